From an optimization exercise on the open Yosys and OpenROAD flow, aimed at small area, a short achievable clock period and few clock cycles per item; shortcuts taken in it are not production practice. In this exercise RTL edits were held to simulation tests only and were not proved equivalent to the original. Order is by start time. A run may have started before the one above it ended, and the first run may already hold edits. Some runs may be left out. An edit can pass the tests and still lose a function that they never use.

==> flow/design.v <==
`default_nettype none
package rse_pkg;
  localparam int unsigned DataW   = 32;
  localparam int unsigned FuncW   = 3;
  localparam int unsigned StatusW = 3;
  localparam logic [FuncW-1:0] FuncPush = 3'd0;
  localparam logic [FuncW-1:0] FuncAdd  = 3'd1;
  localparam logic [FuncW-1:0] FuncSub  = 3'd2;
  localparam logic [FuncW-1:0] FuncMul  = 3'd3;
  localparam logic [FuncW-1:0] FuncDiv  = 3'd4;
  localparam logic [StatusW-1:0] StatusOk       = 3'd0;
  localparam logic [StatusW-1:0] StatusFew      = 3'd1;
  localparam logic [StatusW-1:0] StatusDivZero  = 3'd2;
  localparam logic [StatusW-1:0] StatusCount    = 3'd3;
  localparam logic [StatusW-1:0] StatusOverflow = 3'd4;
endpackage
`default_nettype wire
`default_nettype none
module rse_stack #(
  parameter int unsigned STACK_DEPTH = 16
) (
  input  wire logic                                clk_i,
  input  wire logic                                we_i,
  input  wire logic [$clog2(STACK_DEPTH)-1:0]      waddr_i,
  input  wire logic [rse_pkg::DataW-1:0]           wdata_i,
  input  wire logic [$clog2(STACK_DEPTH)-1:0]      raddr_a_i,
  input  wire logic [$clog2(STACK_DEPTH)-1:0]      raddr_b_i,
  output logic [rse_pkg::DataW-1:0]                rdata_a_o,
  output logic [rse_pkg::DataW-1:0]                rdata_b_o
);
  logic [rse_pkg::DataW-1:0] mem_q [STACK_DEPTH];
  always_ff @(posedge clk_i) begin
    if (we_i) begin
      mem_q[waddr_i] <= wdata_i;
    end
  end
  always_ff @(posedge clk_i) begin
    rdata_a_o <= mem_q[raddr_a_i];
    rdata_b_o <= mem_q[raddr_b_i];
  end
endmodule
`default_nettype wire
`default_nettype none
module rse_div (
  input  wire logic                          clk_i,
  input  wire logic                          rst_ni,
  input  wire logic                          start_i,
  input  wire logic [rse_pkg::DataW-1:0]     dividend_i,
  input  wire logic [rse_pkg::DataW-1:0]     divisor_i,
  output logic                               done_o,
  output logic [rse_pkg::DataW-1:0]          quotient_o
);
  localparam int unsigned W    = rse_pkg::DataW;
  localparam int unsigned CntW = $clog2(W);
  localparam logic [CntW-1:0] CntLast = CntW'(W - 1);
  logic            busy_q, busy_d;
  logic            done_q, done_d;
  logic [CntW-1:0] cnt_q, cnt_d;
  logic            neg_q, neg_d;
  logic [W-1:0]    rem_q, rem_d;
  logic [W-1:0]    quo_q, quo_d;
  logic [W-1:0]    mag_q, mag_d;
  logic [W:0]      rem_sh;
  logic            ge;
  assign rem_sh = {rem_q, quo_q[W-1]};
  assign ge     = rem_sh >= {1'b0, mag_q};
  always_comb begin
    busy_d = busy_q;
    done_d = 1'b0;
    cnt_d  = cnt_q;
    neg_d  = neg_q;
    rem_d  = rem_q;
    quo_d  = quo_q;
    mag_d  = mag_q;
    if (start_i) begin
      busy_d = 1'b1;
      cnt_d  = '0;
      neg_d  = dividend_i[W-1] ^ divisor_i[W-1];
      rem_d  = '0;
      quo_d  = dividend_i[W-1] ? W'(0) - dividend_i : dividend_i;
      mag_d  = divisor_i[W-1] ? W'(0) - divisor_i : divisor_i;
    end else if (busy_q) begin
      rem_d = ge ? W'(rem_sh - {1'b0, mag_q}) : rem_sh[W-1:0];
      quo_d = {quo_q[W-2:0], ge};
      cnt_d = cnt_q + CntW'(1);
      if (cnt_q == CntLast) begin
        busy_d = 1'b0;
        done_d = 1'b1;
      end
    end
  end
  always_ff @(posedge clk_i or negedge rst_ni) begin
    if (!rst_ni) begin
      busy_q <= 1'b0;
      done_q <= 1'b0;
      cnt_q  <= '0;
    end else begin
      busy_q <= busy_d;
      done_q <= done_d;
      cnt_q  <= cnt_d;
    end
  end
  always_ff @(posedge clk_i) begin
    neg_q <= neg_d;
    rem_q <= rem_d;
    quo_q <= quo_d;
    mag_q <= mag_d;
  end
  assign done_o     = done_q;
  assign quotient_o = neg_q ? W'(0) - quo_q : quo_q;
endmodule
`default_nettype wire
`default_nettype none
module rpn_stack_evaluator_unit #(
  parameter int unsigned STACK_DEPTH = 16
) (
  input  wire logic        clk_i,
  input  wire logic        rst_ni,
  input  wire logic        s_axis_tvalid_i,
  output logic             s_axis_tready_o,
  input  wire logic [31:0] s_axis_tdata_i,   
  input  wire logic [2:0]  s_axis_tuser_i,   
  input  wire logic        s_axis_tlast_i,
  output logic             m_axis_tvalid_o,
  input  wire logic        m_axis_tready_i,
  output logic [31:0]      m_axis_tdata_o,   
  output logic [2:0]       m_axis_tuser_o    
);
  localparam int unsigned W  = rse_pkg::DataW;
  localparam int unsigned AW = $clog2(STACK_DEPTH);
  localparam int unsigned CW = $clog2(STACK_DEPTH + 1);
  localparam logic [CW-1:0] CountFull = CW'(STACK_DEPTH);
  localparam logic [CW-1:0] CountOne  = CW'(1);
  localparam logic [CW-1:0] CountTwo  = CW'(2);
  localparam logic [2:0] SIdle   = 3'd0;
  localparam logic [2:0] SDecode = 3'd1;
  localparam logic [2:0] SDiv    = 3'd2;
  localparam logic [2:0] SWrite  = 3'd3;
  localparam logic [2:0] SFinish = 3'd4;
  logic [2:0]                   state_q, state_d;
  logic [CW-1:0]                count_q, count_d;
  logic [rse_pkg::StatusW-1:0]  err_q, err_d;
  logic [rse_pkg::FuncW-1:0]    func_q;
  logic [W-1:0]                 num_q;
  logic                         last_q;
  logic [W-1:0]                 res_q, res_d;
  logic [W-1:0]                 bottom_q;
  logic                         out_valid_q, out_valid_d;
  logic [rse_pkg::StatusW-1:0]  out_status_q, out_status_d;
  logic [W-1:0]                 out_value_q, out_value_d;
  logic                         accept;
  logic                         we;
  logic [AW-1:0]                waddr;
  logic [W-1:0]                 wdata;
  logic [AW-1:0]                raddr_a, raddr_b;
  logic [W-1:0]                 rhs, lhs;
  logic                         div_start, div_done;
  logic [W-1:0]                 div_quo;
  logic [CW-1:0]                count_m1, count_m2;
  assign count_m1 = count_q - CountOne;
  assign count_m2 = count_q - CountTwo;
  assign raddr_a  = count_m1[AW-1:0];
  assign raddr_b  = count_m2[AW-1:0];
  rse_stack #(
    .STACK_DEPTH(STACK_DEPTH)
  ) u_stack (
    .clk_i     (clk_i),
    .we_i      (we),
    .waddr_i   (waddr),
    .wdata_i   (wdata),
    .raddr_a_i (raddr_a),
    .raddr_b_i (raddr_b),
    .rdata_a_o (rhs),
    .rdata_b_o (lhs)
  );
  rse_div u_div (
    .clk_i      (clk_i),
    .rst_ni     (rst_ni),
    .start_i    (div_start),
    .dividend_i (lhs),
    .divisor_i  (rhs),
    .done_o     (div_done),
    .quotient_o (div_quo)
  );
  assign s_axis_tready_o = (state_q == SIdle);
  assign accept          = s_axis_tvalid_i && s_axis_tready_o;
  always_comb begin
    state_d      = state_q;
    count_d      = count_q;
    err_d        = err_q;
    res_d        = res_q;
    out_valid_d  = out_valid_q && !m_axis_tready_i;
    out_status_d = out_status_q;
    out_value_d  = out_value_q;
    we           = 1'b0;
    waddr        = count_q[AW-1:0];
    wdata        = num_q;
    div_start    = 1'b0;
    case (state_q)
      SIdle: begin
        if (accept) begin
          state_d = SDecode;
        end
      end
      SDecode: begin
        state_d = SFinish;
        if (err_q == rse_pkg::StatusOk) begin
          case (func_q)
            rse_pkg::FuncPush: begin
              if (count_q == CountFull) begin
                err_d = rse_pkg::StatusOverflow;
              end else begin
                we      = 1'b1;
                count_d = count_q + CountOne;
              end
            end
            rse_pkg::FuncAdd, rse_pkg::FuncSub, rse_pkg::FuncMul, rse_pkg::FuncDiv: begin
              if (count_q < CountTwo) begin
                err_d = rse_pkg::StatusFew;
              end else begin
                case (func_q)
                  rse_pkg::FuncAdd: begin
                    res_d   = lhs + rhs;
                    state_d = SWrite;
                  end
                  rse_pkg::FuncSub: begin
                    res_d   = lhs - rhs;
                    state_d = SWrite;
                  end
                  rse_pkg::FuncMul: begin
                    res_d   = W'(lhs * rhs);
                    state_d = SWrite;
                  end
                  default: begin
                    if (rhs == '0) begin
                      err_d = rse_pkg::StatusDivZero;
                    end else begin
                      div_start = 1'b1;
                      state_d   = SDiv;
                    end
                  end
                endcase
              end
            end
            default: begin
            end
          endcase
        end
      end
      SDiv: begin
        if (div_done) begin
          res_d   = div_quo;
          state_d = SWrite;
        end
      end
      SWrite: begin
        we      = 1'b1;
        waddr   = count_m2[AW-1:0];
        wdata   = res_q;
        count_d = count_m1;
        state_d = SFinish;
      end
      SFinish: begin
        if (!last_q) begin
          state_d = SIdle;
        end else if (!out_valid_q || m_axis_tready_i) begin
          out_valid_d = 1'b1;
          out_value_d = '0;
          if (err_q != rse_pkg::StatusOk) begin
            out_status_d = err_q;
          end else if (count_q == CountOne) begin
            out_status_d = rse_pkg::StatusOk;
            out_value_d  = bottom_q;
          end else begin
            out_status_d = rse_pkg::StatusCount;
          end
          count_d = '0;
          err_d   = rse_pkg::StatusOk;
          state_d = SIdle;
        end
      end
      default: begin
        state_d = SIdle;
      end
    endcase
  end
  always_ff @(posedge clk_i or negedge rst_ni) begin
    if (!rst_ni) begin
      state_q     <= SIdle;
      count_q     <= '0;
      err_q       <= rse_pkg::StatusOk;
      out_valid_q <= 1'b0;
    end else begin
      state_q     <= state_d;
      count_q     <= count_d;
      err_q       <= err_d;
      out_valid_q <= out_valid_d;
    end
  end
  always_ff @(posedge clk_i) begin
    if (accept) begin
      func_q <= s_axis_tuser_i;
      num_q  <= s_axis_tdata_i;
      last_q <= s_axis_tlast_i;
    end
    if (we && (waddr == '0)) begin
      bottom_q <= wdata;
    end
    res_q        <= res_d;
    out_status_q <= out_status_d;
    out_value_q  <= out_value_d;
  end
  assign m_axis_tvalid_o = out_valid_q;
  assign m_axis_tdata_o  = out_value_q;
  assign m_axis_tuser_o  = out_status_q;
endmodule
`default_nettype wire
==> flow/run.sh <==
#!/bin/bash
# synth_recipe.tcl (not shown) runs the flow's synth.tcl, then flattens the netlist and writes it again
# the make line also repeats each setting of config.mk as NAME=value (left out here)
make -C /OpenROAD-flow-scripts/flow DESIGN_CONFIG=/design/flow/config.mk WORK_HOME=/design/flow/orfs CLKGATE_MAP_FILE= SYNTH_SCRIPT=/design/flow/synth_recipe.tcl finish
==> flow/config.mk <==
export PLATFORM = sky130hd
export DESIGN_NAME = rpn_stack_evaluator_unit
export DESIGN_NICKNAME = rpn_stack_evaluator_unit
export VERILOG_FILES = /design/flow/design.v
export SDC_FILE = /design/flow/constraint.sdc
export NUM_CORES = 4
export LEC_CHECK = 0
export CAP_MARGIN = 20
export CORE_MARGIN = 2
export CORE_UTILIZATION = 40
export SLEW_MARGIN = 20
==> flow/constraint.sdc <==
create_clock -name core_clock -period 10.0 [get_ports {clk_i}]
set_input_delay 2.0000 -clock core_clock [delete_from_list [all_inputs] [get_ports {clk_i}]]
set_output_delay 2.0000 -clock core_clock [all_outputs]
set_load 0.01 [all_outputs]
==> results.json, run 1 <==
{
  "vias": 35700,
  "dieArea_um2": 140000,
  "cts_sinks": 795,
  "die_h_um": 374,
  "worstPathArrival_ns": 8.42,
  "fin_tns_setup_ns": 0,
  "hpwl_um": 107000,
  "grt_max_degree": 67,
  "ios": 77,
  "synth_cells": 4396,
  "wl_per_cell_um": 24.7,
  "grt.overflow.total": 0,
  "final_antenna_net_count": 0,
  "synth_fa_ha_area_share_pct": 19.5,
  "clock_latency_ns": 0.68,
  "reg2reg_to": "res_q[31]",
  "clk_pin_slew_worst_paths_ns": 0.06,
  "worstPathRequired_ns": 10.49,
  "fillCellCount": 12300,
  "timing.hold.ws_ns": 0.480,
  "cp_common_cell": "fa_1",
  "synth_edf_count": 680,
  "gp_congestion": 0.912,
  "async_reset_ff_share_pct": 2.39,
  "synth_cell_types": 79,
  "drive_gt1_share_pct": 13.6,
  "grt_pass1_wl_um": 234000,
  "fp-row-count": 135,
  "yosys_register_bits": 795,
  "antenna_found_initial": 6,
  "drt_iter0_drc": 3112,
  "hold_path.startpoint": "u_div.rem_q[31]",
  "clock_path_buffers": 3,
  "r2r_slack_ns": 2.07,
  "min_period_over_period_pct": 79.3,
  "htree_levels": 3,
  "portBuffers": 76,
  "core_area_um2": 136000,
  "outcome": "complete, no violations",
  "skew_ns": 0.0283,
  "synth_simple_gate_area_share_pct": 10.8,
  "maxUsedRoutingLayer": "met4",
  "die_w_um": 374,
  "timing.fmax_mhz": 126,
  "fin_crit_ns": 7.93,
  "holdBufCountCts": 0,
  "worst_pin_slew_ns": 1.06,
  "nets": 5042,
  "wl_met2_um": 74600,
  "synth-seq-area-share_pct": 41.6,
  "setup_viol_count_final": 0,
  "syn_area_um2": 54900,
  "worst_r2r_path_depth": 22,
  "path_buf_inv": 3,
  "synth_mux_area_share_pct": 13.3,
  "cp_slowest_cell": "dfxtp_1",
  "root_buffer": "clkbuf_16",
  "finalWirelength_um": 154000,
  "met1Wirelength_um": 63900,
  "cts_buffers": 86,
  "critical-path-top-delay-family": "adder cells",
  "placed_area_um2": 57800,
  "cap_violations": 0,
  "reg2reg_from": "u_stack.rdata_a_o[4]",
  "via_per_inst": 5.71,
  "drc": 0,
  "syn_area_per_cell_um2": 12.5,
  "area_delta_synth_final_pct": 10.5,
  "rsz0062_at_grt": "false",
  "hold_viol": 0,
  "synthFlopType": "edfxtp_1",
  "min_path_cells": 2,
  "criticalPathCategory": "flop to flop",
  "whs_endpoint": "u_div.rem_q[31]",
  "track_usage_pct": 22.2,
  "synthXorXnorAreaFrac_pct": 3.94,
  "yosysWarnings": 3,
  "synth_compound_area_share_pct": 5.99,
  "drt_first_pass_iters": 5,
  "slew_headroom_pct": 29.4,
  "max_stage_delay_ns": 0.84,
  "endpoint_kind": "flop",
  "synth_comb_area_leader": "adder cells",
  "startpoint_type": "flop",
  "stdcell_area_um2": 60600,
  "final_max_slew_viol_count": 0,
  "regArea_um2": 22800,
  "crit_path_max_fanout": 21,
  "cts_tree": "built",
  "path_cells": "buf_4, and2_1, fa_1, inv_1, fa_1, fa_1, fa_1, inv_1, fa_1, fa_1, fa_1, fa_1, ha_1, a21o_1, a21o_1, a21o_1, a2111oi_0, nor4b_1, a211oi_1, a21oi_1, xnor2_1, a221oi_1",
  "synth_fp_nets": 5045,
  "multi_input_comb_area_um2": 29500,
  "cts_setup_buffers": 0,
  "post_cts_resized": 0,
  "grt_pass1_vias": 36900,
  "start_util_pct": 40.4,
  "hp-class": "flop to flop",
  "dr_wl_met3_um": 11200
}
[layer usage]
metal | track usage, % | vias to the layer above
met5 | 0 | -
met2 | 37.1 | 1425
met4 | 6.90 | 0
met3 | 2.93 | 283
li1 | - | 15500
met1 | 30.2 | 18500
[kinds of logic after synthesis]
| kind of cell | after synthesis |
|---|---|
| AO/OA/AOI/OAI | 510 |
| adder cells (fa/ha/maj) | 609 |
| buffers and inverters | 716 |
| multiplexers | 329 |
| XOR/XNOR | 247 |
| flip-flops | 795 |
| AND/OR/NAND/NOR | 1190 |
[layout by cell type (no fill, tap or decap), drive strengths merged, types with 97 or more instances in the layout]
cell and n:
xnor2 138, nand2 496, ha 199, inv 458, o21ai 157, buf 97
nor2 128, xor2 109, edfxtp 680, and2 354, fa 410, mux4 320
clkbuf 112
[worst register-to-register path, delay by kind of cell (launching register included)]
family / cells / cell delay (ns)
flops: 1 / 0.84
buf+inv: 3 / 0.48
xor+xnor: 1 / 0.15
simple gates: 2 / 0.28
fa+ha+maj: 9 / 4.22
compound gates: 7 / 1.77
[sequential cells by signal, indices dropped and copies added, names as in the netlist, 3 cells and up]
| signal | cells |
|---|---|
| u_stack.mem_q | 481 |
| num_q | 32 |
| out_value_q | 32 |
| res_q | 32 |
| u_div.mag_q | 32 |
| u_div.quo_q | 32 |
| u_div.rem_q | 32 |
| u_stack.rdata_a_o | 32 |
| u_stack.rdata_b_o | 32 |
| bottom_q | 31 |
| count_q | 5 |
| u_div.cnt_q | 5 |
| err_q | 3 |
| func_q | 3 |
| out_status_q | 3 |
| state_q | 3 |
[cell usage after synthesis (all sizes together) (32+ instances only)]
library cell	number	share of area [%]
a21o	45	0.62
a21oi	92	0.84
a31oi	34	0.39
and2	354	4.0
clkbuf	233	1.6
dfxtp	96	3.5
edfxtp	680	37
fa	410	15
ha	199	4.5
inv	452	3.1
mux4	320	13
nand2	496	3.4
nor2	128	0.88
o21ai	157	1.4
or3	32	0.36
xnor2	138	2.2
xor2	109	1.7
[layout make-up]
class,count,share of cell area [%]
diodes,4,0.0165
clock buffers,112,3.86
clock inverters,47,0.832
inverters,452,2.80
multi-input cells,2885,48.7
flip-flops and latches,795,37.6
well taps,1781,3.67
repair buffers,173,2.46
[worst max path at each step]
| stage | startpoint | end | slack [ns] | depth (start not counted) |
|---|---|---|---|---|
| CTS | u_stack.rdata_a_o[4] | res_q[31] | 2.04 | 22 |
| global route | u_stack.rdata_a_o[8] | res_q[23] | 1.72 | 23 |
| detailed placement | u_stack.rdata_a_o[4] | res_q[31] | 2.06 | 22 |
| global placement | u_stack.rdata_a_o[4] | res_q[31] | 2.22 | 22 |
| finish | u_stack.rdata_a_o[4] | res_q[31] | 2.07 | 22 |
| floorplan | u_stack.rdata_a_o[6] | res_q[31] | 2.82 | 23 |
[per-stage QoR]
step | util (%) | setup WS, ns | std cells
after global routing | 44.6 | 1.72 | 6245
after CTS | 44.6 | 2.04 | 6245
after detailed placement | 42.5 | 2.06 | 6086
after global placement | 42.5 | 2.22 | 6086
after floorplan | - | 2.82 | 4396
final | 44.7 | 2.07 | 6249
Testbench counts, summed over its fixed seeds: cycles 213,746, tokens 32,033.
Power of run 1 is left out: the tool's default activity adds up to more than one toggle a clock period on the data nets, which glitch-free logic cannot reach.
==> run 2: changes to the inputs <==
==> flow/design.v (replaced) <==
`default_nettype none
package rse_pkg;
  localparam int unsigned DataW   = 32;
  localparam int unsigned FuncW   = 3;
  localparam int unsigned StatusW = 3;
  localparam logic [FuncW-1:0] FuncPush = 3'd0;
  localparam logic [FuncW-1:0] FuncAdd  = 3'd1;
  localparam logic [FuncW-1:0] FuncSub  = 3'd2;
  localparam logic [FuncW-1:0] FuncMul  = 3'd3;
  localparam logic [FuncW-1:0] FuncDiv  = 3'd4;
  localparam logic [StatusW-1:0] StatusOk       = 3'd0;
  localparam logic [StatusW-1:0] StatusFew      = 3'd1;
  localparam logic [StatusW-1:0] StatusDivZero  = 3'd2;
  localparam logic [StatusW-1:0] StatusCount    = 3'd3;
  localparam logic [StatusW-1:0] StatusOverflow = 3'd4;
endpackage
`default_nettype wire
`default_nettype none
module rse_stack #(
  parameter int unsigned ENTRIES = 14
) (
  input  wire logic                            clk_i,
  input  wire logic                            we_i,
  input  wire logic [$clog2(ENTRIES)-1:0]      waddr_i,
  input  wire logic [rse_pkg::DataW-1:0]       wdata_i,
  input  wire logic [$clog2(ENTRIES)-1:0]      raddr_i,
  output logic [rse_pkg::DataW-1:0]            rdata_o
);
  logic [rse_pkg::DataW-1:0] mem_q [ENTRIES];
  always_ff @(posedge clk_i) begin
    if (we_i) begin
      mem_q[waddr_i] <= wdata_i;
    end
  end
  assign rdata_o = mem_q[raddr_i];
endmodule
`default_nettype wire
`default_nettype none
module rse_clz (
  input  wire logic [31:0] a_i,
  output logic [5:0]       n_o
);
  always_comb begin
    n_o = 6'd32;
    for (int i = 0; i < 32; i++) begin
      if (a_i[i]) n_o = 6'(31 - i);
    end
  end
endmodule
`default_nettype wire
`default_nettype none
module rpn_stack_evaluator_unit #(
  parameter int unsigned STACK_DEPTH = 16
) (
  input  wire logic        clk_i,
  input  wire logic        rst_ni,
  input  wire logic        s_axis_tvalid_i,
  output logic             s_axis_tready_o,
  input  wire logic [31:0] s_axis_tdata_i,   
  input  wire logic [2:0]  s_axis_tuser_i,   
  input  wire logic        s_axis_tlast_i,
  output logic             m_axis_tvalid_o,
  input  wire logic        m_axis_tready_i,
  output logic [31:0]      m_axis_tdata_o,   
  output logic [2:0]       m_axis_tuser_o    
);
  localparam int unsigned W  = rse_pkg::DataW;
  localparam int unsigned ME = STACK_DEPTH - 2;      
  localparam int unsigned MW = $clog2(ME);
  localparam int unsigned CW = $clog2(STACK_DEPTH + 1);
  localparam logic [2:0] SIdle = 3'd0;
  localparam logic [2:0] SMul  = 3'd1;
  localparam logic [2:0] SDivA = 3'd2;
  localparam logic [2:0] SDiv  = 3'd3;
  localparam logic [2:0] SFix  = 3'd4;
  logic                        in_v_q;
  logic [rse_pkg::FuncW-1:0]   in_f_q;
  logic [W-1:0]                in_d_q;
  logic                        in_l_q;
  logic [W-1:0]                t_q, t_d;
  logic [W-1:0]                n_q, n_d;
  logic [CW-1:0]               cnt_q, cnt_d;
  logic [rse_pkg::StatusW-1:0] err_q, err_d;
  logic [2:0]                  st_q, st_d;
  logic [W-1:0]                x_q, x_d;
  logic [4:0]                  it_q, it_d;
  logic                        neg_q, neg_d;
  logic                        prev_q, prev_d;
  logic                        opl_q, opl_d;       
  logic                        hold_q, hold_d;     
  logic                        ov_q, ov_d;
  logic [rse_pkg::StatusW-1:0] os_q, os_d;
  logic [W-1:0]                ox_q, ox_d;
  logic                        accept, exec, out_free;
  logic                        mem_we;
  logic [MW-1:0]               mem_waddr, mem_raddr;
  logic [W-1:0]                mem_rdata;
  logic [CW-1:0]               cnt_m2, cnt_m3;
  logic                        a_en, b_inv, b_cin;
  logic [W-1:0]                b_op;
  logic [W:0]                  sum;
  logic [5:0]                  clz_n, clz_t;
  logic                        sgn_mask;
  logic [5:0]                  shamt;
  logic [2:0]                  bd;
  logic                        bd_zero, bd_two, bd_neg;
  logic                        mul_done;
  logic [W-1:0]                quo;
  logic                        fin;
  logic [CW-1:0]               fin_cnt;
  logic [rse_pkg::StatusW-1:0] fin_err;
  logic [W-1:0]                fin_val;
  assign exec            = in_v_q && (st_q == SIdle) && !hold_q;
  assign s_axis_tready_o = !in_v_q || ((st_q == SIdle) && !hold_q);
  assign accept          = s_axis_tvalid_i && s_axis_tready_o;
  assign out_free        = !ov_q || m_axis_tready_i;
  assign cnt_m2    = cnt_q - CW'(2);
  assign cnt_m3    = cnt_q - CW'(3);
  assign mem_waddr = cnt_m2[MW-1:0];
  assign mem_raddr = cnt_m3[MW-1:0];
  rse_stack #(
    .ENTRIES(ME)
  ) u_stack (
    .clk_i   (clk_i),
    .we_i    (mem_we),
    .waddr_i (mem_waddr),
    .wdata_i (n_q),
    .raddr_i (mem_raddr),
    .rdata_o (mem_rdata)
  );
  assign sgn_mask = (st_q == SIdle);
  rse_clz u_clz_n (.a_i(n_q ^ {W{n_q[W-1] & sgn_mask}}), .n_o(clz_n));
  rse_clz u_clz_t (.a_i(t_q ^ {W{t_q[W-1] & sgn_mask}}), .n_o(clz_t));
  assign shamt = clz_t - clz_n;
  assign bd      = {x_q[1], x_q[0], prev_q};
  assign bd_zero = (bd == 3'b000) || (bd == 3'b111);
  assign bd_two  = (bd == 3'b011) || (bd == 3'b100);
  assign bd_neg  = bd[2] && !bd_zero;
  assign mul_done = (x_q[W-1:1] == '0) || (x_q[W-1:1] == '1);
  assign sum = {1'b0, (a_en ? n_q : W'(0))} + {1'b0, b_op ^ {W{b_inv}}} + (W+1)'(b_cin);
  assign quo = {x_q[W-2:0], sum[W]};
  always_comb begin
    a_en  = 1'b1;
    b_op  = t_q;
    b_inv = 1'b0;
    b_cin = 1'b0;
    case (st_q)
      SIdle: begin
        if (in_f_q == rse_pkg::FuncSub) begin
          b_inv = 1'b1;
          b_cin = 1'b1;
        end else if (in_f_q == rse_pkg::FuncDiv) begin
          a_en  = 1'b0;
          b_inv = 1'b1;
          b_cin = 1'b1;
        end
      end
      SMul: begin
        b_op  = bd_zero ? W'(0) : (bd_two ? {t_q[W-2:0], 1'b0} : t_q);
        b_inv = bd_neg;
        b_cin = bd_neg;
      end
      SDiv: begin
        b_inv = 1'b1;
        b_cin = 1'b1;
      end
      SFix: begin
        a_en  = 1'b0;
        b_cin = 1'b1;
      end
      default: begin
      end
    endcase
  end
  always_comb begin
    t_d     = t_q;
    n_d     = n_q;
    cnt_d   = cnt_q;
    err_d   = err_q;
    st_d    = st_q;
    x_d     = x_q;
    it_d    = it_q;
    neg_d   = neg_q;
    prev_d  = prev_q;
    opl_d   = opl_q;
    mem_we  = 1'b0;
    fin     = hold_q;
    if (exec) begin
      if (err_q == rse_pkg::StatusOk) begin
        case (in_f_q)
          rse_pkg::FuncPush: begin
            if (cnt_q == CW'(STACK_DEPTH)) begin
              err_d = rse_pkg::StatusOverflow;
            end else begin
              mem_we = (cnt_q >= CW'(2));
              n_d    = t_q;
              t_d    = in_d_q;
              cnt_d  = cnt_q + CW'(1);
            end
          end
          rse_pkg::FuncAdd, rse_pkg::FuncSub, rse_pkg::FuncMul, rse_pkg::FuncDiv: begin
            if (cnt_q < CW'(2)) begin
              err_d = rse_pkg::StatusFew;
            end else if (in_f_q == rse_pkg::FuncMul) begin
              st_d   = SMul;
              prev_d = 1'b0;
              n_d    = '0;
              if (clz_n > clz_t) begin
                x_d = n_q;
              end else begin
                x_d = t_q;
                t_d = n_q;
              end
            end else if (in_f_q == rse_pkg::FuncDiv) begin
              if (t_q == '0) begin
                err_d = rse_pkg::StatusDivZero;
              end else begin
                st_d  = SDivA;
                neg_d = n_q[W-1] ^ t_q[W-1];
                n_d   = n_q[W-1] ? W'(0) - n_q : n_q;
                t_d   = t_q[W-1] ? sum[W-1:0] : t_q;
              end
            end else begin
              t_d   = sum[W-1:0];
              n_d   = mem_rdata;
              cnt_d = cnt_q - CW'(1);
            end
          end
          default: begin
          end
        endcase
      end
      if (in_l_q) begin
        if (st_d == SIdle) begin
          fin = 1'b1;
        end else begin
          opl_d = 1'b1;
        end
      end
    end
    case (st_q)
      SMul: begin
        n_d    = sum[W-1:0];
        x_d    = {{2{x_q[W-1]}}, x_q[W-1:2]};
        prev_d = x_q[1];
        t_d    = {t_q[W-3:0], 2'b00};
        if (mul_done) begin
          st_d  = SIdle;
          t_d   = sum[W-1:0];
          n_d   = mem_rdata;
          cnt_d = cnt_q - CW'(1);
          fin   = opl_q;
          opl_d = 1'b0;
        end
      end
      SDivA: begin
        if (clz_t < clz_n) begin
          st_d  = SIdle;
          t_d   = '0;
          n_d   = mem_rdata;
          cnt_d = cnt_q - CW'(1);
          fin   = opl_q;
          opl_d = 1'b0;
        end else begin
          st_d = SDiv;
          t_d  = t_q << shamt[4:0];
          it_d = shamt[4:0];
          x_d  = '0;
        end
      end
      SDiv: begin
        if (sum[W]) begin
          n_d = sum[W-1:0];
        end
        x_d  = quo;
        t_d  = {1'b0, t_q[W-1:1]};
        it_d = it_q - 5'd1;
        if (it_q == 5'd0) begin
          if (neg_q) begin
            st_d = SFix;
            t_d  = ~quo;
          end else begin
            st_d  = SIdle;
            t_d   = quo;
            n_d   = mem_rdata;
            cnt_d = cnt_q - CW'(1);
            fin   = opl_q;
            opl_d = 1'b0;
          end
        end
      end
      SFix: begin
        st_d  = SIdle;
        t_d   = sum[W-1:0];
        n_d   = mem_rdata;
        cnt_d = cnt_q - CW'(1);
        fin   = opl_q;
        opl_d = 1'b0;
      end
      default: begin
      end
    endcase
  end
  assign fin_cnt = cnt_d;
  assign fin_err = err_d;
  assign fin_val = t_d;
  always_comb begin
    ov_d   = ov_q && !m_axis_tready_i;
    os_d   = os_q;
    ox_d   = ox_q;
    hold_d = 1'b0;
    if (fin) begin
      if (out_free) begin
        ov_d = 1'b1;
        ox_d = '0;
        if (fin_err != rse_pkg::StatusOk) begin
          os_d = fin_err;
        end else if (fin_cnt == CW'(1)) begin
          os_d = rse_pkg::StatusOk;
          ox_d = fin_val;
        end else begin
          os_d = rse_pkg::StatusCount;
        end
      end else begin
        hold_d = 1'b1;
      end
    end
  end
  always_ff @(posedge clk_i or negedge rst_ni) begin
    if (!rst_ni) begin
      in_v_q <= 1'b0;
      cnt_q  <= '0;
      err_q  <= rse_pkg::StatusOk;
      st_q   <= SIdle;
      opl_q  <= 1'b0;
      hold_q <= 1'b0;
      ov_q   <= 1'b0;
    end else begin
      if (accept) begin
        in_v_q <= 1'b1;
      end else if (exec) begin
        in_v_q <= 1'b0;
      end
      st_q   <= st_d;
      opl_q  <= opl_d;
      hold_q <= hold_d;
      ov_q   <= ov_d;
      if (fin && out_free) begin
        cnt_q <= '0;
        err_q <= rse_pkg::StatusOk;
      end else begin
        cnt_q <= cnt_d;
        err_q <= err_d;
      end
    end
  end
  always_ff @(posedge clk_i) begin
    if (accept) begin
      in_f_q <= s_axis_tuser_i;
      in_d_q <= s_axis_tdata_i;
      in_l_q <= s_axis_tlast_i;
    end
    t_q    <= t_d;
    n_q    <= n_d;
    x_q    <= x_d;
    it_q   <= it_d;
    neg_q  <= neg_d;
    prev_q <= prev_d;
    os_q   <= os_d;
    ox_q   <= ox_d;
  end
  assign m_axis_tvalid_o = ov_q;
  assign m_axis_tdata_o  = ox_q;
  assign m_axis_tuser_o  = os_q;
endmodule
`default_nettype wire
==> run 2 against run 1 <==
Critical path depth down 1. Design area down 34%. Core utilization up 0.82 points. Routed wire length down 16%. Global-route usage up 5.9 points. Largest cell class is now sequential cells.
==> results.json, run 2 <==
{
  "outcome": "complete, no violations",
  "clk_pin_slew_worst_paths_ns": 0.06,
  "area_delta_synth_final_pct": 12.9,
  "criticalPathCategory": "flop to flop",
  "slew_headroom_pct": 12.2,
  "synth_largest_area_cell": "edfxtp_1",
  "root_buffer": "clkbuf_16",
  "cts_tree": "built",
  "hold_viol": 0,
  "met1Wirelength_um": 52200,
  "path_cells": "or4b_2, a21oi_1, a21oi_1, nor3_1, o21ai_0, a21oi_1, a221oi_1, o21ai_0, a31oi_1, ha_1, fa_2, nor2b_1, o21ai_0, a21boi_1, o21ai_0, a21oi_1, and2_1, nor3_1, nor3_1, or3_1, nor3_1",
  "drt_iter0_drc": 4247,
  "startpoint_type": "flop",
  "die_w_um": 302,
  "synth_fp_nets": 3283,
  "synthFlopType": "edfxtp_1",
  "drive_gt1_share_pct": 13.9,
  "fp-row-count": 109,
  "crit_path_max_fanout": 27,
  "nets": 3272,
  "synth_cell_types": 88,
  "finalWirelength_um": 129000,
  "final_antenna_net_count": 0,
  "cp_slowest_cell": "dfxtp_1",
  "diodes": 0,
  "fin_crit_ns": 7.41,
  "timing.fmax_mhz": 135,
  "yosysTopAreaCellShare_pct": 44.6,
  "grt.overflow.total": 0,
  "fillCellCount": 8153,
  "syn_area_um2": 35500,
  "final_max_slew_viol_count": 0,
  "antenna_found_initial": 2,
  "htree_levels": 3,
  "cts_setup_buffers": 0,
  "max_stage_delay_ns": 0.97,
  "rsz0062_at_grt": "false",
  "synth_edf_count": 527,
  "ios": 77,
  "cts_buffers": 71,
  "synth-seq-area-share_pct": 51.0,
  "clock_latency_ns": 0.64,
  "synth_cells": 3193,
  "drc": 0,
  "holdBufCountCts": 0,
  "yosys-top-cells-area": "edfxtp_1 45%, mux4_2 7.6%, dfxtp_1 5.4%",
  "largest_reg_flops": 448,
  "regMostFlops": "u_stack.mem_q",
  "start_util_pct": 40.3,
  "maxUsedRoutingLayer": "met5",
  "drt_first_pass_iters": 7,
  "worstPathArrival_ns": 7.74,
  "grt_pass1_wl_um": 188000,
  "yosys_register_bits": 637,
  "hp-class": "flop to flop",
  "gp_congestion": 1.01,
  "fin_tns_setup_ns": 0,
  "vias": 28500,
  "wl_met2_um": 54800,
  "skew_ns": 0.0436,
  "async_reset_ff_share_pct": 2.35,
  "core_area_um2": 88100,
  "wl_per_cell_um": 29.4,
  "worstPathRequired_ns": 10.33,
  "cap_violations": 0,
  "track_usage_pct": 28.1,
  "setup_viol_count_final": 0,
  "dieArea_um2": 91100,
  "post_cts_resized": 0,
  "syn_area_per_cell_um2": 11.1,
  "grt_pass1_vias": 26700,
  "via_per_inst": 6.47,
  "clock_path_buffers": 3,
  "portBuffers": 76,
  "mostFrequentLayoutCell": "edfxtp_1",
  "ys_top_cells_by_count": "527 x edfxtp_1, 282 x nand2_1, 236 x clkbuf_1, 236 x o21ai_0, 199 x a21oi_1",
  "grt_max_degree": 67,
  "synth.most_common_cell": "edfxtp_1",
  "yosysWarnings": 3,
  "die_h_um": 302,
  "worst_pin_slew_ns": 1.31,
  "min_period_over_period_pct": 74.1,
  "cts_sinks": 637,
  "dr_wl_met3_um": 15100,
  "endpoint_kind": "flop",
  "layout_common_cells": "527 x edfxtp_1, 282 x nand2_1, 233 x o21ai_0",
  "hpwl_um": 84900
}
run 2: cell count changes after synthesis, sizes merged, moves of 55 or more:
| cell | delta |
|---|---|
| mux2i | +104 |
| and2 | -282 |
| inv | -399 |
| xor2 | -81 |
| o21ai | +94 |
| nand2 | -213 |
| a21oi | +107 |
| o221ai | +62 |
| mux4 | -200 |
| ha | -152 |
| a22oi | +55 |
| edfxtp | -153 |
| fa | -407 |
| nor2 | +71 |
run 2: metrics by stage:
step	util, %	hold WS (ns)	worst slack, ns	instances	cell area [um^2]
floorplan	-	0.464	3.34	3193	35500
global placement	42.9	0.473	2.73	4273	37800
detailed placement	42.9	0.480	2.61	4273	37800
CTS	45.4	0.492	2.56	4399	40000
global route	45.5	0.531	2.11	4400	40100
finish	45.5	0.494	2.59	4400	40100
run 2: cells by family after synthesis:
logic type	share of synthesized area, %
DFF	51.0
and+or+nand+nor	11.4
buffers and inverters	3.88
AOI/OAI and AO/OA	17.9
adders and majority gates	1.83
xor gates and xnor gates	3.08
muxes	10.9
run 2: worst paths after layout:
check	cells past startpoint	endpoint	start	slack [ns]
setup / recovery	21	ox_q[8]	n_q[31]	2.59
hold / removal	1	opl_q	opl_q	0.49
setup reg to reg	21	ox_q[8]	n_q[31]	2.59
hold reg to reg	1	opl_q	opl_q	0.49
max in group asynchronous	1	cnt_q[0]	rst_ni	7.62
min in group asynchronous	1	st_q[0]	rst_ni	1.81
run 2: cell type report:
cell class	count	area, um^2	area share (%)
well taps	1165	1460	3.64
clock inverters	37	350	0.874
clock buffers	89	1850	4.63
flip-flops and latches	637	18100	45.2
multi-input cells	2207	16300	40.7
inverters	53	199	0.497
repair buffers	212	1790	4.48
run 2: worst max-delay path: cells and delay by family, from the launching register on:
family          cells  cell delay (ns)
simple gates        8             2.94
compound gates     11             2.40
flops               1             0.97
fa+ha+maj           2             0.75
run 2: routing by layer:
layer / up-vias / GRT usage, %
met1: 14000 / 38.5
met4: 6 / 14.1
li1: 12300 / -
met5: - / 0.259
met2: 1779 / 41.2
met3: 393 / 7.43
Testbench counts for the RTL of run 2, summed over its fixed seeds: cycles 76,038, tokens 32,033.
Power of run 2 is left out for the same reason.
==> run 3: changes to the inputs <==
--- a/flow/design.v
+++ b/flow/design.v
@@ -88,6 +88,10 @@
   logic                        prev_q, prev_d;
   logic                        opl_q, opl_d;       
   logic                        hold_q, hold_d;     
+  logic                        rdy_q, rdy_d;       
+  logic                        in_v_d;
+  logic [4:0]                  sh_q, sh_d;         
+  logic                        qz_q, qz_d;         
   logic                        ov_q, ov_d;
   logic [rse_pkg::StatusW-1:0] os_q, os_d;
   logic [W-1:0]                ox_q, ox_d;
@@ -100,8 +104,8 @@
   logic [W-1:0]                b_op;
   logic [W:0]                  sum;
   logic [5:0]                  clz_n, clz_t;
-  logic                        sgn_mask;
-  logic [5:0]                  shamt;
+  logic                        pow_n, pow_t;
+  logic [6:0]                  shamt;
   logic [2:0]                  bd;
   logic                        bd_zero, bd_two, bd_neg;
   logic                        mul_done;
@@ -111,7 +115,7 @@
   logic [rse_pkg::StatusW-1:0] fin_err;
   logic [W-1:0]                fin_val;
   assign exec            = in_v_q && (st_q == SIdle) && !hold_q;
-  assign s_axis_tready_o = !in_v_q || ((st_q == SIdle) && !hold_q);
+  assign s_axis_tready_o = rdy_q;
   assign accept          = s_axis_tvalid_i && s_axis_tready_o;
   assign out_free        = !ov_q || m_axis_tready_i;
   assign cnt_m2    = cnt_q - CW'(2);
@@ -128,10 +132,11 @@
     .raddr_i (mem_raddr),
     .rdata_o (mem_rdata)
   );
-  assign sgn_mask = (st_q == SIdle);
-  rse_clz u_clz_n (.a_i(n_q ^ {W{n_q[W-1] & sgn_mask}}), .n_o(clz_n));
-  rse_clz u_clz_t (.a_i(t_q ^ {W{t_q[W-1] & sgn_mask}}), .n_o(clz_t));
-  assign shamt = clz_t - clz_n;
+  rse_clz u_clz_n (.a_i(n_q ^ {W{n_q[W-1]}}), .n_o(clz_n));
+  rse_clz u_clz_t (.a_i(t_q ^ {W{t_q[W-1]}}), .n_o(clz_t));
+  assign pow_n = n_q[W-1] && ((~n_q[W-1:1] & n_q[W-2:0]) == '0);
+  assign pow_t = t_q[W-1] && ((~t_q[W-1:1] & t_q[W-2:0]) == '0);
+  assign shamt = 7'(clz_t) + 7'(pow_n) - 7'(clz_n) - 7'(pow_t);
   assign bd      = {x_q[1], x_q[0], prev_q};
   assign bd_zero = (bd == 3'b000) || (bd == 3'b111);
   assign bd_two  = (bd == 3'b011) || (bd == 3'b100);
@@ -185,6 +190,9 @@
     opl_d   = opl_q;
     mem_we  = 1'b0;
     fin     = hold_q;
+    fin_val = t_q;
+    sh_d    = sh_q;
+    qz_d    = qz_q;
     if (exec) begin
       if (err_q == rse_pkg::StatusOk) begin
         case (in_f_q)
@@ -196,6 +204,7 @@
               n_d    = t_q;
               t_d    = in_d_q;
               cnt_d  = cnt_q + CW'(1);
+              fin_val = in_d_q;
             end
           end
           rse_pkg::FuncAdd, rse_pkg::FuncSub, rse_pkg::FuncMul, rse_pkg::FuncDiv: begin
@@ -217,6 +226,8 @@
               end else begin
                 st_d  = SDivA;
                 neg_d = n_q[W-1] ^ t_q[W-1];
+                sh_d  = shamt[4:0];
+                qz_d  = shamt[6];
                 n_d   = n_q[W-1] ? W'(0) - n_q : n_q;
                 t_d   = t_q[W-1] ? sum[W-1:0] : t_q;
               end
@@ -224,6 +235,7 @@
               t_d   = sum[W-1:0];
               n_d   = mem_rdata;
               cnt_d = cnt_q - CW'(1);
+              fin_val = sum[W-1:0];
             end
           end
           default: begin
@@ -250,21 +262,23 @@
           n_d   = mem_rdata;
           cnt_d = cnt_q - CW'(1);
           fin   = opl_q;
+          fin_val = sum[W-1:0];
           opl_d = 1'b0;
         end
       end
       SDivA: begin
-        if (clz_t < clz_n) begin
+        if (qz_q) begin
           st_d  = SIdle;
           t_d   = '0;
+          fin_val = '0;
           n_d   = mem_rdata;
           cnt_d = cnt_q - CW'(1);
           fin   = opl_q;
           opl_d = 1'b0;
         end else begin
           st_d = SDiv;
-          t_d  = t_q << shamt[4:0];
-          it_d = shamt[4:0];
+          t_d  = t_q << sh_q;
+          it_d = sh_q;
           x_d  = '0;
         end
       end
@@ -282,6 +296,7 @@
           end else begin
             st_d  = SIdle;
             t_d   = quo;
+            fin_val = quo;
             n_d   = mem_rdata;
             cnt_d = cnt_q - CW'(1);
             fin   = opl_q;
@@ -292,6 +307,7 @@
       SFix: begin
         st_d  = SIdle;
         t_d   = sum[W-1:0];
+        fin_val = sum[W-1:0];
         n_d   = mem_rdata;
         cnt_d = cnt_q - CW'(1);
         fin   = opl_q;
@@ -303,7 +319,6 @@
   end
   assign fin_cnt = cnt_d;
   assign fin_err = err_d;
-  assign fin_val = t_d;
   always_comb begin
     ov_d   = ov_q && !m_axis_tready_i;
     os_d   = os_q;
@@ -326,6 +341,8 @@
       end
     end
   end
+  assign in_v_d = accept || (in_v_q && !exec);
+  assign rdy_d  = !in_v_d || ((st_d == SIdle) && !hold_d);
   always_ff @(posedge clk_i or negedge rst_ni) begin
     if (!rst_ni) begin
       in_v_q <= 1'b0;
@@ -335,16 +352,14 @@
       opl_q  <= 1'b0;
       hold_q <= 1'b0;
       ov_q   <= 1'b0;
+      rdy_q  <= 1'b0;
     end else begin
-      if (accept) begin
-        in_v_q <= 1'b1;
-      end else if (exec) begin
-        in_v_q <= 1'b0;
-      end
+      in_v_q <= in_v_d;
       st_q   <= st_d;
       opl_q  <= opl_d;
       hold_q <= hold_d;
       ov_q   <= ov_d;
+      rdy_q  <= rdy_d;
       if (fin && out_free) begin
         cnt_q <= '0;
         err_q <= rse_pkg::StatusOk;
@@ -365,6 +380,8 @@
     x_q    <= x_d;
     it_q   <= it_d;
     neg_q  <= neg_d;
+    sh_q   <= sh_d;
+    qz_q   <= qz_d;
     prev_q <= prev_d;
     os_q   <= os_d;
     ox_q   <= ox_d;
==> run 3 against run 2 <==
Still clean on timing, DRC and antenna. Via count rose by 9.6%. Die area rose by 6.3%. Non-clock buffer count increased by 11. First-iteration DRC count is 0.26% lower. Critical path depth grew 2. Count of clock-buffer cells in the layout shrank 2. Cell count rose by 9.7%. Routed wire length is 13% higher. Design area increased by 6.0%. Synthesized area is 6.4% higher. Clock skew is 0.018 ns lower. Sequential cell count increased by 7. Critical endpoint is now ox_q[31].
==> results.json, run 3 <==
{
  "dr_wl_met3_um": 15500,
  "core_area_um2": 93500,
  "min_period_over_period_pct": 65.4,
  "async_reset_ff_share_pct": 2.48,
  "outcome": "complete, no violations",
  "worstPathArrival_ns": 7.02,
  "endpoint": "ox_q[31]",
  "drc": 0,
  "hold_viol": 0,
  "worst_pin_slew_ns": 1.18,
  "cts_setup_buffers": 0,
  "grt_pass1_wl_um": 211000,
  "hp-class": "flop to flop",
  "clk_pin_slew_worst_paths_ns": 0.07,
  "htree_levels": 3,
  "reg2reg_from": "st_q[2]",
  "vias": 31200,
  "portBuffers": 76,
  "clock_latency_ns": 0.66,
  "syn_area_um2": 37800,
  "syn_area_per_cell_um2": 10.6,
  "reg2reg_to": "ox_q[31]",
  "grt_pass1_vias": 29300,
  "synth.most_common_cell": "edfxtp_1",
  "root_buffer": "clkbuf_16",
  "yosysTopAreaCellShare_pct": 44.9,
  "synth_cells": 3568,
  "synth_edf_count": 565,
  "ios": 77,
  "die_w_um": 311,
  "hpwl_um": 95400,
  "fin_crit_ns": 6.54,
  "setup_viol_count_final": 0,
  "cts_buffers": 73,
  "cts_tree": "built",
  "regMostFlops": "u_stack.mem_q",
  "criticalPathCategory": "flop to flop",
  "r2r_slack_ns": 3.46,
  "nets": 3624,
  "start_util_pct": 40.4,
  "slew_headroom_pct": 21.1,
  "drt_first_pass_iters": 9,
  "cap_violations": 0,
  "holdBufCountCts": 0,
  "final_antenna_net_count": 0,
  "met1Wirelength_um": 58300,
  "gp_congestion": 1.05,
  "cts_sinks": 644,
  "skew_ns": 0.0253,
  "drive_gt1_share_pct": 12.8,
  "via_per_inst": 6.47,
  "mostFrequentLayoutCell": "edfxtp_1",
  "synth_largest_area_cell": "edfxtp_1",
  "post_cts_resized": 0,
  "finalWirelength_um": 146000,
  "fin_tns_setup_ns": 0,
  "yosys-top-cells-area": "edfxtp_1 45%, mux4_2 6.7%, mux2i_1 4.9%",
  "clock_path_buffers": 3,
  "startpoint": "st_q[2]",
  "largest_reg_flops": 448,
  "startpoint_type": "flop",
  "wl_met2_um": 62200,
  "rsz0062_at_grt": "false",
  "antenna_found_initial": 4,
  "maxUsedRoutingLayer": "met5",
  "layout_common_cells": "565 x edfxtp_1, 369 x nand2_1, 319 x a21oi_1",
  "area_delta_synth_final_pct": 12.4,
  "timing.fmax_mhz": 153,
  "worst_r2r_path_depth": 23,
  "die_h_um": 311,
  "worstPathRequired_ns": 10.48,
  "dieArea_um2": 96900,
  "fp-row-count": 112,
  "drt_iter0_drc": 4236,
  "synth_fp_nets": 3675,
  "grt.overflow.total": 0,
  "grt_max_degree": 67,
  "synthFlopType": "edfxtp_1",
  "track_usage_pct": 29.6,
  "synth-seq-area-share_pct": 49.3,
  "yosysWarnings": 3,
  "timing.hold.ws_ns": 0.503,
  "wl_per_cell_um": 30.2,
  "ys_top_cells_by_count": "565 x edfxtp_1, 372 x nand2_1, 321 x a21oi_1, 321 x nor2_1, 282 x clkbuf_1",
  "crit_path_max_fanout": 31,
  "yosys_register_bits": 644,
  "endpoint_kind": "flop",
  "final_max_slew_viol_count": 0,
  "synth_cell_types": 92
}
[run 3: cells by family (layout without fill, tap and decap cells)]
kind of cell | count (synthesis) | count (layout) | share of synthesized area, %
adder cells (fa/ha/maj) | 68 | 68 | 2.37
XOR/XNOR | 126 | 126 | 2.92
AO/OA/AOI/OAI | 1029 | 1029 | 17.6
AND/OR/NAND/NOR | 970 | 970 | 11.3
buffers and inverters | 420 | 423 | 4.39
flip-flops | 644 | 644 | 49.3
other | 0 | 1 | 0
multiplexers | 311 | 311 | 12.0
[run 3: area by class of cell]
class	instances	area [um^2]
antenna	1	2.50
clock buffer	87	1910
clock inverter	42	404
fill	8628	51000
inverter	71	267
multi-input combinational	2504	17800
sequential	644	18600
tap	1254	1570
timing repair buffer	223	1880
[run 3: layer usage]
metal  vias up  track usage [%]
li1      13400                -
met1     15300             40.4
met2      2062             43.2
met3       441             6.62
met4         6             17.3
met5         -                0
[run 3: worst max-delay path, stage by stage (launching register included)]
cell and delay, ns:
dfrtp_1 0.62, nand2b_1 0.29, nor2_2 0.47, buf_4 0.42, inv_1 0.12, nor2_2 0.11
buf_4 0.36, o221ai_1 0.19, xnor2_1 0.32, ha_1 0.28, nor2b_1 0.13, o21ai_1 0.16
a21boi_1 0.11, o21ai_1 0.13, nand2b_1 0.10, a31oi_1 0.35, o21ai_2 0.18, o2bb2ai_1 0.22
a311oi_1 0.49, o31ai_1 0.17, xor2_1 0.49, nand2_1 0.10, a221o_1 0.33, a31oi_1 0.19
[run 3: worst min-delay path by stage]
stage	cells past startpoint	start	slack, ns	endpoint
5_1_grt	1	opl_q	0.53	opl_q
2_1_floorplan	1	opl_q	0.46	opl_q
4_1_cts	1	opl_q	0.50	opl_q
6_report	1	opl_q	0.50	opl_q
3_3_place_gp	1	opl_q	0.48	opl_q
3_5_place_dp	1	opl_q	0.49	opl_q
[run 3: through the flow]
step | setup slack (ns) | utilization, % | cell area, um^2 | std cells
detailed placement | 3.57 | 42.9 | 40100 | 4695
global placement | 3.74 | 42.9 | 40100 | 4695
finish | 3.46 | 45.4 | 42400 | 4826
CTS | 3.50 | 45.4 | 42400 | 4824
global route | 3.01 | 45.4 | 42400 | 4826
floorplan | 4.51 | - | 37800 | 3568
Testbench counts for the RTL of run 3, summed over its fixed seeds: cycles 76,038, tokens 32,033.
Power of run 3 is not shown: the default activity estimate is doubtful for this run.
==> run 4: changes to the inputs <==
--- a/flow/config.mk
+++ b/flow/config.mk
@@ -5,7 +5,9 @@
 export SDC_FILE = /design/flow/constraint.sdc
 export NUM_CORES = 4
 export LEC_CHECK = 0
+export ABC_CLOCK_PERIOD_IN_PS = 3000
 export CAP_MARGIN = 20
 export CORE_MARGIN = 2
 export CORE_UTILIZATION = 40
+export SETUP_SLACK_MARGIN = 5
 export SLEW_MARGIN = 20
==> run 4 against run 3 <==
Synthesized area is the same. Cell count grew 1.8%. Routed wire length shrank 0.37%. Sequential share of layout area shrank 2.0 points. Die area is the same. Largest cell class unchanged. Highest routed layer unchanged.
==> results.json, run 4 <==
{
  "area_delta_synth_final_pct": 17.9,
  "htree_levels": 3,
  "cts_sinks": 644,
  "clk_pin_slew_worst_paths_ns": 0.06,
  "hold_viol": 0,
  "worstPathRequired_ns": 10.54,
  "start_util_pct": 40.4,
  "hold_path.startpoint": "opl_q",
  "synth-seq-area-share_pct": 49.3,
  "startpoint_type": "flop",
  "nets": 3711,
  "root_buffer": "clkbuf_16",
  "fp-row-count": 112,
  "grt_pass1_vias": 29200,
  "r2r_slack_ns": 4.89,
  "grt_max_degree": 69,
  "layout_common_cells": "565 x edfxtp_1, 354 x nand2_1, 308 x a21oi_1",
  "finalWirelength_um": 145000,
  "synth_fp_nets": 3675,
  "clock_path_buffers": 3,
  "hp-class": "flop to flop",
  "gp_congestion": 1.05,
  "die_h_um": 311,
  "synth_cell_types": 92,
  "timing.fmax_mhz": 196,
  "fin_tns_setup_ns": 0,
  "reg2reg_from": "st_q[1]",
  "yosysWarnings": 3,
  "antenna_found_initial": 2,
  "worst_r2r_path_depth": 24,
  "synth_cells": 3568,
  "synth.most_common_cell": "edfxtp_1",
  "final_antenna_net_count": 0,
  "largest_reg_flops": 448,
  "drt_iter0_drc": 4678,
  "final_max_slew_viol_count": 0,
  "synthFlopType": "edfxtp_1",
  "startpoint": "st_q[1]",
  "portBuffers": 76,
  "clock_latency_ns": 0.66,
  "cap_violations": 0,
  "vias": 31700,
  "worstPathArrival_ns": 5.65,
  "cts_tree": "built",
  "setup_viol_count_final": 0,
  "via_per_inst": 6.46,
  "synth_edf_count": 565,
  "hpwl_um": 91200,
  "async_reset_ff_share_pct": 2.48,
  "track_usage_pct": 28.9,
  "endpoint": "n_q[0]",
  "syn_area_um2": 37800,
  "yosys-top-cells-area": "edfxtp_1 45%, mux4_2 6.7%, mux2i_1 4.9%",
  "worst_pin_slew_ns": 1.20,
  "syn_area_per_cell_um2": 10.6,
  "core_area_um2": 93500,
  "endpoint_kind": "flop",
  "mostFrequentLayoutCell": "edfxtp_1",
  "ys_top_cells_by_count": "565 x edfxtp_1, 372 x nand2_1, 321 x a21oi_1, 321 x nor2_1, 282 x clkbuf_1",
  "drt_first_pass_iters": 7,
  "yosysTopAreaCellShare_pct": 44.9,
  "skew_ns": 0.0238,
  "fin_crit_ns": 5.11,
  "drc": 0,
  "grt.overflow.total": 0,
  "crit_path_max_fanout": 13,
  "ios": 77,
  "criticalPathCategory": "flop to flop",
  "die_w_um": 311,
  "reg2reg_to": "n_q[0]",
  "outcome": "complete, no violations",
  "cts_buffers": 76,
  "rsz0062_at_grt": "true",
  "yosys_register_bits": 644,
  "synth_largest_area_cell": "edfxtp_1",
  "wl_per_cell_um": 29.6,
  "slew_headroom_pct": 19.6,
  "min_period_over_period_pct": 51.1,
  "dieArea_um2": 96900,
  "grt_pass1_wl_um": 208000,
  "regMostFlops": "u_stack.mem_q",
  "drive_gt1_share_pct": 17.9
}
-- run 4: logic make-up (layout without fill, tap and decap cells) --
family | Yosys count | in the layout | share of synthesized area (%)
compound gates | 1029 | 1034 | 17.6
simple gates | 970 | 970 | 11.3
flops | 644 | 644 | 49.3
buf+inv | 420 | 505 | 4.39
mux | 311 | 311 | 12.0
xor+xnor | 126 | 126 | 2.92
fa+ha+maj | 68 | 68 | 2.37
other cells | 0 | 1 | 0
-- run 4: final cells by class --
type	instances	area (um^2)
antenna	1	2.50
clock inverter	38	467
tap	1254	1570
fill	8449	49000
timing repair buffer	302	2980
sequential	644	18700
multi-input combinational	2509	18500
inverter	71	275
clock buffer	94	2020
-- run 4: critical path, stage by stage, from the launching register on --
cell	delay, ns
dfrtp_2	0.45
buf_12	0.15
clkinvlp_4	0.16
buf_6	0.27
nand2_1	0.14
nor2_2	0.21
nor2_1	0.10
fa_2	0.40
inv_2	0.06
fa_2	0.19
a21o_1	0.14
a21oi_2	0.06
o21bai_1	0.19
a21oi_2	0.10
o21ai_2	0.27
a31oi_4	0.17
o21ai_4	0.21
a41oi_2	0.17
nand2_2	0.12
a221o_1	0.22
a31oi_4	0.15
buf_4	0.19
buf_12	0.13
a211o_4	0.41
a221o_1	0.34
-- run 4: per-stage QoR --
step / hold slack [ns] / std cells / utilization (%) / area [um^2] / setup slack [ns]
4_1_cts: 0.495 / 4873 / 46.5 / 43500 / 4.94
3_3_place_gp: 0.475 / 4681 / 42.8 / 40000 / 3.95
5_1_grt: 0.527 / 4912 / 47.6 / 44500 / 4.76
2_1_floorplan: 0.464 / 3568 / - / 37800 / 5.04
6_report: 0.495 / 4913 / 47.6 / 44500 / 4.89
3_5_place_dp: 0.482 / 4681 / 42.8 / 40000 / 3.87
-- run 4: routing by layer --
| layer | vias up | global-route usage, % | wire, um |
|---|---|---|---|
| met4 | 2 | 14.1 | 8460 |
| li1 | 13600 | - | - |
| met5 | - | 0 | 14 |
| met1 | 15600 | 39.4 | 57200 |
| met2 | 2094 | 42.9 | 62700 |
| met3 | 445 | 7.06 | 17100 |
-- run 4: worst min path at each step --
stage	cells past startpoint	endpoint
after floorplan	1	opl_q
after global placement	1	opl_q
after detailed placement	1	opl_q
after CTS	1	opl_q
after global routing	1	opl_q
final	1	opl_q
-- run 4: what timing repair did --
item	CTS	global route
gates resized for setup	77	131
cloned	8	7
setup endpoints to repair	190	137
pin swaps	25	59
hold endpoints to repair	0	0
hold buffers	0	0
setup buffers	52	32
Power of run 4 is left out: the tool's default activity adds up to more than one toggle a clock period on the data nets, which glitch-free logic cannot reach.
==> run 5: changes to the inputs <==
--- a/flow/design.v
+++ b/flow/design.v
@@ -49,6 +49,43 @@
 endmodule
 `default_nettype wire
 `default_nettype none
+module rse_add (
+  input  wire logic [31:0] a_i,
+  input  wire logic [31:0] b_i,
+  input  wire logic        cin_i,
+  output logic [31:0]      sum_o,
+  output logic             cout_o
+);
+  logic [32:0] g [7];
+  logic [32:0] p [7];
+  always_comb begin
+    g[0][0] = cin_i;
+    p[0][0] = 1'b0;
+    for (int i = 0; i < 32; i++) begin
+      g[0][i+1] = a_i[i] & b_i[i];
+      p[0][i+1] = a_i[i] ^ b_i[i];
+    end
+    for (int l = 0; l < 7; l++) begin
+      if (l > 0) begin
+        for (int i = 0; i < 33; i++) begin
+          if ((i >> (l - 1)) % 2 == 1) begin
+            g[l][i] = g[l-1][i] | (p[l-1][i] & g[l-1][((i >> (l - 1)) << (l - 1)) - 1]);
+            p[l][i] = p[l-1][i] & p[l-1][((i >> (l - 1)) << (l - 1)) - 1];
+          end else begin
+            g[l][i] = g[l-1][i];
+            p[l][i] = p[l-1][i];
+          end
+        end
+      end
+    end
+    for (int i = 0; i < 32; i++) begin
+      sum_o[i] = p[0][i+1] ^ g[6][i];
+    end
+    cout_o = g[6][32];
+  end
+endmodule
+`default_nettype wire
+`default_nettype none
 module rpn_stack_evaluator_unit #(
   parameter int unsigned STACK_DEPTH = 16
 ) (
@@ -103,6 +140,7 @@
   logic                        a_en, b_inv, b_cin;
   logic [W-1:0]                b_op;
   logic [W:0]                  sum;
+  logic [W-1:0]                n_abs;
   logic [5:0]                  clz_n, clz_t;
   logic                        pow_n, pow_t;
   logic [6:0]                  shamt;
@@ -142,7 +180,20 @@
   assign bd_two  = (bd == 3'b011) || (bd == 3'b100);
   assign bd_neg  = bd[2] && !bd_zero;
   assign mul_done = (x_q[W-1:1] == '0) || (x_q[W-1:1] == '1);
-  assign sum = {1'b0, (a_en ? n_q : W'(0))} + {1'b0, b_op ^ {W{b_inv}}} + (W+1)'(b_cin);
+  rse_add u_add (
+    .a_i    (a_en ? n_q : W'(0)),
+    .b_i    (b_op ^ {W{b_inv}}),
+    .cin_i  (b_cin),
+    .sum_o  (sum[W-1:0]),
+    .cout_o (sum[W])
+  );
+  rse_add u_absn (
+    .a_i    (n_q ^ {W{n_q[W-1]}}),
+    .b_i    (W'(0)),
+    .cin_i  (n_q[W-1]),
+    .sum_o  (n_abs),
+    .cout_o ()
+  );
   assign quo = {x_q[W-2:0], sum[W]};
   always_comb begin
     a_en  = 1'b1;
@@ -228,7 +279,7 @@
                 neg_d = n_q[W-1] ^ t_q[W-1];
                 sh_d  = shamt[4:0];
                 qz_d  = shamt[6];
-                n_d   = n_q[W-1] ? W'(0) - n_q : n_q;
+                n_d   = n_abs;
                 t_d   = t_q[W-1] ? sum[W-1:0] : t_q;
               end
             end else begin
--- a/flow/config.mk
+++ b/flow/config.mk
@@ -5,7 +5,7 @@
 export SDC_FILE = /design/flow/constraint.sdc
 export NUM_CORES = 4
 export LEC_CHECK = 0
-export ABC_CLOCK_PERIOD_IN_PS = 3000
+export ABC_AREA = 1
 export CAP_MARGIN = 20
 export CORE_MARGIN = 2
 export CORE_UTILIZATION = 40
==> run 5 against run 4 <==
Clock skew grew 0.014 ns. Setup slack improved by 0.15 ns. Highest routed layer unchanged. Global-route usage up 5.3 points. Sequential share of layout area grew 1.1 points. Maximum frequency up 2.9%. Cell count increased by 11%. Critical path type unchanged. Still clean on timing, DRC and antenna.
==> results.json, run 5 <==
{
  "place_ws_ns": 2.79,
  "cp_slowest_cell": "fa_2",
  "vias": 35100,
  "final_antenna_net_count": 0,
  "grt.overflow.total": 0,
  "largest_reg_flops": 448,
  "via_per_inst": 6.41,
  "hold_viol": 0,
  "core_area_um2": 91700,
  "criticalPathCategory": "flop to flop",
  "endpoint_kind": "flop",
  "cts_tree": "built",
  "fillCellCount": 8747,
  "cap_violations": 0,
  "rsz0062_at_grt": "true",
  "synth.most_common_cell": "nand2_1",
  "worstPathRequired_ns": 10.55,
  "gp_congestion": 1.07,
  "synth_cell_types": 74,
  "mostFrequentLayoutCell": "nand2_1",
  "layout_common_cells": "685 x nand2_1, 565 x edfxtp_1, 458 x nor2_1",
  "worstPathArrival_ns": 5.52,
  "root_buffer": "clkbuf_16",
  "dp.cells": 5233,
  "synth_cells": 4155,
  "worst_r2r_path_depth": 34,
  "cts_sinks": 644,
  "drt_first_pass_iters": 7,
  "die_w_um": 308,
  "syn_area_um2": 37000,
  "yosysTopAreaCellShare_pct": 45.8,
  "wl_per_cell_um": 30.6,
  "die_h_um": 308,
  "outcome": "complete, no violations",
  "fin_crit_ns": 4.97,
  "clock_latency_ns": 0.68,
  "final_max_slew_viol_count": 0,
  "hp-class": "flop to flop",
  "holdBufCountCts": 0,
  "drc": 0,
  "async_reset_ff_share_pct": 2.48,
  "ios": 77,
  "portBuffers": 76,
  "hold_path.startpoint": "opl_q",
  "syn_area_per_cell_um2": 8.92,
  "hpwl_um": 107000,
  "synth_largest_area_cell": "edfxtp_1",
  "skew_ns": 0.0375,
  "final_cells": 5472,
  "grt_max_degree": 142,
  "finalWirelength_um": 167000,
  "area_delta_synth_final_pct": 17.0,
  "cts_buffers": 74,
  "yosys-top-cells-area": "edfxtp_1 46%, nand2_1 7.1%, o21ai_0 6.2%",
  "slew_headroom_pct": 18.5,
  "regMostFlops": "u_stack.mem_q",
  "clock_path_buffers": 3,
  "htree_levels": 3,
  "cp_common_cell": "nand2_2",
  "synth-seq-area-share_pct": 50.3,
  "dieArea_um2": 95100,
  "clk_pin_slew_worst_paths_ns": 0.06,
  "start_util_pct": 40.4,
  "drive_gt1_share_pct": 12.6,
  "fp-row-count": 111,
  "setup_viol_count_final": 0,
  "max_stage_delay_ns": 0.47,
  "grt_pass1_wl_um": 232000,
  "min_period_over_period_pct": 49.7,
  "crit_path_max_fanout": 8,
  "timing.fmax_mhz": 201,
  "drt_iter0_drc": 5736,
  "nets": 4341,
  "fin_tns_setup_ns": 0,
  "antenna_found_initial": 6,
  "grt_pass1_vias": 31600,
  "startpoint": "st_q[0]",
  "worst_slack_ns": 5.03,
  "track_usage_pct": 34.2,
  "worst_pin_slew_ns": 1.19,
  "synth_fp_nets": 4270,
  "ys_top_cells_by_count": "705 x nand2_1, 565 x edfxtp_1, 488 x nor2_1, 459 x o21ai_0, 294 x inv_1",
  "min_path_cells": 2,
  "synthFlopType": "edfxtp_1",
  "yosys_register_bits": 644,
  "startpoint_type": "flop",
  "synth_edf_count": 565,
  "reg2reg_from": "st_q[0]",
  "yosysWarnings": 6
}
[run 5: cell count changes after synthesis, sizes merged, moves of 36 or more]
| cell | delta |
|---|---|
| and2 | -51 |
| o221ai | +63 |
| clkbuf | -36 |
| a21oi | -44 |
| a211oi | -59 |
| mux2i | -163 |
| inv | +246 |
| mux4 | -113 |
| o21ai | +263 |
| nand2 | +338 |
| nor2 | +180 |
[run 5: worst paths after layout]
kind,to,slack (ns)
min reg2reg,opl_q,0.53
min in group asynchronous,opl_q,1.79
max in group asynchronous,cnt_q[0],7.63
max reg2reg,n_q[30],5.03
min,opl_q,0.53
max,n_q[30],5.03
[run 5: kinds of logic after synthesis]
group	count (synthesis)	synth area share, %
flops	644	50.3
xor+xnor	131	3.25
mux	23	0.621
buf+inv	617	6.51
fa+ha+maj	75	2.72
simple gates	1388	15.4
compound gates	1277	21.2
[run 5: final cells by class]
class | instances | area [um^2] | share of cell area [%]
repair inverters | 3 | 23.8 | 0.0548
clock buffers | 88 | 1900 | 4.39
clock inverters | 46 | 548 | 1.26
flip-flops and latches | 644 | 18700 | 43.0
diodes | 2 | 5.00 | 0.0115
multi-input cells | 2895 | 16800 | 38.7
inverters | 327 | 1310 | 3.01
repair buffers | 281 | 2650 | 6.12
well taps | 1186 | 1480 | 3.42
[run 5: metrics by stage]
| stage | cell area (um^2) | utilization [%] | hold slack [ns] |
|---|---|---|---|
| global route | 43300 | 47.3 | 0.528 |
| floorplan | 37100 | - | 0.480 |
| CTS | 42400 | 46.2 | 0.520 |
| detailed placement | 39100 | 42.7 | 0.509 |
| finish | 43400 | 47.3 | 0.527 |
| global placement | 39100 | 42.7 | 0.506 |
[run 5: routing by layer]
| layer | GRT usage [%] | share of wire (%) |
|---|---|---|
| met1 | 44.4 | 38 |
| met3 | 10.9 | 12 |
| met5 | 0 | 0.046 |
| met2 | 49.7 | 42 |
| met4 | 20.6 | 7.8 |
[run 5: timing repair]
| item | CTS | global route |
|---|---|---|
| setup buffers | 42 | 50 |
| setup endpoints to repair | 156 | 181 |
| resized for setup | 79 | 127 |
| pin swaps | 13 | 45 |
| gates cloned | 6 | 5 |
[run 5: worst max-delay path: cells and delay by family, from the launching register on]
kind / cells / cell delay [ns]
compound gates: 7 / 0.93
xor+xnor: 1 / 0.19
fa+ha+maj: 2 / 0.85
buf+inv: 11 / 1.28
flops: 1 / 0.38
simple gates: 13 / 1.15
Testbench counts for the RTL of run 5, summed over its fixed seeds: cycles 76,038, tokens 32,033.
Power of run 5 is not shown: the default activity estimate is doubtful for this run.
==> run 6: changes to the inputs <==
--- a/flow/config.mk
+++ b/flow/config.mk
@@ -5,7 +5,6 @@
 export SDC_FILE = /design/flow/constraint.sdc
 export NUM_CORES = 4
 export LEC_CHECK = 0
-export ABC_AREA = 1
 export CAP_MARGIN = 20
 export CORE_MARGIN = 2
 export CORE_UTILIZATION = 40
==> run 6 against run 5 <==
Count of clock-buffer cells in the layout increased by 2. Sequential cell count unchanged. Global-route usage decreased by 4.4 points. Maximum frequency decreased by 7.9%. Die area increased by 0.57%. Cell count decreased by 13%. Clock skew increased by 0.0032 ns.
==> results.json, run 6 <==
{
  "final_util_pct": 48.6,
  "layout_common_cells": "565 x edfxtp_1, 299 x nor2_1, 266 x a21oi_1",
  "gp_congestion": 1.02,
  "fillCellCount": 8330,
  "synth_largest_area_cell": "edfxtp_1",
  "clock_latency_ns": 0.66,
  "dieArea_um2": 95600,
  "core_area_um2": 91900,
  "endpoint_kind": "flop",
  "worst_pin_slew_ns": 1.22,
  "finalWirelength_um": 146000,
  "grt_max_degree": 97,
  "wl_per_cell_um": 30.5,
  "start_util_pct": 40.5,
  "final_max_slew_viol_count": 0,
  "synthFlopType": "edfxtp_1",
  "criticalPathCategory": "flop to flop",
  "startpoint_type": "flop",
  "drc": 0,
  "clk_pin_slew_worst_paths_ns": 0.06,
  "fin_tns_setup_ns": 0,
  "regMostFlops": "u_stack.mem_q",
  "yosysTopAreaCellShare_pct": 45.5,
  "vias": 31500,
  "area_delta_synth_final_pct": 19.8,
  "timing.hold.ws_ns": 0.545,
  "rsz0062_at_grt": "true",
  "skew_ns": 0.0406,
  "drt_first_pass_iters": 10,
  "ios": 77,
  "async_reset_ff_share_pct": 2.48,
  "die_h_um": 309,
  "setup_viol_count_final": 0,
  "ys_top_cells_by_count": "565 x edfxtp_1, 335 x nor2_1, 297 x a21oi_1, 279 x clkbuf_1, 209 x nand2_1",
  "htree_levels": 3,
  "track_usage_pct": 29.8,
  "synth-seq-area-share_pct": 50.0,
  "die_w_um": 309,
  "synth.most_common_cell": "edfxtp_1",
  "grt_pass1_wl_um": 208000,
  "synth_cell_types": 90,
  "hold_viol": 0,
  "synth_edf_count": 565,
  "cts_sinks": 644,
  "via_per_inst": 6.59,
  "syn_area_per_cell_um2": 10.9,
  "min_period_over_period_pct": 53.9,
  "synth_cells": 3410,
  "cts_buffers": 72,
  "syn_area_um2": 37300,
  "worstPathRequired_ns": 10.47,
  "portBuffers": 76,
  "yosysWarnings": 6,
  "outcome": "complete, no violations",
  "hp-class": "flop to flop",
  "cap_violations": 0,
  "grt_pass1_vias": 29000,
  "crit_path_max_fanout": 6,
  "synth_fp_nets": 3525,
  "final_antenna_net_count": 0,
  "yosys-top-cells-area": "edfxtp_1 46%, mux4_2 7.0%, mux2i_1 4.4%",
  "nets": 3595,
  "drt_iter0_drc": 5009,
  "mostFrequentLayoutCell": "edfxtp_1",
  "antenna_found_initial": 4,
  "grt.overflow.total": 0,
  "drive_gt1_share_pct": 20.6,
  "fp-row-count": 111,
  "slew_headroom_pct": 16.6,
  "timing.fmax_mhz": 185,
  "cts_tree": "built",
  "fin_crit_ns": 5.39,
  "clock_path_buffers": 3,
  "hpwl_um": 90700,
  "largest_reg_flops": 448,
  "root_buffer": "clkbuf_16",
  "yosys_register_bits": 644,
  "holdBufCountCts": 0,
  "worstPathArrival_ns": 5.86
}
-- run 6: changes by cell type in the layout (fill, tap and decap cells not counted), sizes merged, moves of 38 or more --
| cell | delta |
|---|---|
| xnor2 | +41 |
| o221ai | -65 |
| mux4 | +116 |
| and2 | +47 |
| a22oi | +39 |
| o22ai | -38 |
| o21ai | -261 |
| buf | +53 |
| nand2 | -503 |
| mux2i | +139 |
| inv | -255 |
| nor2 | -164 |
| a211oi | +54 |
-- run 6: per-stage QoR --
stage	setup WS (ns)	instance area, um^2	std cells
after detailed placement	3.22	39700	4524
final	4.61	44600	4777
after floorplan	4.94	37600	3410
after CTS	4.46	43500	4734
after global placement	3.34	39700	4524
after global routing	4.42	44600	4776
-- run 6: kinds of logic after synthesis --
kind of cell / Yosys count / share of synthesized area [%]
xor+xnor: 141 / 3.31
compound gates: 1016 / 17.7
fa+ha+maj: 77 / 2.75
mux: 289 / 11.7
flops: 644 / 50.0
simple gates: 842 / 10.4
buf+inv: 401 / 4.15
-- run 6: timing repair --
item | in CTS | in global routing
resized for setup | 137 | 187
pin swaps | 67 | 97
setup buffers | 71 | 37
cloned | 12 | 5
setup endpoints to repair | 153 | 133
-- run 6: final cells by class --
class / count / area [um^2] / share of cell area [%]
repair buffers: 335 / 3320 / 7.44
clock buffers: 90 / 1910 / 4.28
clock inverters: 37 / 442 / 0.989
flip-flops and latches: 644 / 18700 / 41.8
inverters: 60 / 263 / 0.589
multi-input cells: 2367 / 18500 / 41.4
well taps: 1243 / 1560 / 3.48
diodes: 1 / 2.50 / 0.00561
-- run 6: worst max-delay path, cell delays in order (launching register included) --
cell and delay (ns):
edfxtp_1 0.51, inv_2 0.13, nor2_4 0.05, o21bai_4 0.15, nor3_4 0.05, a21oi_2 0.15
o2bb2ai_4 0.09, buf_12 0.13, buf_12 0.14, buf_8 0.13, xnor2_1 0.12, ha_1 0.30
a21o_1 0.21, a31o_4 0.24, a21oi_4 0.15, o21bai_4 0.10, a41o_4 0.24, o21ai_4 0.16
a21oi_2 0.08, a211o_1 0.26, and4_4 0.16, nor3_4 0.17, o21bai_4 0.12, fa_2 0.41
a31oi_1 0.76, o221ai_1 0.20
-- run 6: final timing paths --
check	cells after the start	slack, ns	startpoint	to
worst max-delay path	25	4.61	in_f_q[1]	n_q[2]
worst min-delay path	2	0.54	opl_q	opl_q
worst max register to register	25	4.61	in_f_q[1]	n_q[2]
worst min register to register	2	0.54	opl_q	opl_q
max in group asynchronous	1	7.61	rst_ni	cnt_q[0]
min in group asynchronous	1	1.82	rst_ni	cnt_q[3]
-- run 6: routing by layer --
layer / vias to the layer above / routed length, um / global-route usage, % / share of wire (%)
met3: 474 / 20100 / 9.75 / 14
met4: 2 / 8530 / 14.4 / 5.8
li1: 13200 / - / - / -
met2: 2326 / 59100 / 41.3 / 40
met5: - / 13 / 0 / 0.0089
met1: 15500 / 58200 / 41.8 / 40
Power of run 6 is not shown: the default activity estimate is doubtful for this run.
==> run 7: changes to the inputs <==
--- a/flow/design.v
+++ b/flow/design.v
@@ -111,7 +111,7 @@
   localparam logic [2:0] SDiv  = 3'd3;
   localparam logic [2:0] SFix  = 3'd4;
   logic                        in_v_q;
-  logic [rse_pkg::FuncW-1:0]   in_f_q;
+  logic                        in_push_q, in_add_q, in_sub_q, in_mul_q, in_div_q;
   logic [W-1:0]                in_d_q;
   logic                        in_l_q;
   logic [W-1:0]                t_q, t_d;
@@ -137,15 +137,16 @@
   logic [MW-1:0]               mem_waddr, mem_raddr;
   logic [W-1:0]                mem_rdata;
   logic [CW-1:0]               cnt_m2, cnt_m3;
-  logic                        a_en, b_inv, b_cin;
+  logic                        c_a_en, c_a_inv, c_b_zero, c_b_two, c_b_inv, c_b_cin;
+  logic                        a_a_en_q, a_a_inv_q, a_b_zero_q, a_b_two_q, a_b_inv_q, a_b_cin_q;
+  logic [2:0]                  bd_d;
+  logic                        in_push_d, in_add_d, in_sub_d, in_mul_d, in_div_d;
   logic [W-1:0]                b_op;
   logic [W:0]                  sum;
-  logic [W-1:0]                n_abs;
   logic [5:0]                  clz_n, clz_t;
   logic                        pow_n, pow_t;
   logic [6:0]                  shamt;
-  logic [2:0]                  bd;
-  logic                        bd_zero, bd_two, bd_neg;
+  logic [1:0]                  cls_n, cls_t;
   logic                        mul_done;
   logic [W-1:0]                quo;
   logic                        fin;
@@ -174,55 +175,56 @@
   rse_clz u_clz_t (.a_i(t_q ^ {W{t_q[W-1]}}), .n_o(clz_t));
   assign pow_n = n_q[W-1] && ((~n_q[W-1:1] & n_q[W-2:0]) == '0);
   assign pow_t = t_q[W-1] && ((~t_q[W-1:1] & t_q[W-2:0]) == '0);
+  assign cls_n = 2'(n_q[W-1:7] == '0 || n_q[W-1:7] == '1) + 2'(n_q[W-1:15] == '0 || n_q[W-1:15] == '1);
+  assign cls_t = 2'(t_q[W-1:7] == '0 || t_q[W-1:7] == '1) + 2'(t_q[W-1:15] == '0 || t_q[W-1:15] == '1);
   assign shamt = 7'(clz_t) + 7'(pow_n) - 7'(clz_n) - 7'(pow_t);
-  assign bd      = {x_q[1], x_q[0], prev_q};
-  assign bd_zero = (bd == 3'b000) || (bd == 3'b111);
-  assign bd_two  = (bd == 3'b011) || (bd == 3'b100);
-  assign bd_neg  = bd[2] && !bd_zero;
+  assign bd_d    = {x_d[1], x_d[0], prev_d};
   assign mul_done = (x_q[W-1:1] == '0) || (x_q[W-1:1] == '1);
+  assign b_op = a_b_zero_q ? W'(0) : (a_b_two_q ? {t_q[W-2:0], 1'b0} : t_q);
   rse_add u_add (
-    .a_i    (a_en ? n_q : W'(0)),
-    .b_i    (b_op ^ {W{b_inv}}),
-    .cin_i  (b_cin),
+    .a_i    ((n_q & {W{a_a_en_q}}) ^ {W{a_a_inv_q}}),
+    .b_i    (b_op ^ {W{a_b_inv_q}}),
+    .cin_i  (a_b_cin_q),
     .sum_o  (sum[W-1:0]),
     .cout_o (sum[W])
   );
-  rse_add u_absn (
-    .a_i    (n_q ^ {W{n_q[W-1]}}),
-    .b_i    (W'(0)),
-    .cin_i  (n_q[W-1]),
-    .sum_o  (n_abs),
-    .cout_o ()
-  );
   assign quo = {x_q[W-2:0], sum[W]};
   always_comb begin
-    a_en  = 1'b1;
-    b_op  = t_q;
-    b_inv = 1'b0;
-    b_cin = 1'b0;
-    case (st_q)
+    c_a_en  = 1'b1;
+    c_a_inv = 1'b0;
+    c_b_zero = 1'b0;
+    c_b_two = 1'b0;
+    c_b_inv = 1'b0;
+    c_b_cin = 1'b0;
+    case (st_d)
       SIdle: begin
-        if (in_f_q == rse_pkg::FuncSub) begin
-          b_inv = 1'b1;
-          b_cin = 1'b1;
-        end else if (in_f_q == rse_pkg::FuncDiv) begin
-          a_en  = 1'b0;
-          b_inv = 1'b1;
-          b_cin = 1'b1;
+        if (in_sub_d) begin
+          c_b_inv = 1'b1;
+          c_b_cin = 1'b1;
+        end else if (in_div_d) begin
+          c_a_en  = 1'b0;
+          c_b_inv = 1'b1;
+          c_b_cin = 1'b1;
         end
       end
       SMul: begin
-        b_op  = bd_zero ? W'(0) : (bd_two ? {t_q[W-2:0], 1'b0} : t_q);
-        b_inv = bd_neg;
-        b_cin = bd_neg;
+        c_b_zero = (bd_d == 3'b000) || (bd_d == 3'b111);
+        c_b_two  = (bd_d == 3'b011) || (bd_d == 3'b100);
+        c_b_inv  = bd_d[2] && !c_b_zero;
+        c_b_cin  = c_b_inv;
+      end
+      SDivA: begin
+        c_a_inv  = 1'b1;
+        c_b_zero = 1'b1;
+        c_b_cin  = 1'b1;
       end
       SDiv: begin
-        b_inv = 1'b1;
-        b_cin = 1'b1;
+        c_b_inv = 1'b1;
+        c_b_cin = 1'b1;
       end
       SFix: begin
-        a_en  = 1'b0;
-        b_cin = 1'b1;
+        c_a_en  = 1'b0;
+        c_b_cin = 1'b1;
       end
       default: begin
       end
@@ -246,8 +248,7 @@
     qz_d    = qz_q;
     if (exec) begin
       if (err_q == rse_pkg::StatusOk) begin
-        case (in_f_q)
-          rse_pkg::FuncPush: begin
+        if (in_push_q) begin
             if (cnt_q == CW'(STACK_DEPTH)) begin
               err_d = rse_pkg::StatusOverflow;
             end else begin
@@ -257,21 +258,20 @@
               cnt_d  = cnt_q + CW'(1);
               fin_val = in_d_q;
             end
-          end
-          rse_pkg::FuncAdd, rse_pkg::FuncSub, rse_pkg::FuncMul, rse_pkg::FuncDiv: begin
+        end else if (in_add_q || in_sub_q || in_mul_q || in_div_q) begin
             if (cnt_q < CW'(2)) begin
               err_d = rse_pkg::StatusFew;
-            end else if (in_f_q == rse_pkg::FuncMul) begin
+            end else if (in_mul_q) begin
               st_d   = SMul;
               prev_d = 1'b0;
               n_d    = '0;
-              if (clz_n > clz_t) begin
+              if (cls_n > cls_t) begin
                 x_d = n_q;
               end else begin
                 x_d = t_q;
                 t_d = n_q;
               end
-            end else if (in_f_q == rse_pkg::FuncDiv) begin
+            end else if (in_div_q) begin
               if (t_q == '0) begin
                 err_d = rse_pkg::StatusDivZero;
               end else begin
@@ -279,7 +279,6 @@
                 neg_d = n_q[W-1] ^ t_q[W-1];
                 sh_d  = shamt[4:0];
                 qz_d  = shamt[6];
-                n_d   = n_abs;
                 t_d   = t_q[W-1] ? sum[W-1:0] : t_q;
               end
             end else begin
@@ -288,10 +287,7 @@
               cnt_d = cnt_q - CW'(1);
               fin_val = sum[W-1:0];
             end
-          end
-          default: begin
-          end
-        endcase
+        end
       end
       if (in_l_q) begin
         if (st_d == SIdle) begin
@@ -328,6 +324,7 @@
           opl_d = 1'b0;
         end else begin
           st_d = SDiv;
+          n_d  = n_q[W-1] ? sum[W-1:0] : n_q;
           t_d  = t_q << sh_q;
           it_d = sh_q;
           x_d  = '0;
@@ -393,6 +390,11 @@
     end
   end
   assign in_v_d = accept || (in_v_q && !exec);
+  assign in_push_d = accept ? (s_axis_tuser_i == rse_pkg::FuncPush) : in_push_q;
+  assign in_add_d  = accept ? (s_axis_tuser_i == rse_pkg::FuncAdd)  : in_add_q;
+  assign in_sub_d  = accept ? (s_axis_tuser_i == rse_pkg::FuncSub)  : in_sub_q;
+  assign in_mul_d  = accept ? (s_axis_tuser_i == rse_pkg::FuncMul)  : in_mul_q;
+  assign in_div_d  = accept ? (s_axis_tuser_i == rse_pkg::FuncDiv)  : in_div_q;
   assign rdy_d  = !in_v_d || ((st_d == SIdle) && !hold_d);
   always_ff @(posedge clk_i or negedge rst_ni) begin
     if (!rst_ni) begin
@@ -422,10 +424,20 @@
   end
   always_ff @(posedge clk_i) begin
     if (accept) begin
-      in_f_q <= s_axis_tuser_i;
       in_d_q <= s_axis_tdata_i;
       in_l_q <= s_axis_tlast_i;
     end
+    in_push_q  <= in_push_d;
+    in_add_q   <= in_add_d;
+    in_sub_q   <= in_sub_d;
+    in_mul_q   <= in_mul_d;
+    in_div_q   <= in_div_d;
+    a_a_en_q   <= c_a_en;
+    a_a_inv_q  <= c_a_inv;
+    a_b_zero_q <= c_b_zero;
+    a_b_two_q  <= c_b_two;
+    a_b_inv_q  <= c_b_inv;
+    a_b_cin_q  <= c_b_cin;
     t_q    <= t_d;
     n_q    <= n_d;
     x_q    <= x_d;
--- a/flow/config.mk
+++ b/flow/config.mk
@@ -5,6 +5,7 @@
 export SDC_FILE = /design/flow/constraint.sdc
 export NUM_CORES = 4
 export LEC_CHECK = 0
+export ABC_AREA = 1
 export CAP_MARGIN = 20
 export CORE_MARGIN = 2
 export CORE_UTILIZATION = 40
==> run 7 against run 6 <==
Synthesized cell count is 20% higher. Cell count is 13% higher. Count of clock-buffer cells in the layout is 9 higher. Hold slack worse by 0.018 ns. Core utilization is 2.3 points lower. Synthesized area is 0.19% lower. Routed wire length is 5.2% higher. First-iteration DRC count is 4.4% lower. Critical path depth is 11 lower. Die area is 0.18% lower. Register-to-register slack better by 0.27 ns. Critical endpoint is now ox_q[30].
==> results.json, run 7 <==
{
  "antenna_found_initial": 9,
  "setup_viol_count_final": 0,
  "startpoint_type": "flop",
  "synth_largest_area_cell": "edfxtp_1",
  "grt_max_degree": 178,
  "min_path_cells": 2,
  "slew_headroom_pct": 30.4,
  "cp.depth": 14,
  "yosysTopAreaCellShare_pct": 48.0,
  "hold_viol": 0,
  "skew_ns": 0.0505,
  "wl_per_cell_um": 28.4,
  "nets": 4209,
  "timing.fmax_mhz": 195,
  "hpwl_um": 99400,
  "outcome": "complete, no violations",
  "htree_levels": 3,
  "ys_top_cells_by_count": "602 x nand2_1, 595 x edfxtp_1, 545 x o21ai_0, 468 x nor2_1, 311 x inv_1",
  "synth.most_common_cell": "nand2_1",
  "fin_crit_ns": 5.13,
  "synth_cell_types": 78,
  "worst_r2r_path_depth": 14,
  "reg2reg_from": "x_q[1]",
  "finalWirelength_um": 154000,
  "final_antenna_net_count": 0,
  "synth_edf_count": 595,
  "via_per_inst": 6.21,
  "die_h_um": 309,
  "yosys-top-cells-area": "edfxtp_1 48%, o21ai_0 7.3%, nand2_1 6.1%",
  "grt_pass1_vias": 31100,
  "fp-row-count": 111,
  "start_util_pct": 40.5,
  "placed_area_um2": 39200,
  "portBuffers": 76,
  "rsz0062_at_grt": "false",
  "final_util_pct": 46.3,
  "root_buffer": "clkbuf_16",
  "synth_fp_nets": 4197,
  "syn_area_per_cell_um2": 9.10,
  "ios": 77,
  "dieArea_um2": 95400,
  "drive_gt1_share_pct": 9.76,
  "core_area_um2": 91900,
  "fin_tns_setup_ns": 0,
  "clock_path_buffers": 3,
  "max_stage_delay_ns": 0.53,
  "syn_area_um2": 37200,
  "reg2reg_to": "ox_q[30]",
  "cp_slowest_cell": "nor4_2",
  "path_cells": "inv_1, nand4_1, nor4_2, nand4_1, nand2_4, nor2_4, clkinv_2, nand2_4, inv_2, o21ai_1, nor3_2, nand2_1, buf_4, a21oi_1",
  "r2r_slack_ns": 4.87,
  "clock_latency_ns": 0.70,
  "drc": 0,
  "endpoint": "ox_q[30]",
  "track_usage_pct": 31.4,
  "critical-path-top-delay-family": "simple AND/OR/NAND/NOR gates",
  "grt_pass1_wl_um": 217000,
  "worstPathArrival_ns": 5.58,
  "die_w_um": 309,
  "area_delta_synth_final_pct": 14.4,
  "mostFrequentLayoutCell": "nand2_1",
  "yosys_register_bits": 652,
  "place_ws_ns": 4.57,
  "clk_pin_slew_worst_paths_ns": 0.06,
  "synthFlopType": "edfxtp_1",
  "criticalPathCategory": "flop to flop",
  "hp-class": "flop to flop",
  "gp_congestion": 1.11,
  "crit_path_max_fanout": 32,
  "cts_buffers": 75,
  "regMostFlops": "u_stack.mem_q",
  "largest_reg_flops": 448,
  "layout_common_cells": "597 x nand2_1, 595 x edfxtp_1, 541 x o21ai_0",
  "cap_violations": 0,
  "startpoint": "x_q[1]",
  "worst_pin_slew_ns": 1.02,
  "stdcell_area_um2": 42500,
  "yosysWarnings": 6,
  "endpoint_kind": "flop",
  "cts_sinks": 652,
  "final_max_slew_viol_count": 0,
  "worstPathRequired_ns": 10.45,
  "vias": 33600,
  "min_period_over_period_pct": 51.3,
  "drt_iter0_drc": 4787,
  "cts_tree": "built",
  "synth_cells": 4088,
  "drt_first_pass_iters": 7,
  "grt.overflow.total": 0,
  "async_reset_ff_share_pct": 2.45,
  "path_buf_inv": 4,
  "worst_slack_ns": 4.87,
  "synth-seq-area-share_pct": 51.3
}
-- run 7: cell types whose count changed in the layout (fill, tap and decap cells not counted), moves of 49 or more --
cell,delta
nand2_1,+392
o21ai_0,+389
inv_1,+252
nor2_1,+153
mux2i_1,-134
mux4_2,-116
o221ai_1,+73
xor2_1,+71
buf_4,-65
a211oi_1,-49
-- run 7: cell families after synthesis --
| family | Yosys count | synth area share [%] |
|---|---|---|
| AOI/OAI and AO/OA | 1306 | 21.5 |
| and+or+nand+nor | 1237 | 13.6 |
| DFF | 652 | 51.3 |
| buffers and inverters | 642 | 6.65 |
| xor gates and xnor gates | 167 | 3.97 |
| adders and majority gates | 69 | 2.50 |
| muxes | 15 | 0.404 |
-- run 7: through the flow --
stage | std cells | hold slack (ns)
5_1_grt | 5405 | 0.556
2_1_floorplan | 4088 | 0.482
3_3_place_gp | 5197 | 0.503
3_5_place_dp | 5197 | 0.513
4_1_cts | 5348 | 0.524
6_report | 5407 | 0.526
-- run 7: final cells by class --
type / instances / area (um^2)
multi-input cells: 2795 / 15900
repair inverters: 1 / 8.76
repair buffers: 238 / 2190
diodes: 3 / 7.51
inverters: 337 / 1310
clock buffers: 99 / 1990
well taps: 1243 / 1560
fillers: 8893 / 49400
flip-flops and latches: 652 / 19100
clock inverters: 39 / 479
-- run 7: routing by layer --
layer | vias to the layer above | share of wire (%) | track usage, %
li1 | 14700 | - | -
met1 | 16000 | 39 | 40.7
met2 | 2255 | 41 | 45.9
met3 | 607 | 13 | 9.81
met4 | 10 | 7.2 | 18.9
met5 | - | 0.11 | 0
-- run 7: repair_timing --
action / 4_1_cts / 5_1_grt
gates cloned: 1 / 5
hold buffers: 0 / 0
hold endpoints to repair: 0 / 0
setup buffers: 12 / 50
endpoints found under the setup margin: 210 / 175
gates resized for setup: 14 / 53
pin swaps: 1 / 8
-- run 7: how the worst min path moves through the flow --
| stage | from | to | slack, ns |
|---|---|---|---|
| 6_report | in_v_q | in_v_q | 0.53 |
| 5_1_grt | opl_q | opl_q | 0.56 |
| 4_1_cts | opl_q | opl_q | 0.52 |
| 3_5_place_dp | in_v_q | in_v_q | 0.51 |
| 3_3_place_gp | opl_q | opl_q | 0.50 |
| 2_1_floorplan | in_v_q | in_v_q | 0.48 |
-- run 7: worst reg2reg max path, cell delays in order (launching register included) --
cell      delay [ns]
dfxtp_1         0.43
inv_1           0.34
nand4_1         0.26
nor4_2          0.53
nand4_1         0.22
nand2_4         0.32
nor2_4          0.15
clkinv_2        0.45
nand2_4         0.35
inv_2           0.50
o21ai_1         0.22
nor3_2          0.26
nand2_1         0.08
buf_4           0.29
a21oi_1         0.49
Testbench counts for the RTL of run 7, summed over its fixed seeds: cycles 76,500, tokens 32,033.
Power of run 7 is not shown: the default activity estimate is doubtful for this run.
==> run 8: changes to the inputs <==
--- a/flow/design.v
+++ b/flow/design.v
@@ -147,7 +147,8 @@
   logic                        pow_n, pow_t;
   logic [6:0]                  shamt;
   logic [1:0]                  cls_n, cls_t;
-  logic                        mul_done;
+  logic                        mul_done_q, mul_done_d;   
+  logic                        it_last_q, it_last_d;
   logic [W-1:0]                quo;
   logic                        fin;
   logic [CW-1:0]               fin_cnt;
@@ -179,7 +180,8 @@
   assign cls_t = 2'(t_q[W-1:7] == '0 || t_q[W-1:7] == '1) + 2'(t_q[W-1:15] == '0 || t_q[W-1:15] == '1);
   assign shamt = 7'(clz_t) + 7'(pow_n) - 7'(clz_n) - 7'(pow_t);
   assign bd_d    = {x_d[1], x_d[0], prev_d};
-  assign mul_done = (x_q[W-1:1] == '0) || (x_q[W-1:1] == '1);
+  assign mul_done_d = (x_d[W-1:1] == '0) || (x_d[W-1:1] == '1);
+  assign it_last_d  = (it_d == 5'd0);
   assign b_op = a_b_zero_q ? W'(0) : (a_b_two_q ? {t_q[W-2:0], 1'b0} : t_q);
   rse_add u_add (
     .a_i    ((n_q & {W{a_a_en_q}}) ^ {W{a_a_inv_q}}),
@@ -303,7 +305,7 @@
         x_d    = {{2{x_q[W-1]}}, x_q[W-1:2]};
         prev_d = x_q[1];
         t_d    = {t_q[W-3:0], 2'b00};
-        if (mul_done) begin
+        if (mul_done_q) begin
           st_d  = SIdle;
           t_d   = sum[W-1:0];
           n_d   = mem_rdata;
@@ -337,7 +339,7 @@
         x_d  = quo;
         t_d  = {1'b0, t_q[W-1:1]};
         it_d = it_q - 5'd1;
-        if (it_q == 5'd0) begin
+        if (it_last_q) begin
           if (neg_q) begin
             st_d = SFix;
             t_d  = ~quo;
@@ -438,6 +440,8 @@
     a_b_two_q  <= c_b_two;
     a_b_inv_q  <= c_b_inv;
     a_b_cin_q  <= c_b_cin;
+    mul_done_q <= mul_done_d;
+    it_last_q  <= it_last_d;
     t_q    <= t_d;
     n_q    <= n_d;
     x_q    <= x_d;
==> run 8 against run 7 <==
Sequential cell count is 2 higher. Register-to-register slack worse by 0.02 ns. Via count is 6.0% higher. Highest routed layer unchanged. Design area is 2.6% higher. First-iteration DRC count is 20% higher. Maximum frequency is 0.35% lower. Critical path depth is 4 higher. Critical endpoint is now mul_done_q. Routed wire length is 13% higher.
==> results.json, run 8 <==
{
  "outcome": "complete, no violations",
  "worstPathRequired_ns": 10.59,
  "clock_path_buffers": 3,
  "fillCellCount": 9023,
  "setup_viol_count_final": 0,
  "nets": 4404,
  "fp-row-count": 112,
  "portBuffers": 76,
  "yosysTopAreaCellShare_pct": 46.9,
  "timing.fmax_mhz": 194,
  "fin_tns_setup_ns": 0,
  "hold_viol": 0,
  "async_reset_ff_share_pct": 2.45,
  "slew_headroom_pct": 9.98,
  "endpoint_kind": "flop",
  "yosysWarnings": 6,
  "multi_input_comb_area_um2": 16500,
  "gp_congestion": 1.11,
  "grt.overflow.total": 0,
  "synthFlopType": "edfxtp_1",
  "drc": 0,
  "root_buffer": "clkbuf_16",
  "crit_path_max_fanout": 29,
  "final_antenna_net_count": 0,
  "drt_first_pass_iters": 10,
  "layout_common_cells": "631 x nand2_1, 589 x edfxtp_1, 507 x o21ai_0",
  "skew_ns": 0.0373,
  "synth_largest_area_cell": "edfxtp_1",
  "min_period_over_period_pct": 51.5,
  "yosys_register_bits": 654,
  "synth_edf_count": 589,
  "drive_gt1_share_pct": 10.8,
  "via_per_inst": 6.34,
  "die_h_um": 311,
  "drt_iter0_drc": 5736,
  "largest_reg_flops": 448,
  "regArea_um2": 19100,
  "grt_max_degree": 116,
  "hp-class": "flop to flop",
  "cts_sinks": 654,
  "path_buf_inv": 5,
  "finalWirelength_um": 173000,
  "cts_tree": "built",
  "synth_cells": 4240,
  "grt_pass1_vias": 32500,
  "wl_per_cell_um": 30.9,
  "dieArea_um2": 96800,
  "ys_top_cells_by_count": "641 x nand2_1, 589 x edfxtp_1, 516 x o21ai_0, 502 x nor2_1, 327 x inv_1",
  "cap_violations": 0,
  "htree_levels": 3,
  "yosys-top-cells-area": "edfxtp_1 47%, o21ai_0 6.8%, nand2_1 6.4%",
  "track_usage_pct": 34.5,
  "criticalPathCategory": "flop to flop",
  "regMostFlops": "u_stack.mem_q",
  "path_cells": "buf_4, nor4_1, nand4_1, o41ai_1, ha_1, ha_1, inv_1, o21bai_1, o21ai_4, buf_4, inv_6, buf_4, nor2_1, o22ai_1, o21ai_0, nand4_1, nor4_2, o2bb2ai_1",
  "core_area_um2": 93500,
  "fin_crit_ns": 5.15,
  "worstPathArrival_ns": 5.74,
  "max_stage_delay_ns": 0.49,
  "die_w_um": 311,
  "cp_slowest_cell": "edfxtp_1",
  "hpwl_um": 114000,
  "clock_latency_ns": 0.69,
  "syn_area_per_cell_um2": 8.90,
  "rsz0062_at_grt": "true",
  "syn_area_um2": 37700,
  "start_util_pct": 40.4,
  "clk_pin_slew_worst_paths_ns": 0.07,
  "cp_common_cell": "buf_4",
  "worst_pin_slew_ns": 1.34,
  "synth_fp_nets": 4349,
  "ios": 77,
  "critical-path-top-delay-family": "compound AO/OA/AOI/OAI gates",
  "vias": 35600,
  "synth.most_common_cell": "nand2_1",
  "startpoint_type": "flop",
  "synth-seq-area-share_pct": 50.5,
  "mostFrequentLayoutCell": "nand2_1",
  "area_delta_synth_final_pct": 15.6,
  "cts_buffers": 77,
  "grt_pass1_wl_um": 242000,
  "synth_cell_types": 72,
  "antenna_found_initial": 5,
  "final_max_slew_viol_count": 0
}
[run 8: cell count changes in the layout (fill, tap and decap cells not counted), moves of 15 or more]
cell / delta
buf_4: +51
nand2_1: +34
nor2_1: +30
o21ai_0: -34
o211ai_1: +37
a21oi_1: -21
xor2_1: -15
nand3_1: +39
o22ai_1: +40
o221ai_1: -22
[run 8: worst paths after layout]
check | start | to | slack [ns] | cells past startpoint
max | n_q[25] | mul_done_q | 4.85 | 18
min | prev_q | prev_q | 0.52 | 2
max reg2reg | n_q[25] | mul_done_q | 4.85 | 18
min reg2reg | prev_q | prev_q | 0.52 | 2
max in group asynchronous | rst_ni | cnt_q[0] | 7.57 | 1
min in group asynchronous | rst_ni | ov_q | 1.80 | 1
[run 8: worst register-to-register path, delay by kind of cell (launching register included)]
kind                       cells  cell delay (ns)
adders and majority gates      2             0.70
DFF                            1             0.49
and+or+nand+nor                5             1.28
AOI/OAI and AO/OA              6             1.35
buffers and inverters          5             1.22
[run 8: layout make-up]
type	count	share of cell area (%)
Inverter	358	3.18
Clock buffer	94	4.68
Sequential cell	654	43.7
Antenna cell	1	0.00573
Multi-Input combinational cell	2915	37.9
Clock inverter	45	0.984
Timing Repair Buffer	289	5.96
Tap cell	1254	3.60
[run 8: metal layers]
| metal | share of wire, % | routed length [um] | vias to the layer above | GRT usage [%] |
|---|---|---|---|---|
| met5 | 0.025 | 44 | - | 0 |
| met2 | 41 | 71600 | 2404 | 49.4 |
| met1 | 39 | 68300 | 17300 | 46.0 |
| met4 | 5.8 | 10000 | 8 | 17.0 |
| met3 | 14 | 23400 | 541 | 12.5 |
| li1 | - | - | 15300 | - |
[run 8: through the flow]
stage	instance area, um^2	utilization [%]	instances	hold slack, ns	setup WS (ns)
finish	43600	46.7	5610	0.521	4.85
global route	43600	46.7	5609	0.559	4.85
CTS	43000	46.0	5559	0.519	5.00
detailed placement	40000	42.8	5380	0.496	3.23
global placement	39900	42.7	5379	0.498	3.29
floorplan	37700	-	4240	0.473	5.10
[run 8: kinds of logic after synthesis]
group                      after synthesis  share of synthesized area, %
adders and majority gates               69                          2.47
buffers and inverters                  673                          6.82
xor gates and xnor gates               137                          3.18
DFF                                    654                          50.5
and+or+nand+nor                       1358                          14.7
muxes                                   19                         0.504
AOI/OAI and AO/OA                     1330                          21.8
[run 8: repair_timing]
action                     4_1_cts  5_1_grt
pin swaps                        6       11
setup buffers                   37       45
setup endpoints to repair      549       93
gates resized for setup         48       59
cloned                           3        5
hold buffers                     0        0
Testbench counts for the RTL of run 8, summed over its fixed seeds: cycles 76,500, tokens 32,033.
Power of run 8 is not shown: the default activity estimate is doubtful for this run.
==> run 9: changes to the inputs <==
--- a/flow/design.v
+++ b/flow/design.v
@@ -19,20 +19,11 @@
 module rse_stack #(
   parameter int unsigned ENTRIES = 14
 ) (
-  input  wire logic                            clk_i,
-  input  wire logic                            we_i,
-  input  wire logic [$clog2(ENTRIES)-1:0]      waddr_i,
-  input  wire logic [rse_pkg::DataW-1:0]       wdata_i,
+  input  wire logic [ENTRIES*rse_pkg::DataW-1:0] mem_i,
   input  wire logic [$clog2(ENTRIES)-1:0]      raddr_i,
   output logic [rse_pkg::DataW-1:0]            rdata_o
 );
-  logic [rse_pkg::DataW-1:0] mem_q [ENTRIES];
-  always_ff @(posedge clk_i) begin
-    if (we_i) begin
-      mem_q[waddr_i] <= wdata_i;
-    end
-  end
-  assign rdata_o = mem_q[raddr_i];
+  assign rdata_o = mem_i[raddr_i*rse_pkg::DataW +: rse_pkg::DataW];
 endmodule
 `default_nettype wire
 `default_nettype none
@@ -136,6 +127,8 @@
   logic                        mem_we;
   logic [MW-1:0]               mem_waddr, mem_raddr;
   logic [W-1:0]                mem_rdata;
+  logic [W-1:0]                mem_q [ME];
+  logic [ME*W-1:0]             mem_flat;
   logic [CW-1:0]               cnt_m2, cnt_m3;
   logic                        c_a_en, c_a_inv, c_b_zero, c_b_two, c_b_inv, c_b_cin;
   logic                        a_a_en_q, a_a_inv_q, a_b_zero_q, a_b_two_q, a_b_inv_q, a_b_cin_q;
@@ -154,6 +147,8 @@
   logic [CW-1:0]               fin_cnt;
   logic [rse_pkg::StatusW-1:0] fin_err;
   logic [W-1:0]                fin_val;
+  logic                        t_sum, n_sum, f_sum;
+  logic                        rs_q, rs_d;         
   assign exec            = in_v_q && (st_q == SIdle) && !hold_q;
   assign s_axis_tready_o = rdy_q;
   assign accept          = s_axis_tvalid_i && s_axis_tready_o;
@@ -162,13 +157,20 @@
   assign cnt_m3    = cnt_q - CW'(3);
   assign mem_waddr = cnt_m2[MW-1:0];
   assign mem_raddr = cnt_m3[MW-1:0];
+  always_ff @(posedge clk_i) begin
+    if (mem_we) begin
+      mem_q[mem_waddr] <= n_q;
+    end
+  end
+  always_comb begin
+    for (int i = 0; i < ME; i++) begin
+      mem_flat[i*W +: W] = mem_q[i];
+    end
+  end
   rse_stack #(
     .ENTRIES(ME)
   ) u_stack (
-    .clk_i   (clk_i),
-    .we_i    (mem_we),
-    .waddr_i (mem_waddr),
-    .wdata_i (n_q),
+    .mem_i   (mem_flat),
     .raddr_i (mem_raddr),
     .rdata_o (mem_rdata)
   );
@@ -221,8 +223,8 @@
         c_b_cin  = 1'b1;
       end
       SDiv: begin
-        c_b_inv = 1'b1;
-        c_b_cin = 1'b1;
+        c_b_inv = !rs_d;
+        c_b_cin = !rs_d;
       end
       SFix: begin
         c_a_en  = 1'b0;
@@ -246,6 +248,10 @@
     mem_we  = 1'b0;
     fin     = hold_q;
     fin_val = t_q;
+    t_sum   = 1'b0;
+    rs_d    = rs_q;
+    n_sum   = 1'b0;
+    f_sum   = 1'b0;
     sh_d    = sh_q;
     qz_d    = qz_q;
     if (exec) begin
@@ -281,13 +287,13 @@
                 neg_d = n_q[W-1] ^ t_q[W-1];
                 sh_d  = shamt[4:0];
                 qz_d  = shamt[6];
-                t_d   = t_q[W-1] ? sum[W-1:0] : t_q;
+                t_sum = t_q[W-1];
               end
             end else begin
-              t_d   = sum[W-1:0];
+              t_sum = 1'b1;
               n_d   = mem_rdata;
               cnt_d = cnt_q - CW'(1);
-              fin_val = sum[W-1:0];
+              f_sum = 1'b1;
             end
         end
       end
@@ -301,17 +307,18 @@
     end
     case (st_q)
       SMul: begin
-        n_d    = sum[W-1:0];
+        n_sum  = 1'b1;
         x_d    = {{2{x_q[W-1]}}, x_q[W-1:2]};
         prev_d = x_q[1];
         t_d    = {t_q[W-3:0], 2'b00};
         if (mul_done_q) begin
           st_d  = SIdle;
-          t_d   = sum[W-1:0];
+          t_sum = 1'b1;
+          n_sum = 1'b0;
           n_d   = mem_rdata;
           cnt_d = cnt_q - CW'(1);
           fin   = opl_q;
-          fin_val = sum[W-1:0];
+          f_sum = 1'b1;
           opl_d = 1'b0;
         end
       end
@@ -326,16 +333,16 @@
           opl_d = 1'b0;
         end else begin
           st_d = SDiv;
-          n_d  = n_q[W-1] ? sum[W-1:0] : n_q;
+          n_sum = n_q[W-1];
+          rs_d  = 1'b0;
           t_d  = t_q << sh_q;
           it_d = sh_q;
           x_d  = '0;
         end
       end
       SDiv: begin
-        if (sum[W]) begin
-          n_d = sum[W-1:0];
-        end
+        n_sum = 1'b1;
+        rs_d  = !sum[W];
         x_d  = quo;
         t_d  = {1'b0, t_q[W-1:1]};
         it_d = it_q - 5'd1;
@@ -347,6 +354,7 @@
             st_d  = SIdle;
             t_d   = quo;
             fin_val = quo;
+            n_sum = 1'b0;
             n_d   = mem_rdata;
             cnt_d = cnt_q - CW'(1);
             fin   = opl_q;
@@ -356,8 +364,8 @@
       end
       SFix: begin
         st_d  = SIdle;
-        t_d   = sum[W-1:0];
-        fin_val = sum[W-1:0];
+        t_sum = 1'b1;
+        f_sum = 1'b1;
         n_d   = mem_rdata;
         cnt_d = cnt_q - CW'(1);
         fin   = opl_q;
@@ -382,7 +390,7 @@
           os_d = fin_err;
         end else if (fin_cnt == CW'(1)) begin
           os_d = rse_pkg::StatusOk;
-          ox_d = fin_val;
+          ox_d = f_sum ? sum[W-1:0] : fin_val;
         end else begin
           os_d = rse_pkg::StatusCount;
         end
@@ -441,9 +449,10 @@
     a_b_inv_q  <= c_b_inv;
     a_b_cin_q  <= c_b_cin;
     mul_done_q <= mul_done_d;
+    rs_q       <= rs_d;
     it_last_q  <= it_last_d;
-    t_q    <= t_d;
-    n_q    <= n_d;
+    t_q    <= t_sum ? sum[W-1:0] : t_d;
+    n_q    <= n_sum ? sum[W-1:0] : n_d;
     x_q    <= x_d;
     it_q   <= it_d;
     neg_q  <= neg_d;
--- a/flow/config.mk
+++ b/flow/config.mk
@@ -8,6 +8,8 @@
 export ABC_AREA = 1
 export CAP_MARGIN = 20
 export CORE_MARGIN = 2
-export CORE_UTILIZATION = 40
+export CORE_UTILIZATION = 55
 export SETUP_SLACK_MARGIN = 5
 export SLEW_MARGIN = 20
+export SYNTH_HIERARCHICAL = 1
+export SYNTH_MINIMUM_KEEP_SIZE = 200
==> run 9 against run 8 <==
Die area shrank 28%. Synthesized area shrank 0.89%. Critical path depth is the same. Highest routed layer unchanged. Non-clock buffer count shrank 85. Clock skew grew 0.0093 ns.
==> results.json, run 9 <==
{
  "path_cells": "inv_1, a21oi_1, o21ai_0, xor2_1, ha_1, nand2_1, nand2_1, a21oi_2, nand2_4, nand2_2, nand2_4, a21oi_1, fa_1, inv_1, inv_1, o21ai_0, o22ai_1, nor2_1",
  "drt_iter0_drc": 4808,
  "mostFrequentLayoutCell": "nand2_1",
  "drive_gt1_share_pct": 8.33,
  "setup_viol_count_final": 0,
  "nets": 4314,
  "synth_largest_area_cell": "edfxtp_1",
  "min_period_over_period_pct": 49.9,
  "synth.most_common_cell": "nand2_1",
  "syn_area_per_cell_um2": 8.79,
  "synthFlopType": "edfxtp_1",
  "synth_cells": 4253,
  "r2r_slack_ns": 5.01,
  "timing.fmax_mhz": 200,
  "grt.overflow.total": 0,
  "grt_pass1_wl_um": 205000,
  "wl_per_cell_um": 27.5,
  "largest_reg_flops": 448,
  "track_usage_pct": 39.7,
  "fin_tns_setup_ns": 0,
  "rsz0062_at_grt": "true",
  "endpoint_kind": "flop",
  "regMostFlops": "mem_q",
  "ys_top_cells_by_count": "994 x nand2_1, 558 x edfxtp_1, 438 x o21ai_0, 362 x a21oi_1, 340 x inv_1",
  "die_w_um": 265,
  "yosysWarnings": 11,
  "yosysTopAreaCellShare_pct": 44.8,
  "cp_slowest_cell": "edfxtp_1",
  "synth_fp_nets": 4361,
  "outcome": "complete, no violations",
  "drc": 0,
  "layout_common_cells": "994 x nand2_1, 558 x edfxtp_1, 430 x o21ai_0",
  "syn_area_um2": 37400,
  "grt_max_degree": 180,
  "yosys_register_bits": 655,
  "cts_buffers": 71,
  "placed_area_um2": 38900,
  "synth_cell_types": 67,
  "regArea_um2": 18800,
  "hp-class": "flop to flop",
  "dieArea_um2": 70100,
  "die_h_um": 265,
  "hold_viol": 0,
  "holdBufCountCts": 0,
  "drt_first_pass_iters": 9,
  "path_buf_inv": 3,
  "stdcell_area_um2": 41600,
  "clock_path_buffers": 3,
  "hpwl_um": 93400,
  "async_reset_ff_share_pct": 2.44,
  "synth-seq-area-share_pct": 50.2,
  "cts_sinks": 655,
  "fin_crit_ns": 4.99,
  "final_max_slew_viol_count": 0,
  "yosys-top-cells-area": "edfxtp_1 45%, nand2_1 10%, o21ai_0 5.9%",
  "clk_pin_slew_worst_paths_ns": 0.06,
  "max_stage_delay_ns": 0.70,
  "start_util_pct": 55.6,
  "root_buffer": "clkbuf_16",
  "criticalPathCategory": "flop to flop",
  "via_per_inst": 6.50,
  "area_delta_synth_final_pct": 11.1,
  "fillCellCount": 5764,
  "multi_input_comb_area_um2": 16200,
  "final_antenna_net_count": 0,
  "finalWirelength_um": 141000,
  "slew_headroom_pct": 17.7,
  "cp_common_cell": "inv_1",
  "cts_tree": "built",
  "vias": 33400,
  "crit_path_max_fanout": 16,
  "core_area_um2": 67300,
  "worst_pin_slew_ns": 1.22,
  "grt_pass1_vias": 30300,
  "ios": 77,
  "htree_levels": 3,
  "worstPathArrival_ns": 5.34,
  "cap_violations": 0,
  "clock_latency_ns": 0.66,
  "critical-path-top-delay-family": "compound AO/OA/AOI/OAI gates",
  "gp_congestion": 1.15,
  "synth_edf_count": 558,
  "fp-row-count": 95,
  "startpoint_type": "flop",
  "antenna_found_initial": 10,
  "worstPathRequired_ns": 10.35,
  "portBuffers": 76,
  "skew_ns": 0.0466
}
==> run 9: path summary, 6_finish.rpt <==
kind                             start        to  cells after the start
min in group asynchronous       rst_ni   st_q[0]                      1
worst max-delay path            t_q[3]   ox_q[0]                     18
worst min-delay path              rs_q      rs_q                      2
worst max register to register  t_q[3]   ox_q[0]                     18
worst min register to register    rs_q      rs_q                      2
max in group asynchronous       rst_ni  cnt_q[0]                      1
==> run 9: cells by family after synthesis <==
| logic type | after synthesis | share of synthesized area, % |
|---|---|---|
| XOR/XNOR | 141 | 3.30 |
| multiplexers | 27 | 0.723 |
| buffers and inverters | 685 | 7.10 |
| adder cells (fa/ha/maj) | 68 | 2.46 |
| AO/OA/AOI/OAI | 1240 | 20.6 |
| flip-flops | 655 | 50.2 |
| AND/OR/NAND/NOR | 1437 | 15.7 |
==> run 9: layout make-up <==
class | count | share of cell area (%)
Timing Repair Buffer | 204 | 4.34
Tap cell | 873 | 2.63
Multi-Input combinational cell | 2913 | 39.0
Sequential cell | 655 | 45.2
Clock buffer | 95 | 4.66
Clock inverter | 34 | 0.828
Antenna cell | 4 | 0.0241
Inverter | 361 | 3.32
==> run 9: worst register-to-register path, delay by kind of cell, from the launching register on <==
kind	cells	cell delay (ns)
adders and majority gates	2	0.75
and+or+nand+nor	6	0.70
xor gates and xnor gates	1	0.17
AOI/OAI and AO/OA	6	1.91
DFF	1	0.70
buffers and inverters	3	0.52
==> run 9: metal layers <==
layer / track usage, % / routed length (um)
met1: 53.0 / 54700
met3: 10.2 / 16500
met2: 59.1 / 59800
met4: 22.4 / 10100
met5: 0 / 48
==> run 9: what timing repair did <==
item,in CTS,in global routing
resized for setup,5,27
pin swaps,0,1
endpoints found under the setup margin,7,17
endpoints found under the hold margin,0,0
setup buffers,0,29
gates cloned,0,2
==> run 9: Yosys stat by module, one instance, submodules excluded <==
module / cells inside / area [um^2]
rpn_stack_evaluator_unit: 3943 / 35700
rse_add: 310 / 1740
==> run 9: through the flow <==
step	util, %	instances	hold WS, ns	worst slack, ns
floorplan	-	4253	0.429	5.42
global placement	57.8	4972	0.476	4.72
detailed placement	57.8	4972	0.474	4.75
CTS	61.2	5101	0.488	5.01
global route	61.8	5137	0.543	4.86
finish	61.8	5139	0.486	5.01
Testbench counts for the RTL of run 9, summed over its fixed seeds: cycles 76,500, tokens 32,033.
Power of run 9 is not shown: the default activity estimate is doubtful for this run.
==> run 10: changes to the inputs <==
--- a/flow/design.v
+++ b/flow/design.v
@@ -19,11 +19,20 @@
 module rse_stack #(
   parameter int unsigned ENTRIES = 14
 ) (
-  input  wire logic [ENTRIES*rse_pkg::DataW-1:0] mem_i,
+  input  wire logic                            clk_i,
+  input  wire logic                            we_i,
+  input  wire logic [$clog2(ENTRIES)-1:0]      waddr_i,
+  input  wire logic [rse_pkg::DataW-1:0]       wdata_i,
   input  wire logic [$clog2(ENTRIES)-1:0]      raddr_i,
   output logic [rse_pkg::DataW-1:0]            rdata_o
 );
-  assign rdata_o = mem_i[raddr_i*rse_pkg::DataW +: rse_pkg::DataW];
+  logic [rse_pkg::DataW-1:0] mem_q [ENTRIES];
+  always_ff @(posedge clk_i) begin
+    if (we_i) begin
+      mem_q[waddr_i] <= wdata_i;
+    end
+  end
+  assign rdata_o = mem_q[raddr_i];
 endmodule
 `default_nettype wire
 `default_nettype none
@@ -127,8 +136,6 @@
   logic                        mem_we;
   logic [MW-1:0]               mem_waddr, mem_raddr;
   logic [W-1:0]                mem_rdata;
-  logic [W-1:0]                mem_q [ME];
-  logic [ME*W-1:0]             mem_flat;
   logic [CW-1:0]               cnt_m2, cnt_m3;
   logic                        c_a_en, c_a_inv, c_b_zero, c_b_two, c_b_inv, c_b_cin;
   logic                        a_a_en_q, a_a_inv_q, a_b_zero_q, a_b_two_q, a_b_inv_q, a_b_cin_q;
@@ -157,20 +164,13 @@
   assign cnt_m3    = cnt_q - CW'(3);
   assign mem_waddr = cnt_m2[MW-1:0];
   assign mem_raddr = cnt_m3[MW-1:0];
-  always_ff @(posedge clk_i) begin
-    if (mem_we) begin
-      mem_q[mem_waddr] <= n_q;
-    end
-  end
-  always_comb begin
-    for (int i = 0; i < ME; i++) begin
-      mem_flat[i*W +: W] = mem_q[i];
-    end
-  end
   rse_stack #(
     .ENTRIES(ME)
   ) u_stack (
-    .mem_i   (mem_flat),
+    .clk_i   (clk_i),
+    .we_i    (mem_we),
+    .waddr_i (mem_waddr),
+    .wdata_i (n_q),
     .raddr_i (mem_raddr),
     .rdata_o (mem_rdata)
   );
--- a/flow/config.mk
+++ b/flow/config.mk
@@ -11,5 +11,3 @@
 export CORE_UTILIZATION = 55
 export SETUP_SLACK_MARGIN = 5
 export SLEW_MARGIN = 20
-export SYNTH_HIERARCHICAL = 1
-export SYNTH_MINIMUM_KEEP_SIZE = 200
==> run 10 against run 9 <==
Setup slack gained 0.084 ns. Critical path depth shrank 1. Synthesized area shrank 3.1%. Global-route usage grew 0.95 points.
==> results.json, run 10 <==
{
  "drt_first_pass_iters": 9,
  "cts_sinks": 655,
  "timing.fmax_mhz": 204,
  "root_buffer": "clkbuf_16",
  "drc": 0,
  "cts_buffers": 71,
  "fin_crit_ns": 4.90,
  "drive_gt1_share_pct": 8.77,
  "grt_max_degree": 192,
  "portBuffers": 76,
  "syn_area_um2": 36200,
  "async_reset_ff_share_pct": 2.44,
  "regMostFlops": "u_stack.mem_q",
  "clk_pin_slew_worst_paths_ns": 0.07,
  "fp-row-count": 94,
  "synth_cell_types": 67,
  "grt_pass1_vias": 30600,
  "core_area_um2": 65500,
  "diodes": 0,
  "crit_path_max_fanout": 49,
  "track_usage_pct": 40.7,
  "fin_tns_setup_ns": 0,
  "final_max_slew_viol_count": 0,
  "clock_path_buffers": 3,
  "nets": 4136,
  "dieArea_um2": 67900,
  "drt_iter0_drc": 5148,
  "ys_top_cells_by_count": "627 x nand2_1, 573 x o21ai_0, 558 x edfxtp_1, 465 x nor2_1, 277 x a21oi_1",
  "regArea_um2": 18800,
  "clock_latency_ns": 0.65,
  "reg2reg_from": "it_last_q",
  "synth.most_common_cell": "nand2_1",
  "gp_congestion": 1.08,
  "hold_viol": 0,
  "mostFrequentLayoutCell": "nand2_1",
  "outcome": "complete, no violations",
  "die_w_um": 261,
  "hold_path.startpoint": "rs_q",
  "layout_common_cells": "625 x nand2_1, 571 x o21ai_0, 558 x edfxtp_1",
  "hp-class": "flop to flop",
  "yosysWarnings": 6,
  "cts_tree": "built",
  "yosys_register_bits": 655,
  "skew_ns": 0.0399,
  "startpoint_type": "flop",
  "multi_input_comb_area_um2": 15500,
  "yosysTopAreaCellShare_pct": 46.2,
  "criticalPathCategory": "flop to flop",
  "antenna_found_initial": 0,
  "die_h_um": 261,
  "worstPathArrival_ns": 5.33,
  "area_delta_synth_final_pct": 13.5,
  "htree_levels": 3,
  "startpoint": "it_last_q",
  "yosys-top-cells-area": "edfxtp_1 46%, o21ai_0 7.9%, nand2_1 6.5%",
  "grt_pass1_wl_um": 202000,
  "synth_largest_area_cell": "edfxtp_1",
  "cap_violations": 0,
  "wl_per_cell_um": 28.6,
  "endpoint_kind": "flop",
  "hpwl_um": 94600,
  "via_per_inst": 6.68,
  "vias": 33000,
  "setup_viol_count_final": 0,
  "grt.overflow.total": 0,
  "worstPathRequired_ns": 10.42,
  "syn_area_per_cell_um2": 9.02,
  "largest_reg_flops": 448,
  "synth-seq-area-share_pct": 51.8,
  "fillCellCount": 5358,
  "slew_headroom_pct": 20.2,
  "worst_pin_slew_ns": 1.18,
  "start_util_pct": 55.3,
  "finalWirelength_um": 141000,
  "synth_edf_count": 558,
  "min_period_over_period_pct": 49.0,
  "synth_fp_nets": 4125,
  "ios": 77,
  "final_antenna_net_count": 0,
  "rsz0062_at_grt": "true",
  "synthFlopType": "edfxtp_1",
  "synth_cells": 4016
}
## run 10: changes by cell type after synthesis, moves of 32 or more
cell and delta:
o21ai_0 +135, o22ai_1 +76, nand2_1 -367, inv_1 -78
a32o_1 -32, a21oi_1 -85, o221ai_1 -34, nor2_1 +230
## run 10: final cells by class
type	instances	share of cell area, %
Tap cell	864	2.63
Clock buffer	88	4.63
Clock inverter	40	0.989
Sequential cell	655	45.7
Inverter	287	2.73
Timing Repair Buffer	222	5.62
Multi-Input combinational cell	2790	37.7
## run 10: cells by family after synthesis
family | after synthesis | synth area share [%]
fa+ha+maj | 69 | 2.57
compound gates | 1256 | 20.5
xor+xnor | 160 | 3.87
buf+inv | 572 | 6.06
simple gates | 1274 | 14.3
mux | 30 | 0.829
flops | 655 | 51.8
## run 10: worst paths after layout
| path | end | cells past startpoint | slack [ns] |
|---|---|---|---|
| max reg2reg | ox_q[23] | 17 | 5.10 |
| min in group asynchronous | in_v_q | 1 | 1.84 |
| min reg2reg | rs_q | 2 | 0.49 |
| min | rs_q | 2 | 0.49 |
| max in group asynchronous | cnt_q[0] | 1 | 7.51 |
| max | ox_q[23] | 17 | 5.10 |
## run 10: what timing repair did
action	4_1_cts	5_1_grt
setup buffers	8	43
setup endpoints to repair	241	276
pin swaps	3	9
hold buffers	0	0
cloned	1	4
resized for setup	30	40
## run 10: layer usage
metal	global-route usage, %	wire [um]	vias to the layer above
met5	0.997	90	-
met4	24.3	10400	2
met3	8.24	16500	533
met2	62.2	62500	2383
met1	53.6	51800	15800
li1	-	-	14300
## run 10: worst max-delay path: stages (launching register included)
cell and delay, ns:
dfxtp_1 0.29, buf_4 0.23, inv_1 0.17, buf_4 0.32, nor2_1 0.10, inv_1 0.21
nor2_4 0.17, nor2_4 0.49, nand2_4 0.40, inv_6 0.44, nor2_1 0.11, a21oi_1 0.19
nand3_1 0.10, nand3b_1 0.26, nor3_2 0.15, buf_4 0.33, inv_2 0.29, a221oi_2 0.32
## run 10: per-stage QoR
stage | setup WS [ns] | utilization, % | hold WS, ns | area (um^2) | std cells
after floorplan | 5.23 | - | 0.424 | 36200 | 4016
after global placement | 4.32 | 57.6 | 0.443 | 37700 | 4750
after detailed placement | 4.25 | 58.0 | 0.461 | 38000 | 4762
after CTS | 5.00 | 61.8 | 0.482 | 40500 | 4899
after global routing | 4.78 | 62.8 | 0.520 | 41100 | 4946
final | 5.10 | 62.8 | 0.486 | 41100 | 4946
Testbench counts for the RTL of run 10, summed over its fixed seeds: cycles 76,500, tokens 32,033.
Power of run 10 is not shown: the default activity estimate is doubtful for this run.
==> run 11: changes to the inputs <==
--- a/flow/config.mk
+++ b/flow/config.mk
@@ -9,5 +9,6 @@
 export CAP_MARGIN = 20
 export CORE_MARGIN = 2
 export CORE_UTILIZATION = 55
+export CTS_BUF_LIST = sky130_fd_sc_hd__clkbuf_8
 export SETUP_SLACK_MARGIN = 5
 export SLEW_MARGIN = 20
==> run 11 against run 10 <==
Still clean on timing, DRC and antenna. Global-route usage up 0.11 points. Via count about the same. Sequential share of layout area up 0.31 points. Setup slack worse by 0.041 ns. Hold slack worse by 0.0079 ns. Count of clock-buffer cells in the layout up 26. Synthesized cell count unchanged. Die area unchanged. Design area down 0.66%. Non-clock buffer count down 10. Sequential cell count unchanged. Cell count up 1.2%. Highest routed layer unchanged.
==> results.json, run 11 <==
{
  "gp_congestion": 1.08,
  "cp_common_cell": "buf_4",
  "r2r_slack_ns": 5.05,
  "synth.most_common_cell": "nand2_1",
  "clock_path_buffers": 3,
  "max_stage_delay_ns": 0.50,
  "wl_met2_um": 62600,
  "die_h_um": 261,
  "largest_reg_flops": 448,
  "synth_fp_nets": 4125,
  "cts_tree": "built",
  "via_per_inst": 6.59,
  "drc": 0,
  "ios": 77,
  "yosys_register_bits": 655,
  "root_buffer": "clkbuf_8",
  "worst_r2r_path_depth": 17,
  "endpoint_kind": "flop",
  "rsz0062_at_grt": "true",
  "final_antenna_net_count": 0,
  "fin_tns_setup_ns": 0,
  "yosys-top-cells-area": "edfxtp_1 46%, o21ai_0 7.9%, nand2_1 6.5%",
  "slew_headroom_pct": 20.5,
  "synth_edf_count": 558,
  "async_reset_ff_share_pct": 2.44,
  "endpoint": "ox_q[23]",
  "hpwl_um": 94600,
  "drt_first_pass_iters": 9,
  "worstPathRequired_ns": 10.51,
  "wl_per_cell_um": 28.3,
  "clk_pin_slew_worst_paths_ns": 0.06,
  "criticalPathCategory": "flop to flop",
  "grt.overflow.total": 0,
  "worstPathArrival_ns": 5.45,
  "cp_slowest_cell": "nor2_4",
  "dr_wl_met3_um": 16900,
  "clock_latency_ns": 0.78,
  "dieArea_um2": 67900,
  "startpoint": "it_last_q",
  "core_area_um2": 65500,
  "finalWirelength_um": 142000,
  "reg2reg_from": "it_last_q",
  "yosysWarnings": 6,
  "syn_area_um2": 36200,
  "fp-row-count": 94,
  "fin_crit_ns": 4.95,
  "synth_cells": 4016,
  "ys_top_cells_by_count": "627 x nand2_1, 573 x o21ai_0, 558 x edfxtp_1, 465 x nor2_1, 277 x a21oi_1",
  "maxUsedRoutingLayer": "met5",
  "worst_pin_slew_ns": 1.18,
  "mostFrequentLayoutCell": "nand2_1",
  "syn_area_per_cell_um2": 9.02,
  "synth_cell_types": 67,
  "hold_viol": 0,
  "antenna_found_initial": 3,
  "synthFlopType": "edfxtp_1",
  "min_period_over_period_pct": 49.5,
  "cap_violations": 0,
  "cts_buffers": 106,
  "htree_levels": 3,
  "cts_sinks": 655,
  "grt_pass1_vias": 31000,
  "synth-seq-area-share_pct": 51.8,
  "reg2reg_to": "ox_q[23]",
  "met1Wirelength_um": 52100,
  "drive_gt1_share_pct": 9.42,
  "layout_common_cells": "625 x nand2_1, 572 x o21ai_0, 558 x edfxtp_1",
  "skew_ns": 0.116,
  "area_delta_synth_final_pct": 12.8,
  "startpoint_type": "flop",
  "outcome": "complete, no violations",
  "drt_iter0_drc": 5229,
  "final_max_slew_viol_count": 0,
  "vias": 33000,
  "synth_largest_area_cell": "edfxtp_1",
  "nets": 4161,
  "start_util_pct": 55.3,
  "path_cells": "buf_4, inv_1, buf_4, nor2_1, inv_1, nor2_4, nor2_4, nand2_4, inv_6, nor2_1, a21oi_1, nand3_1, nand3b_1, nor3_2, buf_4, inv_2, a221oi_2",
  "crit_path_max_fanout": 49,
  "hp-class": "flop to flop",
  "track_usage_pct": 40.8,
  "timing.fmax_mhz": 202,
  "yosysTopAreaCellShare_pct": 46.2,
  "die_w_um": 261,
  "grt_max_degree": 192,
  "regMostFlops": "u_stack.mem_q",
  "portBuffers": 76,
  "grt_pass1_wl_um": 203000,
  "setup_viol_count_final": 0
}
[run 11: cell counts after synthesis]
No cell type changed its count.
[run 11: layout make-up]
type                       count  area [um^2]
antenna                        2         5.00
sequential                   655        18800
clock buffer                 114         1570
timing repair buffer         212         2180
clock inverter                83          592
inverter                     287         1120
tap                          864         1080
fill                        5476        24600
multi-input combinational   2790        15500
[run 11: metrics by stage]
stage / cell area [um^2] / setup slack (ns) / instances / util (%) / hold WS, ns
5_1_grt: 40900 / 4.82 / 5006 / 62.4 / 0.519
3_3_place_gp: 37700 / 4.32 / 4750 / 57.6 / 0.443
4_1_cts: 40400 / 4.99 / 4968 / 61.6 / 0.481
3_5_place_dp: 38000 / 4.25 / 4762 / 58.0 / 0.461
6_report: 40900 / 5.05 / 5007 / 62.4 / 0.478
2_1_floorplan: 36200 / 5.23 / 4016 / - / 0.424
[run 11: worst min path at each step]
| stage | to | depth (start not counted) | start |
|---|---|---|---|
| 2_1_floorplan | rs_q | 2 | rs_q |
| 3_3_place_gp | rs_q | 2 | rs_q |
| 3_5_place_dp | rs_q | 2 | rs_q |
| 4_1_cts | rs_q | 2 | rs_q |
| 5_1_grt | rs_q | 2 | rs_q |
| 6_report | rs_q | 2 | rs_q |
[run 11: repair_timing]
item,4_1_cts,5_1_grt
resized for setup,32,35
hold buffers,0,0
setup buffers,8,34
cloned,1,3
pin swaps,3,10
endpoints found under the setup margin,277,249
[run 11: per-layer routing]
| layer | track usage [%] | up-vias |
|---|---|---|
| met5 | 0 | - |
| met4 | 23.5 | 4 |
| met3 | 9.40 | 562 |
| met2 | 62.4 | 2401 |
| met1 | 53.3 | 15700 |
| li1 | - | 14400 |
[run 11: kinds of logic after synthesis]
family | share of synthesized area, %
xor+xnor | 3.87
fa+ha+maj | 2.57
compound gates | 20.5
flops | 51.8
buf+inv | 6.06
simple gates | 14.3
mux | 0.829
[run 11: worst max-delay path: cells and delay by family, from the launching register on]
family,cells,cell delay (ns)
buffers and inverters,7,2.00
and+or+nand+nor,8,1.79
AOI/OAI and AO/OA,2,0.50
DFF,1,0.30
Power of run 11 is not shown: the default activity estimate is doubtful for this run.
==> run 12: changes to the inputs <==
==> flow/flow/run.sh (new file) <==
#!/bin/bash
set -euo pipefail
bash standard.sh SETUP_SLACK_MARGIN=6 finish > flow.log 2>&1
==> flow/standard.sh (new file) <==
#!/bin/bash
# synth_recipe.tcl (not shown) runs the flow's synth.tcl, then flattens the netlist and writes it again
# the make line also repeats each setting of config.mk as NAME=value (left out here)
make -C /OpenROAD-flow-scripts/flow DESIGN_CONFIG=/design/flow/config.mk WORK_HOME=/design/flow/orfs CLKGATE_MAP_FILE= SYNTH_SCRIPT=/design/flow/synth_recipe.tcl "${@:-finish}"
--- a/flow/config.mk
+++ b/flow/config.mk
@@ -9,6 +9,4 @@
 export CAP_MARGIN = 20
 export CORE_MARGIN = 2
 export CORE_UTILIZATION = 55
-export CTS_BUF_LIST = sky130_fd_sc_hd__clkbuf_8
-export SETUP_SLACK_MARGIN = 5
 export SLEW_MARGIN = 20
removed: flow/run.sh
==> run 12 against run 11 <==
Non-clock buffer count increased by 172. First-iteration DRC count is 4.7% higher. Critical endpoint is now t_q[0]. Still clean on timing, DRC and antenna. Global-route usage grew 3.3 points. Sequential cell count unchanged. Register-to-register slack gained 0.43 ns. Count of clock-buffer cells in the layout decreased by 27. Clock skew is 0.074 ns lower. Design area grew 7.3%. Core utilization up 4.5 points. Critical path type unchanged. Maximum frequency up 9.5%.
==> results.json, run 12 <==
{
  "outcome": "complete, no violations",
  "yosys-top-cells-area": "edfxtp_1 46%, o21ai_0 7.9%, nand2_1 6.5%",
  "layout_common_cells": "605 x nand2_1, 558 x edfxtp_1, 525 x o21ai_0",
  "hpwl_um": 98200,
  "drt_iter0_drc": 5473,
  "fin_tns_setup_ns": 0,
  "synth_compound_area_share_pct": 20.5,
  "met1_usage_pct": 56.0,
  "max_stage_delay_ns": 0.77,
  "grt_pass1_vias": 32100,
  "root_buffer": "clkbuf_16",
  "clock_path_buffers": 3,
  "cts_tree": "built",
  "syn_area_per_cell_um2": 9.02,
  "die_h_um": 261,
  "hold_viol": 0,
  "final_max_slew_viol_count": 0,
  "cp_slowest_cell": "edfxtp_1",
  "grtUsageMet3_pct": 11.1,
  "crit_path_max_fanout": 10,
  "fp-row-count": 94,
  "clk_pin_slew_worst_paths_ns": 0.06,
  "start_util_pct": 55.3,
  "htree_levels": 3,
  "slew_headroom_pct": 16.0,
  "ys_top_cells_by_count": "627 x nand2_1, 573 x o21ai_0, 558 x edfxtp_1, 465 x nor2_1, 277 x a21oi_1",
  "ios": 77,
  "regMostFlops": "u_stack.mem_q",
  "nets": 4300,
  "async_reset_ff_share_pct": 2.44,
  "worst_pin_slew_ns": 1.25,
  "grt.busiest_layer": "met2",
  "timing.fmax_mhz": 221,
  "clock_latency_ns": 0.64,
  "endpoint_kind": "flop",
  "via_per_inst": 6.79,
  "synth_comb_area_leader": "compound AO/OA/AOI/OAI gates",
  "path_buf_inv": 2,
  "yosysTopAreaCellShare_pct": 46.2,
  "critical-path-top-delay-family": "compound AO/OA/AOI/OAI gates",
  "vias": 34800,
  "yosysWarnings": 6,
  "min_period_over_period_pct": 45.2,
  "syn_area_um2": 36200,
  "cts_sinks": 655,
  "synth-seq-area-share_pct": 51.8,
  "portBuffers": 76,
  "skew_ns": 0.0417,
  "startpoint_type": "flop",
  "fin_crit_ns": 4.52,
  "cts_buffers": 72,
  "synth_cell_types": 67,
  "synth_largest_area_cell": "edfxtp_1",
  "synth_edf_count": 558,
  "path_cells": "inv_1, a21oi_1, o21ai_0, xor2_1, ha_1, a21boi_2, or2_4, a21oi_4, o21ai_4, nand2_2, nand3_4, nand3_4, nand2_2, a21o_1, fa_2, inv_4, nand2_4, a32oi_1, o211ai_1, nand2_1, o21ai_1",
  "synth_mux_area_share_pct": 0.829,
  "synthFlopType": "edfxtp_1",
  "setup_viol_count_final": 0,
  "synth_fa_ha_area_share_pct": 2.57,
  "cap_violations": 0,
  "drc": 0,
  "wl_per_cell_um": 30.1,
  "drive_gt1_share_pct": 15.7,
  "mostFrequentLayoutCell": "nand2_1",
  "gp_congestion": 1.11,
  "holdBufCountCts": 0,
  "core_area_um2": 65500,
  "worstPathRequired_ns": 10.38,
  "grt_pass1_wl_um": 217000,
  "drt_first_pass_iters": 9,
  "hp-class": "flop to flop",
  "synthXorXnorAreaFrac_pct": 3.87,
  "final_antenna_net_count": 0,
  "synth_cells": 4016,
  "largest_reg_flops": 448,
  "grt_max_degree": 99,
  "rsz0062_at_grt": "true",
  "antenna_found_initial": 10,
  "yosys_register_bits": 655,
  "synth_fp_nets": 4125,
  "dieArea_um2": 67900,
  "track_usage_pct": 44.1,
  "synth.most_common_cell": "nand2_1",
  "synth_simple_gate_area_share_pct": 14.3,
  "criticalPathCategory": "flop to flop",
  "gr-usage-met2_pct": 67.4,
  "worstPathArrival_ns": 4.90,
  "grt.overflow.total": 0,
  "area_delta_synth_final_pct": 21.0,
  "finalWirelength_um": 154000,
  "die_w_um": 261
}
-- run 12: area by class of cell --
| type | count | area, um^2 |
|---|---|---|
| fillers | 5023 | 21700 |
| inverters | 287 | 1200 |
| flip-flops and latches | 655 | 18800 |
| well taps | 864 | 1080 |
| repair inverters | 1 | 8.76 |
| multi-input cells | 2790 | 16300 |
| clock buffers | 87 | 1890 |
| repair buffers | 384 | 4060 |
| diodes | 4 | 10.0 |
| clock inverters | 46 | 498 |
-- run 12: what timing repair did --
item	4_1_cts	5_1_grt
setup buffers	129	73
gates resized for setup	180	157
pin swaps	62	65
cloned	8	3
endpoints found under the setup margin	637	510
-- run 12: kinds of logic after synthesis --
kind of cell,after synthesis
simple gates,1274
compound gates,1256
fa+ha+maj,69
mux,30
buf+inv,572
xor+xnor,160
flops,655
-- run 12: routing by layer --
| metal | up-vias | part of all wire [%] |
|---|---|---|
| met5 | - | 0.034 |
| met1 | 16600 | 35 |
| met2 | 2818 | 44 |
| li1 | 14700 | - |
| met3 | 668 | 13 |
| met4 | 8 | 7.9 |
-- run 12: worst paths after layout --
path	from	end	slack (ns)	cells after the start
min in group asynchronous	rst_ni	st_q[0]	1.83	1
hold / removal	rs_q	rs_q	0.49	2
max in group asynchronous	rst_ni	cnt_q[0]	7.59	1
setup / recovery	t_q[8]	t_q[0]	5.48	21
setup reg to reg	t_q[8]	t_q[0]	5.48	21
hold reg to reg	rs_q	rs_q	0.49	2
-- run 12: stage by stage --
| stage | utilization, % | hold slack (ns) | std cells | instance area, um^2 | setup WS, ns |
|---|---|---|---|---|---|
| detailed placement | 58.3 | 0.449 | 4768 | 38200 | 4.82 |
| global placement | 57.8 | 0.462 | 4756 | 37900 | 4.91 |
| finish | 66.9 | 0.489 | 5118 | 43800 | 5.48 |
| global route | 66.9 | 0.502 | 5115 | 43800 | 5.28 |
| CTS | 65.1 | 0.461 | 5038 | 42700 | 5.65 |
| floorplan | - | 0.424 | 4016 | 36400 | 5.34 |
-- run 12: worst register-to-register path, delay by kind of cell, from the launching register on --
kind,cells,cell delay [ns]
fa+ha+maj,2,0.71
simple gates,7,0.82
xor+xnor,1,0.17
compound gates,9,1.35
flops,1,0.77
buf+inv,2,0.46
Power of run 12 is not shown: the default activity estimate is doubtful for this run.
==> run 13: changes to the inputs <==
==> flow/run.sh (new file) <==
#!/bin/bash
# synth_recipe.tcl (not shown) runs the flow's synth.tcl, then flattens the netlist and writes it again
# the make line also repeats each setting of config.mk as NAME=value (left out here)
make -C /OpenROAD-flow-scripts/flow DESIGN_CONFIG=/design/flow/config.mk WORK_HOME=/design/flow/orfs CLKGATE_MAP_FILE= SYNTH_SCRIPT=/design/flow/synth_recipe.tcl finish
--- a/flow/config.mk
+++ b/flow/config.mk
@@ -5,8 +5,9 @@
 export SDC_FILE = /design/flow/constraint.sdc
 export NUM_CORES = 4
 export LEC_CHECK = 0
-export ABC_AREA = 1
+export ABC_AREA = 0
 export CAP_MARGIN = 20
 export CORE_MARGIN = 2
 export CORE_UTILIZATION = 55
+export SETUP_SLACK_MARGIN = 5
 export SLEW_MARGIN = 20
removed: flow/flow/run.sh
removed: flow/standard.sh
==> run 13 against run 12 <==
Still clean on timing, DRC and antenna. First-iteration DRC count is 21% lower. Routed wire length is 17% lower. Register-to-register slack worse by 0.36 ns. Global-route usage is 6.8 points lower.
==> results.json, run 13 <==
{
  "timing.fmax_mhz": 205,
  "synth_cell_types": 80,
  "yosysTopAreaCellShare_pct": 46.6,
  "area_delta_synth_final_pct": 13.9,
  "rsz0062_at_grt": "true",
  "reg2reg_to": "mul_done_q",
  "yosys-top-cells-area": "edfxtp_1 47%, mux4_2 8.4%, dfxtp_1 4.5%",
  "setup_viol_count_final": 0,
  "startpoint_type": "flop",
  "yosysWarnings": 6,
  "cts_tree": "built",
  "hpwl_um": 83300,
  "path_cells": "buf_6, or4_1, or4_4, nor3_4, nand2b_1, ha_1, inv_1, ha_1, nor2b_4, o21ai_4, buf_12, clkbuf_16, a21oi_1, o21ai_0, a222oi_1, buf_4, nor4_1, nand4_1, o21ai_0",
  "fillCellCount": 4963,
  "grt_pass1_wl_um": 183000,
  "cts_buffers": 71,
  "synth.most_common_cell": "edfxtp_1",
  "slew_headroom_pct": 19.8,
  "grt_max_degree": 93,
  "die_w_um": 260,
  "outcome": "complete, no violations",
  "max_stage_delay_ns": 0.56,
  "hold_viol": 0,
  "fp-row-count": 93,
  "crit_path_max_fanout": 19,
  "track_usage_pct": 37.3,
  "final_antenna_net_count": 0,
  "synth-seq-area-share_pct": 52.2,
  "regArea_um2": 18800,
  "grt.overflow.total": 0,
  "syn_area_um2": 36000,
  "via_per_inst": 6.96,
  "ios": 77,
  "vias": 28700,
  "synth_edf_count": 558,
  "met1_usage_pct": 52.3,
  "htree_levels": 3,
  "cap_violations": 0,
  "stdcell_area_um2": 41000,
  "placed_area_um2": 37800,
  "clock_latency_ns": 0.65,
  "hp-class": "flop to flop",
  "regMostFlops": "u_stack.mem_q",
  "layout_common_cells": "558 x edfxtp_1, 364 x nand2_1, 235 x o21ai_0",
  "endpoint_kind": "flop",
  "clk_pin_slew_worst_paths_ns": 0.06,
  "reg2reg_from": "t_q[15]",
  "cp_slowest_cell": "or4_4",
  "r2r_slack_ns": 5.12,
  "grtUsageMet3_pct": 9.23,
  "fin_crit_ns": 4.88,
  "gp_congestion": 1.04,
  "synth_fp_nets": 3291,
  "largest_reg_flops": 448,
  "gr-usage-met2_pct": 55.7,
  "hold_path.startpoint": "rs_q",
  "drc": 0,
  "root_buffer": "clkbuf_16",
  "nets": 3328,
  "worstPathRequired_ns": 10.55,
  "finalWirelength_um": 127000,
  "ys_top_cells_by_count": "558 x edfxtp_1, 364 x nand2_1, 242 x o21ai_0, 233 x clkbuf_1, 214 x nor2_1",
  "synth_largest_area_cell": "edfxtp_1",
  "drt_iter0_drc": 4300,
  "multi_input_comb_area_um2": 16000,
  "die_h_um": 260,
  "synth_cells": 3182,
  "wl_per_cell_um": 30.9,
  "final_max_slew_viol_count": 0,
  "mostFrequentLayoutCell": "edfxtp_1",
  "whs_endpoint": "rs_q",
  "criticalPathCategory": "flop to flop",
  "fin_tns_setup_ns": 0,
  "grt.busiest_layer": "met2",
  "worst_r2r_path_depth": 19,
  "synthFlopType": "edfxtp_1",
  "clock_path_buffers": 3,
  "skew_ns": 0.0287,
  "yosys_register_bits": 655,
  "min_period_over_period_pct": 48.8,
  "syn_area_per_cell_um2": 11.3,
  "async_reset_ff_share_pct": 2.44,
  "core_area_um2": 64600,
  "diodes": 0,
  "min_path_cells": 2,
  "grt_pass1_vias": 27200,
  "worstPathArrival_ns": 5.42,
  "holdBufCountCts": 0,
  "antenna_found_initial": 4,
  "drt_first_pass_iters": 10,
  "drive_gt1_share_pct": 16.8,
  "cts_sinks": 655,
  "dieArea_um2": 67500,
  "start_util_pct": 55.7,
  "worst_pin_slew_ns": 1.19,
  "portBuffers": 76
}
[run 13: layer usage]
layer / vias up / wire length (um) / part of all wire (%)
met3: 387 / 15000 / 12
met1: 14200 / 50500 / 40
met4: 4 / 5810 / 4.6
met5: - / 27 / 0.021
li1: 12200 / - / -
met2: 1999 / 56200 / 44
[run 13: logic make-up (layout without fill, tap and decap cells)]
family	count (synthesis)	in the layout	share of synthesized area [%]
xor gates and xnor gates	128	128	3.12
and+or+nand+nor	870	870	11.0
DFF	655	655	52.2
AOI/OAI and AO/OA	790	790	14.2
muxes	289	289	12.9
buffers and inverters	381	473	4.04
adders and majority gates	69	69	2.59
[run 13: critical path: cells and delay by family (launching register included)]
kind	cells	cell delay [ns]
buf+inv	5	0.81
compound gates	5	0.88
flops	1	0.39
fa+ha+maj	2	0.46
simple gates	7	2.23
[run 13: through the flow]
stage | cells | hold WS, ns | util, % | setup WS, ns
global placement | 3938 | 0.464 | 58.5 | 3.82
detailed placement | 3938 | 0.458 | 58.5 | 3.89
finish | 4129 | 0.486 | 63.5 | 5.12
CTS | 4090 | 0.479 | 62.6 | 4.96
global route | 4129 | 0.504 | 63.5 | 4.89
floorplan | 3182 | 0.421 | - | 4.99
[run 13: how the worst max path moves through the flow]
stage	startpoint	end
6_report	t_q[15]	mul_done_q
2_1_floorplan	t_q[15]	t_q[0]
3_5_place_dp	a_b_two_q	a_b_cin_q
5_1_grt	n_q[3]	a_b_cin_q
4_1_cts	a_b_two_q	a_b_cin_q
3_3_place_gp	a_b_two_q	a_b_cin_q
[run 13: area by class of cell]
type,count,area share [%]
multi-input combinational,2146,39.1
clock buffer,86,4.50
sequential,655,45.9
inverter,86,0.800
clock inverter,42,1.34
tap,855,2.61
timing repair buffer,259,5.74
[run 13: timing repair]
item,in CTS,in global routing
endpoints found under the setup margin,40,271
gates cloned,0,5
setup buffers,24,34
pin swaps,2,21
gates resized for setup,21,47
Power of run 13 is not shown: the default activity estimate is doubtful for this run.
==> run 14: changes to the inputs <==
--- a/flow/config.mk
+++ b/flow/config.mk
@@ -9,5 +9,6 @@
 export CAP_MARGIN = 20
 export CORE_MARGIN = 2
 export CORE_UTILIZATION = 55
+export CTS_BUF_LIST = sky130_fd_sc_hd__clkbuf_8
 export SETUP_SLACK_MARGIN = 5
 export SLEW_MARGIN = 20
==> run 14 against run 13 <==
Non-clock buffer count decreased by 5. Still clean. Sequential cell count unchanged. Core utilization is 0.54 points lower. Via count rose by 0.91%. Critical endpoint unchanged. Sequential share of layout area increased by 0.40 points. Synthesized area unchanged. Critical path depth grew 1. Design area decreased by 0.85%.
==> results.json, run 14 <==
{
  "synth-seq-area-share_pct": 52.2,
  "yosys_register_bits": 655,
  "synth.most_common_cell": "edfxtp_1",
  "fin_crit_ns": 4.93,
  "portBuffers": 76,
  "wl_per_cell_um": 30.4,
  "final_antenna_net_count": 0,
  "nets": 3358,
  "antenna_found_initial": 5,
  "min_period_over_period_pct": 49.3,
  "async_reset_ff_share_pct": 2.44,
  "dieArea_um2": 67500,
  "placed_area_um2": 37800,
  "cts_buffers": 106,
  "holdBufCountCts": 0,
  "endpoint_kind": "flop",
  "clock_path_buffers": 3,
  "synth_fp_nets": 3291,
  "ys_top_cells_by_count": "558 x edfxtp_1, 364 x nand2_1, 242 x o21ai_0, 233 x clkbuf_1, 214 x nor2_1",
  "drt_iter0_drc": 4357,
  "synth_edf_count": 558,
  "synth_cells": 3182,
  "root_buffer": "clkbuf_8",
  "finalWirelength_um": 128000,
  "layout_common_cells": "558 x edfxtp_1, 364 x nand2_1, 235 x o21ai_0",
  "cts_tree": "built",
  "grt_max_degree": 93,
  "vias": 29000,
  "skew_ns": 0.0507,
  "worstPathArrival_ns": 5.60,
  "drive_gt1_share_pct": 17.4,
  "fp-row-count": 93,
  "slew_headroom_pct": 23.0,
  "worstPathRequired_ns": 10.67,
  "core_area_um2": 64600,
  "gp_congestion": 1.04,
  "grt_pass1_vias": 27400,
  "htree_levels": 3,
  "area_delta_synth_final_pct": 13.0,
  "yosys-top-cells-area": "edfxtp_1 47%, mux4_2 8.4%, dfxtp_1 4.5%",
  "grt.overflow.total": 0,
  "die_h_um": 260,
  "ios": 77,
  "largest_reg_flops": 448,
  "final_max_slew_viol_count": 0,
  "stdcell_area_um2": 40600,
  "syn_area_per_cell_um2": 11.3,
  "fillCellCount": 5024,
  "cts_sinks": 655,
  "hpwl_um": 83300,
  "yosysWarnings": 6,
  "hold_viol": 0,
  "rsz0062_at_grt": "true",
  "drt_first_pass_iters": 9,
  "die_w_um": 260,
  "drc": 0,
  "outcome": "complete, no violations",
  "r2r_slack_ns": 5.07,
  "worst_pin_slew_ns": 1.15,
  "clock_latency_ns": 0.76,
  "track_usage_pct": 37.3,
  "fin_tns_setup_ns": 0,
  "mostFrequentLayoutCell": "edfxtp_1",
  "syn_area_um2": 36000,
  "grt_pass1_wl_um": 184000,
  "yosysTopAreaCellShare_pct": 46.6,
  "crit_path_max_fanout": 12,
  "synth_largest_area_cell": "edfxtp_1",
  "regMostFlops": "u_stack.mem_q",
  "criticalPathCategory": "flop to flop",
  "hp-class": "flop to flop",
  "start_util_pct": 55.7,
  "synth_cell_types": 80,
  "setup_viol_count_final": 0,
  "timing.fmax_mhz": 203,
  "synthFlopType": "edfxtp_1",
  "clk_pin_slew_worst_paths_ns": 0.07,
  "startpoint_type": "flop",
  "via_per_inst": 6.90,
  "cap_violations": 0
}
==> run 14: worst max-delay path: stages, from the launching register on <==
cell	delay (ns)
edfxtp_1	0.43
buf_12	0.18
or4_1	0.51
or4_4	0.56
nor3_4	0.14
nand2b_4	0.15
ha_1	0.15
inv_1	0.04
ha_1	0.30
nor2b_2	0.18
o21ai_4	0.22
buf_12	0.17
clkbuf_16	0.17
nor2_1	0.05
a21oi_2	0.11
o21ai_0	0.09
a222oi_1	0.48
nand4_1	0.26
nor4_4	0.47
nand2_1	0.08
o21ai_0	0.08
==> run 14: final timing paths <==
kind | start | to | depth (start not counted)
worst max-delay path | t_q[15] | mul_done_q | 20
worst min-delay path | rs_q | rs_q | 2
worst max register to register | t_q[15] | mul_done_q | 20
worst min register to register | rs_q | rs_q | 2
max in group asynchronous | rst_ni | cnt_q[0] | 1
min in group asynchronous | rst_ni | ov_q | 1
==> run 14: stage by stage <==
| stage | hold slack (ns) | setup slack [ns] | util [%] | instances |
|---|---|---|---|---|
| 2_1_floorplan | 0.421 | 4.99 | - | 3182 |
| 3_3_place_gp | 0.464 | 3.82 | 58.5 | 3938 |
| 3_5_place_dp | 0.458 | 3.89 | 58.5 | 3938 |
| 4_1_cts | 0.480 | 4.94 | 62.1 | 4162 |
| 5_1_grt | 0.506 | 4.90 | 62.9 | 4199 |
| 6_report | 0.491 | 5.07 | 62.9 | 4200 |
==> run 14: area by class of cell <==
class / count / area (um^2) / area share (%)
clock buffer: 111 / 1530 / 3.76
multi-input combinational: 2146 / 16000 / 39.4
timing repair buffer: 254 / 2300 / 5.65
inverter: 86 / 328 / 0.806
tap: 855 / 1070 / 2.63
antenna: 4 / 10.0 / 0.0246
clock inverter: 89 / 574 / 1.41
sequential: 655 / 18800 / 46.3
==> run 14: what timing repair did <==
action / 4_1_cts / 5_1_grt
pin swaps: 3 / 22
gates cloned: 0 / 4
endpoints found under the setup margin: 41 / 313
resized for setup: 21 / 42
setup buffers: 24 / 30
==> run 14: kinds of logic after synthesis <==
kind of cell               after synthesis  synth area share, %
AOI/OAI and AO/OA                      790                 14.2
and+or+nand+nor                        870                 11.0
buffers and inverters                  381                 4.04
muxes                                  289                 12.9
xor gates and xnor gates               128                 3.12
DFF                                    655                 52.2
adders and majority gates               69                 2.59
==> run 14: metal layers <==
| layer | wire length, um | GRT usage [%] |
|---|---|---|
| met1 | 51100 | 52.8 |
| met2 | 56400 | 56.0 |
| met3 | 14500 | 9.02 |
| met4 | 5580 | 14.3 |
| met5 | 13 | 0 |
Power of run 14 is not shown: the default activity estimate is doubtful for this run.
==> run 15: changes to the inputs <==
==> flow/flow/run.sh (new file) <==
#!/bin/bash
set -euo pipefail
bash standard.sh SETUP_SLACK_MARGIN=6 finish > flow.log 2>&1
==> flow/standard.sh (new file) <==
#!/bin/bash
# synth_recipe.tcl (not shown) runs the flow's synth.tcl, then flattens the netlist and writes it again
# the make line also repeats each setting of config.mk as NAME=value (left out here)
make -C /OpenROAD-flow-scripts/flow DESIGN_CONFIG=/design/flow/config.mk WORK_HOME=/design/flow/orfs CLKGATE_MAP_FILE= SYNTH_SCRIPT=/design/flow/synth_recipe.tcl "${@:-finish}"
--- a/flow/config.mk
+++ b/flow/config.mk
@@ -9,6 +9,4 @@
 export CAP_MARGIN = 20
 export CORE_MARGIN = 2
 export CORE_UTILIZATION = 55
-export CTS_BUF_LIST = sky130_fd_sc_hd__clkbuf_8
-export SETUP_SLACK_MARGIN = 5
 export SLEW_MARGIN = 20
removed: flow/run.sh
==> run 15 against run 14 <==
Still clean on timing, DRC and antenna. Sequential share of layout area decreased by 2.3 points. Routed wire length increased by 4.3%. Cell count increased by 0.71%. Die area unchanged. First-iteration DRC count increased by 14%.
==> results.json, run 15 <==
{
  "outcome": "complete, no violations",
  "synth_mux_area_share_pct": 12.9,
  "grt.overflow.total": 0,
  "via_per_inst": 7.00,
  "fin_crit_ns": 4.54,
  "cp_slowest_cell": "or4_4",
  "criticalPathCategory": "flop to flop",
  "synth_simple_gate_area_share_pct": 11.0,
  "cts_buffers": 70,
  "async_reset_ff_share_pct": 2.44,
  "ios": 77,
  "cts_tree": "built",
  "clk_pin_slew_worst_paths_ns": 0.07,
  "dieArea_um2": 67500,
  "ys_top_cells_by_count": "558 x edfxtp_1, 364 x nand2_1, 242 x o21ai_0, 233 x clkbuf_1, 214 x nor2_1",
  "drt_first_pass_iters": 12,
  "root_buffer": "clkbuf_16",
  "fin_tns_setup_ns": 0,
  "slew_headroom_pct": 23.0,
  "crit_path_max_fanout": 7,
  "wl_per_cell_um": 31.5,
  "max_stage_delay_ns": 0.58,
  "drt_iter0_drc": 4967,
  "timing.fmax_mhz": 220,
  "cap_violations": 0,
  "grt_pass1_vias": 27500,
  "synth_largest_area_cell": "edfxtp_1",
  "clock_path_buffers": 3,
  "clock_latency_ns": 0.66,
  "yosys-top-cells-area": "edfxtp_1 47%, mux4_2 8.4%, dfxtp_1 4.5%",
  "synth_cells": 3182,
  "grt_pass1_wl_um": 190000,
  "synth_comb_area_leader": "compound AO/OA/AOI/OAI gates",
  "die_h_um": 260,
  "cp_common_cell": "or4_4",
  "final_antenna_net_count": 0,
  "min_period_over_period_pct": 45.4,
  "drc": 0,
  "fp-row-count": 93,
  "rsz0062_at_grt": "true",
  "startpoint_type": "flop",
  "antenna_found_initial": 3,
  "path_cells": "or4_4, or4_4, nor3_4, a21o_1, ha_2, ha_1, nand2_1, o21ai_4, buf_12, buf_8, buf_16, mux2i_2, o21ai_0, a222oi_1, buf_4, nor4_2, nand4_1, o21ai_1",
  "area_delta_synth_final_pct": 18.9,
  "vias": 29600,
  "worst_pin_slew_ns": 1.14,
  "track_usage_pct": 38.8,
  "yosysWarnings": 6,
  "layout_common_cells": "558 x edfxtp_1, 361 x nand2_1, 217 x o21ai_0, 217 x buf_4, 200 x nor2_1",
  "final_max_slew_viol_count": 0,
  "core_area_um2": 64600,
  "synth_compound_area_share_pct": 14.2,
  "grt_max_degree": 65,
  "synth_edf_count": 558,
  "cts_sinks": 655,
  "hpwl_um": 82500,
  "synthXorXnorAreaFrac_pct": 3.12,
  "skew_ns": 0.0475,
  "htree_levels": 3,
  "largest_reg_flops": 448,
  "gp_congestion": 1.02,
  "start_util_pct": 55.7,
  "endpoint_kind": "flop",
  "finalWirelength_um": 133000,
  "drive_gt1_share_pct": 22.6,
  "setup_viol_count_final": 0,
  "syn_area_per_cell_um2": 11.3,
  "worstPathArrival_ns": 5.13,
  "portBuffers": 76,
  "place_ws_ns": 4.29,
  "hp-class": "flop to flop",
  "fillCellCount": 4851,
  "regMostFlops": "u_stack.mem_q",
  "die_w_um": 260,
  "synth_cell_types": 80,
  "synth.most_common_cell": "edfxtp_1",
  "final_util_pct": 66.3,
  "synthFlopType": "edfxtp_1",
  "synth_fa_ha_area_share_pct": 2.59,
  "yosysTopAreaCellShare_pct": 46.6,
  "mostFrequentLayoutCell": "edfxtp_1",
  "synth_fp_nets": 3291,
  "nets": 3427,
  "synth-seq-area-share_pct": 52.2,
  "yosys_register_bits": 655,
  "syn_area_um2": 36000,
  "hold_viol": 0,
  "worstPathRequired_ns": 10.60,
  "worst_slack_ns": 5.46
}
-- run 15: routing by layer --
layer	GRT usage [%]	up-vias	wire length, um
li1	-	12400	-
met1	54.7	14700	50800
met2	57.2	2172	57700
met3	9.22	427	16800
met4	17.6	4	7760
met5	0	-	29
-- run 15: cell families (layout without fill, tap and decap cells) --
logic type / count (synthesis) / after routing
xor gates and xnor gates: 128 / 128
AOI/OAI and AO/OA: 790 / 790
muxes: 289 / 289
and+or+nand+nor: 870 / 870
DFF: 655 / 655
other: 0 / 1
adders and majority gates: 69 / 69
buffers and inverters: 381 / 573
-- run 15: through the flow --
stage	instance area (um^2)	hold slack (ns)	std cells
3_5_place_dp	37700	0.459	3930
4_1_cts	41700	0.481	4175
2_1_floorplan	36100	0.421	3182
3_3_place_gp	37700	0.485	3930
5_1_grt	42800	0.520	4229
6_report	42800	0.484	4230
-- run 15: what timing repair did --
item                                    4_1_cts  5_1_grt
gates cloned                                  9        6
pin swaps                                    67       70
gates resized for setup                     140      142
endpoints found under the setup margin      204      157
setup buffers                               108       47
hold buffers                                  0        0
-- run 15: worst paths after layout --
kind,startpoint,end,slack (ns),cells after the start
max reg2reg,t_q[16],mul_done_q,5.46,18
min,rs_q,rs_q,0.48,2
min in group asynchronous,rst_ni,rdy_q,1.86,1
max in group asynchronous,rst_ni,st_q[0],7.52,1
min reg2reg,rs_q,rs_q,0.48,2
max,t_q[16],mul_done_q,5.46,18
-- run 15: final cells by class --
class                      count  area, um^2  share of cell area (%)
clock inverter                42         523                    1.22
multi-input combinational   2146       16700                    39.0
sequential                   655       18800                    44.0
inverter                      86         335                   0.784
antenna                        1        2.50                 0.00585
timing repair buffer         359        3530                    8.26
clock buffer                  86        1820                    4.26
tap                          855        1070                    2.50
-- run 15: critical path, delay by kind of cell, from the launching register on --
kind                       cells  cell delay [ns]
and+or+nand+nor                6             1.98
AOI/OAI and AO/OA              5             0.70
buffers and inverters          4             0.61
adders and majority gates      2             0.58
DFF                            1             0.46
muxes                          1             0.16
Power of run 15 is not shown: the default activity estimate is doubtful for this run.

==> afterwards: timing with drivers on the ports <==
The flow's constraints put no driver on any port. The routed layouts listed below were extracted and timed again, unchanged, in two steps.
Step 1, drivers: a clkbuf_16 drives clk_i and a buf_2 each remaining input, both assumed.
Step 2 also shifts input and output timing later by t, the mid clock arrival at the registers, as if the neighbouring blocks saw the same clock.
a / b / c = ideal ports / drivers / drivers and shift; a / b = the first two.
| run | t, ns | slack for setup (ns) | worst setup path at the end | slew at the worst register clock pin (ns) | worst data-port slew with drivers (ns) |
|---|---|---|---|---|---|
| run 1 | 0.739 | 2.072 / 2.072 / 2.072 | register to register | 0.07 / 0.07 | 0.04 |
| run 2 | 0.697 | 2.590 / 2.590 / 2.590 | register to register | 0.06 / 0.06 | 0.06 |
| run 3 | 0.717 | 3.459 / 3.459 / 3.459 | register to register | 0.07 / 0.07 | 0.08 |
| run 4 | 0.719 | 4.887 / 4.887 / 4.887 | register to register | 0.07 / 0.07 | 0.10 |
| run 5 | 0.738 | 5.033 / 5.033 / 5.033 | register to register | 0.07 / 0.07 | 0.06 |
| run 6 | 0.710 | 4.605 / 4.605 / 4.605 | register to register | 0.07 / 0.07 | 0.05 |
| run 7 | 0.751 | 4.872 / 4.872 / 4.872 | register to register | 0.07 / 0.07 | 0.07 |
| run 8 | 0.750 | 4.854 / 4.854 / 4.854 | register to register | 0.07 / 0.07 | 0.08 |
| run 9 | 0.704 | 5.011 / 5.011 / 5.011 | register to register | 0.07 / 0.07 | 0.10 |
| run 10 | 0.695 | 5.096 / 5.096 / 5.096 | register to register | 0.07 / 0.07 | 0.08 |
| run 11 | 0.787 | 5.055 / 5.055 / 5.055 | register to register | 0.08 / 0.08 | 0.08 |
| run 12 | 0.684 | 5.483 / 5.483 / 5.483 | register to register | 0.07 / 0.07 | 0.13 |
| run 13 | 0.700 | 5.123 / 5.123 / 5.123 | register to register | 0.07 / 0.07 | 0.09 |
| run 14 | 0.800 | 5.070 / 5.070 / 5.070 | register to register | 0.07 / 0.07 | 0.09 |
| run 15 | 0.709 | 5.465 / 5.465 / 5.465 | register to register | 0.07 / 0.07 | 0.13 |
After both steps setup and hold are still met in every run listed.
